This is an optimization exercise on Yosys and OpenROAD, whose aim is small area, a short achievable clock period and few clock cycles, not a production implementation. At most, simulation tests tie the RTL to the original design; equivalence was not proved. Runs are listed by start time; runs that overlapped did not see each other's results, and the first one shown may already differ from the original design. Some runs may be left out. An edit can pass the tests and still lose a function that they never use. For runs 2 to 8, 17 and 18, only the layout was checked, not whether the RTL still works.

$ cat flow/run.sh
#!/bin/bash
# synth_recipe.tcl (not shown) runs the flow's synth.tcl, then flattens the netlist and writes it again
# the make line also repeats each setting of config.mk as NAME=value (left out here)
make -C /OpenROAD-flow-scripts/flow DESIGN_CONFIG=/design/flow/config.mk WORK_HOME=/design/flow/orfs CLKGATE_MAP_FILE= SYNTH_SCRIPT=/design/flow/synth_recipe.tcl finish
$ cat flow/config.mk
export PLATFORM = sky130hd
export DESIGN_NAME = adc_capture_top
export DESIGN_NICKNAME = adc_capture_top
export VERILOG_FILES = /design/flow/design.v
export SDC_FILE = /design/flow/constraint.sdc
export NUM_CORES = 4
export LEC_CHECK = 0
export CAP_MARGIN = 20
export CORE_MARGIN = 2
export CORE_UTILIZATION = 40
export SLEW_MARGIN = 20
$ cat flow/constraint.sdc
create_clock -name core_clock -period 4.0 [get_ports {data_clk_div}]
set_input_delay 0.8000 -clock core_clock [delete_from_list [all_inputs] [get_ports {data_clk_div}]]
set_output_delay 0.8000 -clock core_clock [all_outputs]
set_load 0.01 [all_outputs]
$ cat flow/design.v
package adc_pkg;
	typedef struct packed {
		logic [8-1:0] frame;
		logic [8-1:0] ch0_a;
		logic [8-1:0] ch0_b;
		logic [8-1:0] ch1_a;
		logic [8-1:0] ch1_b;
	} lane_words_t;
	typedef struct packed {
		logic [16-1:0] ch0;
		logic [16-1:0] ch1;
	} sample_pair_t;
	typedef enum logic [1:0] {
		ALIGN_IDLE,
		ALIGN_CHECK,
		ALIGN_WAIT,
		ALIGN_LOCKED
	} align_state_e;
	typedef enum logic [1:0] {
		CAP_IDLE,
		CAP_RUN,
		CAP_DONE
	} cap_state_e;
endpackage
package host_pkg;
	typedef enum logic [1:0] {
		CMD_WRITE_CTRL,
		CMD_READ_STATUS,
		CMD_READ_SAMPLE
	} host_cmd_e;
	typedef struct packed {
		host_cmd_e cmd;
		logic [6-1:0] addr;
		logic [31:0] wdata;
	} host_req_t;
	typedef struct packed {
		logic [31:0] rdata;
	} host_rsp_t;
	typedef struct packed {
		logic adc_enable;
		logic capture_enable;
	} ctrl_t;
	typedef struct packed {
		logic frame_valid;
		logic [2:0] bitslip_count;
		logic [1:0] cap_state;   
		logic adc_enable;
		logic capture_enable;
	} status_t;
endpackage
`timescale 1ns/1ps
module frame_aligner (
	input  logic         data_clk_div,
	input  logic         rst_n,
	input  host_pkg::ctrl_t        ctrl,
	input  adc_pkg::lane_words_t  lanes,
	output adc_pkg::sample_pair_t sample,
	output logic         frame_valid,
	output logic [2:0]   bitslip_count
);
	localparam int WAIT_W = $clog2(2 + 1);
	adc_pkg::align_state_e      state;
	logic [WAIT_W-1:0] wait_cnt;
	logic              frame_match;
	function automatic logic [8-1:0] slip(input logic [8-1:0] b,
			input logic [2:0] n);
		logic [2*8-1:0] dbl;
		dbl = {b, b} >> n;
		slip = dbl[8-1:0];
	endfunction
	assign frame_match = (slip(lanes.frame, bitslip_count) == 8'b1111_0000);
	always_ff @(posedge data_clk_div) begin
		sample.ch0 <= {slip(lanes.ch0_a, bitslip_count), slip(lanes.ch0_b, bitslip_count)};
		sample.ch1 <= {slip(lanes.ch1_a, bitslip_count), slip(lanes.ch1_b, bitslip_count)};
	end
	always_ff @(posedge data_clk_div or negedge rst_n) begin
		if (!rst_n) begin
			state <= adc_pkg::ALIGN_IDLE;
			bitslip_count <= '0;
			frame_valid <= 1'b0;
			wait_cnt <= '0;
		end else if (!ctrl.adc_enable) begin
			state <= adc_pkg::ALIGN_IDLE;
			bitslip_count <= '0;
			frame_valid <= 1'b0;
			wait_cnt <= '0;
		end else begin
			case (state)
				adc_pkg::ALIGN_IDLE: begin
					state <= adc_pkg::ALIGN_CHECK;
				end
				adc_pkg::ALIGN_CHECK: begin
					if (frame_match) begin
						state <= adc_pkg::ALIGN_LOCKED;
						frame_valid <= 1'b1;
					end else begin
						bitslip_count <= bitslip_count + 3'd1;
						wait_cnt <= WAIT_W'(2 - 1);
						state <= adc_pkg::ALIGN_WAIT;
					end
				end
				adc_pkg::ALIGN_WAIT: begin
					if (wait_cnt == '0)
						state <= adc_pkg::ALIGN_CHECK;
					else
						wait_cnt <= wait_cnt - 1'b1;
				end
				adc_pkg::ALIGN_LOCKED: begin
					if (!frame_match) begin
						frame_valid <= 1'b0;
						state <= adc_pkg::ALIGN_CHECK;
					end
				end
				default: state <= adc_pkg::ALIGN_IDLE;
			endcase
		end
	end
endmodule
`timescale 1ns/1ps
module capture_ctrl (
	input  logic                   data_clk_div,
	input  logic                   rst_n,
	input  host_pkg::ctrl_t                  ctrl,
	output logic                   wr_en,
	output logic [6-1:0] wr_addr,
	output adc_pkg::cap_state_e             cap_state
);
	logic cap_en_q;
	logic start;
	logic last;
	assign start = ctrl.capture_enable & ~cap_en_q;
	assign last = (wr_addr == 6'(64 - 1));
	assign wr_en = (cap_state == adc_pkg::CAP_RUN);
	always_ff @(posedge data_clk_div or negedge rst_n) begin
		if (!rst_n) begin
			cap_en_q <= 1'b0;
			cap_state <= adc_pkg::CAP_IDLE;
			wr_addr <= '0;
		end else begin
			cap_en_q <= ctrl.capture_enable;
			if (!ctrl.capture_enable) begin
				cap_state <= adc_pkg::CAP_IDLE;
				wr_addr <= '0;
			end else begin
				case (cap_state)
					adc_pkg::CAP_IDLE: begin
						if (start) begin
							cap_state <= adc_pkg::CAP_RUN;
							wr_addr <= '0;
						end
					end
					adc_pkg::CAP_RUN: begin
						if (last)
							cap_state <= adc_pkg::CAP_DONE;
						else
							wr_addr <= wr_addr + 1'b1;
					end
					adc_pkg::CAP_DONE: cap_state <= adc_pkg::CAP_DONE;
					default: cap_state <= adc_pkg::CAP_IDLE;
				endcase
			end
		end
	end
endmodule
`timescale 1ns/1ps
module capture_buffer (
	input  logic                   data_clk_div,
	input  logic                   wr_en,
	input  logic [6-1:0] wr_addr,
	input  adc_pkg::sample_pair_t           wr_data,
	input  logic [6-1:0] rd_addr,
	output adc_pkg::sample_pair_t           rd_data
);
	logic [2*16-1:0] mem [0:64-1];
	always_ff @(posedge data_clk_div) begin
		if (wr_en)
			mem[wr_addr] <= wr_data;
	end
	always_ff @(posedge data_clk_div) begin
		rd_data <= mem[rd_addr];
	end
endmodule
`timescale 1ns/1ps
module host_regs (
	input  logic                   data_clk_div,
	input  logic                   rst_n,
	input  host_pkg::host_req_t              host_req,
	input  logic                   host_req_valid,
	output logic                   host_ack,
	output host_pkg::host_rsp_t              host_rsp,
	output host_pkg::ctrl_t                  ctrl,
	output logic [6-1:0] rd_addr,
	input  adc_pkg::sample_pair_t           rd_data,
	input  logic                   frame_valid,
	input  logic [2:0]             bitslip_count,
	input  adc_pkg::cap_state_e             cap_state
);
	typedef enum logic [1:0] {
		HS_IDLE,
		HS_ACCEPT,
		HS_RESPOND,
		HS_RELEASE
	} hs_state_e;
	hs_state_e   hs_state;
	host_pkg::host_req_t   req_q;
	host_pkg::status_t     status;
	logic [31:0] rdata_mux;
	assign rd_addr = req_q.addr;
	always_comb begin
		status.frame_valid = frame_valid;
		status.bitslip_count = bitslip_count;
		status.cap_state = cap_state;
		status.adc_enable = ctrl.adc_enable;
		status.capture_enable = ctrl.capture_enable;
	end
	always_comb begin
		case (req_q.cmd)
			host_pkg::CMD_READ_STATUS: rdata_mux = 32'(status);
			host_pkg::CMD_READ_SAMPLE: rdata_mux = rd_data;
			default: rdata_mux = '0;
		endcase
	end
	always_ff @(posedge data_clk_div) begin
		if (hs_state == HS_IDLE && host_req_valid)
			req_q <= host_req;
		if (hs_state == HS_RESPOND)
			host_rsp.rdata <= rdata_mux;
	end
	always_ff @(posedge data_clk_div or negedge rst_n) begin
		if (!rst_n) begin
			hs_state <= HS_IDLE;
			host_ack <= 1'b0;
			ctrl <= '0;
		end else begin
			case (hs_state)
				HS_IDLE: begin
					if (host_req_valid)
						hs_state <= HS_ACCEPT;
				end
				HS_ACCEPT: begin
					hs_state <= HS_RESPOND;
				end
				HS_RESPOND: begin
					if (req_q.cmd == host_pkg::CMD_WRITE_CTRL)
						ctrl <= host_pkg::ctrl_t'(req_q.wdata[1:0]);
					host_ack <= 1'b1;
					hs_state <= HS_RELEASE;
				end
				HS_RELEASE: begin
					if (!host_req_valid) begin
						host_ack <= 1'b0;
						hs_state <= HS_IDLE;
					end
				end
				default: hs_state <= HS_IDLE;
			endcase
		end
	end
endmodule
`timescale 1ns/1ps
module adc_capture_top (
	input  logic        data_clk_div,
	input  logic        rst_n,
	input  logic [39:0] lanes,
	input  logic [39:0] host_req,
	input  logic        host_req_valid,
	output logic        host_ack,
	output logic [31:0] host_rsp
);
	adc_pkg::lane_words_t            lanes_s;
	host_pkg::host_req_t              host_req_s;
	host_pkg::host_rsp_t              host_rsp_s;
	assign lanes_s    = lanes;
	assign host_req_s = host_req;
	assign host_rsp   = host_rsp_s;
	host_pkg::ctrl_t                  ctrl;
	adc_pkg::sample_pair_t           sample;
	adc_pkg::sample_pair_t           rd_data;
	logic                   frame_valid;
	logic [2:0]             bitslip_count;
	logic                   wr_en;
	logic [6-1:0] wr_addr;
	logic [6-1:0] rd_addr;
	adc_pkg::cap_state_e             cap_state;
	frame_aligner frame_aligner_i (
		.data_clk_div  (data_clk_div),
		.rst_n         (rst_n),
		.ctrl          (ctrl),
		.lanes         (lanes_s),
		.sample        (sample),
		.frame_valid   (frame_valid),
		.bitslip_count (bitslip_count)
	);
	capture_ctrl capture_ctrl_i (
		.data_clk_div (data_clk_div),
		.rst_n        (rst_n),
		.ctrl         (ctrl),
		.wr_en        (wr_en),
		.wr_addr      (wr_addr),
		.cap_state    (cap_state)
	);
	capture_buffer capture_buffer_i (
		.data_clk_div (data_clk_div),
		.wr_en        (wr_en),
		.wr_addr      (wr_addr),
		.wr_data      (sample),
		.rd_addr      (rd_addr),
		.rd_data      (rd_data)
	);
	host_regs host_regs_i (
		.data_clk_div   (data_clk_div),
		.rst_n          (rst_n),
		.host_req       (host_req_s),
		.host_req_valid (host_req_valid),
		.host_ack       (host_ack),
		.host_rsp       (host_rsp_s),
		.ctrl           (ctrl),
		.rd_addr        (rd_addr),
		.rd_data        (rd_data),
		.frame_valid    (frame_valid),
		.bitslip_count  (bitslip_count),
		.cap_state      (cap_state)
	);
endmodule
==> flow_summary.toml, run 1 <==
[floorplanning]
ios = 116
rows = 167
die_h_um = 460.1
core-area_um2 = 206900
fp.dieW_um = 460.1
dieArea_um2 = 211700
initial_core_util_pct = 40.22

[drt]
drc = 0
wl_mm = 198.3
postRouteAntennaNets = 0
drt_iter0_drc = 4195
wl_per_cell_um = 29.86
num_vias = 38085
via_per_inst = 5.733
drt-pass1-iter-count = 7

[cts]
numCtsBuffers = 213
hold_buffers = 0
cts_num_sinks = 2176
clk_latency_ns = 0.84
cts-root-buf = "clkbuf_16"
cts_setup_buffers = 0
cts_tree = "done"
ctsHtreeMaxLevel = 4
cts.clk_slew.worst_paths_ns = 0.06
cts_resized = 0
cts_max_path_buffers = 3

[timing]
slew_headroom_pct = 26.48
rsz0062_at_grt = "no"
fin_skew_ns = 0.02848
slew_viol_final = 0
final.min_clock_period_ns = 3.119
fmax_mhz = 320.6
timing.setup.tns_ns = 0
fin_crit_sh_pct = 77.97
whs_ns = 0.3301
finalSetupViolations = 0
worst_pin_slew_ns = 1.100
hold_viol = 0

[layout]
nNetsFinal = 3836
area_growth_pct = 14.80
fillers = 16879
fin_util_pct = 46.17
multi_input_area_um2 = 18190
drive_above_1_share_pct = 30.77
seqCellArea_um2 = 64700

[critical_path]
cp-end-kind = "flip-flop"
path_cells = "inv_1 > ha_1 > nor2b_1 > nand2_1 > nor2_4 > buf_12"
cp_data_required_time_ns = 4.52
crit_fanout = 20
cp-start-kind = "flip-flop"
r2r_setup_slack_ns = 0.88
crit_type = "reg2reg"
reg2reg_depth = 6
cp_data_arrival_time_ns = 3.64
cp_slowest_cell = "nor2_4"
cpPeakStageDelay_ns = 0.68

[placement]
io_buffer_count = 85
gp_congestion = 0.8266
dp_hpwl_mm = 109.2

[outcome]
status = "no timing/DRC/antenna violations"

[global_route]
track_usage_pct = 18.78
antenna_found_initial = 10
grt_pass1_wl_mm = 283.8
first_global_vias = 38939
grt_max_degree = 98
grt-ovfl-total = 0

[synthesis]
ys_warn_count = 4
avgSynthCellArea_um2 = 23.81
ys_types = 50
synth.yosys.seq_area_share_pct = 77.64
syn-instance-count = 3494
synth_top_area_share_pct = 75.44
syn-cell-area_um2 = 83190
async_reset_ff_share_pct = 1.011
synth_edf_count = 2090
synth_area_leaders = "edfxtp_1 75%, mux4_2 18%, dfxtp_1 1.5%, dfrtp_1 0.66%, mux2_2 0.47%"
yosys.area.top_type = "edfxtp_1"
synth-main-ff-cell = "edfxtp_1"
ys_ff_latch = 2176
syn_nets = 3593

[flow_run]
max_cap_viol_count = 0

[worst_hold_path]
hold_path.class = "in2async"
routing by layer:
| metal | global-route usage [%] | up-vias | wire length [um] |
|---|---|---|---|
| met5 | 0 | - | 0 |
| met4 | 5.592 | 0 | 5398 |
| met3 | 2.968 | 263 | 11640 |
| met2 | 30.83 | 1207 | 98480 |
| met1 | 26.00 | 21040 | 82820 |
| li1 | - | 15575 | - |
registers in the layout, summed over array words and instances, names as in the netlist:
signal                         count
capture_buffer_i.mem            2048
capture_buffer_i.rd_data          32
frame_aligner_i.sample            32
host_regs_i.host_rsp              32
host_regs_i.req_q                 10
capture_ctrl_i.wr_addr             6
frame_aligner_i.bitslip_count      3
capture_ctrl_i.cap_state           2
frame_aligner_i.state              2
frame_aligner_i.wait_cnt           2
host_regs_i.ctrl                   2
host_regs_i.hs_state               2
capture_ctrl_i.cap_en_q            1
frame_aligner_i.frame_valid        1
host_regs_i.host_ack               1
area by class of cell:
cell class	instances	area share, %
clock inverter	102	0.9432
inverter	15	0.05895
antenna	20	0.05240
sequential	2176	67.74
timing repair buffer	215	2.594
clock buffer	295	6.019
multi-input combinational	1116	19.05
tap	2704	3.542
cells by family after synthesis:
kind of cell | share of synthesized area [%]
DFF | 77.64
muxes | 18.42
and+or+nand+nor | 1.241
buffers and inverters | 1.089
AOI/OAI and AO/OA | 1.355
adders and majority gates | 0.2406
xor gates and xnor gates | 0.01053
synth_stat cells, types with 4 or more instances:
master    instances
edfxtp_1       2090
mux4_2          648
nor2_1           96
clkbuf_1         84
buf_2            70
dfxtp_1          64
o22ai_1          49
a22oi_1          41
mux2_2           35
mux2i_1          34
nand2_1          32
and2_1           26
dfrtp_1          22
buf_1            20
nor2b_1          19
o211ai_1         18
o21ai_0          18
ha_1             16
inv_1            14
nand3_1          12
a21oi_1          10
buf_4            10
nand2b_1         10
a221oi_1          8
nand3b_1          5
a211oi_1          4
nor3_1            4
per-stage QoR:
stage | cells | area (um2) | setup WS, ns
floorplan | 3494 | 83200 | 0.2995
global placement | 6226 | 88740 | 0.8530
detailed placement | 6226 | 88740 | 0.8686
CTS | 6623 | 95390 | 0.9289
global route | 6637 | 95500 | 0.6408
finish | 6643 | 95510 | 0.8811
worst paths after layout:
kind / start / end
worst max-delay path: capture_ctrl_i.cap_state[1]$_DFFE_PN0P_ / capture_buffer_i.mem[10][24]$_DFFE_PP_
worst min-delay path: rst_n / host_regs_i.hs_state[0]$_DFFE_PN0P_
worst max register to register: capture_ctrl_i.cap_state[1]$_DFFE_PN0P_ / capture_buffer_i.mem[10][24]$_DFFE_PP_
worst min register to register: host_regs_i.req_q[1]$_DFFE_PP_ / host_regs_i.ctrl[1]$_DFFE_PN0P_
max in group asynchronous: rst_n / frame_aligner_i.bitslip_count[0]$_DFFE_PN0P_
min in group core_clock: host_regs_i.req_q[1]$_DFFE_PP_ / host_regs_i.ctrl[1]$_DFFE_PN0P_
worst max-delay path: cells and delay by family (launching register included):
family	cells	cell delay (ns)
and+or+nand+nor	3	1.54
buffers and inverters	2	0.40
DFF	1	0.40
adders and majority gates	1	0.42
cells in the final DEF, fill, tap and decap left out, drive strengths merged, types with 11 or more instances in the layout:
| master | netlist | final |
|---|---|---|
| a22oi | 41 | 41 |
| and2 | 26 | 26 |
| buf | 103 | 130 |
| bufinv | 0 | 11 |
| clkbuf | 84 | 295 |
| clkdlybuf4s50 | 0 | 85 |
| clkinv | 0 | 78 |
| dfrtp | 22 | 22 |
| dfxtp | 64 | 64 |
| diode | 0 | 20 |
| edfxtp | 2090 | 2090 |
| ha | 16 | 16 |
| inv | 15 | 23 |
| mux2 | 35 | 35 |
| mux2i | 34 | 34 |
| mux4 | 648 | 648 |
| nand2 | 32 | 32 |
| nand3 | 12 | 12 |
| nor2 | 96 | 96 |
| nor2b | 19 | 19 |
| o211ai | 18 | 18 |
| o21ai | 19 | 19 |
| o22ai | 49 | 49 |
Testbench counts, summed over its fixed seeds: cycles 16,128.
Power of run 1 is not shown: the default activity estimate is doubtful for this run.
==> run 2, diff against run 1 <==
==> flow/design.v (replaced) <==
package adc_pkg;
	typedef struct packed {
		logic [8-1:0] frame;
		logic [8-1:0] ch0_a;
		logic [8-1:0] ch0_b;
		logic [8-1:0] ch1_a;
		logic [8-1:0] ch1_b;
	} lane_words_t;
	typedef struct packed {
		logic [16-1:0] ch0;
		logic [16-1:0] ch1;
	} sample_pair_t;
	typedef enum logic [1:0] {
		ALIGN_IDLE,
		ALIGN_CHECK,
		ALIGN_WAIT,
		ALIGN_LOCKED
	} align_state_e;
	typedef enum logic [1:0] {
		CAP_IDLE,
		CAP_RUN,
		CAP_DONE
	} cap_state_e;
endpackage
package host_pkg;
	typedef enum logic [1:0] {
		CMD_WRITE_CTRL,
		CMD_READ_STATUS,
		CMD_READ_SAMPLE
	} host_cmd_e;
	typedef struct packed {
		host_cmd_e cmd;
		logic [6-1:0] addr;
		logic [31:0] wdata;
	} host_req_t;
	typedef struct packed {
		logic [31:0] rdata;
	} host_rsp_t;
	typedef struct packed {
		logic adc_enable;
		logic capture_enable;
	} ctrl_t;
	typedef struct packed {
		logic frame_valid;
		logic [2:0] bitslip_count;
		logic [1:0] cap_state;   
		logic adc_enable;
		logic capture_enable;
	} status_t;
endpackage
`timescale 1ns/1ps
module adc_capture_top (
	input  logic        data_clk_div,
	input  logic        rst_n,
	input  logic [39:0] lanes,
	input  logic [39:0] host_req,
	input  logic        host_req_valid,
	output logic        host_ack,
	output logic [31:0] host_rsp
);
	localparam int DW = 2*16;
	localparam int N  = 64;
	localparam int AW = 6;
	function automatic logic [8-1:0] slip(input logic [8-1:0] b,
			input logic [2:0] n);
		logic [2*8-1:0] dbl;
		dbl = {b, b} >> n;
		slip = dbl[8-1:0];
	endfunction
	adc_pkg::lane_words_t lanes_s;
	host_pkg::host_req_t  req;
	assign lanes_s = lanes;
	assign req     = host_req;
	logic          ack;
	logic          adc_en, cap_en;
	logic [6:0]    cnt;           
	logic          cap_sh;        
	logic          sh;            
	logic          rd_done;       
	logic [AW-1:0] ptr;           
	logic [AW-1:0] ptr_nx;        
	logic          frame_valid;
	logic [2:0]    bitslip;
	logic [DW-1:0] rsp;
	logic [DW*N-1:0] ring;
	logic is_wr, is_st, is_rd;
	logic cap_active, hit, ready, rise, arm;
	assign is_wr = (req.cmd == 2'd0);
	assign is_st = (req.cmd == 2'd1);
	assign is_rd = (req.cmd == 2'd2);
	assign cap_active = cap_en & ~cnt[6];
	assign ptr_nx = cap_sh ? '0 : (ptr + AW'(sh));
	assign hit    = (ptr_nx == req.addr);
	assign ready  = ~is_rd | cap_active | hit;
	assign rise   = host_req_valid & ~ack & ready;
	assign arm    = rise & is_wr & req.wdata[0] & ~cap_en;
	logic [7:0] m;
	always_comb begin
		for (int s = 0; s < 8; s++)
			m[s] = (slip(lanes_s.frame, 3'(s)) == 8'b1111_0000);
	end
	always_ff @(posedge data_clk_div or negedge rst_n) begin
		if (!rst_n) begin
			frame_valid <= 1'b0;
			bitslip <= '0;
		end else begin
			frame_valid <= adc_en & (|m);
			bitslip <= adc_en ? {m[4] | m[5] | m[6] | m[7],
			                     m[2] | m[3] | m[6] | m[7],
			                     m[1] | m[3] | m[5] | m[7]} : 3'd0;
		end
	end
	always_ff @(posedge data_clk_div or negedge rst_n) begin
		if (!rst_n) begin
			ack <= 1'b0;
			adc_en <= 1'b0;
			cap_en <= 1'b0;
			cap_sh <= 1'b0;
			sh <= 1'b0;
			rd_done <= 1'b0;
			ptr <= '0;
		end else begin
			ack <= host_req_valid & (ack | ready);
			if (rise & is_wr) begin
				adc_en <= req.wdata[1];
				cap_en <= req.wdata[0];
			end
			cap_sh <= arm | (cap_en & (cnt < 7'd63));
			sh <= arm | (cap_en & (cnt < 7'd63)) | rd_done |
			      (host_req_valid & ~ack & is_rd & ~cap_active & ~hit);
			rd_done <= rise & is_rd;
			ptr <= ptr_nx;
		end
	end
	always_ff @(posedge data_clk_div) begin
		if (arm)
			cnt <= '0;
		else if (cap_active)
			cnt <= cnt + 7'd1;
	end
	always_ff @(posedge data_clk_div) begin
		if (sh)
			ring <= {ring[DW*(N-1)-1:0],
			         cap_sh ? {slip(lanes_s.ch0_a, bitslip), slip(lanes_s.ch0_b, bitslip),
			                   slip(lanes_s.ch1_a, bitslip), slip(lanes_s.ch1_b, bitslip)}
			                : ring[DW*N-1 -: DW]};
	end
	host_pkg::status_t status;
	always_comb begin
		status.frame_valid = frame_valid;
		status.bitslip_count = bitslip;
		status.cap_state = ~cap_en ? 2'd0 : ((cnt[6] | (&cnt[5:0])) ? 2'd2 : 2'd1);
		status.adc_enable = adc_en;
		status.capture_enable = cap_en;
	end
	always_ff @(posedge data_clk_div) begin
		if (!ack)
			rsp <= is_rd ? (sh ? ring[DW*(N-1)-1 -: DW] : ring[DW*N-1 -: DW]) :
			       is_st ? DW'(status) : '0;
	end
	assign host_ack = ack;
	assign host_rsp = rsp;
endmodule
==> flow_summary.toml, run 2 <==
[cts]
ctsHtreeMaxLevel = 4
cts_tree = "done"
cts_num_sinks = 2103
cts_max_path_buffers = 3
clk_latency_ns = 0.84
cts.clk_slew.worst_paths_ns = 0.06
cts_resized = 0
numCtsBuffers = 192
cts-root-buf = "clkbuf_16"

[timing]
final.min_clock_period_ns = 2.673
fin_crit_sh_pct = 66.84
fmax_mhz = 374.0
hold_viol = 0
rsz0062_at_grt = "no"
timing.setup.tns_ns = 0
slew_headroom_pct = 26.85
slew_viol_final = 0
worst_pin_slew_ns = 1.097
fin_skew_ns = 0.07520
finalSetupViolations = 0

[floorplanning]
die_h_um = 409.2
core-area_um2 = 163000
fp.dieW_um = 409.2
dieArea_um2 = 167500
ios = 116
rows = 148
initial_core_util_pct = 40.30

[critical_path]
reg2reg_depth = 2
crit_fanout = 70
cpPeakStageDelay_ns = 0.76
cp_data_arrival_time_ns = 3.05
cp_data_required_time_ns = 4.38
cp_slowest_cell = "buf_4"
r2r-start = "sh$_DFF_PN0_"
path_cells = "buf_4 > buf_4"
crit_top_cell = "buf_4"
regToRegEndpoint = "ring[1013]$_DFFE_PP_"
r2r_setup_slack_ns = 1.33
cp-end-kind = "flip-flop"
crit_type = "reg2reg"
cp-start-kind = "flip-flop"

[synthesis]
yosys.area_share.simple_pct = 0.9106
ys_warn_count = 1
synth_area_leaders = "edfxtp_1 95%, mux4_2 1.1%, mux2i_1 1.0%, dfrtp_1 0.61%, nor2_1 0.42%"
synth_top_area_share_pct = 95.10
synth_fa_ha_area_share_pct = 0.05715
synth_edf_count = 2080
syn_nets = 2525
yosys.area.top_type = "edfxtp_1"
ys_types = 46
synth.yosys.seq_area_share_pct = 95.92
synth.most_common_cell = "edfxtp_1"
synth_comb_area_leader = "multiplexers"
synth_compound_area_share_pct = 0.5525
synth-main-ff-cell = "edfxtp_1"
synth_common_cells = "2080 x edfxtp_1, 73 x nor2_1, 66 x mux2i_1, 37 x a21oi_1, 32 x mux4_2"
async_reset_ff_share_pct = 0.7608
ys_ff_latch = 2103
synthMuxAreaShare_pct = 2.160
syn-instance-count = 2439
syn-cell-area_um2 = 65680
synth_xor_area_share_pct = 0.1562
avgSynthCellArea_um2 = 26.93

[placement]
dp_hpwl_mm = 43.52
gp_congestion = 0.7920
place_inst = 4701
io_buffer_count = 85

[drt]
via_per_inst = 4.665
drc = 0
num_vias = 23546
drt-pass1-iter-count = 5
wl_per_cell_um = 17.64
drt_iter0_drc = 2653
wl_mm = 89.04
postRouteAntennaNets = 0

[global_route]
antenna_found_initial = 7
grt_max_degree = 186
track_usage_pct = 10.39
grt-ovfl-total = 0
grt_pass1_wl_mm = 136.7
first_global_vias = 23050

[layout]
largest-register = "ring"
final_common_cell = "edfxtp_1"
area_growth_pct = 15.09
finalNonFillerCells = 5047
final_cell_mix = "2080 x edfxtp_1, 192 x clkbuf_16, 84 x clkdlybuf4s50_1, 73 x nor2_1, 66 x mux2i_1"
nNetsFinal = 2808
drive_above_1_share_pct = 11.70
largest_reg_flops = 2048
reg_top3 = "ring x2048, rsp x32, cnt x7"

[flow_run]
max_cap_viol_count = 0

[worst_hold_path]
hold_path.class = "reg2reg"
hold_path_end = "ring[751]$_DFFE_PP_"
worst_hold_path.num_cells = 0
min-delay-start = "ring[719]$_DFFE_PP_"

[outcome]
status = "no timing/DRC/antenna violations"
==> run 2: changes by cell type in the layout (fill, tap and decap cells not counted), sizes merged, moves of 41 or more <==
cell and change:
a22oi -41, dfxtp -57, mux4 -616, clkbuf -60
o22ai -47, buf -96
==> run 2: through the flow <==
stage / area, um2 / hold WS (ns) / worst slack [ns] / utilization, %
after floorplan: 65680 / 0.4003 / -12.54 / -
after global placement: 69490 / 0.4030 / 1.174 / 42.65
after detailed placement: 69490 / 0.4045 / 1.167 / 42.65
after CTS: 75560 / 0.3359 / 1.244 / 46.37
after global routing: 75590 / 0.3408 / 1.155 / 46.38
final: 75590 / 0.3493 / 1.327 / 46.39
==> run 2: per-layer routing <==
metal / vias up / part of all wire [%] / global-route usage [%]
met1: 12315 / 52 / 17.02
li1: 10413 / - / -
met3: 174 / 6.7 / 3.107
met2: 640 / 39 / 12.99
met4: 4 / 2.1 / 3.341
met5: - / 0.024 / 0
==> run 2: how the worst max path moves through the flow <==
stage                     startpoint                    to  cells after the start
6_report                sh$_DFF_PN0_  ring[1013]$_DFFE_PP_                      2
5_1_grt                 sh$_DFF_PN0_  ring[1013]$_DFFE_PP_                      2
4_1_cts        rsp[20]$_SDFFCE_PN0N_          host_rsp[20]                      1
3_5_place_dp            host_req[38]          sh$_DFF_PN0_                      4
3_3_place_gp            host_req[38]          sh$_DFF_PN0_                      4
2_1_floorplan           sh$_DFF_PN0_          sh$_DFF_PN0_                      7
==> run 2: kinds of logic (layout without fill, tap and decap cells) <==
logic type	after synthesis	after routing
AOI/OAI and AO/OA	62	62
xor gates and xnor gates	10	10
adders and majority gates	3	3
buffers and inverters	33	465
DFF	2103	2103
muxes	101	101
other	0	1
and+or+nand+nor	127	127
==> run 2: cell type report <==
cell class | instances | area, um2
inverter | 3 | 11.26
clock inverter | 108 | 1101
multi-input combinational | 303 | 2522
tap | 2175 | 2721
antenna | 1 | 2.502
timing repair buffer | 119 | 1254
fill | 13040 | 87370
sequential | 2103 | 63010
clock buffer | 235 | 4966
==> run 2: worst max-delay path: cells and delay by family (launching register included) <==
family	cells	cell delay, ns
buffers and inverters	2	1.35
DFF	1	0.75
==> run 2: timing repair <==
item	in CTS	in global routing
endpoints found under the hold margin	0	11
hold buffers	0	1
setup buffers	0	0
Power of run 2 is not shown: the default activity estimate is doubtful for this run.
==> run 3, diff against run 2 <==
--- a/flow/config.mk
+++ b/flow/config.mk
@@ -8,4 +8,5 @@
 export CAP_MARGIN = 20
 export CORE_MARGIN = 2
 export CORE_UTILIZATION = 40
+export SETUP_SLACK_MARGIN = 1.6
 export SLEW_MARGIN = 20
==> flow_summary.toml, run 3 <==
[outcome]
status = "no timing/DRC/antenna violations"

[critical_path]
cpPeakStageDelay_ns = 0.50
cp_slowest_cell = "edfxtp_1"
path_cells = "clkdlybuf4s15_1"
crit_fanout = 1
cp-start-kind = "flip-flop"
cp_data_required_time_ns = 3.20
crit_type = "reg2out"
crit_family = "flip-flops"
cp-end-kind = "output port"
cp_data_arrival_time_ns = 1.59
critPathBufInv = 1

[layout]
fillers = 13037
largest-register = "ring"
area_growth_pct = 15.53
largest_reg_flops = 2048
nNetsFinal = 2826
drive_above_1_share_pct = 12.46
final_cell_mix = "2080 x edfxtp_1, 195 x clkbuf_16, 73 x nor2_1, 65 x mux2i_1, 51 x clkdlybuf4s50_1"
reg_top3 = "ring x2048, rsp x32, cnt x7"
final_common_cell = "edfxtp_1"

[timing]
rsz0062_at_grt = "yes"
fin_crit_sh_pct = 59.65
hold_viol = 0
worst_pin_slew_ns = 1.044
finalSetupViolations = 0
fin_skew_ns = 0.07549
slew_headroom_pct = 30.39
slew_viol_final = 0
fmax_mhz = 419.1
final.min_clock_period_ns = 2.386
timing.setup.tns_ns = 0

[synthesis]
synth-main-ff-cell = "edfxtp_1"
synth_common_cells = "2080 x edfxtp_1, 73 x nor2_1, 66 x mux2i_1, 37 x a21oi_1, 32 x mux4_2"
synth_top_area_share_pct = 95.10
ys_ff_latch = 2103
synth.yosys.seq_area_share_pct = 95.92
avgSynthCellArea_um2 = 26.93
yosys.area.top_type = "edfxtp_1"
synth.most_common_cell = "edfxtp_1"
async_reset_ff_share_pct = 0.7608
synth_edf_count = 2080
syn-instance-count = 2439
syn-cell-area_um2 = 65680
ys_types = 46
ys_warn_count = 1
syn_nets = 2525
synth_area_leaders = "edfxtp_1 95%, mux4_2 1.1%, mux2i_1 1.0%, dfrtp_1 0.61%, nor2_1 0.42%"

[drt]
via_per_inst = 4.654
drt_iter0_drc = 2517
drt-pass1-iter-count = 5
wl_per_cell_um = 17.76
postRouteAntennaNets = 0
drc = 0
wl_mm = 89.96
num_vias = 23575

[flow_run]
max_cap_viol_count = 0

[floorplanning]
fp.dieW_um = 409.2
dieArea_um2 = 167500
initial_core_util_pct = 40.30
ios = 116
rows = 148
core-area_um2 = 163000
die_h_um = 409.2

[global_route]
first_global_vias = 23078
grt-ovfl-total = 0
track_usage_pct = 10.44
global_route.usage.met1_pct = 17.10
grt_max_degree = 186
top_usage_layer = "met1"
grt_pass1_wl_mm = 137.1
use_met3_pct = 3.114
globalRouteMet2Util_pct = 13.08
antenna_found_initial = 6

[cts]
cts.clk_slew.worst_paths_ns = 0.06
cts_num_sinks = 2103
cts_tree = "done"
numCtsBuffers = 192
cts-root-buf = "clkbuf_16"
cts_max_path_buffers = 3
ctsHtreeMaxLevel = 4
clk_latency_ns = 0.84

[placement]
gp_congestion = 0.7920
dp_hpwl_mm = 43.52
io_buffer_count = 85

[worst_hold_path]
hold_path.class = "reg2reg"
==> run 3: cell counts after synthesis <==
No cell type changed its count.
==> run 3: area by class of cell <==
type	count	area [um2]	area share (%)
antenna	1	2.502	0.003298
clock buffer	235	4966	6.545
clock inverter	108	1101	1.451
inverter	3	11.26	0.01484
multi-input combinational	303	2551	3.362
sequential	2103	63010	83.05
tap	2175	2721	3.586
timing repair buffer	137	1511	1.992
==> run 3: routing by layer <==
metal / wire (um) / vias up
met3: 6126 / 170
met5: 19 / -
met1: 46640 / 12331
met4: 1768 / 4
li1: - / 10464
met2: 35410 / 606
==> run 3: per-stage QoR <==
step           hold slack, ns  utilization (%)  worst slack (ns)  instances  instance area, um2
2_1_floorplan          0.4003                -            -12.54       2439               65680
4_1_cts                0.3359            46.45             1.480       5054               75700
6_report               0.3489            46.56             1.614       5065               75880
5_1_grt                0.3408            46.56             1.488       5064               75880
3_5_place_dp           0.4045            42.65             1.167       4701               69490
3_3_place_gp           0.4030            42.65             1.174       4701               69490
==> run 3: cells by family after synthesis <==
family	synth area share [%]
AO/OA/AOI/OAI	0.5525
XOR/XNOR	0.1562
adder cells (fa/ha/maj)	0.05716
buffers and inverters	0.2400
flip-flops	95.92
multiplexers	2.160
AND/OR/NAND/NOR	0.9106
==> run 3: worst paths after layout <==
kind	from	end	slack (ns)	depth (start not counted)
hold reg to reg	ring[719]$_DFFE_PP_	ring[751]$_DFFE_PP_	0.35	0
setup reg to reg	sh$_DFF_PN0_	sh$_DFF_PN0_	1.69	7
hold / removal	ring[719]$_DFFE_PP_	ring[751]$_DFFE_PP_	0.35	0
max in group asynchronous	rst_n	ptr[2]$_DFF_PN0_	3.02	3
min in group asynchronous	rst_n	rd_done$_DFF_PN0_	0.49	2
setup / recovery	rsp[20]$_SDFFCE_PN0N_	host_rsp[20]	1.61	1
==> run 3: timing repair <==
action / 4_1_cts / 5_1_grt
pin swaps: 4 / 0
resized for setup: 60 / 11
cloned: 0 / 3
hold buffers: 0 / 1
hold endpoints to repair: 0 / 11
endpoints found under the setup margin: 639 / 334
setup buffers: 10 / 5
Power of run 3 is not shown: the default activity estimate is doubtful for this run.
==> run 4, diff against run 3 <==
--- a/flow/config.mk
+++ b/flow/config.mk
@@ -7,6 +7,8 @@
 export LEC_CHECK = 0
 export CAP_MARGIN = 20
 export CORE_MARGIN = 2
-export CORE_UTILIZATION = 40
-export SETUP_SLACK_MARGIN = 1.6
+export CORE_UTILIZATION = 55
+export CTS_CLUSTER_DIAMETER = 100
+export CTS_CLUSTER_SIZE = 25
+export SETUP_SLACK_MARGIN = 2.0
 export SLEW_MARGIN = 20
==> flow_summary.toml, run 4 <==
[critical_path]
cpPeakStageDelay_ns = 0.56
r2r-start = "sh$_DFF_PN0_"
cp-start-kind = "flip-flop"
regToRegEndpoint = "sh$_DFF_PN0_"
path_cells = "buf_2"
critPathBufInv = 1
reg2reg_depth = 8
cp_slowest_cell = "edfxtp_1"
r2r_setup_slack_ns = 1.75
cp_data_required_time_ns = 3.20
crit_family = "flip-flops"
cp-end-kind = "output port"
crit_fanout = 1
cp_data_arrival_time_ns = 1.47
crit_type = "reg2out"

[synthesis]
synth_common_cells = "2080 x edfxtp_1, 73 x nor2_1, 66 x mux2i_1, 37 x a21oi_1, 32 x mux4_2"
synth.most_common_cell = "edfxtp_1"
syn-instance-count = 2439
ys_types = 46
synth.yosys.seq_area_share_pct = 95.92
syn-cell-area_um2 = 65680
synth_top_area_share_pct = 95.10
async_reset_ff_share_pct = 0.7608
avgSynthCellArea_um2 = 26.93
ys_ff_latch = 2103
synth_area_leaders = "edfxtp_1 95%, mux4_2 1.1%, mux2i_1 1.0%, dfrtp_1 0.61%, nor2_1 0.42%"
synth_edf_count = 2080
syn_nets = 2525
synth-main-ff-cell = "edfxtp_1"
ys_warn_count = 1
yosys.area.top_type = "edfxtp_1"

[global_route]
first_global_vias = 21572
grt_max_degree = 169
grt_pass1_wl_mm = 128.1
track_usage_pct = 13.58
grt-ovfl-total = 0
antenna_found_initial = 9

[floorplanning]
initial_core_util_pct = 55.55
dieArea_um2 = 122200
die_h_um = 349.6
ios = 116
core-area_um2 = 118200
fp.dieW_um = 349.6
rows = 126

[flow_run]
max_cap_viol_count = 0

[cts]
cts_tree = "done"
cts-root-buf = "clkbuf_16"
cts.clk_slew.worst_paths_ns = 0.09
clk_latency_ns = 0.69
cts_max_path_buffers = 3
ctsHtreeMaxLevel = 3
hold_buffers = 0
numCtsBuffers = 94
cts_num_sinks = 2103

[timing]
fmax_mhz = 439.8
final.min_clock_period_ns = 2.274
hold_viol = 0
rsz0062_at_grt = "yes"
worst_pin_slew_ns = 1.030
slew_viol_final = 0
timing.setup.tns_ns = 0
finalSetupViolations = 0
slew_headroom_pct = 31.20
fin_skew_ns = 0.03187
fin_crit_sh_pct = 56.85

[drt]
wl_per_cell_um = 20.20
postRouteAntennaNets = 0
drc = 0
drt_iter0_drc = 2402
wl_mm = 85.23
num_vias = 22729
drt-pass1-iter-count = 5
via_per_inst = 5.386

[worst_hold_path]
hold_path_end = "ring[1224]$_DFFE_PP_"
hold_path.class = "reg2reg"
min-delay-start = "ring[1192]$_DFFE_PP_"
worst_hold_path.num_cells = 0

[layout]
final_common_cell = "edfxtp_1"
fillers = 7878
nNetsFinal = 2739
final_cell_mix = "2080 x edfxtp_1, 101 x clkbuf_16, 73 x nor2_1, 52 x mux2i_1, 52 x clkdlybuf4s50_1"
largest-register = "ring"
area_growth_pct = 9.790
seqCellArea_um2 = 63010
drive_above_1_share_pct = 10.14
reg_top3 = "ring x2048, rsp x32, cnt x7"
largest_reg_flops = 2048
multi_input_area_um2 = 2723

[placement]
dp_hpwl_mm = 40.09
io_buffer_count = 85
gp_congestion = 0.7743

[outcome]
status = "no timing/DRC/antenna violations"
==> run 4: kinds of logic after synthesis <==
kind of cell / after synthesis / synth area share, %
adders and majority gates: 3 / 0.05716
DFF: 2103 / 95.92
and+or+nand+nor: 127 / 0.9106
muxes: 101 / 2.160
buffers and inverters: 33 / 0.2400
xor gates and xnor gates: 10 / 0.1562
AOI/OAI and AO/OA: 62 / 0.5525
==> run 4: timing repair <==
action                                  in CTS  in global routing
gates cloned                                 7                  6
setup buffers                               14                  6
pin swaps                                    2                  8
endpoints found under the setup margin    1575                524
gates resized for setup                    191                 30
==> run 4: layout make-up <==
class / instances / area share [%]
diodes: 2 / 0.006941
repair buffers: 148 / 2.556
clock buffers: 118 / 3.417
multi-input cells: 303 / 3.776
well taps: 1536 / 2.665
clock inverters: 7 / 0.1753
flip-flops and latches: 2103 / 87.39
inverters: 3 / 0.01562
==> run 4: layer usage <==
| layer | global-route usage, % | wire, um |
|---|---|---|
| met1 | 23.34 | 44530 |
| met3 | 2.833 | 4516 |
| met5 | 0 | 0 |
| met2 | 17.78 | 34480 |
| met4 | 3.378 | 1702 |
==> run 4: per-stage QoR <==
stage | setup slack [ns] | hold WS, ns | std cells | util [%] | instance area, um2
CTS | 1.683 | 0.4001 | 4206 | 60.68 | 71750
finish | 1.726 | 0.4051 | 4220 | 60.99 | 72110
global placement | 1.167 | 0.4004 | 4060 | 58.06 | 68650
detailed placement | 1.105 | 0.4045 | 4060 | 58.06 | 68650
floorplan | -12.54 | 0.4003 | 2439 | - | 65680
global route | 1.672 | 0.4213 | 4218 | 60.98 | 72100
==> run 4: worst max-delay path by stage <==
stage / cells past startpoint / from / slack, ns / end
2_1_floorplan: 7 / sh$_DFF_PN0_ / -12.54 / sh$_DFF_PN0_
3_3_place_gp: 4 / lanes[13] / 1.17 / ring[14]$_DFFE_PP_
3_5_place_dp: 4 / lanes[13] / 1.10 / ring[14]$_DFFE_PP_
4_1_cts: 1 / rsp[4]$_DFFE_PN_ / 1.68 / host_rsp[4]
5_1_grt: 1 / rsp[4]$_DFFE_PN_ / 1.67 / host_rsp[4]
6_report: 1 / rsp[4]$_DFFE_PN_ / 1.73 / host_rsp[4]
Power of run 4 is not shown: the default activity estimate is doubtful for this run.
==> run 5, diff against run 4 <==
--- a/flow/design.v
+++ b/flow/design.v
@@ -76,21 +76,25 @@
 	logic [6:0]    cnt;           
 	logic          cap_sh;        
 	logic          sh;            
-	logic          rd_done;       
 	logic [AW-1:0] ptr;           
-	logic [AW-1:0] ptr_nx;        
+	logic [AW-1:0] ptr_p1;
+	logic          rd_q;          
+	logic          st_q;          
+	logic [7:0]    st_snap;       
 	logic          frame_valid;
 	logic [2:0]    bitslip;
 	logic [DW-1:0] rsp;
 	logic [DW*N-1:0] ring;
 	logic is_wr, is_st, is_rd;
-	logic cap_active, hit, ready, rise, arm;
+	logic cap_active, hit, ready, rise, arm, rd_ok;
 	assign is_wr = (req.cmd == 2'd0);
 	assign is_st = (req.cmd == 2'd1);
 	assign is_rd = (req.cmd == 2'd2);
 	assign cap_active = cap_en & ~cnt[6];
-	assign ptr_nx = cap_sh ? '0 : (ptr + AW'(sh));
-	assign hit    = (ptr_nx == req.addr);
+	assign ptr_p1 = ptr + 1'b1;
+	assign hit    = cap_sh ? (req.addr == '0) :
+	                sh     ? (req.addr == ptr_p1) : (req.addr == ptr);
+	assign rd_ok  = is_rd & ~cap_active;
 	assign ready  = ~is_rd | cap_active | hit;
 	assign rise   = host_req_valid & ~ack & ready;
 	assign arm    = rise & is_wr & req.wdata[0] & ~cap_en;
@@ -117,7 +121,7 @@
 			cap_en <= 1'b0;
 			cap_sh <= 1'b0;
 			sh <= 1'b0;
-			rd_done <= 1'b0;
+			rd_q <= 1'b0;
 			ptr <= '0;
 		end else begin
 			ack <= host_req_valid & (ack | ready);
@@ -126,10 +130,12 @@
 				cap_en <= req.wdata[0];
 			end
 			cap_sh <= arm | (cap_en & (cnt < 7'd63));
-			sh <= arm | (cap_en & (cnt < 7'd63)) | rd_done |
-			      (host_req_valid & ~ack & is_rd & ~cap_active & ~hit);
-			rd_done <= rise & is_rd;
-			ptr <= ptr_nx;
+			sh <= arm | (cap_en & (cnt < 7'd63)) | (ack & ~host_req_valid & rd_q) |
+			      (host_req_valid & ~ack & rd_ok & ~hit);
+			if (rise) begin
+				rd_q <= rd_ok;
+			end
+			ptr <= cap_sh ? '0 : (sh ? ptr_p1 : ptr);
 		end
 	end
 	always_ff @(posedge data_clk_div) begin
@@ -154,8 +160,16 @@
 		status.capture_enable = cap_en;
 	end
 	always_ff @(posedge data_clk_div) begin
-		if (!ack)
-			rsp <= is_rd ? (sh ? ring[DW*(N-1)-1 -: DW] : ring[DW*N-1 -: DW]) :
+		if (!ack) begin
+			st_q <= is_st;
+			st_snap <= status;
+		end
+	end
+	always_ff @(posedge data_clk_div) begin
+		if (ack)
+			rsp <= rd_q ? ring[DW*N-1 -: DW] : st_q ? DW'(st_snap) : '0;
+		else
+			rsp <= rd_ok ? (sh ? ring[DW*(N-1)-1 -: DW] : ring[DW*N-1 -: DW]) :
 			       is_st ? DW'(status) : '0;
 	end
 	assign host_ack = ack;
==> flow_summary.toml, run 5 <==
[outcome]
status = "no timing/DRC/antenna violations"

[cts]
cts-root-buf = "clkbuf_16"
cts.clk_slew.worst_paths_ns = 0.10
cts_tree = "done"
numCtsBuffers = 94
clk_latency_ns = 0.69
cts_max_path_buffers = 3
ctsHtreeMaxLevel = 3
cts_num_sinks = 2112

[synthesis]
async_reset_ff_share_pct = 0.7576
synth.yosys.seq_area_share_pct = 96.12
avgSynthCellArea_um2 = 26.97
synth_common_cells = "2057 x edfxtp_1, 51 x nor2_1, 39 x dfxtp_1, 34 x a21oi_1, 33 x mux2i_1"
ys_types = 45
syn-instance-count = 2428
ys_ff_latch = 2112
syn-cell-area_um2 = 65490
synth-main-ff-cell = "edfxtp_1"
syn_nets = 2513
ys_warn_count = 1
synth_edf_count = 2057
yosys.area.top_type = "edfxtp_1"
synth.most_common_cell = "edfxtp_1"
synth_area_leaders = "edfxtp_1 94%, dfxtp_1 1.2%, mux4_2 1.1%, dfrtp_1 0.61%, mux2i_1 0.50%"
synth_top_area_share_pct = 94.31

[drt]
postRouteAntennaNets = 0
drt_iter0_drc = 2595
via_per_inst = 5.343
wl_per_cell_um = 20.20
drt-pass1-iter-count = 5
num_vias = 22519
wl_mm = 85.15
drc = 0

[timing]
finalSetupViolations = 0
slew_headroom_pct = 34.11
worst_pin_slew_ns = 0.9853
rsz0062_at_grt = "yes"
fin_skew_ns = 0.02661
slew_viol_final = 0
hold_viol = 0
timing.setup.tns_ns = 0
fin_crit_sh_pct = 52.58
final.min_clock_period_ns = 2.103
fmax_mhz = 475.5

[layout]
final_cell_mix = "2057 x edfxtp_1, 98 x clkbuf_16, 51 x clkdlybuf4s50_1, 47 x nor2_1, 39 x clkbuf_1"
largest_reg_flops = 2048
area_growth_pct = 9.413
drive_above_1_share_pct = 10.38
final_common_cell = "edfxtp_1"
fillers = 7912
nNetsFinal = 2718
largest-register = "ring"
reg_top3 = "ring x2048, rsp x32, st_snap x8"

[floorplanning]
ios = 116
rows = 126
core-area_um2 = 118100
initial_core_util_pct = 55.47
die_h_um = 349.1
dieArea_um2 = 121900
fp.dieW_um = 349.1

[placement]
gp_congestion = 0.7778
io_buffer_count = 85
dp_hpwl_mm = 43.66

[critical_path]
cp-end-kind = "flip-flop"
cp_data_arrival_time_ns = 2.73
cp_data_required_time_ns = 4.63
r2r_setup_slack_ns = 1.94
cp-start-kind = "primary input"
crit_fanout = 3
crit_type = "in2reg"

[global_route]
antenna_found_initial = 11
grt_pass1_wl_mm = 129.6
first_global_vias = 21954
grt_max_degree = 175
track_usage_pct = 13.84
grt-ovfl-total = 0

[flow_run]
max_cap_viol_count = 0

[worst_hold_path]
hold_path.class = "reg2reg"
run 5: cell families (layout without fill, tap and decap cells):
kind of cell / Yosys count / after routing / synth area share (%)
and+or+nand+nor: 111 / 111 / 0.8367
muxes: 66 / 66 / 1.622
other: 0 / 1 / 0
adders and majority gates: 2 / 2 / 0.03820
xor gates and xnor gates: 18 / 18 / 0.2617
buffers and inverters: 33 / 283 / 0.2063
DFF: 2112 / 2112 / 96.12
AOI/OAI and AO/OA: 86 / 86 / 0.9189
run 5: metal layers:
metal	GRT usage [%]	wire length, um	up-vias
met1	23.05	43650	11805
met2	18.56	35390	424
met4	3.958	2061	0
met5	0	0	-
li1	-	-	10156
met3	2.917	4045	134
run 5: layout make-up:
| cell class | count | area [um2] | area share [%] |
|---|---|---|---|
| flip-flops and latches | 2112 | 63020 | 87.94 |
| clock buffers | 136 | 2574 | 3.592 |
| multi-input cells | 283 | 2520 | 3.517 |
| well taps | 1536 | 1922 | 2.682 |
| repair buffers | 139 | 1562 | 2.179 |
| clock inverters | 5 | 51.30 | 0.07159 |
| inverters | 3 | 11.26 | 0.01571 |
| diodes | 1 | 2.502 | 0.003492 |
run 5: path summary, 6_finish.rpt:
check / from / endpoint / cells after the start
max in group asynchronous: rst_n / bitslip[1]$_DFF_PN0_ / 1
worst max register to register: ptr[0]$_DFFE_PN0P_ / ack$_DFF_PN0_ / 5
worst min-delay path: ring[1860]$_DFFE_PP_ / ring[1892]$_DFFE_PP_ / 0
min in group asynchronous: rst_n / sh$_DFF_PN0_ / 1
worst max-delay path: host_req[33] / ack$_DFF_PN0_ / 6
worst min register to register: ring[1860]$_DFFE_PP_ / ring[1892]$_DFFE_PP_ / 0
run 5: through the flow:
step	setup WS [ns]	hold WS (ns)	cells	utilization [%]	cell area, um2
4_1_cts	1.871	0.4083	4208	60.52	71460
3_3_place_gp	1.221	0.4008	4052	58.05	68540
5_1_grt	1.882	0.4160	4214	60.68	71660
2_1_floorplan	-12.50	0.4003	2428	-	65520
3_5_place_dp	1.095	0.4045	4052	58.05	68540
6_report	1.897	0.4052	4215	60.69	71660
run 5: worst max-delay path: stages:
cell and delay, ns:
clkdlybuf4s50_1 0.48, xor2_1 0.18, or4_4 0.42, a221o_1 0.34, nor4b_4 0.32, o31a_1 0.18
run 5: repair_timing:
item | CTS | global route
hold buffers | 0 | 0
pin swaps | 4 | 5
setup endpoints to repair | 2072 | 361
gates resized for setup | 206 | 27
gates cloned | 0 | 1
endpoints found under the hold margin | 0 | 0
setup buffers | 15 | 5
Power of run 5 is not shown: the default activity estimate is doubtful for this run.
==> run 6, diff against run 5 <==
--- a/flow/config.mk
+++ b/flow/config.mk
@@ -8,7 +8,7 @@
 export CAP_MARGIN = 20
 export CORE_MARGIN = 2
 export CORE_UTILIZATION = 55
-export CTS_CLUSTER_DIAMETER = 100
-export CTS_CLUSTER_SIZE = 25
-export SETUP_SLACK_MARGIN = 2.0
+export CTS_CLUSTER_DIAMETER = 80
+export CTS_CLUSTER_SIZE = 20
+export SETUP_SLACK_MARGIN = 2.2
 export SLEW_MARGIN = 20
==> flow_summary.toml, run 6 <==
[outcome]
status = "no timing/DRC/antenna violations"

[drt]
postRouteAntennaNets = 0
num_vias = 22873
wl_per_cell_um = 20.54
drt_iter0_drc = 2596
wl_mm = 87.93
drc = 0
drt-pass1-iter-count = 6
via_per_inst = 5.343

[floorplanning]
ios = 116
dieArea_um2 = 121900
fp.dieW_um = 349.1
initial_core_util_pct = 55.47
core-area_um2 = 118100
rows = 126
die_h_um = 349.1

[synthesis]
synth.most_common_cell = "edfxtp_1"
yosys.area.top_type = "edfxtp_1"
syn-instance-count = 2428
avgSynthCellArea_um2 = 26.97
async_reset_ff_share_pct = 0.7576
synth_top_area_share_pct = 94.31
synth_area_leaders = "edfxtp_1 94%, dfxtp_1 1.2%, mux4_2 1.1%, dfrtp_1 0.61%, mux2i_1 0.50%"
ys_ff_latch = 2112
syn-cell-area_um2 = 65490
ys_types = 45
synth_common_cells = "2057 x edfxtp_1, 51 x nor2_1, 39 x dfxtp_1, 34 x a21oi_1, 33 x mux2i_1"
syn_nets = 2513
ys_warn_count = 1
synth-main-ff-cell = "edfxtp_1"
synth_edf_count = 2057
synth.yosys.seq_area_share_pct = 96.12

[global_route]
track_usage_pct = 14.20
grt_pass1_wl_mm = 132.8
first_global_vias = 22388
grt_max_degree = 175
grt-ovfl-total = 0
antenna_found_initial = 8

[cts]
hold_buffers = 0
cts_max_path_buffers = 3
ctsHtreeMaxLevel = 3
cts_tree = "done"
cts_num_sinks = 2112
cts-root-buf = "clkbuf_16"
clk_latency_ns = 0.71
cts.clk_slew.worst_paths_ns = 0.08
numCtsBuffers = 115

[critical_path]
crit_fanout = 3
reg2reg_depth = 5
cp-end-kind = "flip-flop"
cp_data_arrival_time_ns = 2.70
regToRegEndpoint = "ack$_DFF_PN0_"
cp_data_required_time_ns = 4.63
r2r-start = "ptr[0]$_DFFE_PN0P_"
r2r_setup_slack_ns = 1.97
crit_type = "in2reg"
cp-start-kind = "primary input"

[timing]
finalSetupViolations = 0
final.min_clock_period_ns = 2.070
whs_ns = 0.3555
rsz0062_at_grt = "yes"
fin_crit_sh_pct = 51.74
fmax_mhz = 483.2
fin_skew_ns = 0.01698
slew_headroom_pct = 41.06
worst_pin_slew_ns = 0.8808
slew_viol_final = 0
hold_viol = 0
timing.setup.tns_ns = 0

[placement]
dp_hpwl_mm = 43.66
io_buffer_count = 85
gp_congestion = 0.7778

[layout]
final_cell_mix = "2057 x edfxtp_1, 121 x clkbuf_16, 61 x clkbuf_1, 51 x clkdlybuf4s50_1, 43 x buf_6"
final_common_cell = "edfxtp_1"
area_growth_pct = 11.31
drive_above_1_share_pct = 13.08
antenna_cells = 0
largest-register = "ring"
largest_reg_flops = 2048
reg_top3 = "ring x2048, rsp x32, st_snap x8"
nNetsFinal = 2761

[worst_hold_path]
hold_path.class = "in2async"

[flow_run]
max_cap_viol_count = 0
-- run 6: cell counts after synthesis --
Identical to the previous run, type by type.
-- run 6: how the worst max path moves through the flow --
stage	startpoint	depth (start not counted)	slack, ns	to
after CTS	rsp[11]$_DFF_P_	1	1.89	host_rsp[11]
final	host_req[33]	6	1.93	ack$_DFF_PN0_
after global routing	rsp[9]$_DFF_P_	1	1.89	host_rsp[9]
after detailed placement	host_req_valid	6	1.10	sh$_DFF_PN0_
after floorplan	sh$_DFF_PN0_	7	-12.50	ack$_DFF_PN0_
after global placement	host_req[32]	6	1.22	sh$_DFF_PN0_
-- run 6: timing repair --
item | in CTS | in global routing
gates resized for setup | 269 | 39
setup endpoints to repair | 2130 | 724
cloned | 5 | 5
pin swaps | 28 | 20
setup buffers | 24 | 8
-- run 6: area by class of cell --
| type | instances | area (um2) |
|---|---|---|
| clock buffer | 178 | 3146 |
| clock inverter | 8 | 70.07 |
| fill | 7791 | 45180 |
| inverter | 3 | 15.01 |
| multi-input combinational | 283 | 2674 |
| sequential | 2112 | 63020 |
| tap | 1536 | 1922 |
| timing repair buffer | 161 | 2056 |
-- run 6: worst max-delay path, cell delays in order --
cell and delay (ns):
clkdlybuf4s50_1 0.48, xor2_1 0.17, or4_4 0.41, a221o_1 0.34
nor4b_4 0.32, o31a_1 0.18
-- run 6: through the flow --
| step | worst slack (ns) | utilization [%] | cell area [um2] | instances |
|---|---|---|---|---|
| 3_5_place_dp | 1.095 | 58.05 | 68540 | 4052 |
| 6_report | 1.930 | 61.74 | 72900 | 4281 |
| 3_3_place_gp | 1.221 | 58.05 | 68540 | 4052 |
| 5_1_grt | 1.890 | 61.74 | 72900 | 4281 |
| 2_1_floorplan | -12.50 | - | 65520 | 2428 |
| 4_1_cts | 1.890 | 61.44 | 72540 | 4267 |
-- run 6: kinds of logic (layout without fill, tap and decap cells) --
group | count (synthesis) | after routing | synth area share [%]
AND/OR/NAND/NOR | 111 | 111 | 0.8367
adder cells (fa/ha/maj) | 2 | 2 | 0.03820
multiplexers | 66 | 66 | 1.622
XOR/XNOR | 18 | 18 | 0.2617
flip-flops | 2112 | 2112 | 96.12
buffers and inverters | 33 | 350 | 0.2063
AO/OA/AOI/OAI | 86 | 86 | 0.9189
-- run 6: metal layers --
layer	part of all wire, %	vias up	global-route usage, %
met2	42	450	19.27
met3	5.3	141	3.343
met5	0.027	-	0
li1	-	10281	-
met4	2.4	4	4.073
met1	51	11997	23.19
Power of run 6 is not shown: the default activity estimate is doubtful for this run.
==> run 7, diff against run 6 <==
==> flow/config.mk (replaced) <==
export PLATFORM = sky130hd
export DESIGN_NAME = adc_capture_top
export DESIGN_NICKNAME = adc_capture_top
export VERILOG_FILES = /design/flow/design.v
export SDC_FILE = /design/flow/constraint.sdc
export NUM_CORES = 4
export LEC_CHECK = 0
export ABC_CLOCK_PERIOD_IN_PS = 1500
export CAP_MARGIN = 20
export CORE_MARGIN = 2
export CORE_UTILIZATION = 65
export CTS_CLUSTER_DIAMETER = 100
export CTS_CLUSTER_SIZE = 25
export SETUP_SLACK_MARGIN = 2.2
export SLEW_MARGIN = 20
==> flow_summary.toml, run 7 <==
[global_route]
grt_max_degree = 129
global_route.usage.met1_pct = 29.55
track_usage_pct = 17.06
antenna_found_initial = 8
top_usage_layer = "met1"
first_global_vias = 21936
grt-ovfl-total = 0
use_met3_pct = 2.815
globalRouteMet2Util_pct = 23.23
grt_pass1_wl_mm = 132.4

[synthesis]
ys_types = 45
syn-instance-count = 2428
ys_ff_latch = 2112
syn_nets = 2513
synth.most_common_cell = "edfxtp_1"
synth.yosys.seq_area_share_pct = 96.12
yosys.area.top_type = "edfxtp_1"
avgSynthCellArea_um2 = 26.97
synth_top_area_share_pct = 94.31
synth_area_leaders = "edfxtp_1 94%, dfxtp_1 1.2%, mux4_2 1.1%, dfrtp_1 0.61%, mux2i_1 0.50%"
synth_common_cells = "2057 x edfxtp_1, 51 x nor2_1, 39 x dfxtp_1, 34 x a21oi_1, 33 x mux2i_1"
synth_edf_count = 2057
syn-cell-area_um2 = 65490
ys_warn_count = 1
synth-main-ff-cell = "edfxtp_1"
async_reset_ff_share_pct = 0.7576

[layout]
largest-register = "ring"
largest_reg_flops = 2048
drive_above_1_share_pct = 13.94
area_growth_pct = 12.18
reg_top3 = "ring x2048, rsp x32, st_snap x8"
final_common_cell = "edfxtp_1"
final_cell_mix = "2057 x edfxtp_1, 127 x clkbuf_16, 62 x buf_6, 55 x clkbuf_1, 50 x clkdlybuf4s50_1"
nNetsFinal = 2799

[drt]
via_per_inst = 5.686
wl_mm = 91.08
drt-pass1-iter-count = 5
postRouteAntennaNets = 0
wl_per_cell_um = 22.35
num_vias = 23178
drc = 0
drt_iter0_drc = 2493

[timing]
fmax_mhz = 478.2
fin_skew_ns = 0.01946
slew_viol_final = 0
finalSetupViolations = 0
rsz0062_at_grt = "yes"
worst_pin_slew_ns = 0.8270
hold_viol = 0
timing.setup.tns_ns = 0
final.min_clock_period_ns = 2.091
fin_crit_sh_pct = 52.28
slew_headroom_pct = 44.69

[placement]
gp_congestion = 0.7340
dp_hpwl_mm = 40.59
io_buffer_count = 85

[critical_path]
regToRegEndpoint = "sh$_DFF_PN0_"
cp_data_arrival_time_ns = 2.66
cp-start-kind = "primary input"
crit_type = "in2reg"
crit_fanout = 3
cp_data_required_time_ns = 4.57
cp-end-kind = "flip-flop"
r2r-start = "ptr[0]$_DFFE_PN0P_"
reg2reg_depth = 5
r2r_setup_slack_ns = 1.93

[floorplanning]
initial_core_util_pct = 65.49
die_h_um = 321.4
ios = 116
rows = 116
fp.dieW_um = 321.4
core-area_um2 = 100000
dieArea_um2 = 103300

[flow_run]
max_cap_viol_count = 0

[cts]
cts_max_path_buffers = 3
cts.clk_slew.worst_paths_ns = 0.10
cts_num_sinks = 2112
cts_tree = "done"
cts-root-buf = "clkbuf_16"
ctsHtreeMaxLevel = 3
clk_latency_ns = 0.70
numCtsBuffers = 94

[worst_hold_path]
worst_hold_path.num_cells = 0
min-delay-start = "ring[1076]$_DFFE_PP_"
hold_path.class = "reg2reg"
hold_path_end = "ring[1108]$_DFFE_PP_"

[outcome]
status = "no timing/DRC/antenna violations"
## run 7: cell counts after synthesis
No cell type changed its count.
## run 7: logic make-up after synthesis
logic type      Yosys count  synth area share (%)
mux                      66                 1.622
simple gates            111                0.8367
compound gates           86                0.9189
fa+ha+maj                 2               0.03820
flops                  2112                 96.12
xor+xnor                 18                0.2617
buf+inv                  33                0.2063
## run 7: worst max-delay path by stage
stage	from	to	slack, ns	cells past startpoint
2_1_floorplan	sh$_DFF_PN0_	ack$_DFF_PN0_	-12.50	7
3_3_place_gp	host_req[38]	rsp[12]$_DFF_P_	1.09	5
3_5_place_dp	host_req[39]	rsp[20]$_DFF_P_	1.07	5
4_1_cts	ptr[0]$_DFFE_PN0P_	sh$_DFF_PN0_	1.89	5
5_1_grt	ack$_DFF_PN0_	host_ack	1.89	1
6_report	host_req[33]	sh$_DFF_PN0_	1.91	6
## run 7: final cells by class
cell class / count / area [um2]
timing repair buffer: 220 / 3392
antenna: 2 / 5.005
tap: 1298 / 1624
clock inverter: 5 / 75.07
inverter: 3 / 15.01
fill: 5503 / 26530
clock buffer: 153 / 2659
multi-input combinational: 283 / 2680
sequential: 2112 / 63020
## run 7: worst max-delay path, cell delays in order
cell             delay (ns)
clkdlybuf4s50_1        0.47
xor2_1                 0.18
or4_4                  0.42
a221o_1                0.34
nor4b_4                0.31
o31ai_1                0.13
## run 7: stage by stage
step	util, %	hold slack [ns]	worst slack (ns)	cells	cell area [um2]
4_1_cts	72.29	0.3972	1.891	4024	72290
3_3_place_gp	68.26	0.4008	1.087	3810	68270
5_1_grt	73.47	0.4102	1.890	4074	73470
6_report	73.47	0.4103	1.909	4076	73470
3_5_place_dp	68.26	0.4045	1.066	3810	68270
2_1_floorplan	-	0.4003	-12.50	2428	65520
## run 7: repair_timing
action,CTS,global route
setup endpoints to repair,2116,1202
gates resized for setup,294,57
gates cloned,12,43
hold buffers,0,0
setup buffers,44,7
pin swaps,40,23
hold endpoints to repair,0,0
## run 7: metal layers
layer	part of all wire, %	up-vias
met2	43	499
met1	50	12188
met3	5.0	122
li1	-	10369
met4	1.8	0
met5	0	-
Power of run 7 is not shown: the default activity estimate is doubtful for this run.
==> run 8, diff against run 7 <==
--- a/flow/design.v
+++ b/flow/design.v
@@ -75,29 +75,26 @@
 	logic          adc_en, cap_en;
 	logic [6:0]    cnt;           
 	logic          cap_sh;        
-	logic          sh;            
-	logic [AW-1:0] ptr;           
-	logic [AW-1:0] ptr_p1;
-	logic          rd_q;          
-	logic          st_q;          
-	logic [7:0]    st_snap;       
+	logic [AW-1:0] w;             
+	logic [AW-1:0] e;             
+	logic [AW-1:0] sel;           
+	logic          pv;            
+	logic [DW-1:0] pf;
 	logic          frame_valid;
 	logic [2:0]    bitslip;
 	logic [DW-1:0] rsp;
-	logic [DW*N-1:0] ring;
+	logic [DW-1:0] ring [0:N-1];
 	logic is_wr, is_st, is_rd;
-	logic cap_active, hit, ready, rise, arm, rd_ok;
+	logic cap_active, hit, rise, arm, miss, e_chg;
 	assign is_wr = (req.cmd == 2'd0);
 	assign is_st = (req.cmd == 2'd1);
 	assign is_rd = (req.cmd == 2'd2);
 	assign cap_active = cap_en & ~cnt[6];
-	assign ptr_p1 = ptr + 1'b1;
-	assign hit    = cap_sh ? (req.addr == '0) :
-	                sh     ? (req.addr == ptr_p1) : (req.addr == ptr);
-	assign rd_ok  = is_rd & ~cap_active;
-	assign ready  = ~is_rd | cap_active | hit;
-	assign rise   = host_req_valid & ~ack & ready;
-	assign arm    = rise & is_wr & req.wdata[0] & ~cap_en;
+	assign hit  = (req.addr == e);
+	assign rise = host_req_valid & ~ack & (~is_rd | (hit & (pv | cap_active)));
+	assign miss = host_req_valid & ~ack & is_rd & ~hit;
+	assign arm  = rise & is_wr & req.wdata[0] & ~cap_en;
+	assign e_chg = (rise & is_rd) | miss | arm;
 	logic [7:0] m;
 	always_comb begin
 		for (int s = 0; s < 8; s++)
@@ -120,22 +117,33 @@
 			adc_en <= 1'b0;
 			cap_en <= 1'b0;
 			cap_sh <= 1'b0;
-			sh <= 1'b0;
-			rd_q <= 1'b0;
-			ptr <= '0;
+			w <= '0;
+			e <= '0;
+			sel <= '0;
+			pv <= 1'b0;
 		end else begin
-			ack <= host_req_valid & (ack | ready);
+			ack <= host_req_valid & (ack | ~ack & (~is_rd | (hit & (pv | cap_active))));
 			if (rise & is_wr) begin
 				adc_en <= req.wdata[1];
 				cap_en <= req.wdata[0];
 			end
 			cap_sh <= arm | (cap_en & (cnt < 7'd63));
-			sh <= arm | (cap_en & (cnt < 7'd63)) | (ack & ~host_req_valid & rd_q) |
-			      (host_req_valid & ~ack & rd_ok & ~hit);
-			if (rise) begin
-				rd_q <= rd_ok;
+			if (arm) begin
+				w <= '1;
+				e <= '0;
+				sel <= '1;
+			end else begin
+				w <= w + 1'b1;
+				if (rise & is_rd) begin
+					e <= e + 1'b1;
+				end else if (miss) begin
+					e <= req.addr;
+					sel <= w + 1'b1 - req.addr;
+				end else begin
+					sel <= sel + 1'b1;
+				end
 			end
-			ptr <= cap_sh ? '0 : (sh ? ptr_p1 : ptr);
+			pv <= ~e_chg & ~cap_sh;
 		end
 	end
 	always_ff @(posedge data_clk_div) begin
@@ -145,11 +153,20 @@
 			cnt <= cnt + 7'd1;
 	end
 	always_ff @(posedge data_clk_div) begin
-		if (sh)
-			ring <= {ring[DW*(N-1)-1:0],
-			         cap_sh ? {slip(lanes_s.ch0_a, bitslip), slip(lanes_s.ch0_b, bitslip),
-			                   slip(lanes_s.ch1_a, bitslip), slip(lanes_s.ch1_b, bitslip)}
-			                : ring[DW*N-1 -: DW]};
+		ring[0] <= cap_sh ? {slip(lanes_s.ch0_a, bitslip), slip(lanes_s.ch0_b, bitslip),
+		                     slip(lanes_s.ch1_a, bitslip), slip(lanes_s.ch1_b, bitslip)}
+		                  : ring[N-1];
+		for (int k = 1; k < N; k++)
+			ring[k] <= ring[k-1];
+	end
+	logic [N-1:0]  onehot;
+	logic [DW-1:0] entry;
+	always_comb begin
+		for (int k = 0; k < N; k++)
+			onehot[k] = (sel == AW'(k));
+		entry = '0;
+		for (int k = 0; k < N; k++)
+			entry = entry | (ring[k] & {DW{onehot[k]}});
 	end
 	host_pkg::status_t status;
 	always_comb begin
@@ -160,17 +177,9 @@
 		status.capture_enable = cap_en;
 	end
 	always_ff @(posedge data_clk_div) begin
-		if (!ack) begin
-			st_q <= is_st;
-			st_snap <= status;
-		end
-	end
-	always_ff @(posedge data_clk_div) begin
-		if (ack)
-			rsp <= rd_q ? ring[DW*N-1 -: DW] : st_q ? DW'(st_snap) : '0;
-		else
-			rsp <= rd_ok ? (sh ? ring[DW*(N-1)-1 -: DW] : ring[DW*N-1 -: DW]) :
-			       is_st ? DW'(status) : '0;
+		pf <= entry;
+		if (rise)
+			rsp <= is_rd ? pf : is_st ? DW'(status) : '0;
 	end
 	assign host_ack = ack;
 	assign host_rsp = rsp;
==> flow/config.mk (replaced) <==
export PLATFORM = sky130hd
export DESIGN_NAME = adc_capture_top
export DESIGN_NICKNAME = adc_capture_top
export VERILOG_FILES = /design/flow/design.v
export SDC_FILE = /design/flow/constraint.sdc
export NUM_CORES = 4
export LEC_CHECK = 0
export CAP_MARGIN = 20
export CORE_MARGIN = 2
export CORE_UTILIZATION = 45
export CTS_CLUSTER_DIAMETER = 100
export CTS_CLUSTER_SIZE = 25
export SETUP_SLACK_MARGIN = 2.0
export SLEW_MARGIN = 20
==> flow_summary.toml, run 8 <==
[outcome]
status = "no timing/DRC/antenna violations"

[floorplanning]
dieArea_um2 = 132200
core-area_um2 = 128000
die_h_um = 363.6
fp.dieW_um = 363.6
ios = 116
rows = 131
initial_core_util_pct = 45.46

[global_route]
track_usage_pct = 32.84
grt-ovfl-total = 0
antenna_found_initial = 8
grt_pass1_wl_mm = 303.6
first_global_vias = 38963
grt_max_degree = 47

[synthesis]
syn-instance-count = 4443
avgSynthCellArea_um2 = 13.10
syn-cell-area_um2 = 58200
synth_common_cells = "2087 x dfxtp_1, 979 x a22oi_1, 307 x nand2_1, 191 x clkbuf_1, 125 x nand4_1"
synth.most_common_cell = "dfxtp_1"
ys_warn_count = 2
syn_nets = 4539
ys_types = 62
async_reset_ff_share_pct = 1.258
synth_area_leaders = "dfxtp_1 72%, a22oi_1 13%, nand2_1 2.0%, edfxtp_1 1.7%, nand4_1 1.3%"
synth_top_area_share_pct = 71.79
yosys.area.top_type = "dfxtp_1"
ys_ff_latch = 2146
synth_edf_count = 32
synth.yosys.seq_area_share_pct = 74.60
synth-main-ff-cell = "dfxtp_1"

[layout]
largest_reg_flops = 2048
drive_above_1_share_pct = 17.91
area_growth_pct = 19.09
reg_top3 = "ring x2048, pf x32, rsp x32"
nNetsFinal = 4875
finalNonFillerCells = 6539
largest-register = "ring"
final_common_cell = "dfxtp_1"
final_cell_mix = "2087 x dfxtp_1, 910 x a22oi_1, 304 x nand2_1, 215 x buf_4, 125 x nand4_1"
finalInstanceArea_um2 = 69310

[timing]
slew_headroom_pct = 33.70
worst_pin_slew_ns = 0.9923
rsz0062_at_grt = "yes"
hold_viol = 0
fin_skew_ns = 0.03011
slew_viol_final = 0
fmax_mhz = 364.5
timing.setup.tns_ns = 0
finalSetupViolations = 0
final.min_clock_period_ns = 2.744
fin_crit_sh_pct = 68.60

[critical_path]
cp-start-kind = "flip-flop"
path_cells = "buf_12 > ha_4 > nand3b_1 > buf_6 > nor2_4 > a22oi_2 > nand4_1 > or4_4 > or4_4"
crit_top_cell = "or4_4"
r2r-start = "sel[1]$_DFFE_PN0P_"
cp_data_required_time_ns = 4.61
r2r_setup_slack_ns = 1.26
cp_data_arrival_time_ns = 3.35
reg2reg_depth = 9
crit_type = "reg2reg"
cp-end-kind = "flip-flop"
cp_slowest_cell = "or4_4"
crit_fanout = 6
cpPeakStageDelay_ns = 0.55
regToRegEndpoint = "pf[16]$_DFF_P_"

[placement]
io_buffer_count = 85
dp_hpwl_mm = 131.7
place_area_um2 = 62580
place_inst = 6191
gp_congestion = 0.9187

[drt]
via_per_inst = 6.255
postRouteAntennaNets = 0
drt_iter0_drc = 5967
wl_mm = 224.7
wl_per_cell_um = 34.37
drt-pass1-iter-count = 8
num_vias = 40904
drc = 0

[cts]
clk_latency_ns = 0.74
cts.clk_slew.worst_paths_ns = 0.10
cts_tree = "done"
ctsHtreeMaxLevel = 3
hold_buffers = 0
cts_max_path_buffers = 3
cts_num_sinks = 2146
numCtsBuffers = 95
cts-root-buf = "clkbuf_16"

[flow_run]
max_cap_viol_count = 0

[worst_hold_path]
hold_path.class = "in2async"
## run 8: cell types whose count changed in the layout (fill, tap and decap cells not counted), sizes merged, moves of 38 or more
cell    before   now
nor4         1    55
nand2       23   308
a22oi        1   979
edfxtp    2057    32
nor2        51   122
dfxtp       39  2087
nor3         0    58
nand4        5   125
buf        137   418
clkbuf     182   117
and3         6    44
## run 8: timing repair
action,in CTS,in global routing
setup endpoints to repair,138,115
pin swaps,90,112
cloned,15,3
setup buffers,162,40
gates resized for setup,376,177
## run 8: how the worst max path moves through the flow
stage,to,startpoint,slack [ns],cells past startpoint
global route,pf[16]$_DFF_P_,sel[1]$_DFFE_PN0P_,1.25,9
detailed placement,pf[2]$_DFF_P_,sel[1]$_DFFE_PN0P_,0.74,9
global placement,pf[2]$_DFF_P_,sel[1]$_DFFE_PN0P_,0.76,9
CTS,pf[16]$_DFF_P_,sel[0]$_DFFE_PN0P_,1.44,9
floorplan,rsp[0]$_DFFE_PP_,host_req[34],1.11,5
finish,pf[16]$_DFF_P_,sel[1]$_DFFE_PN0P_,1.26,9
## run 8: cell families (layout without fill, tap and decap cells)
kind of cell    count (synthesis)  after routing  synth area share, %
other cells                     0              8                    0
flops                        2146           2146                74.60
simple gates                  839            840                7.084
xor+xnor                       19             19               0.2859
buf+inv                       252            610                1.756
compound gates               1103           1103                14.06
fa+ha+maj                      13             13               0.2924
mux                            71             71                1.916
## run 8: per-stage QoR
stage,setup WS [ns],utilization (%),hold slack (ns)
finish,1.256,54.14,0.01793
global route,1.250,54.13,0.03712
CTS,1.444,53.10,0.3362
detailed placement,0.7423,48.89,0.3274
global placement,0.7574,48.83,0.3263
floorplan,1.113,-,0.3231
## run 8: critical path: cells and delay by family (launching register included)
family	cells	cell delay [ns]
compound gates	1	0.25
fa+ha+maj	1	0.19
buf+inv	2	0.30
flops	1	0.48
simple gates	5	1.36
## run 8: area by class of cell
type                            count  area, um2
Inverter                           13      53.80
Sequential cell                  2146      43450
Antenna cell                        8      20.02
Timing Repair Buffer              477       5458
Clock inverter                      6      86.33
Fill cell                       10545      58700
Clock buffer                      114       2491
Tap cell                         1729       2163
Multi-Input combinational cell   2046      15590
## run 8: layer usage
metal	part of all wire (%)	track usage, %	vias up
li1	-	-	16867
met1	40	45.16	20390
met2	42	47.71	2952
met3	12	8.065	693
met4	6.5	17.56	2
met5	0.0053	0	-
Power of run 8 is not shown: the default activity estimate is doubtful for this run.
==> run 9, diff against run 8 <==
--- a/flow/design.v
+++ b/flow/design.v
@@ -75,26 +75,28 @@
 	logic          adc_en, cap_en;
 	logic [6:0]    cnt;           
 	logic          cap_sh;        
-	logic [AW-1:0] w;             
-	logic [AW-1:0] e;             
-	logic [AW-1:0] sel;           
-	logic          pv;            
-	logic [DW-1:0] pf;
+	logic          sh;            
+	logic [AW-1:0] pn;            
+	logic          rd_q;          
+	logic          st_q;          
+	logic [7:0]    st_snap;       
 	logic          frame_valid;
 	logic [2:0]    bitslip;
 	logic [DW-1:0] rsp;
-	logic [DW-1:0] ring [0:N-1];
+	logic [DW*N-1:0] ring;
 	logic is_wr, is_st, is_rd;
-	logic cap_active, hit, rise, arm, miss, e_chg;
+	logic cap_active, hit, ready, rise, arm, rd_ok, cap_sh_d, turn;
 	assign is_wr = (req.cmd == 2'd0);
 	assign is_st = (req.cmd == 2'd1);
 	assign is_rd = (req.cmd == 2'd2);
 	assign cap_active = cap_en & ~cnt[6];
-	assign hit  = (req.addr == e);
-	assign rise = host_req_valid & ~ack & (~is_rd | (hit & (pv | cap_active)));
-	assign miss = host_req_valid & ~ack & is_rd & ~hit;
-	assign arm  = rise & is_wr & req.wdata[0] & ~cap_en;
-	assign e_chg = (rise & is_rd) | miss | arm;
+	assign hit    = (req.addr == pn);
+	assign rd_ok  = is_rd & ~cap_active;
+	assign ready  = ~is_rd | cap_active | hit;
+	assign rise   = host_req_valid & ~ack & ready;
+	assign arm    = rise & is_wr & req.wdata[0] & ~cap_en;
+	assign cap_sh_d = arm | (cap_en & (cnt < 7'd63));
+	assign turn   = (ack & ~host_req_valid & rd_q) | (host_req_valid & ~ack & rd_ok & ~hit);
 	logic [7:0] m;
 	always_comb begin
 		for (int s = 0; s < 8; s++)
@@ -117,33 +119,21 @@
 			adc_en <= 1'b0;
 			cap_en <= 1'b0;
 			cap_sh <= 1'b0;
-			w <= '0;
-			e <= '0;
-			sel <= '0;
-			pv <= 1'b0;
+			sh <= 1'b0;
+			rd_q <= 1'b0;
+			pn <= '0;
 		end else begin
-			ack <= host_req_valid & (ack | ~ack & (~is_rd | (hit & (pv | cap_active))));
+			ack <= host_req_valid & (ack | ready);
 			if (rise & is_wr) begin
 				adc_en <= req.wdata[1];
 				cap_en <= req.wdata[0];
 			end
-			cap_sh <= arm | (cap_en & (cnt < 7'd63));
-			if (arm) begin
-				w <= '1;
-				e <= '0;
-				sel <= '1;
-			end else begin
-				w <= w + 1'b1;
-				if (rise & is_rd) begin
-					e <= e + 1'b1;
-				end else if (miss) begin
-					e <= req.addr;
-					sel <= w + 1'b1 - req.addr;
-				end else begin
-					sel <= sel + 1'b1;
-				end
+			cap_sh <= cap_sh_d;
+			sh <= cap_sh_d | turn;
+			if (rise) begin
+				rd_q <= rd_ok;
 			end
-			pv <= ~e_chg & ~cap_sh;
+			pn <= cap_sh_d ? '0 : (turn ? pn + 1'b1 : pn);
 		end
 	end
 	always_ff @(posedge data_clk_div) begin
@@ -153,20 +143,11 @@
 			cnt <= cnt + 7'd1;
 	end
 	always_ff @(posedge data_clk_div) begin
-		ring[0] <= cap_sh ? {slip(lanes_s.ch0_a, bitslip), slip(lanes_s.ch0_b, bitslip),
-		                     slip(lanes_s.ch1_a, bitslip), slip(lanes_s.ch1_b, bitslip)}
-		                  : ring[N-1];
-		for (int k = 1; k < N; k++)
-			ring[k] <= ring[k-1];
-	end
-	logic [N-1:0]  onehot;
-	logic [DW-1:0] entry;
-	always_comb begin
-		for (int k = 0; k < N; k++)
-			onehot[k] = (sel == AW'(k));
-		entry = '0;
-		for (int k = 0; k < N; k++)
-			entry = entry | (ring[k] & {DW{onehot[k]}});
+		if (sh)
+			ring <= {ring[DW*(N-1)-1:0],
+			         cap_sh ? {slip(lanes_s.ch0_a, bitslip), slip(lanes_s.ch0_b, bitslip),
+			                   slip(lanes_s.ch1_a, bitslip), slip(lanes_s.ch1_b, bitslip)}
+			                : ring[DW*N-1 -: DW]};
 	end
 	host_pkg::status_t status;
 	always_comb begin
@@ -177,9 +158,17 @@
 		status.capture_enable = cap_en;
 	end
 	always_ff @(posedge data_clk_div) begin
-		pf <= entry;
-		if (rise)
-			rsp <= is_rd ? pf : is_st ? DW'(status) : '0;
+		if (!ack) begin
+			st_q <= is_st;
+			st_snap <= status;
+		end
+	end
+	always_ff @(posedge data_clk_div) begin
+		if (ack)
+			rsp <= rd_q ? ring[DW*N-1 -: DW] : st_q ? DW'(st_snap) : '0;
+		else
+			rsp <= rd_ok ? (sh ? ring[DW*(N-1)-1 -: DW] : ring[DW*N-1 -: DW]) :
+			       is_st ? DW'(status) : '0;
 	end
 	assign host_ack = ack;
 	assign host_rsp = rsp;
--- a/flow/config.mk
+++ b/flow/config.mk
@@ -7,7 +7,7 @@
 export LEC_CHECK = 0
 export CAP_MARGIN = 20
 export CORE_MARGIN = 2
-export CORE_UTILIZATION = 45
+export CORE_UTILIZATION = 55
 export CTS_CLUSTER_DIAMETER = 100
 export CTS_CLUSTER_SIZE = 25
 export SETUP_SLACK_MARGIN = 2.0
==> flow_summary.toml, run 9 <==
[global_route]
antenna_found_initial = 4
grt_max_degree = 183
grt-ovfl-total = 0
first_global_vias = 21680
grt_pass1_wl_mm = 126.0
track_usage_pct = 13.21

[timing]
slew_viol_final = 0
fin_skew_ns = 0.04200
rsz0062_at_grt = "yes"
final.min_clock_period_ns = 2.065
timing.setup.tns_ns = 0
fin_crit_sh_pct = 51.62
finalSetupViolations = 0
hold_viol = 0
worst_pin_slew_ns = 0.9371
slew_headroom_pct = 37.53
fmax_mhz = 484.3

[critical_path]
crit_family = "flip-flops"
cp-end-kind = "output port"
cp_data_required_time_ns = 3.20
cp_data_arrival_time_ns = 1.26
path_cells = "buf_6"
crit_fanout = 2
cp-start-kind = "flip-flop"
cp_slowest_cell = "dfrtp_2"
crit_type = "reg2out"
cpPeakStageDelay_ns = 0.44
critPathBufInv = 1

[synthesis]
synth.most_common_cell = "edfxtp_1"
synth_top_area_share_pct = 94.03
synth_edf_count = 2057
synth_area_leaders = "edfxtp_1 94%, dfxtp_1 1.2%, mux4_2 1.1%, mux2i_1 0.64%, dfrtp_1 0.61%"
syn-cell-area_um2 = 65690
syn-instance-count = 2442
ys_warn_count = 1
avgSynthCellArea_um2 = 26.90
ys_types = 52
yosys.area.top_type = "edfxtp_1"
synth-main-ff-cell = "edfxtp_1"
synth_common_cells = "2057 x edfxtp_1, 42 x mux2i_1, 41 x a21oi_1, 41 x nor2_1, 39 x dfxtp_1"
ys_ff_latch = 2112
synth.yosys.seq_area_share_pct = 95.82
async_reset_ff_share_pct = 0.7576
syn_nets = 2527

[worst_hold_path]
hold_path.class = "reg2reg"

[layout]
drive_above_1_share_pct = 9.970
largest-register = "ring"
reg_top3 = "ring x2048, rsp x32, st_snap x8"
final_common_cell = "edfxtp_1"
fillers = 7980
largest_reg_flops = 2048
antenna_cells = 0
nNetsFinal = 2733
area_growth_pct = 9.037
final_cell_mix = "2057 x edfxtp_1, 96 x clkbuf_16, 52 x clkdlybuf4s50_1, 45 x clkbuf_1"

[floorplanning]
initial_core_util_pct = 55.56
dieArea_um2 = 122200
die_h_um = 349.6
ios = 116
fp.dieW_um = 349.6
rows = 126
core-area_um2 = 118200

[cts]
cts_num_sinks = 2112
cts.clk_slew.worst_paths_ns = 0.11
numCtsBuffers = 94
cts-root-buf = "clkbuf_16"
clk_latency_ns = 0.70
cts_max_path_buffers = 3
ctsHtreeMaxLevel = 3
hold_buffers = 0
cts_tree = "done"

[drt]
via_per_inst = 5.361
drt_iter0_drc = 2465
drt-pass1-iter-count = 5
drc = 0
num_vias = 22698
wl_mm = 81.84
postRouteAntennaNets = 0
wl_per_cell_um = 19.33

[flow_run]
max_cap_viol_count = 0

[placement]
gp_congestion = 0.7886
io_buffer_count = 85
dp_hpwl_mm = 41.21

[outcome]
status = "no timing/DRC/antenna violations"
==> run 9: area by class of cell <==
type / count / area (um2) / area share [%]
Inverter: 5 / 18.77 / 0.02620
Clock buffer: 141 / 2571 / 3.590
Timing Repair Buffer: 140 / 1494 / 2.086
Multi-Input combinational cell: 295 / 2572 / 3.591
Sequential cell: 2112 / 62990 / 87.94
Clock inverter: 5 / 58.81 / 0.08210
Tap cell: 1536 / 1922 / 2.683
==> run 9: metal layers <==
metal  part of all wire (%)  GRT usage [%]  vias to the layer above
li1                       -              -                    10206
met1                     53          22.50                    11932
met2                     40          17.23                      443
met3                    4.9          2.881                      117
met4                    2.2          3.659                        0
met5                      0              0                        -
==> run 9: kinds of logic (layout without fill, tap and decap cells) <==
family	count (synthesis)	after routing	synth area share (%)
flops	2112	2112	95.82
compound gates	98	98	1.025
xor+xnor	12	12	0.1600
simple gates	107	107	0.9028
fa+ha+maj	2	2	0.03809
mux	76	76	1.771
buf+inv	35	291	0.2800
==> run 9: metrics by stage <==
stage	hold WS, ns	utilization (%)	instances	area [um2]	setup WS, ns
after detailed placement	0.4045	58.19	4077	68810	1.222
after floorplan	0.4003	-	2442	65720	-12.06
after global placement	0.4002	58.19	4077	68810	1.268
final	0.4082	60.58	4234	71630	1.935
after CTS	0.4054	60.55	4234	71590	1.873
after global routing	0.4190	60.58	4234	71630	1.874
==> run 9: worst reg2reg max path: stages, from the launching register on <==
cell,delay (ns)
dfrtp_2,0.40
buf_4,0.16
and2_1,0.43
nand2_1,0.28
a2111o_1,0.47
o21ai_1,0.10
==> run 9: path summary, 6_finish.rpt <==
| check | from | to | slack (ns) | cells past startpoint |
|---|---|---|---|---|
| worst max-delay path | ack$_DFF_PN0_ | host_ack | 1.94 | 1 |
| worst min-delay path | ring[780]$_DFFE_PP_ | ring[812]$_DFFE_PP_ | 0.41 | 0 |
| worst max register to register | ack$_DFF_PN0_ | pn[4]$_DFFE_PN0P_ | 2.09 | 5 |
| worst min register to register | ring[780]$_DFFE_PP_ | ring[812]$_DFFE_PP_ | 0.41 | 0 |
| max in group asynchronous | rst_n | bitslip[1]$_DFF_PN0_ | 2.89 | 1 |
| min in group asynchronous | rst_n | adc_en$_DFFE_PN0P_ | 0.53 | 1 |
==> run 9: timing repair <==
action                      CTS  global route
setup buffers                11             0
gates resized for setup     188             8
setup endpoints to repair  1405           161
Testbench counts for the RTL of run 9, summed over its fixed seeds: cycles 9,504.
Power of run 9 is not shown: the default activity estimate is doubtful for this run.
==> run 10, diff against run 9 <==
--- a/flow/config.mk
+++ b/flow/config.mk
@@ -8,7 +8,7 @@
 export CAP_MARGIN = 20
 export CORE_MARGIN = 2
 export CORE_UTILIZATION = 55
-export CTS_CLUSTER_DIAMETER = 100
-export CTS_CLUSTER_SIZE = 25
-export SETUP_SLACK_MARGIN = 2.0
+export CTS_CLUSTER_DIAMETER = 80
+export CTS_CLUSTER_SIZE = 20
+export SETUP_SLACK_MARGIN = 2.2
 export SLEW_MARGIN = 20
==> flow_summary.toml, run 10 <==
[timing]
fin_skew_ns = 0.02166
finalSetupViolations = 0
slew_viol_final = 0
slew_headroom_pct = 45.30
hold_viol = 0
fmax_mhz = 485.9
timing.setup.tns_ns = 0
final.min_clock_period_ns = 2.058
fin_crit_sh_pct = 51.45
rsz0062_at_grt = "yes"
worst_pin_slew_ns = 0.8175

[floorplanning]
die_h_um = 349.6
ios = 116
dieArea_um2 = 122200
initial_core_util_pct = 55.56
fp.dieW_um = 349.6
rows = 126
core-area_um2 = 118200

[synthesis]
yosys.area_share.simple_pct = 0.9028
synth.yosys.seq_area_share_pct = 95.82
synth_compound_area_share_pct = 1.025
synthMuxAreaShare_pct = 1.771
syn-cell-area_um2 = 65690
yosys.area.top_type = "edfxtp_1"
synth_top_area_share_pct = 94.03
synth_edf_count = 2057
synth.most_common_cell = "edfxtp_1"
ys_ff_latch = 2112
syn_nets = 2527
avgSynthCellArea_um2 = 26.90
synth_area_leaders = "edfxtp_1 94%, dfxtp_1 1.2%, mux4_2 1.1%, mux2i_1 0.64%, dfrtp_1 0.61%"
ys_types = 52
synth_xor_area_share_pct = 0.1600
syn-instance-count = 2442
async_reset_ff_share_pct = 0.7576
synth_common_cells = "2057 x edfxtp_1, 42 x mux2i_1, 41 x a21oi_1, 41 x nor2_1, 39 x dfxtp_1"
synth_fa_ha_area_share_pct = 0.03809
ys_warn_count = 1
synth-main-ff-cell = "edfxtp_1"
synth_comb_area_leader = "multiplexers"

[cts]
ctsHtreeMaxLevel = 3
clk_latency_ns = 0.70
cts.clk_slew.worst_paths_ns = 0.08
numCtsBuffers = 116
cts_max_path_buffers = 3
cts_tree = "done"
hold_buffers = 0
cts-root-buf = "clkbuf_16"
cts_num_sinks = 2112

[critical_path]
crit_type = "reg2out"
cp-start-kind = "flip-flop"
cp_data_arrival_time_ns = 1.26
critPathBufInv = 1
cp-end-kind = "output port"
crit_family = "flip-flops"
crit_fanout = 2
path_cells = "buf_6"
cp_data_required_time_ns = 3.20
r2r_setup_slack_ns = 2.04
r2r-start = "bitslip[0]$_DFF_PN0_"
cpPeakStageDelay_ns = 0.43
reg2reg_depth = 5
cp_slowest_cell = "dfrtp_2"
regToRegEndpoint = "ring[28]$_DFFE_PP_"

[global_route]
grt_max_degree = 183
antenna_found_initial = 6
grt-ovfl-total = 0
track_usage_pct = 13.68
grt_pass1_wl_mm = 129.5
first_global_vias = 22066

[placement]
dp_hpwl_mm = 41.21
io_buffer_count = 85
gp_congestion = 0.7886

[layout]
reg_top3 = "ring x2048, rsp x32, st_snap x8"
final_cell_mix = "2057 x edfxtp_1, 129 x clkbuf_16, 57 x clkbuf_1, 49 x clkdlybuf4s50_1, 43 x buf_4"
final_common_cell = "edfxtp_1"
largest-register = "ring"
seqCellArea_um2 = 63000
multi_input_area_um2 = 2835
area_growth_pct = 11.38
nNetsFinal = 2785
largest_reg_flops = 2048
fillers = 7841
drive_above_1_share_pct = 13.17

[drt]
wl_mm = 87.35
drt-pass1-iter-count = 5
wl_per_cell_um = 20.31
via_per_inst = 5.390
postRouteAntennaNets = 0
drc = 0
drt_iter0_drc = 2566
num_vias = 23177

[worst_hold_path]
hold_path_end = "ring[276]$_DFFE_PP_"
min-delay-start = "ring[244]$_DFFE_PP_"
worst_hold_path.num_cells = 0
hold_path.class = "reg2reg"

[outcome]
status = "no timing/DRC/antenna violations"

[flow_run]
max_cap_viol_count = 0
[run 10: worst max-delay path by stage]
stage                   start                 to  slack [ns]  cells after the start
5_1_grt         ack$_DFF_PN0_           host_ack        1.88                      1
2_1_floorplan    sh$_DFF_PN0_     rsp[2]$_DFF_P_      -12.06                      3
6_report        ack$_DFF_PN0_           host_ack        1.94                      1
3_3_place_gp   host_req_valid  pn[3]$_DFFE_PN0P_        1.27                      7
4_1_cts         ack$_DFF_PN0_           host_ack        1.88                      1
3_5_place_dp   host_req_valid  pn[4]$_DFFE_PN0P_        1.22                      7
[run 10: per-stage QoR]
| stage | hold slack, ns | utilization, % | cells | area, um2 | setup WS [ns] |
|---|---|---|---|---|---|
| after floorplan | 0.4003 | - | 2442 | 65720 | -12.06 |
| after global placement | 0.4002 | 58.19 | 4077 | 68810 | 1.268 |
| after detailed placement | 0.4045 | 58.19 | 4077 | 68810 | 1.222 |
| after CTS | 0.4122 | 61.42 | 4278 | 72620 | 1.883 |
| after global routing | 0.4122 | 61.88 | 4299 | 73170 | 1.884 |
| final | 0.4116 | 61.88 | 4300 | 73170 | 1.942 |
[run 10: logic make-up (layout without fill, tap and decap cells)]
| kind of cell | count (synthesis) | in the layout |
|---|---|---|
| compound gates | 98 | 98 |
| xor+xnor | 12 | 12 |
| fa+ha+maj | 2 | 2 |
| buf+inv | 35 | 356 |
| flops | 2112 | 2112 |
| mux | 76 | 76 |
| other cells | 0 | 1 |
| simple gates | 107 | 107 |
[run 10: repair_timing]
action | CTS | global route
pin swaps | 21 | 10
gates cloned | 5 | 11
setup buffers | 15 | 10
hold endpoints to repair | 0 | 0
endpoints found under the setup margin | 1953 | 1063
resized for setup | 241 | 43
[run 10: per-layer routing]
layer | global-route usage (%) | share of wire [%] | vias to the layer above
li1 | - | - | 10351
met1 | 23.63 | 53 | 12175
met2 | 17.64 | 40 | 508
met3 | 2.690 | 4.7 | 143
met5 | 0 | 0 | -
met4 | 3.967 | 2.4 | 0
[run 10: area by class of cell]
cell class                      count  share of cell area [%]
Sequential cell                  2112                   86.10
Clock buffer                      176                   4.362
Multi-Input combinational cell    295                   3.875
Timing Repair Buffer              170                   2.945
Tap cell                         1536                   2.627
Clock inverter                      5                 0.05985
Inverter                            5                 0.03078
Antenna cell                        1                0.003420
Power of run 10 is not shown: the default activity estimate is doubtful for this run.
==> run 11, diff against run 10 <==
--- a/flow/design.v
+++ b/flow/design.v
@@ -164,11 +164,12 @@
 		end
 	end
 	always_ff @(posedge data_clk_div) begin
-		if (ack)
-			rsp <= rd_q ? ring[DW*N-1 -: DW] : st_q ? DW'(st_snap) : '0;
+		if (ack ? rd_q : rd_ok)
+			rsp <= sh ? ring[DW*(N-1)-1 -: DW] : ring[DW*N-1 -: DW];
+		else if (ack)
+			rsp <= st_q ? DW'(st_snap) : '0;
 		else
-			rsp <= rd_ok ? (sh ? ring[DW*(N-1)-1 -: DW] : ring[DW*N-1 -: DW]) :
-			       is_st ? DW'(status) : '0;
+			rsp <= is_st ? DW'(status) : '0;
 	end
 	assign host_ack = ack;
 	assign host_rsp = rsp;
--- a/flow/config.mk
+++ b/flow/config.mk
@@ -8,7 +8,7 @@
 export CAP_MARGIN = 20
 export CORE_MARGIN = 2
 export CORE_UTILIZATION = 55
-export CTS_CLUSTER_DIAMETER = 80
-export CTS_CLUSTER_SIZE = 20
-export SETUP_SLACK_MARGIN = 2.2
+export CTS_CLUSTER_DIAMETER = 100
+export CTS_CLUSTER_SIZE = 25
+export SETUP_SLACK_MARGIN = 2.0
 export SLEW_MARGIN = 20
==> flow_summary.toml, run 11 <==
[cts]
hold_buffers = 0
clk_latency_ns = 0.68
cts.clk_slew.worst_paths_ns = 0.10
cts-root-buf = "clkbuf_16"
numCtsBuffers = 94
ctsHtreeMaxLevel = 3
cts_tree = "done"
cts_num_sinks = 2112
cts_max_path_buffers = 3

[drt]
num_vias = 22667
via_per_inst = 5.311
drc = 0
wl_mm = 84.87
drt_iter0_drc = 2246
wl_per_cell_um = 19.89
drt-pass1-iter-count = 5
postRouteAntennaNets = 0

[timing]
slew_viol_final = 0
finalSetupViolations = 0
whs_ns = 0.4083
fin_skew_ns = 0.01825
fmax_mhz = 489.1
timing.setup.tns_ns = 0
fin_crit_sh_pct = 51.12
hold_viol = 0
rsz0062_at_grt = "yes"
worst_pin_slew_ns = 0.9906
final.min_clock_period_ns = 2.045
slew_headroom_pct = 33.75

[outcome]
status = "no timing/DRC/antenna violations"

[critical_path]
crit_fanout = 2
critPathBufInv = 1
cp_slowest_cell = "dfrtp_2"
path_cells = "clkbuf_2"
cp-end-kind = "output port"
cpPeakStageDelay_ns = 0.43
cp_data_required_time_ns = 3.20
cp-start-kind = "flip-flop"
crit_type = "reg2out"
cp_data_arrival_time_ns = 1.24
crit_family = "flip-flops"

[layout]
final_common_cell = "edfxtp_1"
drive_above_1_share_pct = 10.00
area_growth_pct = 9.409
nNetsFinal = 2756
multi_input_area_um2 = 2592
largest_reg_flops = 2048
largest-register = "ring"
finalNonFillerCells = 4268
finalInstanceArea_um2 = 71810
seqCellArea_um2 = 63000
fillers = 7971
reg_top3 = "ring x2048, rsp x32, st_snap x8"
final_cell_mix = "2057 x edfxtp_1, 97 x clkbuf_16, 66 x nor2_1, 62 x mux2i_1, 55 x clkbuf_1"

[synthesis]
ys_types = 42
synth_edf_count = 2057
avgSynthCellArea_um2 = 26.70
synth.yosys.seq_area_share_pct = 95.91
ys_ff_latch = 2112
ys_warn_count = 1
synth_common_cells = "2057 x edfxtp_1, 67 x nor2_1, 64 x mux2i_1, 48 x a21oi_1, 39 x dfxtp_1"
yosys.area.top_type = "edfxtp_1"
syn-instance-count = 2458
syn-cell-area_um2 = 65640
async_reset_ff_share_pct = 0.7576
synth_top_area_share_pct = 94.11
synth_area_leaders = "edfxtp_1 94%, dfxtp_1 1.2%, mux4_2 1.1%, mux2i_1 0.98%, dfrtp_1 0.61%"
synth.most_common_cell = "edfxtp_1"
syn_nets = 2543
synth-main-ff-cell = "edfxtp_1"

[worst_hold_path]
hold_path.class = "reg2reg"

[placement]
gp_congestion = 0.7432
dp_hpwl_mm = 42.05
place_area_um2 = 68860
place_inst = 4094
io_buffer_count = 85

[floorplanning]
fp.dieW_um = 349.5
die_h_um = 349.5
dieArea_um2 = 122100
initial_core_util_pct = 55.51
rows = 126
ios = 116
core-area_um2 = 118200

[global_route]
grt-ovfl-total = 0
track_usage_pct = 13.61
grt_pass1_wl_mm = 128.8
grt_max_degree = 149
antenna_found_initial = 2
first_global_vias = 21822

[flow_run]
max_cap_viol_count = 0
-- run 11: changes by cell type in the layout (fill, tap and decap cells not counted), moves of 10 or more --
| cell | change |
|---|---|
| clkbuf_16 | -32 |
| a22o_1 | -25 |
| a21oi_2 | -16 |
| mux2i_1 | +36 |
| mux2i_4 | -10 |
| nor2_1 | +29 |
| a21oi_1 | +23 |
| buf_12 | +15 |
| buf_16 | -15 |
-- run 11: cell type report --
class                   instances  share of cell area (%)
diodes                          3                 0.01045
clock buffers                 152                   3.668
clock inverters                 2                 0.02265
inverters                       4                 0.02613
multi-input cells             310                   3.610
flip-flops and latches       2112                   87.73
well taps                    1536                   2.676
repair buffers                149                   2.253
-- run 11: logic make-up (layout without fill, tap and decap cells) --
family	after synthesis	count (layout)	share of synthesized area, %
compound gates	77	78	0.6862
other cells	0	3	0
xor+xnor	12	12	0.1601
fa+ha+maj	2	2	0.03812
flops	2112	2112	95.91
mux	97	97	2.091
buf+inv	37	307	0.2440
simple gates	121	121	0.8731
-- run 11: stage by stage --
stage	util (%)	setup WS, ns
2_1_floorplan	-	-10.71
3_3_place_gp	58.24	0.9776
3_5_place_dp	58.24	1.031
4_1_cts	60.63	1.807
6_report	60.74	1.955
5_1_grt	60.73	1.900
-- run 11: repair_timing --
item | 4_1_cts | 5_1_grt
pin swaps | 0 | 2
resized for setup | 183 | 16
setup buffers | 11 | 5
gates cloned | 0 | 1
endpoints found under the setup margin | 1688 | 45
-- run 11: final timing paths --
check,from,depth (start not counted),slack [ns],endpoint
setup / recovery,ack$_DFF_PN0_,1,1.96,host_ack
hold / removal,ring[833]$_DFFE_PP_,0,0.41,ring[865]$_DFFE_PP_
setup reg to reg,ack$_DFF_PN0_,7,1.98,pn[3]$_DFFE_PN0P_
hold reg to reg,ring[833]$_DFFE_PP_,0,0.41,ring[865]$_DFFE_PP_
max in group asynchronous,rst_n,1,2.62,bitslip[2]$_DFF_PN0_
min in group asynchronous,rst_n,1,0.65,rd_q$_DFFE_PN0P_
-- run 11: metal layers --
layer	share of wire, %	global-route usage [%]	vias to the layer above
met5	0	0	-
met4	2.2	3.659	0
met3	3.4	2.280	134
met2	42	18.38	342
li1	-	-	10245
met1	53	23.11	11946
Testbench counts for the RTL of run 11, summed over its fixed seeds: cycles 9,504.
Power of run 11 is not shown: the default activity estimate is doubtful for this run.
==> run 12, diff against run 11 <==
==> flow/flow/run.sh (new file) <==
#!/bin/bash
# The standard layout, with the port buffers made from sky130_fd_sc_hd__buf_2
# instead of the cell buffer_ports picks by itself. Every port still gets its
# own buffer. make's full output goes to orfs_make.log; each ORFS step also
# keeps its own log under orfs/logs/.
set -euo pipefail
export BUFFER_PORTS_ARGS="-buffer_cell sky130_fd_sc_hd__buf_2"
bash standard.sh finish > orfs_make.log 2>&1
==> flow/standard.sh (new file) <==
#!/bin/bash
# synth_recipe.tcl (not shown) runs the flow's synth.tcl, then flattens the netlist and writes it again
# the make line also repeats each setting of config.mk as NAME=value (left out here)
make -C /OpenROAD-flow-scripts/flow DESIGN_CONFIG=/design/flow/config.mk WORK_HOME=/design/flow/orfs CLKGATE_MAP_FILE= SYNTH_SCRIPT=/design/flow/synth_recipe.tcl "${@:-finish}"
removed: flow/run.sh
==> flow_summary.toml, run 12 <==
[floorplanning]
dieArea_um2 = 122100
rows = 126
ios = 116
core-area_um2 = 118200
die_h_um = 349.5
initial_core_util_pct = 55.51
fp.dieW_um = 349.5

[critical_path]
regToRegEndpoint = "ring[29]$_DFFE_PP_"
cp-start-kind = "flip-flop"
cp_data_required_time_ns = 3.20
cp_slowest_cell = "dfrtp_2"
crit_family = "flip-flops"
r2r-start = "bitslip[0]$_DFF_PN0_"
crit_type = "reg2out"
cp_data_arrival_time_ns = 1.25
path_cells = "buf_6"
reg2reg_depth = 5
cp-end-kind = "output port"
cpPeakStageDelay_ns = 0.43
critPathBufInv = 1
crit_fanout = 2
r2r_setup_slack_ns = 2.04

[drt]
via_per_inst = 5.314
wl_per_cell_um = 19.65
postRouteAntennaNets = 0
wl_mm = 83.99
drt-pass1-iter-count = 5
drc = 0
drt_iter0_drc = 2387
num_vias = 22712

[worst_hold_path]
worst_hold_path.num_cells = 2
hold_path_end = "bitslip[2]$_DFF_PN0_"
hold_path.class = "in2reg"
min-delay-start = "lanes[39]"

[layout]
drive_above_1_share_pct = 12.29
largest_reg_flops = 2048
final_cell_mix = "2057 x edfxtp_1, 97 x clkbuf_16, 61 x buf_2, 60 x nor2_1, 58 x mux2i_1"
fillers = 7970
final_common_cell = "edfxtp_1"
area_growth_pct = 9.230
multi_input_area_um2 = 2623
reg_top3 = "ring x2048, rsp x32, st_snap x8"
seqCellArea_um2 = 63000
nNetsFinal = 2756
largest-register = "ring"

[cts]
cts-root-buf = "clkbuf_16"
cts.clk_slew.worst_paths_ns = 0.10
numCtsBuffers = 94
cts_max_path_buffers = 3
cts_num_sinks = 2112
clk_latency_ns = 0.69
ctsHtreeMaxLevel = 3
cts_tree = "done"

[synthesis]
async_reset_ff_share_pct = 0.7576
synth-main-ff-cell = "edfxtp_1"
ys_ff_latch = 2112
ys_types = 42
synth_xor_area_share_pct = 0.1601
ys_warn_count = 1
yosys.area_share.simple_pct = 0.8731
synth_area_leaders = "edfxtp_1 94%, dfxtp_1 1.2%, mux4_2 1.1%, mux2i_1 0.98%, dfrtp_1 0.61%"
synth_compound_area_share_pct = 0.6863
synth_edf_count = 2057
synthMuxAreaShare_pct = 2.091
avgSynthCellArea_um2 = 26.70
synth_top_area_share_pct = 94.11
synth_common_cells = "2057 x edfxtp_1, 67 x nor2_1, 64 x mux2i_1, 48 x a21oi_1, 39 x dfxtp_1"
synth.most_common_cell = "edfxtp_1"
synth_comb_area_leader = "multiplexers"
syn-cell-area_um2 = 65640
yosys.area.top_type = "edfxtp_1"
syn_nets = 2543
synth_fa_ha_area_share_pct = 0.03813
synth.yosys.seq_area_share_pct = 95.91
syn-instance-count = 2458

[global_route]
track_usage_pct = 13.57
first_global_vias = 21733
antenna_found_initial = 10
grt_max_degree = 146
grt-ovfl-total = 0
grt_pass1_wl_mm = 128.4

[timing]
final.min_clock_period_ns = 2.045
rsz0062_at_grt = "yes"
slew_headroom_pct = 48.94
fin_crit_sh_pct = 51.13
fmax_mhz = 488.9
timing.setup.tns_ns = 0
fin_skew_ns = 0.02873
hold_viol = 0
slew_viol_final = 0
finalSetupViolations = 0
worst_pin_slew_ns = 0.7659

[placement]
dp_hpwl_mm = 41.08
io_buffer_count = 85
gp_congestion = 0.7503

[flow_run]
max_cap_viol_count = 0

[outcome]
status = "no timing/DRC/antenna violations"
[run 12: worst max-delay path by stage]
| stage | startpoint | end | slack [ns] | depth (start not counted) |
|---|---|---|---|---|
| after floorplan | sh$_DFF_PN0_ | rsp[11]$_SDFF_PN0_ | -10.71 | 4 |
| after global placement | host_req[36] | pn[5]$_DFFE_PN0P_ | 1.42 | 6 |
| after detailed placement | host_req[36] | pn[5]$_DFFE_PN0P_ | 1.31 | 6 |
| after CTS | ack$_DFF_PN0_ | host_ack | 1.88 | 1 |
| after global routing | ack$_DFF_PN0_ | host_ack | 1.88 | 1 |
| final | ack$_DFF_PN0_ | host_ack | 1.95 | 1 |
[run 12: layout make-up]
cell class	count	share of cell area, %
inverter	4	0.02618
clock buffer	152	3.674
clock inverter	6	0.07679
sequential	2112	87.87
timing repair buffer	150	1.998
multi-input combinational	309	3.658
antenna	5	0.01745
tap	1536	2.681
[run 12: what timing repair did]
| action | 4_1_cts | 5_1_grt |
|---|---|---|
| pin swaps | 0 | 3 |
| setup buffers | 15 | 3 |
| hold buffers | 1 | 0 |
| setup endpoints to repair | 923 | 43 |
| hold endpoints to repair | 1 | 0 |
| gates resized for setup | 56 | 22 |
[run 12: per-stage QoR]
stage               area [um2]  setup slack, ns  util, %  hold slack [ns]  instances
floorplan                65650           -10.71        -           0.4003       2458
finish                   71700            1.955    60.64           0.3249       4274
detailed placement       68430            1.314    57.88           0.4045       4092
global placement         68430            1.425    57.88           0.4004       4092
CTS                      71560            1.882    60.53           0.2663       4266
global route             71690            1.876    60.63           0.3037       4272
[run 12: logic make-up after synthesis]
family	after synthesis
multiplexers	97
AO/OA/AOI/OAI	77
XOR/XNOR	12
flip-flops	2112
adder cells (fa/ha/maj)	2
AND/OR/NAND/NOR	121
buffers and inverters	37
[run 12: per-layer routing]
layer / GRT usage (%) / part of all wire, % / vias to the layer above
li1: - / - / 10278
met1: 22.64 / 52 / 11917
met2: 18.44 / 41 / 378
met3: 2.722 / 4.5 / 131
met4: 3.598 / 2.1 / 8
met5: 0 / 0.060 / -
Power of run 12 is not shown: the default activity estimate is doubtful for this run.
==> run 13, diff against run 12 <==
--- a/flow/config.mk
+++ b/flow/config.mk
@@ -10,5 +10,6 @@
 export CORE_UTILIZATION = 55
 export CTS_CLUSTER_DIAMETER = 100
 export CTS_CLUSTER_SIZE = 25
+export GPL_TIMING_DRIVEN = 0
 export SETUP_SLACK_MARGIN = 2.0
 export SLEW_MARGIN = 20
==> flow_summary.toml, run 13 <==
[outcome]
status = "no timing/DRC/antenna violations"

[synthesis]
avgSynthCellArea_um2 = 26.70
synth_common_cells = "2057 x edfxtp_1, 67 x nor2_1, 64 x mux2i_1, 48 x a21oi_1, 39 x dfxtp_1"
synth_edf_count = 2057
synth_xor_area_share_pct = 0.1601
synth_area_leaders = "edfxtp_1 94%, dfxtp_1 1.2%, mux4_2 1.1%, mux2i_1 0.98%, dfrtp_1 0.61%"
ys_types = 42
syn-cell-area_um2 = 65640
synth_fa_ha_area_share_pct = 0.03813
synth.yosys.seq_area_share_pct = 95.91
ys_ff_latch = 2112
synth-main-ff-cell = "edfxtp_1"
syn-instance-count = 2458
ys_warn_count = 1
synth_top_area_share_pct = 94.11
async_reset_ff_share_pct = 0.7576
synth.most_common_cell = "edfxtp_1"
synthMuxAreaShare_pct = 2.091
synth_comb_area_leader = "multiplexers"
synth_compound_area_share_pct = 0.6863
syn_nets = 2543
yosys.area_share.simple_pct = 0.8731
yosys.area.top_type = "edfxtp_1"

[placement]
io_buffer_count = 85
place_inst = 4115
gp_congestion = 0.8295
dp_hpwl_mm = 46.55

[flow_run]
max_cap_viol_count = 0

[drt]
wl_mm = 93.76
num_vias = 23851
drt-pass1-iter-count = 7
drc = 0
via_per_inst = 5.350
postRouteAntennaNets = 0
wl_per_cell_um = 21.03
drt_iter0_drc = 2657

[timing]
slew_viol_final = 0
slew_headroom_pct = 57.63
fin_skew_ns = 0.02381
worst_pin_slew_ns = 0.6356
final.min_clock_period_ns = 2.361
fmax_mhz = 423.6
rsz0062_at_grt = "yes"
finalSetupViolations = 0
hold_viol = 0
fin_crit_sh_pct = 59.02

[floorplanning]
ios = 116
core-area_um2 = 118200
fp.dieW_um = 349.5
initial_core_util_pct = 55.51
dieArea_um2 = 122100
rows = 126
die_h_um = 349.5

[cts]
numCtsBuffers = 94
cts.clk_slew.worst_paths_ns = 0.10
cts_tree = "done"
cts-root-buf = "clkbuf_16"
ctsHtreeMaxLevel = 3
cts_max_path_buffers = 3
clk_latency_ns = 0.68
cts_num_sinks = 2112

[critical_path]
cp_data_arrival_time_ns = 2.81
crit_type = "reg2reg"
cp_data_required_time_ns = 4.45
cp-start-kind = "flip-flop"
crit_fanout = 6
cp-end-kind = "flip-flop"

[layout]
final_cell_mix = "2057 x edfxtp_1, 142 x clkbuf_16, 81 x buf_2, 66 x buf_16, 64 x clkbuf_1"
largest_reg_flops = 2048
nNetsFinal = 2941
reg_top3 = "ring x2048, rsp x32, st_snap x8"
finalNonFillerCells = 4458
drive_above_1_share_pct = 17.22
final_common_cell = "edfxtp_1"
area_growth_pct = 15.33
largest-register = "ring"

[global_route]
grt_pass1_wl_mm = 134.8
antenna_found_initial = 19
grt-ovfl-total = 0
track_usage_pct = 14.51
first_global_vias = 22479
grt_max_degree = 69

[worst_hold_path]
hold_path.class = "in2async"
[run 13: what timing repair did]
action                                  in CTS  in global routing
pin swaps                                    0                  9
endpoints found under the setup margin    1552               1108
setup buffers                               27                 32
resized for setup                           50                137
cloned                                      52                 70
hold buffers                                 0                  0
[run 13: cell families after synthesis]
logic type / count (synthesis)
DFF: 2112
and+or+nand+nor: 121
muxes: 97
AOI/OAI and AO/OA: 77
buffers and inverters: 37
xor gates and xnor gates: 12
adders and majority gates: 2
[run 13: final timing paths]
check                                          start                    to  slack (ns)  cells after the start
worst min-delay path                           rst_n      rd_q$_DFFE_PN0P_        0.06                      1
worst max register to register          sh$_DFF_PN0_  ring[1300]$_DFFE_PP_        1.64                     12
min in group core_clock                    lanes[39]  bitslip[2]$_DFF_PN0_        0.35                      2
worst min register to register  ring[1122]$_DFFE_PP_  ring[1154]$_DFFE_PP_        0.41                      0
max in group asynchronous                      rst_n          sh$_DFF_PN0_        3.57                      1
worst max-delay path                    sh$_DFF_PN0_  ring[1300]$_DFFE_PP_        1.64                     12
[run 13: layout make-up]
| type | count | area (um2) |
|---|---|---|
| antenna | 7 | 17.52 |
| buffer | 33 | 280.3 |
| clock buffer | 153 | 2638 |
| clock inverter | 2 | 38.79 |
| fill | 7571 | 42540 |
| inverter | 4 | 18.77 |
| multi-input combinational | 309 | 2678 |
| sequential | 2112 | 62970 |
| tap | 1536 | 1922 |
| timing repair buffer | 302 | 5132 |
[run 13: per-stage QoR]
step	setup WS, ns	hold WS (ns)	area, um2	utilization, %	TNS (ns)
final	1.639	0.05672	75700	64.02	0
after global routing	1.592	0.02967	75680	64.01	0
after CTS	1.619	0.003134	73590	62.24	0
after detailed placement	-0.9328	0.4045	68940	58.30	-254.98
after global placement	-15.09	0.4007	68000	57.51	-
after floorplan	-10.71	0.4003	65650	-	-
[run 13: worst max-delay path, stage by stage, from the launching register on]
cell	delay, ns
dfrtp_4	0.51
buf_16	0.14
buf_16	0.12
buf_16	0.12
buf_16	0.12
buf_16	0.12
buf_16	0.12
buf_16	0.12
buf_16	0.13
buf_16	0.14
buf_16	0.14
buf_16	0.15
clkbuf_16	0.16
[run 13: layer usage]
metal / up-vias / wire (um) / track usage (%)
li1: 10690 / - / -
met1: 12507 / 46950 / 24.77
met2: 524 / 39070 / 19.51
met3: 122 / 6003 / 2.674
met4: 8 / 1692 / 3.431
met5: - / 41 / 0
Power of run 13 is not shown: the default activity estimate is doubtful for this run.
==> run 14, diff against run 13 <==
--- a/flow/config.mk
+++ b/flow/config.mk
@@ -7,9 +7,8 @@
 export LEC_CHECK = 0
 export CAP_MARGIN = 20
 export CORE_MARGIN = 2
-export CORE_UTILIZATION = 55
+export CORE_UTILIZATION = 65
 export CTS_CLUSTER_DIAMETER = 100
 export CTS_CLUSTER_SIZE = 25
-export GPL_TIMING_DRIVEN = 0
-export SETUP_SLACK_MARGIN = 2.0
+export SETUP_SLACK_MARGIN = 1.95
 export SLEW_MARGIN = 20
==> flow_summary.toml, run 14 <==
[drt]
drc = 0
wl_per_cell_um = 20.04
postRouteAntennaNets = 0
drt_iter0_drc = 2410
wl_mm = 80.62
drt-pass1-iter-count = 5
via_per_inst = 5.613
num_vias = 22574

[critical_path]
r2r-start = "ack$_DFF_PN0_"
reg2reg_depth = 6
crit_family = "flip-flops"
path_cells = "buf_6"
crit_type = "reg2out"
cpPeakStageDelay_ns = 0.42
cp_data_required_time_ns = 3.20
crit_fanout = 2
critPathBufInv = 1
cp-start-kind = "flip-flop"
r2r_setup_slack_ns = 2.02
cp-end-kind = "output port"
cp_data_arrival_time_ns = 1.22
startpoint = "ack$_DFF_PN0_"
cp_slowest_cell = "dfrtp_2"
regToRegEndpoint = "pn[5]$_DFFE_PN0P_"
worstSetupPathDepth = 1
setup.worst_path.end = "host_ack"

[outcome]
status = "no timing/DRC/antenna violations"

[synthesis]
synth-main-ff-cell = "edfxtp_1"
synth_top_area_share_pct = 94.11
syn-instance-count = 2458
synth_area_leaders = "edfxtp_1 94%, dfxtp_1 1.2%, mux4_2 1.1%, mux2i_1 0.98%, dfrtp_1 0.61%"
synth.most_common_cell = "edfxtp_1"
ys_ff_latch = 2112
ys_warn_count = 1
synth_edf_count = 2057
avgSynthCellArea_um2 = 26.70
ys_types = 42
syn_nets = 2543
synth_common_cells = "2057 x edfxtp_1, 67 x nor2_1, 64 x mux2i_1, 48 x a21oi_1, 39 x dfxtp_1"
synth.yosys.seq_area_share_pct = 95.91
syn-cell-area_um2 = 65640
yosys.area.top_type = "edfxtp_1"
async_reset_ff_share_pct = 0.7576

[layout]
largest_reg_flops = 2048
drive_above_1_share_pct = 11.13
nNetsFinal = 2755
finalNonFillerCells = 4022
area_growth_pct = 8.502
fillers = 5851
reg_top3 = "ring x2048, rsp x32, st_snap x8"
final_common_cell = "edfxtp_1"
final_cell_mix = "2057 x edfxtp_1, 98 x clkbuf_16, 82 x buf_2, 67 x nor2_1, 64 x mux2i_1"
largest-register = "ring"

[timing]
hold_viol = 0
fmax_mhz = 494.7
worst_pin_slew_ns = 0.8848
final.min_clock_period_ns = 2.021
fin_skew_ns = 0.02064
timing.setup.tns_ns = 0
rsz0062_at_grt = "yes"
fin_crit_sh_pct = 50.54
finalSetupViolations = 0
slew_viol_final = 0
slew_headroom_pct = 40.79

[global_route]
first_global_vias = 21249
grt_pass1_wl_mm = 123.0
track_usage_pct = 15.49
grt-ovfl-total = 0
grt_max_degree = 149
antenna_found_initial = 6

[worst_hold_path]
hold_path.class = "in2async"

[cts]
numCtsBuffers = 94
cts_num_sinks = 2112
cts-root-buf = "clkbuf_16"
ctsHtreeMaxLevel = 3
cts.clk_slew.worst_paths_ns = 0.09
cts_max_path_buffers = 3
cts_tree = "done"
clk_latency_ns = 0.69

[placement]
place_inst = 3858
io_buffer_count = 85
gp_congestion = 0.7802
dp_hpwl_mm = 39.70

[flow_run]
max_cap_viol_count = 0

[floorplanning]
rows = 116
die_h_um = 321.8
ios = 116
fp.dieW_um = 321.8
dieArea_um2 = 103500
core-area_um2 = 100100
initial_core_util_pct = 65.54
==> run 14: logic make-up after synthesis <==
kind of cell,count (synthesis),share of synthesized area (%)
compound gates,77,0.6862
xor+xnor,12,0.1601
fa+ha+maj,2,0.03812
buf+inv,37,0.2440
flops,2112,95.91
mux,97,2.091
simple gates,121,0.8731
==> run 14: worst min path at each step <==
stage                                       to  slack, ns
after floorplan           ring[1000]$_DFFE_PP_       0.40
after global placement     ring[143]$_DFFE_PP_       0.40
after detailed placement  ring[1001]$_DFFE_PP_       0.40
after CTS                    pn[5]$_DFFE_PN0P_       0.02
after global routing         pn[5]$_DFFE_PN0P_       0.03
final                         rd_q$_DFFE_PN0P_       0.06
==> run 14: repair_timing <==
item / in CTS / in global routing
gates resized for setup: 14 / 5
setup buffers: 8 / 6
hold buffers: 0 / 0
setup endpoints to repair: 1369 / 12
==> run 14: final cells by class <==
type / count / area (um2) / area share (%)
inverter: 4 / 15.01 / 0.02108
clock buffer: 144 / 2625 / 3.686
tap: 1298 / 1624 / 2.280
timing repair buffer: 149 / 1361 / 1.911
antenna: 1 / 2.502 / 0.003514
clock inverter: 5 / 50.05 / 0.07028
sequential: 2112 / 62980 / 88.43
multi-input combinational: 309 / 2564 / 3.600
==> run 14: stage by stage <==
| stage | worst slack (ns) | util (%) | hold WS [ns] | cell area [um2] |
|---|---|---|---|---|
| after global placement | 1.434 | 68.11 | 0.4003 | 68210 |
| after floorplan | -10.71 | - | 0.4003 | 65650 |
| after CTS | 1.916 | 70.97 | 0.01763 | 71070 |
| final | 1.979 | 71.11 | 0.06240 | 71220 |
| after global routing | 1.901 | 71.11 | 0.03021 | 71210 |
| after detailed placement | 1.278 | 68.11 | 0.4045 | 68210 |
==> run 14: layer usage <==
layer / GRT usage [%] / wire [um] / up-vias
li1: - / - / 10236
met1: 27.42 / 42320 / 11820
met2: 20.10 / 32890 / 392
met3: 2.597 / 3567 / 126
met4: 4.496 / 1838 / 0
met5: 0 / 0 / -
Power of run 14 is not shown: the default activity estimate is doubtful for this run.
==> run 15, diff against run 14 <==
--- a/flow/config.mk
+++ b/flow/config.mk
@@ -7,7 +7,7 @@
 export LEC_CHECK = 0
 export CAP_MARGIN = 20
 export CORE_MARGIN = 2
-export CORE_UTILIZATION = 65
+export CORE_UTILIZATION = 72
 export CTS_CLUSTER_DIAMETER = 100
 export CTS_CLUSTER_SIZE = 25
 export SETUP_SLACK_MARGIN = 1.95
==> flow_summary.toml, run 15 <==
[timing]
fin_skew_ns = 0.02624
timing.setup.tns_ns = 0
fmax_mhz = 487.5
slew_viol_final = 0
hold_viol = 0
final.min_clock_period_ns = 2.051
worst_pin_slew_ns = 0.7983
fin_crit_sh_pct = 51.28
slew_headroom_pct = 46.58
finalSetupViolations = 0
rsz0062_at_grt = "yes"

[flow_run]
max_cap_viol_count = 0

[critical_path]
path_cells = "buf_6"
crit_family = "flip-flops"
cp_data_required_time_ns = 3.20
cp-start-kind = "flip-flop"
r2r_setup_slack_ns = 2.01
reg2reg_depth = 3
cpPeakStageDelay_ns = 0.44
critPathBufInv = 1
cp-end-kind = "output port"
r2r-start = "bitslip[1]$_DFF_PN0_"
crit_type = "reg2out"
regToRegEndpoint = "ring[2]$_DFFE_PP_"
cp_data_arrival_time_ns = 1.25
crit_fanout = 4
cp_slowest_cell = "dfrtp_2"

[synthesis]
synth_area_leaders = "edfxtp_1 94%, dfxtp_1 1.2%, mux4_2 1.1%, mux2i_1 0.98%, dfrtp_1 0.61%"
ys_ff_latch = 2112
syn_nets = 2543
synth.yosys.seq_area_share_pct = 95.91
synth-main-ff-cell = "edfxtp_1"
synth_common_cells = "2057 x edfxtp_1, 67 x nor2_1, 64 x mux2i_1, 48 x a21oi_1, 39 x dfxtp_1"
avgSynthCellArea_um2 = 26.70
syn-instance-count = 2458
ys_types = 42
syn-cell-area_um2 = 65640
synth_edf_count = 2057
synth.most_common_cell = "edfxtp_1"
synth_top_area_share_pct = 94.11
yosys.area.top_type = "edfxtp_1"
ys_warn_count = 1
async_reset_ff_share_pct = 0.7576

[worst_hold_path]
hold_path.class = "in2async"

[layout]
drive_above_1_share_pct = 10.94
area_growth_pct = 8.048
final_cell_mix = "2057 x edfxtp_1, 97 x clkbuf_16, 83 x buf_2, 67 x nor2_1, 63 x mux2i_1"
multi_input_area_um2 = 2552
seqCellArea_um2 = 62980
nNetsFinal = 2756
reg_top3 = "ring x2048, rsp x32, st_snap x8"
largest_reg_flops = 2048
fillers = 4354
largest-register = "ring"
final_common_cell = "edfxtp_1"

[drt]
drt_iter0_drc = 2471
via_per_inst = 5.766
drc = 0
wl_per_cell_um = 21.09
wl_mm = 82.32
drt-pass1-iter-count = 5
postRouteAntennaNets = 0
num_vias = 22509

[global_route]
global_route.usage.met1_pct = 29.84
antenna_found_initial = 7
grt_pass1_wl_mm = 124.5
track_usage_pct = 17.62
first_global_vias = 21320
top_usage_layer = "met1"
grt-ovfl-total = 0
globalRouteMet2Util_pct = 23.99
use_met3_pct = 4.161
grt_max_degree = 133

[floorplanning]
dieArea_um2 = 93590
ios = 116
core-area_um2 = 90150
die_h_um = 305.9
fp.dieW_um = 305.9
initial_core_util_pct = 72.81
rows = 110

[placement]
dp_hpwl_mm = 40.51
io_buffer_count = 85
gp_congestion = 0.7711

[cts]
cts_tree = "done"
numCtsBuffers = 94
cts_max_path_buffers = 3
ctsHtreeMaxLevel = 3
hold_buffers = 0
cts.clk_slew.worst_paths_ns = 0.10
cts-root-buf = "clkbuf_16"
clk_latency_ns = 0.68
cts_num_sinks = 2112

[outcome]
status = "no timing/DRC/antenna violations"
==> run 15: worst max path at each step <==
stage,start,to,depth (start not counted)
after global placement,host_req[36],pn[5]$_DFFE_PN0P_,6
final,ack$_DFF_PN0_,host_ack,1
after CTS,ack$_DFF_PN0_,host_ack,1
after global routing,ack$_DFF_PN0_,host_ack,1
after floorplan,sh$_DFF_PN0_,rsp[11]$_SDFF_PN0_,4
after detailed placement,host_req[36],pn[5]$_DFFE_PN0P_,6
==> run 15: logic make-up (layout without fill, tap and decap cells) <==
logic type | after synthesis | count (layout) | share of synthesized area [%]
other | 0 | 3 | 0
AO/OA/AOI/OAI | 77 | 77 | 0.6862
XOR/XNOR | 12 | 12 | 0.1601
buffers and inverters | 37 | 304 | 0.2440
flip-flops | 2112 | 2112 | 95.91
multiplexers | 97 | 97 | 2.091
adder cells (fa/ha/maj) | 2 | 2 | 0.03812
AND/OR/NAND/NOR | 121 | 121 | 0.8731
==> run 15: stage by stage <==
step	std cells	util, %	setup WS (ns)	hold slack [ns]	instance area [um2]
2_1_floorplan	2458	-	-10.71	0.4003	65650
3_3_place_gp	3738	75.46	1.415	0.4004	68030
3_5_place_dp	3738	75.46	1.335	0.4045	68030
4_1_cts	3896	78.57	1.895	0.01162	70830
5_1_grt	3902	78.66	1.884	0.04347	70910
6_report	3904	78.67	1.949	0.06159	70920
==> run 15: per-layer routing <==
layer	share of wire, %	wire length (um)	up-vias
met5	0.055	45	-
met4	1.9	1601	6
met3	6.1	4984	128
met2	42	34720	456
met1	50	40970	11688
li1	-	-	10231
==> run 15: layout make-up <==
type | count | area share [%]
sequential | 2112 | 88.80
clock buffer | 149 | 3.698
multi-input combinational | 309 | 3.599
tap | 1176 | 2.075
timing repair buffer | 150 | 1.775
clock inverter | 1 | 0.02294
inverter | 4 | 0.02117
antenna | 3 | 0.01059
==> run 15: what timing repair did <==
action                                  CTS  global route
endpoints found under the setup margin  925            51
pin swaps                                 0             0
resized for setup                        12             5
setup buffers                             8             5
Power of run 15 is not shown: the default activity estimate is doubtful for this run.
==> run 16, diff against run 15 <==
--- a/flow/config.mk
+++ b/flow/config.mk
@@ -7,8 +7,8 @@
 export LEC_CHECK = 0
 export CAP_MARGIN = 20
 export CORE_MARGIN = 2
-export CORE_UTILIZATION = 72
+export CORE_UTILIZATION = 65
 export CTS_CLUSTER_DIAMETER = 100
 export CTS_CLUSTER_SIZE = 25
-export SETUP_SLACK_MARGIN = 1.95
+export SETUP_SLACK_MARGIN = 1.85
 export SLEW_MARGIN = 20
==> flow_summary.toml, run 16 <==
[outcome]
status = "no timing/DRC/antenna violations"

[critical_path]
cp_data_required_time_ns = 4.43
crit_family = "multiplexers"
cpPeakStageDelay_ns = 0.72
cp_slowest_cell = "dfrtp_4"
path_cells = "mux4_2 > mux2i_1 > a21oi_1"
crit_fanout = 18
cp-end-kind = "flip-flop"
cp_data_arrival_time_ns = 2.49
crit_type = "reg2reg"
critPathBufInv = 0
cp-start-kind = "flip-flop"

[worst_hold_path]
hold_path.class = "in2async"

[layout]
drive_above_1_share_pct = 10.71
largest_reg_flops = 2048
nNetsFinal = 2750
fillers = 5864
final_common_cell = "edfxtp_1"
reg_top3 = "ring x2048, rsp x32, st_snap x8"
area_growth_pct = 8.288
final_cell_mix = "2057 x edfxtp_1, 98 x clkbuf_16, 85 x buf_2, 67 x nor2_1, 64 x mux2i_1"
largest-register = "ring"

[drt]
drt-pass1-iter-count = 5
drt_iter0_drc = 2325
num_vias = 22458
wl_per_cell_um = 20.06
postRouteAntennaNets = 0
drc = 0
via_per_inst = 5.589
wl_mm = 80.62

[floorplanning]
dieArea_um2 = 103500
die_h_um = 321.8
core-area_um2 = 100100
initial_core_util_pct = 65.54
rows = 116
fp.dieW_um = 321.8
ios = 116

[timing]
timing.setup.tns_ns = 0
finalSetupViolations = 0
slew_viol_final = 0
fin_skew_ns = 0.02032
slew_headroom_pct = 40.84
fin_crit_sh_pct = 51.64
hold_viol = 0
fmax_mhz = 484.1
rsz0062_at_grt = "no"
final.min_clock_period_ns = 2.066
worst_pin_slew_ns = 0.8841

[flow_run]
max_cap_viol_count = 0

[global_route]
grt_max_degree = 149
track_usage_pct = 15.43
grt_pass1_wl_mm = 122.7
grt-ovfl-total = 0
antenna_found_initial = 5
first_global_vias = 21238

[synthesis]
synth-main-ff-cell = "edfxtp_1"
synth_edf_count = 2057
yosys.area.top_type = "edfxtp_1"
avgSynthCellArea_um2 = 26.70
async_reset_ff_share_pct = 0.7576
ys_ff_latch = 2112
synth_common_cells = "2057 x edfxtp_1, 67 x nor2_1, 64 x mux2i_1, 48 x a21oi_1, 39 x dfxtp_1"
synth.most_common_cell = "edfxtp_1"
syn-instance-count = 2458
synth_top_area_share_pct = 94.11
ys_types = 42
syn_nets = 2543
ys_warn_count = 1
synth.yosys.seq_area_share_pct = 95.91
syn-cell-area_um2 = 65640
synth_area_leaders = "edfxtp_1 94%, dfxtp_1 1.2%, mux4_2 1.1%, mux2i_1 0.98%, dfrtp_1 0.61%"

[cts]
cts_max_path_buffers = 3
cts_tree = "done"
hold_buffers = 0
ctsHtreeMaxLevel = 3
clk_latency_ns = 0.69
cts-root-buf = "clkbuf_16"
cts_num_sinks = 2112
numCtsBuffers = 94
cts.clk_slew.worst_paths_ns = 0.10

[placement]
dp_hpwl_mm = 39.70
io_buffer_count = 85
gp_congestion = 0.7802
[run 16: cell types whose count changed in the layout (fill, tap and decap cells not counted), sizes merged]
| cell | previous run | this run |
|---|---|---|
| buf | 150 | 144 |
| clkbuf | 149 | 144 |
| clkinv | 1 | 2 |
| diode | 3 | 2 |
| inv | 4 | 7 |
[run 16: through the flow]
stage          cells  area [um2]  hold slack [ns]  util, %  setup slack [ns]
2_1_floorplan   2458       65650           0.4003        -            -10.71
3_3_place_gp    3858       68210           0.4003    68.11             1.434
3_5_place_dp    3858       68210           0.4045    68.11             1.278
4_1_cts         4014       71020          0.01758    70.92             1.870
5_1_grt         4016       71070          0.02944    70.97             1.864
6_report        4018       71080          0.06307    70.97             1.934
[run 16: worst paths after layout]
path,startpoint,to,slack [ns],depth (start not counted)
max reg2reg,bitslip[1]$_DFF_PN0_,ring[2]$_DFFE_PP_,1.93,3
min reg2reg,ring[253]$_DFFE_PP_,ring[285]$_DFFE_PP_,0.41,0
max in group asynchronous,rst_n,bitslip[0]$_DFF_PN0_,3.55,1
min,rst_n,cap_en$_DFFE_PN0P_,0.06,1
max,bitslip[1]$_DFF_PN0_,ring[2]$_DFFE_PP_,1.93,3
min in group core_clock,host_req[1],adc_en$_DFFE_PN0P_,0.34,2
[run 16: timing repair]
item                                    CTS  global route
cloned                                    0             0
setup buffers                             7             1
endpoints found under the setup margin  829             9
gates resized for setup                   5             1
hold endpoints to repair                  0             0
[run 16: logic make-up after synthesis]
kind of cell	Yosys count	synth area share [%]
mux	97	2.091
xor+xnor	12	0.1601
compound gates	77	0.6862
buf+inv	37	0.2440
simple gates	121	0.8731
fa+ha+maj	2	0.03812
flops	2112	95.91
[run 16: area by class of cell]
type	instances	area, um2	area share (%)
Timing Repair Buffer	144	1251	1.760
Clock inverter	5	50.05	0.07041
Sequential cell	2112	62970	88.59
Multi-Input combinational cell	309	2541	3.575
Clock buffer	144	2625	3.693
Tap cell	1298	1624	2.285
Antenna cell	2	5.005	0.007041
Inverter	4	15.01	0.02112
[run 16: per-layer routing]
| layer | vias to the layer above | GRT usage (%) | part of all wire [%] |
|---|---|---|---|
| met5 | - | 0 | 0 |
| met2 | 371 | 20.03 | 40 |
| met4 | 0 | 4.496 | 2.3 |
| li1 | 10236 | - | - |
| met3 | 128 | 2.591 | 4.1 |
| met1 | 11723 | 27.29 | 53 |
Power of run 16 is not shown: the default activity estimate is doubtful for this run.
==> run 17, diff against run 16 <==
--- a/flow/design.v
+++ b/flow/design.v
@@ -75,28 +75,29 @@
 	logic          adc_en, cap_en;
 	logic [6:0]    cnt;           
 	logic          cap_sh;        
-	logic          sh;            
-	logic [AW-1:0] pn;            
-	logic          rd_q;          
-	logic          st_q;          
-	logic [7:0]    st_snap;       
+	logic [AW-1:0] w;             
+	logic [AW-1:0] e;             
+	logic [7:0]    sel_lo;        
+	logic [7:0]    sel_hi;        
+	logic          pv;            
+	logic [DW-1:0] pf [0:3];      
 	logic          frame_valid;
 	logic [2:0]    bitslip;
 	logic [DW-1:0] rsp;
-	logic [DW*N-1:0] ring;
+	logic [DW-1:0] ring [0:N-1];
 	logic is_wr, is_st, is_rd;
-	logic cap_active, hit, ready, rise, arm, rd_ok, cap_sh_d, turn;
+	logic cap_active, hit, rise, arm, miss, e_chg;
+	logic [AW-1:0] seek;
+	assign seek = w + 1'b1 - req.addr;
 	assign is_wr = (req.cmd == 2'd0);
 	assign is_st = (req.cmd == 2'd1);
 	assign is_rd = (req.cmd == 2'd2);
 	assign cap_active = cap_en & ~cnt[6];
-	assign hit    = (req.addr == pn);
-	assign rd_ok  = is_rd & ~cap_active;
-	assign ready  = ~is_rd | cap_active | hit;
-	assign rise   = host_req_valid & ~ack & ready;
-	assign arm    = rise & is_wr & req.wdata[0] & ~cap_en;
-	assign cap_sh_d = arm | (cap_en & (cnt < 7'd63));
-	assign turn   = (ack & ~host_req_valid & rd_q) | (host_req_valid & ~ack & rd_ok & ~hit);
+	assign hit  = (req.addr == e);
+	assign rise = host_req_valid & ~ack & (~is_rd | (hit & (pv | cap_active)));
+	assign miss = host_req_valid & ~ack & is_rd & ~hit;
+	assign arm  = rise & is_wr & req.wdata[0] & ~cap_en;
+	assign e_chg = (rise & is_rd) | miss | arm;
 	logic [7:0] m;
 	always_comb begin
 		for (int s = 0; s < 8; s++)
@@ -119,21 +120,38 @@
 			adc_en <= 1'b0;
 			cap_en <= 1'b0;
 			cap_sh <= 1'b0;
-			sh <= 1'b0;
-			rd_q <= 1'b0;
-			pn <= '0;
+			w <= '0;
+			e <= '0;
+			sel_lo <= 8'd1;
+			sel_hi <= 8'd1;
+			pv <= 1'b0;
 		end else begin
-			ack <= host_req_valid & (ack | ready);
+			ack <= host_req_valid & (ack | ~ack & (~is_rd | (hit & (pv | cap_active))));
 			if (rise & is_wr) begin
 				adc_en <= req.wdata[1];
 				cap_en <= req.wdata[0];
 			end
-			cap_sh <= cap_sh_d;
-			sh <= cap_sh_d | turn;
-			if (rise) begin
-				rd_q <= rd_ok;
+			cap_sh <= arm | (cap_en & (cnt < 7'd63));
+			if (arm) begin
+				w <= '1;
+				e <= '0;
+				sel_lo <= 8'h80;
+				sel_hi <= 8'h80;
+			end else begin
+				w <= w + 1'b1;
+				if (rise & is_rd) begin
+					e <= e + 1'b1;
+				end else if (miss) begin
+					e <= req.addr;
+					sel_lo <= 8'd1 << seek[2:0];
+					sel_hi <= 8'd1 << seek[5:3];
+				end else begin
+					sel_lo <= {sel_lo[6:0], sel_lo[7]};
+					if (sel_lo[7])
+						sel_hi <= {sel_hi[6:0], sel_hi[7]};
+				end
 			end
-			pn <= cap_sh_d ? '0 : (turn ? pn + 1'b1 : pn);
+			pv <= ~e_chg & ~cap_sh;
 		end
 	end
 	always_ff @(posedge data_clk_div) begin
@@ -143,11 +161,22 @@
 			cnt <= cnt + 7'd1;
 	end
 	always_ff @(posedge data_clk_div) begin
-		if (sh)
-			ring <= {ring[DW*(N-1)-1:0],
-			         cap_sh ? {slip(lanes_s.ch0_a, bitslip), slip(lanes_s.ch0_b, bitslip),
-			                   slip(lanes_s.ch1_a, bitslip), slip(lanes_s.ch1_b, bitslip)}
-			                : ring[DW*N-1 -: DW]};
+		ring[0] <= cap_sh ? {slip(lanes_s.ch0_a, bitslip), slip(lanes_s.ch0_b, bitslip),
+		                     slip(lanes_s.ch1_a, bitslip), slip(lanes_s.ch1_b, bitslip)}
+		                  : ring[N-1];
+		for (int k = 1; k < N; k++)
+			ring[k] <= ring[k-1];
+	end
+	logic [N-1:0]  onehot;
+	logic [DW-1:0] part [0:3];
+	always_comb begin
+		for (int k = 0; k < N; k++)
+			onehot[k] = sel_lo[k % 8] & sel_hi[k / 8];
+		for (int q = 0; q < 4; q++) begin
+			part[q] = '0;
+			for (int k = q * N / 4; k < (q + 1) * N / 4; k++)
+				part[q] = part[q] | (ring[k] & {DW{onehot[k]}});
+		end
 	end
 	host_pkg::status_t status;
 	always_comb begin
@@ -158,18 +187,10 @@
 		status.capture_enable = cap_en;
 	end
 	always_ff @(posedge data_clk_div) begin
-		if (!ack) begin
-			st_q <= is_st;
-			st_snap <= status;
-		end
-	end
-	always_ff @(posedge data_clk_div) begin
-		if (ack ? rd_q : rd_ok)
-			rsp <= sh ? ring[DW*(N-1)-1 -: DW] : ring[DW*N-1 -: DW];
-		else if (ack)
-			rsp <= st_q ? DW'(st_snap) : '0;
-		else
-			rsp <= is_st ? DW'(status) : '0;
+		for (int q = 0; q < 4; q++)
+			pf[q] <= part[q];
+		if (rise)
+			rsp <= is_rd ? (pf[0] | pf[1] | pf[2] | pf[3]) : is_st ? DW'(status) : '0;
 	end
 	assign host_ack = ack;
 	assign host_rsp = rsp;
--- a/flow/config.mk
+++ b/flow/config.mk
@@ -7,8 +7,8 @@
 export LEC_CHECK = 0
 export CAP_MARGIN = 20
 export CORE_MARGIN = 2
-export CORE_UTILIZATION = 65
+export CORE_UTILIZATION = 50
 export CTS_CLUSTER_DIAMETER = 100
 export CTS_CLUSTER_SIZE = 25
-export SETUP_SLACK_MARGIN = 1.85
+export SETUP_SLACK_MARGIN = 1.95
 export SLEW_MARGIN = 20
==> flow_summary.toml, run 17 <==
[layout]
final_cell_mix = "2183 x dfxtp_1, 279 x a22oi_1, 268 x a22o_1, 221 x buf_4, 184 x a222oi_1"
reg_top3 = "ring x2048, pf x128, rsp x32"
fillers = 9421
final_common_cell = "dfxtp_1"
largest_reg_flops = 2048
nNetsFinal = 4743
largest-register = "ring"
area_growth_pct = 16.26
drive_above_1_share_pct = 18.08

[critical_path]
crit_family = "simple AND/OR/NAND/NOR gates"
r2r-start = "w[1]$_DFF_PN0_"
cpPeakStageDelay_ns = 0.41
crit_type = "reg2reg"
reg2reg_depth = 8
cp_slowest_cell = "dfrtp_1"
cp_data_arrival_time_ns = 2.96
cp-end-kind = "flip-flop"
cp_data_required_time_ns = 4.65
path_cells = "buf_4 > nand3_2 > xnor2_4 > ha_4 > a21oi_2 > xor2_2 > or3b_4 > o211ai_1"
critPathBufInv = 1
r2r_setup_slack_ns = 1.70
cp-start-kind = "flip-flop"
regToRegEndpoint = "sel_hi[3]$_DFFE_PN0P_"
crit_fanout = 6

[synthesis]
synth_top_area_share_pct = 72.27
synth.most_common_cell = "dfxtp_1"
async_reset_ff_share_pct = 1.643
syn-cell-area_um2 = 60470
synth_common_cells = "2183 x dfxtp_1, 288 x a22oi_1, 268 x a22o_1, 231 x clkbuf_1, 207 x a221oi_1"
synth-main-ff-cell = "dfxtp_1"
synth_area_leaders = "dfxtp_1 72%, a22o_1 3.9%, a22oi_1 3.6%, a222oi_1 3.0%, a221oi_1 3.0%"
yosys.area.top_type = "dfxtp_1"
ys_types = 66
synth.yosys.seq_area_share_pct = 75.39
synth_edf_count = 32
avgSynthCellArea_um2 = 13.87
ys_ff_latch = 2252
syn_nets = 4451
ys_warn_count = 4
syn-instance-count = 4359

[drt]
drt_iter0_drc = 5283
wl_mm = 195.1
wl_per_cell_um = 31.03
drt-pass1-iter-count = 9
via_per_inst = 6.148
postRouteAntennaNets = 0
drc = 0
num_vias = 38656

[cts]
cts_num_sinks = 2252
cts_tree = "done"
cts_max_path_buffers = 3
cts-root-buf = "clkbuf_16"
hold_buffers = 0
numCtsBuffers = 101
ctsHtreeMaxLevel = 3
cts.clk_slew.worst_paths_ns = 0.11
clk_latency_ns = 0.74

[timing]
final.min_clock_period_ns = 2.304
fin_skew_ns = 0.05155
hold_viol = 0
slew_headroom_pct = 32.94
worst_pin_slew_ns = 0.9967
rsz0062_at_grt = "yes"
finalSetupViolations = 0
timing.setup.tns_ns = 0
slew_viol_final = 0
fin_crit_sh_pct = 57.61
fmax_mhz = 434.0

[placement]
gp_congestion = 0.8833
io_buffer_count = 85
dp_hpwl_mm = 120.0

[global_route]
grt-ovfl-total = 0
globalRouteMet2Util_pct = 45.09
grt_max_degree = 48
global_route.usage.met1_pct = 42.08
track_usage_pct = 30.00
antenna_found_initial = 8
grt_pass1_wl_mm = 264.6
first_global_vias = 36197
use_met3_pct = 6.983
top_usage_layer = "met2"

[flow_run]
max_cap_viol_count = 0

[floorplanning]
ios = 116
fp.dieW_um = 351.8
dieArea_um2 = 123700
die_h_um = 351.8
initial_core_util_pct = 50.41
rows = 127
core-area_um2 = 120000

[worst_hold_path]
hold_path.class = "in2async"

[outcome]
status = "no timing/DRC/antenna violations"
[run 17: cell count changes in the layout (fill, tap and decap cells not counted), moves of 39 or more]
cell	delta
a22o_1	+268
buf_12	+39
a221oi_1	+155
a222oi_1	+184
and2_4	+47
nand3_1	+131
inv_1	+71
a22oi_1	+279
nand4_1	+64
dfxtp_1	+2144
a221oi_2	+45
buf_6	+58
buf_4	+192
edfxtp_1	-2025
[run 17: per-layer routing]
layer,vias up,part of all wire [%]
met2,1873,43
met1,19603,42
met3,305,9.8
met5,-,0
li1,16875,-
met4,0,4.3
[run 17: layout make-up]
class / count / area (um2) / share of cell area (%)
multi-input cells: 1749 / 14560 / 20.71
diodes: 3 / 7.507 / 0.01068
clock buffers: 116 / 2615 / 3.720
clock inverters: 9 / 160.2 / 0.2278
repair buffers: 471 / 4992 / 7.101
inverters: 76 / 285.3 / 0.4058
flip-flops and latches: 2252 / 45670 / 64.95
well taps: 1612 / 2017 / 2.869
[run 17: metrics by stage]
| stage | hold slack [ns] | instance area, um2 | setup WS [ns] | cells | utilization (%) |
|---|---|---|---|---|---|
| after floorplan | 0.3298 | 60640 | 1.329 | 4359 | - |
| after global placement | 0.3314 | 63250 | 1.151 | 5918 | 52.72 |
| after detailed placement | 0.3355 | 63250 | 1.131 | 5918 | 52.72 |
| after CTS | 0.1895 | 67860 | 1.731 | 6144 | 56.57 |
| after global routing | 0.2361 | 70300 | 1.627 | 6285 | 58.60 |
| final | 0.1701 | 70300 | 1.696 | 6288 | 58.60 |
[run 17: cells by family after synthesis]
logic type | Yosys count | share of synthesized area (%)
multiplexers | 76 | 1.926
adder cells (fa/ha/maj) | 9 | 0.1986
flip-flops | 2252 | 75.39
buffers and inverters | 359 | 2.284
AND/OR/NAND/NOR | 489 | 4.388
AO/OA/AOI/OAI | 1153 | 15.51
XOR/XNOR | 21 | 0.3041
[run 17: worst max-delay path by stage]
stage                                startpoint                    end  slack, ns  cells past startpoint
after floorplan                    host_req[37]       rsp[0]$_DFFE_PN_       1.33                      5
after global placement             host_req[34]  sel_hi[3]$_DFFE_PN0P_       1.15                      8
after detailed placement           host_req[34]  sel_hi[3]$_DFFE_PN0P_       1.13                      8
after CTS                 rsp[27]$_SDFFCE_PN0N_           host_rsp[27]       1.73                      1
after global routing             w[1]$_DFF_PN0_  sel_hi[3]$_DFFE_PN0P_       1.63                      8
final                            w[1]$_DFF_PN0_  sel_hi[3]$_DFFE_PN0P_       1.70                      8
[run 17: repair_timing]
action | in CTS | in global routing
resized for setup | 222 | 228
pin swaps | 41 | 127
setup buffers | 95 | 124
setup endpoints to repair | 232 | 191
gates cloned | 6 | 17
Power of run 17 is not shown: the default activity estimate is doubtful for this run.
==> run 18, diff against run 17 <==
--- a/flow/config.mk
+++ b/flow/config.mk
@@ -7,8 +7,8 @@
 export LEC_CHECK = 0
 export CAP_MARGIN = 20
 export CORE_MARGIN = 2
-export CORE_UTILIZATION = 50
+export CORE_UTILIZATION = 42
 export CTS_CLUSTER_DIAMETER = 100
 export CTS_CLUSTER_SIZE = 25
-export SETUP_SLACK_MARGIN = 1.95
+export SETUP_SLACK_MARGIN = 2.0
 export SLEW_MARGIN = 20
==> flow_summary.toml, run 18 <==
[outcome]
status = "no timing/DRC/antenna violations"

[floorplanning]
dieArea_um2 = 147000
fp.dieW_um = 383.4
core-area_um2 = 143300
ios = 116
die_h_um = 383.4
rows = 139
initial_core_util_pct = 42.20

[synthesis]
synth_top_area_share_pct = 72.27
syn-instance-count = 4359
synth.yosys.seq_area_share_pct = 75.39
synth_edf_count = 32
async_reset_ff_share_pct = 1.643
ys_warn_count = 4
yosys.area.top_type = "dfxtp_1"
synth_common_cells = "2183 x dfxtp_1, 288 x a22oi_1, 268 x a22o_1, 231 x clkbuf_1, 207 x a221oi_1"
syn_nets = 4451
syn-cell-area_um2 = 60470
avgSynthCellArea_um2 = 13.87
ys_ff_latch = 2252
synth-main-ff-cell = "dfxtp_1"
synth_area_leaders = "dfxtp_1 72%, a22o_1 3.9%, a22oi_1 3.6%, a222oi_1 3.0%, a221oi_1 3.0%"
synth.most_common_cell = "dfxtp_1"
ys_types = 66

[placement]
place_area_um2 = 63590
gp_congestion = 0.8690
dp_hpwl_mm = 120.9
pre_cts_ws_ns = 1.146
io_buffer_count = 85

[global_route]
antenna_found_initial = 9
grt_pass1_wl_mm = 279.5
first_global_vias = 37334
grt_max_degree = 48
grt-ovfl-total = 0
track_usage_pct = 26.55

[cts]
cts_max_path_buffers = 3
cts_tree = "done"
cts.clk_slew.worst_paths_ns = 0.10
clk_latency_ns = 0.77
ctsHtreeMaxLevel = 3
cts_num_sinks = 2252
numCtsBuffers = 100
cts-root-buf = "clkbuf_16"

[drt]
drt-pass1-iter-count = 8
num_vias = 39648
wl_mm = 207.8
drc = 0
wl_per_cell_um = 30.94
drt_iter0_drc = 5840
postRouteAntennaNets = 0
via_per_inst = 5.904

[layout]
nNetsFinal = 4874
largest_reg_flops = 2048
reg_top3 = "ring x2048, pf x128, rsp x32"
finalInstanceArea_um2 = 73370
area_growth_pct = 21.33
drive_above_1_share_pct = 22.81
final_cell_mix = "2183 x dfxtp_1, 268 x a22o_1, 264 x buf_4, 257 x a22oi_1, 184 x a222oi_1"
largest-register = "ring"
final_common_cell = "dfxtp_1"

[timing]
slew_headroom_pct = 30.91
fin_ws_ns = 1.712
worst_pin_slew_ns = 1.025
hold_viol = 0
slew_viol_final = 0
fin_skew_ns = 0.03097
timing.setup.tns_ns = 0
final.min_clock_period_ns = 2.288
rsz0062_at_grt = "yes"
fmax_mhz = 437.1
finalSetupViolations = 0
fin_crit_sh_pct = 57.20

[critical_path]
cpPeakStageDelay_ns = 0.44
crit_type = "reg2reg"
cp_data_arrival_time_ns = 2.94
cp_slowest_cell = "dfrtp_1"
crit_top_cell = "ha_4"
cp-end-kind = "flip-flop"
path_cells = "ha_4 > xor2_4 > ha_4 > nand2_4 > o21ai_4 > xor2_2 > buf_4 > and3_1 > a221o_1"
cp-start-kind = "flip-flop"
cp_data_required_time_ns = 4.66
crit_fanout = 4

[worst_hold_path]
hold_path.class = "in2async"

[flow_run]
max_cap_viol_count = 0
[run 18: cell counts after synthesis]
Identical to the previous run, type by type.
[run 18: worst paths after layout]
kind                                          to            startpoint  slack, ns  cells after the start
max                        sel_hi[5]$_DFFE_PN0P_        w[0]$_DFF_PN0_       1.71                      9
min                               w[5]$_DFF_PN0_                 rst_n       0.14                      1
max reg2reg                sel_hi[5]$_DFFE_PN0P_        w[0]$_DFF_PN0_       1.71                      9
min reg2reg                 ring[37][28]$_DFF_P_  ring[36][28]$_DFF_P_       0.34                      0
max in group asynchronous   bitslip[0]$_DFF_PN0_                 rst_n       3.17                      1
min in group core_clock       adc_en$_DFFE_PN0N_           host_req[1]       0.26                      2
[run 18: logic make-up after synthesis]
group / share of synthesized area, %
flip-flops: 75.39
multiplexers: 1.926
adder cells (fa/ha/maj): 0.1986
AO/OA/AOI/OAI: 15.51
buffers and inverters: 2.284
XOR/XNOR: 0.3041
AND/OR/NAND/NOR: 4.388
[run 18: repair_timing]
action                                  in CTS  in global routing
pin swaps                                  123                201
hold buffers                                 0                  0
cloned                                      30                 23
endpoints found under the setup margin     240                212
setup buffers                              202                124
gates resized for setup                    448                233
[run 18: layer usage]
metal	global-route usage, %	vias to the layer above	share of wire (%)
li1	-	17131	-
met1	37.12	20024	42
met2	39.29	2130	42
met3	6.268	363	10
met4	11.38	0	5.2
met5	0	-	0
[run 18: through the flow]
step / util [%] / hold slack, ns / std cells
CTS: 49.34 / 0.1604 / 6561
global route: 51.18 / 0.1967 / 6709
floorplan: - / 0.3298 / 4359
finish: 51.20 / 0.1365 / 6716
detailed placement: 44.38 / 0.3355 / 6204
global placement: 44.38 / 0.3320 / 6204
[run 18: worst max-delay path, delay by kind of cell, from the launching register on]
| family | cells | cell delay, ns |
|---|---|---|
| AO/OA/AOI/OAI | 2 | 0.49 |
| XOR/XNOR | 2 | 0.29 |
| adder cells (fa/ha/maj) | 2 | 0.54 |
| buffers and inverters | 1 | 0.16 |
| flip-flops | 1 | 0.44 |
| AND/OR/NAND/NOR | 2 | 0.24 |
[run 18: final cells by class]
type	count	area (um2)
timing repair buffer	594	6948
antenna	8	20.02
tap	1903	2381
fill	12078	69940
multi-input combinational	1758	15330
clock inverter	5	66.31
clock buffer	120	2673
sequential	2252	45670
inverter	76	285.3
Power of run 18 is not shown: the default activity estimate is doubtful for this run.
==> run 19, diff against run 18 <==
==> flow/design.v: back to that of run 11 <==
--- a/flow/config.mk
+++ b/flow/config.mk
@@ -7,8 +7,8 @@
 export LEC_CHECK = 0
 export CAP_MARGIN = 20
 export CORE_MARGIN = 2
-export CORE_UTILIZATION = 42
-export CTS_CLUSTER_DIAMETER = 100
-export CTS_CLUSTER_SIZE = 25
-export SETUP_SLACK_MARGIN = 2.0
+export CORE_UTILIZATION = 62
+export CTS_CLUSTER_DIAMETER = 90
+export CTS_CLUSTER_SIZE = 22
+export SETUP_SLACK_MARGIN = 1.97
 export SLEW_MARGIN = 20
==> flow_summary.toml, run 19 <==
[outcome]
status = "no timing/DRC/antenna violations"

[global_route]
track_usage_pct = 15.05
antenna_found_initial = 4
first_global_vias = 21875
grt-ovfl-total = 0
grt_pass1_wl_mm = 126.3
grt_max_degree = 165

[synthesis]
synth_xor_area_share_pct = 0.1601
synth_area_leaders = "edfxtp_1 94%, dfxtp_1 1.2%, mux4_2 1.1%, mux2i_1 0.98%, dfrtp_1 0.61%"
synthMuxAreaShare_pct = 2.091
avgSynthCellArea_um2 = 26.70
synth_comb_area_leader = "multiplexers"
synth-main-ff-cell = "edfxtp_1"
synth_edf_count = 2057
synth_compound_area_share_pct = 0.6863
async_reset_ff_share_pct = 0.7576
synth.yosys.seq_area_share_pct = 95.91
ys_ff_latch = 2112
yosys.area.top_type = "edfxtp_1"
synth_common_cells = "2057 x edfxtp_1, 67 x nor2_1, 64 x mux2i_1, 48 x a21oi_1, 39 x dfxtp_1"
synth.most_common_cell = "edfxtp_1"
yosys.area_share.simple_pct = 0.8731
syn-cell-area_um2 = 65640
syn-instance-count = 2458
synth_fa_ha_area_share_pct = 0.03813
synth_top_area_share_pct = 94.11
ys_types = 42
ys_warn_count = 1
syn_nets = 2543

[critical_path]
crit_family = "flip-flops"
reg2reg_depth = 5
cp-start-kind = "flip-flop"
critPathBufInv = 1
regToRegEndpoint = "ring[13]$_DFFE_PP_"
crit_fanout = 2
path_cells = "buf_6"
crit_type = "reg2out"
cpPeakStageDelay_ns = 0.41
cp_data_arrival_time_ns = 1.21
cp_data_required_time_ns = 3.20
r2r_setup_slack_ns = 2.06
cp-end-kind = "output port"
r2r-start = "bitslip[0]$_DFF_PN0_"
cp_slowest_cell = "dfrtp_2"

[timing]
rsz0062_at_grt = "yes"
hold_viol = 0
worst_pin_slew_ns = 0.8981
fmax_mhz = 496.5
finalSetupViolations = 0
fin_skew_ns = 0.02021
timing.setup.tns_ns = 0
fin_crit_sh_pct = 50.35
slew_viol_final = 0
slew_headroom_pct = 40.12
final.min_clock_period_ns = 2.014

[placement]
place_inst = 3942
gp_congestion = 0.7423
dp_hpwl_mm = 40.82
io_buffer_count = 85

[cts]
cts_max_path_buffers = 3
numCtsBuffers = 105
cts_tree = "done"
cts_num_sinks = 2112
cts.clk_slew.worst_paths_ns = 0.09
hold_buffers = 0
clk_latency_ns = 0.69
cts-root-buf = "clkbuf_16"
ctsHtreeMaxLevel = 3

[floorplanning]
dieArea_um2 = 108500
rows = 119
core-area_um2 = 105100
die_h_um = 329.4
initial_core_util_pct = 62.44
fp.dieW_um = 329.4
ios = 116

[worst_hold_path]
hold_path.class = "in2async"

[layout]
final_cell_mix = "2057 x edfxtp_1, 109 x clkbuf_16, 83 x buf_2, 77 x clkbuf_1, 64 x mux2i_1"
finalNonFillerCells = 4148
fin_util_pct = 68.06
area_growth_pct = 8.999
largest-register = "ring"
final_common_cell = "edfxtp_1"
reg_top3 = "ring x2048, rsp x32, st_snap x8"
largest_reg_flops = 2048
drive_above_1_share_pct = 11.47
nNetsFinal = 2760

[drt]
drt_iter0_drc = 2470
num_vias = 22756
drt-pass1-iter-count = 5
postRouteAntennaNets = 0
wl_per_cell_um = 19.75
wl_mm = 81.91
via_per_inst = 5.486
drc = 0

[flow_run]
max_cap_viol_count = 0
==> run 19: logic make-up after synthesis <==
kind of cell,after synthesis
compound gates,77
xor+xnor,12
fa+ha+maj,2
buf+inv,37
flops,2112
mux,97
simple gates,121
==> run 19: final cells by class <==
cell class	instances	area, um2
timing repair buffer	143	1187
fill	6435	33570
antenna	1	2.502
sequential	2112	62980
clock inverter	2	17.52
inverter	4	15.01
multi-input combinational	309	2584
tap	1391	1740
clock buffer	186	3017
==> run 19: worst max path at each step <==
stage	from	end	slack, ns	cells after the start
CTS	ack$_DFF_PN0_	host_ack	1.93	1
global route	ack$_DFF_PN0_	host_ack	1.93	1
global placement	host_req[36]	pn[5]$_DFFE_PN0P_	1.36	6
floorplan	sh$_DFF_PN0_	rsp[11]$_SDFF_PN0_	-10.71	4
finish	ack$_DFF_PN0_	host_ack	1.99	1
detailed placement	host_req[33]	pn[3]$_DFFE_PN0P_	1.27	6
==> run 19: per-stage QoR <==
| step | cell area (um2) | hold WS, ns | setup WS (ns) |
|---|---|---|---|
| 6_report | 71540 | 0.06100 | 1.986 |
| 5_1_grt | 71540 | 0.03380 | 1.927 |
| 4_1_cts | 71450 | 0.02248 | 1.930 |
| 3_5_place_dp | 68200 | 0.4045 | 1.270 |
| 3_3_place_gp | 68200 | 0.4008 | 1.356 |
| 2_1_floorplan | 65650 | 0.4003 | -10.71 |
==> run 19: timing repair <==
action	4_1_cts	5_1_grt
setup endpoints to repair	905	20
pin swaps	0	1
resized for setup	20	10
setup buffers	12	5
cloned	0	0
==> run 19: layer usage <==
layer / up-vias / track usage [%] / wire (um) / share of wire [%]
met5: - / 0 / 0 / 0
met4: 0 / 4.279 / 1512 / 1.8
met3: 115 / 2.909 / 4385 / 5.4
met2: 459 / 19.88 / 33660 / 41
met1: 11887 / 25.97 / 42360 / 52
li1: 10295 / - / - / -
Testbench counts for the RTL of run 19, summed over its fixed seeds: cycles 9,504.
Power of run 19 is not shown: the default activity estimate is doubtful for this run.
==> run 20, diff against run 19 <==
--- a/flow/config.mk
+++ b/flow/config.mk
@@ -7,8 +7,8 @@
 export LEC_CHECK = 0
 export CAP_MARGIN = 20
 export CORE_MARGIN = 2
-export CORE_UTILIZATION = 62
-export CTS_CLUSTER_DIAMETER = 90
-export CTS_CLUSTER_SIZE = 22
-export SETUP_SLACK_MARGIN = 1.97
+export CORE_UTILIZATION = 65
+export CTS_CLUSTER_DIAMETER = 120
+export CTS_CLUSTER_SIZE = 30
+export SETUP_SLACK_MARGIN = 1.95
 export SLEW_MARGIN = 20
==> flow_summary.toml, run 20 <==
[outcome]
status = "no timing/DRC/antenna violations"

[synthesis]
synth_area_leaders = "edfxtp_1 94%, dfxtp_1 1.2%, mux4_2 1.1%, mux2i_1 0.98%, dfrtp_1 0.61%"
ys_warn_count = 1
synth_common_cells = "2057 x edfxtp_1, 67 x nor2_1, 64 x mux2i_1, 48 x a21oi_1, 39 x dfxtp_1"
synth.yosys.seq_area_share_pct = 95.91
ys_types = 42
async_reset_ff_share_pct = 0.7576
synth.most_common_cell = "edfxtp_1"
ys_ff_latch = 2112
avgSynthCellArea_um2 = 26.70
syn-instance-count = 2458
yosys.area.top_type = "edfxtp_1"
synth_edf_count = 2057
syn-cell-area_um2 = 65640
syn_nets = 2543
synth-main-ff-cell = "edfxtp_1"
synth_top_area_share_pct = 94.11

[floorplanning]
fp.dieW_um = 321.8
initial_core_util_pct = 65.54
ios = 116
rows = 116
dieArea_um2 = 103500
core-area_um2 = 100100
die_h_um = 321.8

[timing]
whs_ns = 0.07043
slew_viol_final = 0
fmax_mhz = 496.7
fin_crit_sh_pct = 50.33
finalSetupViolations = 0
slew_headroom_pct = 42.38
timing.setup.tns_ns = 0
worst_pin_slew_ns = 0.8612
rsz0062_at_grt = "yes"
fin_skew_ns = 0.02250
hold_viol = 0
final.min_clock_period_ns = 2.013

[global_route]
globalRouteMet2Util_pct = 19.95
grt-ovfl-total = 0
first_global_vias = 21155
top_usage_layer = "met1"
use_met3_pct = 2.352
track_usage_pct = 15.31
global_route.usage.met1_pct = 27.17
grt_max_degree = 149
grt_pass1_wl_mm = 122.0
antenna_found_initial = 6

[cts]
cts_max_path_buffers = 3
clk_latency_ns = 0.68
hold_buffers = 0
cts_num_sinks = 2112
cts-root-buf = "clkbuf_16"
numCtsBuffers = 80
cts_tree = "done"
cts.clk_slew.worst_paths_ns = 0.11
ctsHtreeMaxLevel = 3

[worst_hold_path]
hold_path.class = "in2async"

[critical_path]
critPathBufInv = 1
cp-start-kind = "flip-flop"
worstSetupPathDepth = 1
crit_type = "reg2out"
reg2reg_depth = 4
startpoint = "ack$_DFF_PN0_"
cp_data_arrival_time_ns = 1.21
path_cells = "buf_6"
cp_data_required_time_ns = 3.20
cpPeakStageDelay_ns = 0.42
r2r-start = "bitslip[0]$_DFF_PN0_"
cp_slowest_cell = "dfrtp_2"
crit_family = "flip-flops"
setup.worst_path.end = "host_ack"
cp-end-kind = "output port"
regToRegEndpoint = "ring[29]$_DFFE_PP_"
crit_fanout = 2
r2r_setup_slack_ns = 2.01

[layout]
fillers = 5897
nNetsFinal = 2741
drive_above_1_share_pct = 10.57
final_cell_mix = "2057 x edfxtp_1, 85 x clkbuf_16, 83 x buf_2, 67 x nor2_1, 64 x mux2i_1"
largest-register = "ring"
reg_top3 = "ring x2048, rsp x32, st_snap x8"
largest_reg_flops = 2048
multi_input_area_um2 = 2564
area_growth_pct = 7.949
seqCellArea_um2 = 62970
final_common_cell = "edfxtp_1"

[drt]
num_vias = 22429
drt-pass1-iter-count = 5
drt_iter0_drc = 2316
wl_mm = 79.74
postRouteAntennaNets = 0
drc = 0
via_per_inst = 5.599
wl_per_cell_um = 19.91

[placement]
io_buffer_count = 85
gp_congestion = 0.7802
dp_hpwl_mm = 39.70

[flow_run]
max_cap_viol_count = 0
-- run 20: cell types whose count changed in the layout (fill, tap and decap cells not counted), moves of 3 or more --
cell       change
clkbuf_1      -32
clkbuf_16     -24
buf_12        +10
nor2_1         +6
nor2_2         -6
dfxtp_1        +4
dfxtp_2        -3
-- run 20: cells by family after synthesis --
family	after synthesis	synth area share [%]
and+or+nand+nor	121	0.8731
DFF	2112	95.91
buffers and inverters	37	0.2440
adders and majority gates	2	0.03812
AOI/OAI and AO/OA	77	0.6862
xor gates and xnor gates	12	0.1601
muxes	97	2.091
-- run 20: worst min path at each step --
stage	start	end	slack, ns	depth (start not counted)
2_1_floorplan	ring[968]$_DFFE_PP_	ring[1000]$_DFFE_PP_	0.40	0
3_3_place_gp	ring[111]$_DFFE_PP_	ring[143]$_DFFE_PP_	0.40	0
3_5_place_dp	ring[969]$_DFFE_PP_	ring[1001]$_DFFE_PP_	0.40	0
4_1_cts	rst_n	rd_q$_DFFE_PN0P_	0.04	1
5_1_grt	rst_n	bitslip[0]$_DFF_PN0_	0.07	1
6_report	rst_n	rd_q$_DFFE_PN0P_	0.07	1
-- run 20: cell type report --
| cell class | count | area share [%] |
|---|---|---|
| timing repair buffer | 149 | 1.895 |
| multi-input combinational | 309 | 3.618 |
| sequential | 2112 | 88.88 |
| clock inverter | 3 | 0.05298 |
| clock buffer | 130 | 3.240 |
| inverter | 4 | 0.02119 |
| antenna | 1 | 0.003532 |
| tap | 1298 | 2.292 |
-- run 20: what timing repair did --
item / CTS / global route
resized for setup: 11 / 5
pin swaps: 0 / 1
setup endpoints to repair: 1282 / 9
hold endpoints to repair: 0 / 0
setup buffers: 11 / 3
-- run 20: routing by layer --
metal	wire, um	up-vias	share of wire (%)
li1	-	10207	-
met1	42530	11752	53
met2	32570	370	41
met3	3170	100	4.0
met4	1468	0	1.8
met5	0	-	0
-- run 20: metrics by stage --
stage                     worst slack, ns  std cells  cell area [um2]  util (%)
final                               1.987       4006            70850     70.75
after global routing                1.937       4005            70850     70.75
after CTS                           1.938       4002            70770     70.67
after detailed placement            1.278       3858            68210     68.11
after global placement              1.434       3858            68210     68.11
after floorplan                    -10.71       2458            65650         -
Power of run 20 is not shown: the default activity estimate is doubtful for this run.

## re-timing with driven ports
The results above use ideal ports. As a check the final layouts listed here were re-extracted and re-timed, cells and wires unchanged.
Step 1 assumes that a clkbuf_16 drives the clock port and a buf_2 every other input.
Step 2 times the ports against the registers' clock, not the clock port: input delays grow and output delays shrink by t, the midpoint of the rising clock arrivals with the driver on.
Three values: no drivers, after step 1, after step 2; two values: the first two.
run	t, ns	slack for setup (ns)	hold WS [ns]	latest minus earliest clock arrival (ns)	worst data-port slew with drivers (ns)
run 1	0.915	0.881 / 0.881 / 0.844	0.330 / 0.279 / 0.487	0.042 / 0.043	0.13
run 2	0.861	1.327 / 1.260 / 1.298	0.349 / 0.349 / 0.349	0.101 / 0.100	0.26
run 3	0.862	1.614 / 1.543 / 1.316	0.349 / 0.349 / 0.349	0.101 / 0.100	0.26
run 4	0.744	1.726 / 1.656 / 1.352	0.405 / 0.405 / 0.405	0.037 / 0.037	0.16
run 5	0.744	1.897 / 1.898 / 1.191	0.405 / 0.405 / 0.405	0.028 / 0.028	0.12
run 6	0.767	1.930 / 1.897 / 1.204	0.355 / 0.314 / 0.409	0.025 / 0.024	0.12
run 7	0.753	1.909 / 1.885 / 1.200	0.410 / 0.410 / 0.410	0.025 / 0.026	0.04
run 8	0.808	1.256 / 1.256 / 1.013	0.018 / -0.041 / 0.328	0.034 / 0.035	0.05
run 9	0.752	1.935 / 1.864 / 1.346	0.408 / 0.408 / 0.408	0.043 / 0.043	0.06
run 10	0.763	1.942 / 1.869 / 1.548	0.412 / 0.412 / 0.412	0.024 / 0.024	0.06
run 11	0.752	1.955 / 1.882 / 1.303	0.408 / 0.408 / 0.408	0.032 / 0.032	0.04
run 12	0.748	1.955 / 1.885 / 1.603	0.325 / 0.283 / 0.413	0.030 / 0.030	0.10
run 13	0.744	1.639 / 1.639 / 1.221	0.057 / 0.010 / 0.414	0.027 / 0.027	0.28
run 14	0.750	1.979 / 1.907 / 1.650	0.062 / 0.014 / 0.413	0.025 / 0.026	0.05
run 15	0.734	1.949 / 1.881 / 1.690	0.062 / 0.018 / 0.404	0.029 / 0.028	0.24
run 16	0.750	1.934 / 1.901 / 1.661	0.063 / 0.013 / 0.410	0.027 / 0.027	0.05
run 17	0.794	1.696 / 1.688 / 1.278	0.170 / 0.118 / 0.333	0.056 / 0.056	0.05
run 18	0.829	1.712 / 1.663 / 1.233	0.136 / 0.082 / 0.340	0.032 / 0.032	0.06
run 19	0.746	1.986 / 1.916 / 1.475	0.061 / 0.016 / 0.414	0.026 / 0.025	0.05
run 20	0.736	1.987 / 1.916 / 1.656	0.070 / 0.023 / 0.415	0.025 / 0.025	0.05
After both steps every run listed still meets setup and hold. The setup slack of run 6, which loses most, moves by -0.033 ns with the drivers and by -0.726 ns with both steps.
